Source: an optimization exercise on an open RTL-to-GDS flow (aim: small area, a short achievable clock period and few clock cycles per item). Production flows keep margins and buffers that such runs may drop.
Only simulation tests tie the RTL to the original design; equivalence was not proved.
Order is by start time. A run may have started before the one above it ended, and the first run may already hold edits.
The series may have gaps, and a smaller design here may also do less where the tests do not look.

--- flow/config.mk ---
export PLATFORM = sky130hd
export DESIGN_NAME = triangle_setup
export DESIGN_NICKNAME = triangle_setup
export VERILOG_FILES = /design/flow/design.v
export SDC_FILE = /design/flow/constraint.sdc
export NUM_CORES = 4
export LEC_CHECK = 0
export CAP_MARGIN = 20
export CORE_MARGIN = 2
export CORE_UTILIZATION = 30
export SLEW_MARGIN = 20
--- flow/constraint.sdc ---
create_clock -name core_clock -period 8.5 [get_ports {clk}]
set_input_delay 1.7000 -clock core_clock [delete_from_list [all_inputs] [get_ports {clk}]]
set_output_delay 1.7000 -clock core_clock [all_outputs]
set_load 0.01 [all_outputs]
--- flow/design.v ---
module triangle_setup #(
  parameter int COORD_WIDTH   = 16,
  parameter int COEF_WIDTH    = 2*COORD_WIDTH+3,
  parameter int SCREEN_X_SIZE = 800,
  parameter int SCREEN_Y_SIZE = 600,
  parameter int CNT_WIDTH     = 16
) (
  input  logic                                    clk,
  input  logic                                    reset_n,
  input  logic                                    in_valid,
  output logic                                    in_ready,
  input  logic [2:0][1:0][COORD_WIDTH-1:0]        vertexes,
  input  logic [1:0]                              cull_mode,
  output logic                                    out_valid,
  input  logic                                    out_ready,
  output logic [2:0][COORD_WIDTH:0]               edge_a,
  output logic [2:0][COORD_WIDTH:0]               edge_b,
  output logic [2:0][COEF_WIDTH-1:0]              edge_c,
  output logic [COEF_WIDTH-1:0]                   area2,
  output logic [COORD_WIDTH-1:0]                  bbox_xmin,
  output logic [COORD_WIDTH-1:0]                  bbox_xmax,
  output logic [COORD_WIDTH-1:0]                  bbox_ymin,
  output logic [COORD_WIDTH-1:0]                  bbox_ymax,
  input  logic                                    stats_clr,
  output logic [CNT_WIDTH-1:0]                    cnt_in,
  output logic [CNT_WIDTH-1:0]                    cnt_out,
  output logic [CNT_WIDTH-1:0]                    cnt_culled,
  output logic                                    idle
);
  localparam int CW = COORD_WIDTH;
  localparam int AW = COORD_WIDTH + 1;
  localparam int PW = 2 * COORD_WIDTH;
  typedef logic signed [CW-1:0]         coord_t;
  typedef logic signed [AW-1:0]         ab_t;
  typedef logic signed [PW-1:0]         prod_t;
  typedef logic signed [COEF_WIDTH-1:0] coef_t;
  localparam coord_t X_LIM = coord_t'(SCREEN_X_SIZE - 1);
  localparam coord_t Y_LIM = coord_t'(SCREEN_Y_SIZE - 1);
  function automatic coord_t clip(input coord_t v, input coord_t lim);
    if (v[CW-1])     clip = '0;
    else if (v > lim) clip = lim;
    else             clip = v;
  endfunction
  logic stall;
  logic out_valid_q;
  assign stall     = out_valid_q & ~out_ready;
  assign in_ready  = ~stall;
  assign out_valid = out_valid_q;
  logic      s1_valid_q;
  coord_t    s1_x_q [3];
  coord_t    s1_y_q [3];
  logic [1:0] s1_cull_q;
  always_ff @(posedge clk or negedge reset_n) begin
    if (!reset_n) begin
      s1_valid_q <= 1'b0;
      s1_cull_q  <= '0;
      for (int i = 0; i < 3; i++) begin
        s1_x_q[i] <= '0;
        s1_y_q[i] <= '0;
      end
    end else if (!stall) begin
      s1_valid_q <= in_valid;
      if (in_valid) begin
        s1_cull_q <= cull_mode;
        for (int i = 0; i < 3; i++) begin
          s1_x_q[i] <= $signed(vertexes[i][0]);
          s1_y_q[i] <= $signed(vertexes[i][1]);
        end
      end
    end
  end
  coord_t s1_xn [3];
  coord_t s1_yn [3];
  ab_t    a_d [3];
  ab_t    b_d [3];
  coord_t xmin_d, xmax_d, ymin_d, ymax_d;
  always_comb begin
    s1_xn[0] = s1_x_q[1];
    s1_xn[1] = s1_x_q[2];
    s1_xn[2] = s1_x_q[0];
    s1_yn[0] = s1_y_q[1];
    s1_yn[1] = s1_y_q[2];
    s1_yn[2] = s1_y_q[0];
    xmin_d = s1_x_q[0];
    xmax_d = s1_x_q[0];
    ymin_d = s1_y_q[0];
    ymax_d = s1_y_q[0];
    for (int i = 0; i < 3; i++) begin
      a_d[i] = ab_t'(s1_y_q[i]) - ab_t'(s1_yn[i]);
      b_d[i] = ab_t'(s1_xn[i]) - ab_t'(s1_x_q[i]);
      if (s1_x_q[i] < xmin_d) xmin_d = s1_x_q[i];
      if (s1_x_q[i] > xmax_d) xmax_d = s1_x_q[i];
      if (s1_y_q[i] < ymin_d) ymin_d = s1_y_q[i];
      if (s1_y_q[i] > ymax_d) ymax_d = s1_y_q[i];
    end
  end
  logic       s2_valid_q;
  coord_t     s2_x_q [3];
  coord_t     s2_y_q [3];
  ab_t        s2_a_q [3];
  ab_t        s2_b_q [3];
  coord_t     s2_xmin_q, s2_xmax_q, s2_ymin_q, s2_ymax_q;
  logic [1:0] s2_cull_q;
  always_ff @(posedge clk or negedge reset_n) begin
    if (!reset_n) begin
      s2_valid_q <= 1'b0;
      s2_cull_q  <= '0;
      s2_xmin_q  <= '0;
      s2_xmax_q  <= '0;
      s2_ymin_q  <= '0;
      s2_ymax_q  <= '0;
      for (int i = 0; i < 3; i++) begin
        s2_x_q[i] <= '0;
        s2_y_q[i] <= '0;
        s2_a_q[i] <= '0;
        s2_b_q[i] <= '0;
      end
    end else if (!stall) begin
      s2_valid_q <= s1_valid_q;
      s2_cull_q  <= s1_cull_q;
      s2_xmin_q  <= xmin_d;
      s2_xmax_q  <= xmax_d;
      s2_ymin_q  <= ymin_d;
      s2_ymax_q  <= ymax_d;
      for (int i = 0; i < 3; i++) begin
        s2_x_q[i] <= s1_x_q[i];
        s2_y_q[i] <= s1_y_q[i];
        s2_a_q[i] <= a_d[i];
        s2_b_q[i] <= b_d[i];
      end
    end
  end
  coord_t s2_xn [3];
  coord_t s2_yn [3];
  prod_t  p_lo [3];
  prod_t  p_hi [3];
  coef_t  c_d [3];
  always_comb begin
    s2_xn[0] = s2_x_q[1];
    s2_xn[1] = s2_x_q[2];
    s2_xn[2] = s2_x_q[0];
    s2_yn[0] = s2_y_q[1];
    s2_yn[1] = s2_y_q[2];
    s2_yn[2] = s2_y_q[0];
    for (int i = 0; i < 3; i++) begin
      p_lo[i] = prod_t'(s2_x_q[i]) * prod_t'(s2_yn[i]);
      p_hi[i] = prod_t'(s2_xn[i]) * prod_t'(s2_y_q[i]);
      c_d[i]  = coef_t'(p_lo[i]) - coef_t'(p_hi[i]);
    end
  end
  logic       s3_valid_q;
  ab_t        s3_a_q [3];
  ab_t        s3_b_q [3];
  coef_t      s3_c_q [3];
  coord_t     s3_xmin_q, s3_xmax_q, s3_ymin_q, s3_ymax_q;
  logic [1:0] s3_cull_q;
  always_ff @(posedge clk or negedge reset_n) begin
    if (!reset_n) begin
      s3_valid_q <= 1'b0;
      s3_cull_q  <= '0;
      s3_xmin_q  <= '0;
      s3_xmax_q  <= '0;
      s3_ymin_q  <= '0;
      s3_ymax_q  <= '0;
      for (int i = 0; i < 3; i++) begin
        s3_a_q[i] <= '0;
        s3_b_q[i] <= '0;
        s3_c_q[i] <= '0;
      end
    end else if (!stall) begin
      s3_valid_q <= s2_valid_q;
      s3_cull_q  <= s2_cull_q;
      s3_xmin_q  <= s2_xmin_q;
      s3_xmax_q  <= s2_xmax_q;
      s3_ymin_q  <= s2_ymin_q;
      s3_ymax_q  <= s2_ymax_q;
      for (int i = 0; i < 3; i++) begin
        s3_a_q[i] <= s2_a_q[i];
        s3_b_q[i] <= s2_b_q[i];
        s3_c_q[i] <= c_d[i];
      end
    end
  end
  coef_t area_raw;
  logic  area_neg, area_zero, face_cull, offscreen, reject;
  ab_t   oa_d [3];
  ab_t   ob_d [3];
  coef_t oc_d [3];
  coef_t oarea_d;
  always_comb begin
    area_raw  = s3_c_q[0] + s3_c_q[1] + s3_c_q[2];
    area_neg  = area_raw[COEF_WIDTH-1];
    area_zero = (area_raw == '0);
    face_cull = ((s3_cull_q == 2'd1) && area_neg) ||
                ((s3_cull_q == 2'd2) && !area_neg && !area_zero);
    offscreen = s3_xmax_q[CW-1] || (s3_xmin_q > X_LIM) ||
                s3_ymax_q[CW-1] || (s3_ymin_q > Y_LIM);
    reject    = area_zero | face_cull | offscreen;
    oarea_d   = area_neg ? -area_raw : area_raw;
    for (int i = 0; i < 3; i++) begin
      oa_d[i] = area_neg ? -s3_a_q[i] : s3_a_q[i];
      ob_d[i] = area_neg ? -s3_b_q[i] : s3_b_q[i];
      oc_d[i] = area_neg ? -s3_c_q[i] : s3_c_q[i];
    end
  end
  logic [2:0][AW-1:0]         edge_a_q, edge_b_q;
  logic [2:0][COEF_WIDTH-1:0] edge_c_q;
  logic [COEF_WIDTH-1:0]      area2_q;
  logic [CW-1:0]              xmin_q, xmax_q, ymin_q, ymax_q;
  always_ff @(posedge clk or negedge reset_n) begin
    if (!reset_n) begin
      out_valid_q <= 1'b0;
      edge_a_q    <= '0;
      edge_b_q    <= '0;
      edge_c_q    <= '0;
      area2_q     <= '0;
      xmin_q      <= '0;
      xmax_q      <= '0;
      ymin_q      <= '0;
      ymax_q      <= '0;
    end else if (!stall) begin
      out_valid_q <= s3_valid_q & ~reject;
      if (s3_valid_q && !reject) begin
        for (int i = 0; i < 3; i++) begin
          edge_a_q[i] <= oa_d[i];
          edge_b_q[i] <= ob_d[i];
          edge_c_q[i] <= oc_d[i];
        end
        area2_q <= oarea_d;
        xmin_q  <= clip(s3_xmin_q, X_LIM);
        xmax_q  <= clip(s3_xmax_q, X_LIM);
        ymin_q  <= clip(s3_ymin_q, Y_LIM);
        ymax_q  <= clip(s3_ymax_q, Y_LIM);
      end
    end
  end
  assign edge_a    = edge_a_q;
  assign edge_b    = edge_b_q;
  assign edge_c    = edge_c_q;
  assign area2     = area2_q;
  assign bbox_xmin = xmin_q;
  assign bbox_xmax = xmax_q;
  assign bbox_ymin = ymin_q;
  assign bbox_ymax = ymax_q;
  logic [CNT_WIDTH-1:0] cnt_in_q, cnt_out_q, cnt_culled_q;
  always_ff @(posedge clk or negedge reset_n) begin
    if (!reset_n) begin
      cnt_in_q     <= '0;
      cnt_out_q    <= '0;
      cnt_culled_q <= '0;
    end else begin
      if (stats_clr)              cnt_in_q <= '0;
      else if (in_valid && !stall) cnt_in_q <= cnt_in_q + CNT_WIDTH'(1);
      if (stats_clr)                  cnt_out_q <= '0;
      else if (out_valid_q && out_ready) cnt_out_q <= cnt_out_q + CNT_WIDTH'(1);
      if (stats_clr)                          cnt_culled_q <= '0;
      else if (s3_valid_q && reject && !stall) cnt_culled_q <= cnt_culled_q + CNT_WIDTH'(1);
    end
  end
  assign cnt_in     = cnt_in_q;
  assign cnt_out    = cnt_out_q;
  assign cnt_culled = cnt_culled_q;
  assign idle       = ~(s1_valid_q | s2_valid_q | s3_valid_q | out_valid_q);
endmodule
--- flow/run.sh ---
#!/bin/bash
# synth_recipe.tcl (not shown) runs the flow's synth.tcl, then flattens the netlist and writes it again
# the make line also repeats each setting of config.mk as NAME=value (left out here)
make -C /OpenROAD-flow-scripts/flow DESIGN_CONFIG=/design/flow/config.mk WORK_HOME=/design/flow/orfs CLKGATE_MAP_FILE= SYNTH_SCRIPT=/design/flow/synth_recipe.tcl finish
==> results of run 1 <==
-- Yosys cell counts, types with 78 or more instances --
cell type and instances:
xnor2_1 317, clkbuf_1 474, ha_1 689, inv_1 2255, nand2_1 1681, and2_1 833, a21o_1 83, nand3_1 78
fa_1 1807, xor2_1 133, mux2i_1 87, a21oi_1 338, o21ai_0 450, nand2b_1 91, nor2_1 428, mux2_1 244
dfrtp_1 983, o31ai_1 92
-- path summary, 6_finish.rpt --
check                           depth (start not counted)          from       endpoint  slack (ns)
worst max-delay path                                   28  s2_y_q[1][5]  s3_c_q[0][23]        0.30
worst min-delay path                                    2  s2_ymin_q[4]   s3_ymin_q[4]        0.46
worst max register to register                         28  s2_y_q[1][5]  s3_c_q[0][23]        0.30
worst min register to register                          2  s2_ymin_q[4]   s3_ymin_q[4]        0.46
max in group asynchronous                               3       reset_n   s2_y_q[0][4]        5.99
min in group asynchronous                               1       reset_n   edge_a_q[25]        0.95
-- cells by family (layout without fill, tap and decap cells) --
group,after synthesis,count (layout),synth area share [%]
buffers and inverters,2792,3188,9.53
adders and majority gates,2496,2496,39.8
muxes,407,407,3.98
AOI/OAI and AO/OA,1242,1242,6.79
DFF,983,983,21.9
xor gates and xnor gates,450,450,3.50
and+or+nand+nor,3466,3466,14.5
other,1,25,0.00333
-- critical path: cells and delay by family (launching register included) --
family | cells | cell delay (ns)
adder cells (fa/ha/maj) | 9 | 4.09
AO/OA/AOI/OAI | 7 | 1.52
buffers and inverters | 7 | 0.89
AND/OR/NAND/NOR | 4 | 0.86
flip-flops | 1 | 0.53
XOR/XNOR | 1 | 0.18
-- stage by stage --
| step | hold slack [ns] | instances | instance area (um2) | TNS, ns | utilization (%) |
|---|---|---|---|---|---|
| after floorplan | 0.430 | 11840 | 113000 | 0 | - |
| after global placement | 0.442 | 16991 | 124000 | 0 | 33.2 |
| after detailed placement | 0.448 | 16991 | 124000 | 0 | 33.2 |
| after CTS | 0.460 | 17207 | 128000 | 0 | 34.3 |
| after global routing | 0.478 | 17220 | 128000 | -0.0124 | 34.3 |
| final | 0.458 | 17229 | 128000 | 0 | 34.3 |
-- registers in the layout (all words and copies together) (netlist names), 35 cells and up --
name,cells
area2_q,35
s1_y_q,48
edge_b_q,51
s3_c_q,99
s3_b_q,51
s2_y_q,48
s2_a_q,51
edge_a_q,51
s2_b_q,51
s3_a_q,51
s2_x_q,48
s1_x_q,48
edge_c_q,105
-- area by class of cell --
cell class | count | area (um2)
fillers | 38117 | 245000
multi-input cells | 8065 | 77300
flip-flops and latches | 983 | 24600
inverters | 2259 | 8490
repair buffers | 713 | 7020
well taps | 4972 | 6220
clock buffers | 156 | 3240
clock inverters | 60 | 847
diodes | 21 | 52.6
-- placed cells by master, fill, tap and decap left out, types with 25 or more instances in the layout --
cell type        count
a21boi_0            25
a21o_1              83
a21oi_1            336
and2_1             832
and3_1              41
buf_12              42
buf_4              216
clkbuf_16          113
clkbuf_8            25
clkdlybuf4s50_1    453
dfrtp_1            976
fa_1              1807
ha_1               689
inv_1             2253
mux2_1             244
mux2_2              76
mux2i_1             87
nand2_1           1680
nand2b_1            91
nand3_1             78
nand4_1             39
nor2_1             427
nor2b_1             38
nor3_1              71
nor4_1              30
o21a_1              30
o21ai_0            449
o31ai_1             92
or3_1               53
or4_1               28
xnor2_1            317
xor2_1             133
-- metal layers --
metal	vias up	share of wire (%)	GRT usage, %
li1	36946	-	-
met1	42046	44	26.5
met2	2629	45	29.8
met3	481	6.9	2.85
met4	6	4.1	6.86
met5	-	0.010	0
-- repair_timing --
action	4_1_cts	5_1_grt
hold buffers	0	0
resized for setup	0	16
setup buffers	0	1
endpoints found under the setup margin	0	16
==> impl_metrics.ini, run 1 <==
[hold_path]
hold_class = flip-flop to flip-flop

[drt]
via_count = 82108
route.detailed.drc = 0
avgViaCountPerCell = 4.77
drt_iter0_markers = 6739
detailedRoute.firstPassIterationCount = 6
drtAntennaViolNets = 0
wl_per_cell_um = 20.8
drt_wl_total_um = 358000

[synthesis]
syn_inst = 11837
synth-edff-count = 0
synth_area_leaders = fa_1 32%, dfrtp_1 22%, ha_1 7.7%
yosys_warnings = 22
synthFlopType = dfrtp_1
netlist-cell-type-count = 92
synth_top_cell_by_area = fa_1
syn_area_per_cell_um2 = 9.51
synth_area_um2 = 113000
synth-async-reset-ratio_pct = 100
yosysTopAreaCellShare_pct = 32.1
ys_ff_latch = 983
seq_area_frac_synth_pct = 21.9

[global_routing]
gr-total-overflow = 0
grtUsageTotal_pct = 19.0
grt_pass1_vias = 84236
grt_pass1_wl_um = 547000
grt_max_degree = 193
antenna_found_initial = 31

[clocking]
htree_levels = 3
clk-insertion-delay-late_ns = 0.84
cts_made_buffers = 113
clkTransAtPathRegs_ns = 0.07
root_buffer = clkbuf_16
clockBufferDepth = 3
cts_tree = built
cts_num_sinks = 983

[placed_design]
pre_cts_ws_ns = 0.193
hpwlAfterDp_um = 289000
gp_congestion = 0.980
portBuffers = 455

[final_layout]
finalNetCount = 14734
layout-drive-gt1-share_pct = 5.03
area_growth_pct = 13.6

[sta]
fin_crit_ns = 8.20
slew_violations = 0
min_period_over_period_pct = 96.5
fmax_ghz = 0.122
max_slew_margin_pct = 25.0
hold_viol_final = 0
finClkSkew_ns = 0.103
setup_viol = 0
setup_ws_ns = 0.295
worst_pin_slew_ns = 1.13

[worst_setup_path]
cp_slowest_cell = dfrtp_1
cp-start-kind = flip-flop
crit_path_frequent_cell = fa_1
arrival_ns = 8.84
cp_max_fo = 16
cp_data_required_time_ns = 9.14
slowest_delay_ns = 0.53
end_kind = flip-flop
criticalPathCategory = flip-flop to flip-flop

[floorplanning]
die_area_um2 = 380000
core_area_um2 = 373000
io_pins = 460
die_h_um = 616
initial_utilization_pct = 30.2
std_cell_rows = 224
die_x_um = 616

[flow_run]
maxCapViolCount = 0

[outcome]
status = complete, no violations
Testbench counts, summed over its fixed seeds: cycles 24,035, items 24,000.
Power of run 1 is left out: the tool's default activity adds up to more than one toggle a clock period on the data nets, which glitch-free logic cannot reach.
--- run 2: outline of the changes from run 1 ---
flow/design.v: 264 -> 2628 lines; modules unchanged: 0
  triangle_setup: edited, 264 -> 2628 lines, shown in part
==> module triangle_setup, changes in run 2, first 45 of 2801 lines <==
@@ -27,221 +27,2585 @@
   output logic [CNT_WIDTH-1:0]                    cnt_culled,
   output logic                                    idle
 );
-  localparam int CW = COORD_WIDTH;
-  localparam int AW = COORD_WIDTH + 1;
-  localparam int PW = 2 * COORD_WIDTH;
-  typedef logic signed [CW-1:0]         coord_t;
-  typedef logic signed [AW-1:0]         ab_t;
-  typedef logic signed [PW-1:0]         prod_t;
-  typedef logic signed [COEF_WIDTH-1:0] coef_t;
-  localparam coord_t X_LIM = coord_t'(SCREEN_X_SIZE - 1);
-  localparam coord_t Y_LIM = coord_t'(SCREEN_Y_SIZE - 1);
-  function automatic coord_t clip(input coord_t v, input coord_t lim);
-    if (v[CW-1])     clip = '0;
-    else if (v > lim) clip = lim;
-    else             clip = v;
+  function automatic logic [16:0] cneg17(input logic [16:0] v, input logic n);
+    logic [16:0] p;
+    p = v;
+    for (int d = 1; d < 17; d = d * 2) p = p | (p << d);
+    cneg17 = v ^ ({17{n}} & {p[15:0], 1'b0});
+  endfunction
+  function automatic logic [31:0] cneg32(input logic [31:0] v, input logic n);
+    logic [31:0] p;
+    p = v;
+    for (int d = 1; d < 32; d = d * 2) p = p | (p << d);
+    cneg32 = v ^ ({32{n}} & {p[30:0], 1'b0});
+  endfunction
+  function automatic logic [9:0] clip(input logic [15:0] v, input logic [9:0] lim);
+    if (v[15])                        clip = '0;
+    else if (v > {6'b0, lim})         clip = lim;
+    else                              clip = v[9:0];
   endfunction
   logic stall;
-  logic out_valid_q;
-  assign stall     = out_valid_q & ~out_ready;
-  assign in_ready  = ~stall;
-  assign out_valid = out_valid_q;
-  logic      s1_valid_q;
-  coord_t    s1_x_q [3];
-  coord_t    s1_y_q [3];
-  logic [1:0] s1_cull_q;
+  logic v1_q, v2_q;
+  assign stall    = v2_q & ~out_ready;
==> impl_metrics.ini, run 2 <==
[global_routing]
grtUsageTotal_pct = 23.4
grt_max_degree = 80
antenna_found_initial = 26
grt_pass1_vias = 54229
gr-total-overflow = 0
grt_pass1_wl_um = 373000

[placed_design]
portBuffers = 432
gp_congestion = 1.02
placed_area_um2 = 71700
pre_cts_ws_ns = 0.777
hpwlAfterDp_um = 204000

[clocking]
cts_tree = built
cts_made_buffers = 50
cts_num_sinks = 413
clockBufferDepth = 3
clk-insertion-delay-late_ns = 0.73
clkTransAtPathRegs_ns = 0.06
htree_levels = 2
root_buffer = clkbuf_16

[worst_setup_path]
cp_cell_sequence = fa_1, ha_1, inv_1, fa_1, nor2b_1, o21a_1, o21ai_0, a211oi_1, o2111ai_1, a2111oi_1, and3_1, and4bb_2, nand4_1, nor4_1, nand2_1, o21ai_1, xnor2_1, clkdlybuf4s50_1
criticalPathCategory = flip-flop to primary output
endpoint = area2[29]
crit_buf_inv = 2
cp_data_required_time_ns = 6.80
cp_slowest_cell = fa_1
worst_r2r_startpoint = x_q[43]
crit_path_frequent_cell = fa_1
cp_max_fo = 5
end_kind = primary output
crit_cells = 18
r2r_setup_slack_ns = 0.53
cp-start-kind = flip-flop
slowest_delay_ns = 0.58
arrival_ns = 6.35
timing.rr.end = c_q[95]
timing.critical_path.from = c_q[1]
r2r_cells = 27
cpLargestDelayFamily = compound AO/OA/AOI/OAI gates

[sta]
rsz0062_at_grt = no
min_period_over_period_pct = 94.7
worst_pin_slew_ns = 1.23
setup_ws_ns = 0.448
setup_viol = 0
max_slew_margin_pct = 17.5
finClkSkew_ns = 0.0960
fin_crit_ns = 8.05
fmax_ghz = 0.124
setup_tns_ns = 0
slew_violations = 0
hold_viol_final = 0

[synthesis]
syn_inst = 6762
synth_area_leaders = fa_1 22%, edfxtp_1 17%, xnor2_1 15%
ys_ff_latch = 413
yosysTopAreaCellShare_pct = 21.9
synth-edff-count = 363
synthFlopType = edfxtp_1
synth_most_common_cell = xnor2_1
seq_area_frac_synth_pct = 19.2
netlist-cell-type-count = 87
yosys_warnings = 1
syn_area_per_cell_um2 = 9.35
synth-async-reset-ratio_pct = 12.1
ys_top_cells_by_count = 1100 x xnor2_1, 790 x inv_1, 721 x a22oi_1
synth_top_cell_by_area = fa_1
synth_area_um2 = 63200

[outcome]
status = complete, no violations

[floorplanning]
std_cell_rows = 168
core_area_um2 = 210000
io_pins = 460
die_h_um = 463
initial_utilization_pct = 30.2
die_area_um2 = 214000
die_x_um = 463

[drt]
top_layer = met5
drtAntennaViolNets = 0
detailedRoute.firstPassIterationCount = 6
route.detailed.drc = 0
via_count = 54235
drt_iter0_markers = 6474
avgViaCountPerCell = 5.47
drt_wl_total_um = 260000
met2_wirelength_um = 113000
wl_per_cell_um = 26.3
wl_met1_um = 100000
route.met3.wl_um = 28300

[final_layout]
fillers = 21204
final_common_cell = xnor2_1
area_growth_pct = 16.2
reg_top3 = c_q: 96 flops, a_q: 51 flops, b_q: 51 flops
layout-drive-gt1-share_pct = 6.80
largest-register = c_q
largest_reg_flops = 96
finalNetCount = 8237
design_area_um2 = 73500
final_cell_mix = 1100 x xnor2_1, 790 x inv_1, 721 x a22oi_1

[flow_run]
maxCapViolCount = 0

[hold_path]
hold_class = flip-flop to flip-flop
[run 2: cell types whose count changed after synthesis, sizes merged, moves of 783 or more]
cell / previous run / this run
and2: 833 / 26
dfrtp: 983 / 50
fa: 1807 / 693
inv: 2256 / 803
nand2: 1681 / 285
xnor2: 317 / 1100
[run 2: final cells by class]
type | count | area (um2) | share of cell area (%)
Multi-Input combinational cell | 5020 | 46000 | 62.6
Sequential cell | 413 | 12200 | 16.5
Timing Repair Buffer | 777 | 7150 | 9.72
Tap cell | 2805 | 3510 | 4.78
Inverter | 806 | 3030 | 4.12
Clock buffer | 61 | 1310 | 1.79
Clock inverter | 28 | 348 | 0.473
Antenna cell | 9 | 22.5 | 0.0306
[run 2: cell families after synthesis]
kind of cell | after synthesis | synth area share [%]
other | 1 | 0.00593
XOR/XNOR | 1226 | 17.0
multiplexers | 77 | 1.25
AND/OR/NAND/NOR | 1071 | 8.29
AO/OA/AOI/OAI | 1553 | 16.6
adder cells (fa/ha/maj) | 1066 | 29.3
flip-flops | 413 | 19.2
buffers and inverters | 1355 | 8.31
[run 2: layer usage]
metal,GRT usage [%],up-vias
met5,0,-
met4,14.0,26
met3,5.65,868
met2,36.2,3338
met1,29.5,26556
li1,-,23447
[run 2: worst min path at each step]
stage,from,end,cells after the start
final,cm1_q[0],cm2_q[0],0
after CTS,cm1_q[0],cm2_q[0],0
after detailed placement,cm1_q[0],cm2_q[0],0
after global placement,cm1_q[1],cm2_q[1],0
after global routing,cm1_q[0],cm2_q[0],0
after floorplan,cm1_q[0],cm2_q[0],0
[run 2: through the flow]
step                hold WS [ns]  std cells  util [%]
detailed placement         0.407       9816      34.2
global placement           0.404       9816      34.2
floorplan                  0.400       6788         -
CTS                        0.422       9905      35.0
finish                     0.421       9919      35.1
global route               0.425       9916      35.1
[run 2: repair_timing]
item	4_1_cts	5_1_grt
resized for setup	0	1
setup buffers	0	5
setup endpoints to repair	0	24
hold buffers	0	0
Testbench counts for the RTL of run 2, summed over its fixed seeds: cycles 24,024, items 24,000.
Power of run 2 is left out for the same reason.
==> run 3: changes to the inputs <==
--- a/flow/config.mk
+++ b/flow/config.mk
@@ -7,5 +7,6 @@
 export LEC_CHECK = 0
 export CAP_MARGIN = 20
 export CORE_MARGIN = 2
-export CORE_UTILIZATION = 30
+export CORE_UTILIZATION = 40
+export SETUP_SLACK_MARGIN = 2
 export SLEW_MARGIN = 20
==> impl_metrics.ini, run 3 <==
[outcome]
status = complete, no violations

[worst_setup_path]
cp_data_required_time_ns = 8.89
criticalPathCategory = flip-flop to flip-flop
arrival_ns = 7.47
cp_max_fo = 5
end_kind = flip-flop
cp-start-kind = flip-flop

[synthesis]
synth-async-reset-ratio_pct = 12.1
synth_top_cell_by_area = fa_1
ys_ff_latch = 413
ys_top_cells_by_count = 1100 x xnor2_1, 790 x inv_1, 721 x a22oi_1
netlist-cell-type-count = 87
synth_area_um2 = 63200
synth_area_leaders = fa_1 22%, edfxtp_1 17%, xnor2_1 15%
seq_area_frac_synth_pct = 19.2
yosys_warnings = 1
syn_area_per_cell_um2 = 9.35
synth-edff-count = 363
yosysTopAreaCellShare_pct = 21.9
synth_most_common_cell = xnor2_1
syn_inst = 6762
synthFlopType = edfxtp_1

[floorplanning]
core_area_um2 = 157000
die_x_um = 402
die_area_um2 = 161000
io_pins = 460
std_cell_rows = 145
initial_utilization_pct = 40.4
die_h_um = 402

[final_layout]
largest_reg_flops = 96
fillers = 13834
area_growth_pct = 29.4
finalNetCount = 8787
layout-drive-gt1-share_pct = 23.9
final_cell_mix = 994 x xnor2_1, 766 x inv_1, 676 x fa_1
reg_top3 = c_q: 96 flops, a_q: 51 flops, b_q: 51 flops
largest-register = c_q
final_common_cell = xnor2_1

[sta]
finClkSkew_ns = 0.0514
worst_pin_slew_ns = 1.30
rsz0062_at_grt = yes
min_period_over_period_pct = 83.2
setup_tns_ns = 0
fin_crit_ns = 7.07
max_slew_margin_pct = 13.1
fmax_ghz = 0.141
hold_viol_final = 0
setup_viol = 0
slew_violations = 0

[clocking]
clockBufferDepth = 3
postCtsHoldBufs = 0
clk-insertion-delay-late_ns = 0.69
cts_made_buffers = 52
clkTransAtPathRegs_ns = 0.07
cts_num_sinks = 413
root_buffer = clkbuf_16
cts_tree = built
htree_levels = 2

[drt]
wl_per_cell_um = 28.3
drtAntennaViolNets = 0
drt_wl_total_um = 276000
route.detailed.drc = 0
avgViaCountPerCell = 5.91
via_count = 57473
drt_iter0_markers = 6320
detailedRoute.firstPassIterationCount = 6

[global_routing]
antenna_found_initial = 17
gr-total-overflow = 0
grtUsageTotal_pct = 32.5
grt_pass1_wl_um = 385000
grt_pass1_vias = 56864
grt_max_degree = 125

[placed_design]
gp_congestion = 0.995
portBuffers = 432
hpwlAfterDp_um = 196000

[hold_path]
hold_class = flip-flop to flip-flop

[flow_run]
maxCapViolCount = 0
run 3: cell counts after synthesis:
Identical to the previous run, type by type.
run 3: cells by family (layout without fill, tap and decap cells):
family,Yosys count,in the layout,share of synthesized area [%]
AND/OR/NAND/NOR,1071,1071,8.29
other,1,34,0.00593
buffers and inverters,1355,2224,8.31
multiplexers,77,77,1.25
flip-flops,413,413,19.2
XOR/XNOR,1226,1226,17.0
adder cells (fa/ha/maj),1066,1066,29.3
AO/OA/AOI/OAI,1553,1555,16.6
run 3: final cells by class:
type / count / area (um2) / area share [%]
sequential: 413 / 12200 / 14.9
clock buffer: 59 / 1350 / 1.65
antenna: 7 / 17.5 / 0.0214
tap: 2058 / 2570 / 3.15
inverter: 806 / 3080 / 3.76
timing repair buffer: 1323 / 12300 / 15.0
multi-input combinational: 5022 / 50100 / 61.2
clock inverter: 36 / 310 / 0.379
run 3: per-layer routing:
| metal | track usage [%] | part of all wire (%) |
|---|---|---|
| met2 | 50.9 | 45 |
| met5 | 0.238 | 0.041 |
| met4 | 19.7 | 7.4 |
| met1 | 39.6 | 37 |
| met3 | 9.08 | 11 |
run 3: repair_timing:
action	CTS	global route
setup endpoints to repair	296	293
endpoints found under the hold margin	0	0
pin swaps	191	259
setup buffers	414	137
resized for setup	1186	781
cloned	18	8
run 3: final timing paths:
kind	startpoint	slack (ns)	cells past startpoint	to
min reg2reg	cm1_q[1]	0.42	0	cm2_q[1]
min	cm1_q[1]	0.42	0	cm2_q[1]
max in group asynchronous	reset_n	6.90	2	cnt_culled_q[5]
max	yo_q[8]	1.43	25	c_q[31]
max reg2reg	yo_q[8]	1.43	25	c_q[31]
min in group asynchronous	reset_n	1.14	2	cnt_out_q[2]
run 3: per-stage QoR:
stage / util [%] / worst slack, ns / std cells / area [um2] / hold WS [ns]
after floorplan: - / 1.85 / 6788 / 63600 / 0.400
after global placement: 45.1 / 0.893 / 9044 / 70600 / 0.403
after detailed placement: 45.1 / 0.887 / 9044 / 70600 / 0.422
after CTS: 50.0 / 1.54 / 9571 / 78300 / 0.424
after global routing: 52.2 / 1.31 / 9719 / 81800 / 0.436
final: 52.3 / 1.43 / 9724 / 81800 / 0.423
run 3: critical path, stage by stage (launching register included):
cell and delay [ns]:
edfxtp_1 0.56, buf_6 0.21, a22oi_2 0.22, xnor2_2 0.12
fa_2 0.59, fa_1 0.44, fa_1 0.47, fa_1 0.49
inv_1 0.06, fa_1 0.45, fa_1 0.51, inv_2 0.05
ha_4 0.25, a21o_1 0.18, a21o_1 0.17, a21o_1 0.19
a21o_1 0.19, a21oi_2 0.17, a21boi_2 0.10, o21ai_2 0.27
a21o_1 0.26, a31oi_4 0.11, and4_1 0.24, a2111oi_4 0.26
a21oi_2 0.11, xnor2_1 0.13
Power of run 3 is left out for the same reason.
==> run 4: changes to the inputs <==
--- a/flow/config.mk
+++ b/flow/config.mk
@@ -8,5 +8,5 @@
 export CAP_MARGIN = 20
 export CORE_MARGIN = 2
 export CORE_UTILIZATION = 40
-export SETUP_SLACK_MARGIN = 2
+export SETUP_SLACK_MARGIN = 4
 export SLEW_MARGIN = 20
==> impl_metrics.ini, run 4 <==
[worst_setup_path]
crit_cells = 18
cp_max_fo = 3
cp_slowest_cell = fa_1
cpLargestDelayFamily = simple AND/OR/NAND/NOR gates
cp_data_required_time_ns = 6.80
criticalPathCategory = flip-flop to primary output
arrival_ns = 5.51
r2r_cells = 24
cp_cell_sequence = buf_6, fa_1, ha_4, inv_2, fa_2, xor2_1, nand3_1, a211oi_4, o2111ai_4, a2111oi_4, and3_4, and4bb_2, nand4_1, nor4_2, nand2_1, o21ai_2, xnor2_1, buf_2
cp-start-kind = flip-flop
crit_buf_inv = 3
end_kind = primary output
slowest_delay_ns = 0.55

[synthesis]
synthFlopType = edfxtp_1
synth_area_um2 = 63200
synth-edff-count = 363
syn_inst = 6762
synth_top_cell_by_area = fa_1
syn_area_per_cell_um2 = 9.35
synth_area_leaders = fa_1 22%, edfxtp_1 17%, xnor2_1 15%
yosysTopAreaCellShare_pct = 21.9
seq_area_frac_synth_pct = 19.2
ys_top_cells_by_count = 1100 x xnor2_1, 790 x inv_1, 721 x a22oi_1
netlist-cell-type-count = 87
synth-async-reset-ratio_pct = 12.1
ys_ff_latch = 413
synth_most_common_cell = xnor2_1
yosys_warnings = 1

[drt]
wl_per_cell_um = 29.0
via_count = 59464
detailedRoute.firstPassIterationCount = 8
avgViaCountPerCell = 6.03
drtAntennaViolNets = 0
drt_wl_total_um = 286000
route.detailed.drc = 0
drt_iter0_markers = 7005

[final_layout]
final_common_cell = xnor2_1
layout-drive-gt1-share_pct = 29.7
fillers = 13115
final_cell_mix = 959 x xnor2_1, 749 x inv_1, 663 x fa_1
finalNetCount = 8916
instances_no_fill = 9856
reg_top3 = c_q: 96 flops, a_q: 51 flops, b_q: 51 flops
multi_input_area_um2 = 52700
area_growth_pct = 36.6
seq_area_um2 = 12200
largest-register = c_q
largest_reg_flops = 96

[floorplanning]
die_h_um = 402
std_cell_rows = 145
core_area_um2 = 157000
die_area_um2 = 161000
die_x_um = 402
io_pins = 460
initial_utilization_pct = 40.4

[clocking]
clkTransAtPathRegs_ns = 0.07
root_buffer = clkbuf_16
cts_made_buffers = 51
clockBufferDepth = 3
htree_levels = 2
clk-insertion-delay-late_ns = 0.69
cts_num_sinks = 413
postCtsHoldBufs = 0
cts_tree = built

[global_routing]
grt_pass1_wl_um = 397000
antenna_found_initial = 18
grtUsageTotal_pct = 33.4
grt_max_degree = 121
gr-total-overflow = 0
grt_pass1_vias = 58875

[sta]
rsz0062_at_grt = yes
slew_violations = 0
fmax_ghz = 0.139
fin_crit_ns = 7.21
setup_tns_ns = 0
hold_viol_final = 0
max_slew_margin_pct = 17.5
worst_pin_slew_ns = 1.23
setup_viol = 0
min_period_over_period_pct = 84.9
finClkSkew_ns = 0.0472

[placed_design]
gp_congestion = 1.02
dp_cells = 9010
portBuffers = 432
hpwlAfterDp_um = 190000

[hold_path]
hold_class = flip-flop to flip-flop
min_path_cells = 0

[outcome]
status = complete, no violations

[flow_run]
maxCapViolCount = 0
-- run 4: cell counts after synthesis --
Identical to the previous run, type by type.
-- run 4: area by class of cell --
type,count,area share (%)
flip-flops and latches,413,14.1
inverters,806,3.57
clock inverters,36,0.478
multi-input cells,5024,61.0
well taps,2058,2.98
diodes,9,0.0261
repair buffers,1451,16.3
clock buffers,59,1.54
-- run 4: stage by stage --
step | hold WS [ns] | utilization [%] | setup WS [ns] | instance area, um2
2_1_floorplan | 0.400 | - | 2.10 | 64600
5_1_grt | 0.440 | 55.2 | 1.07 | 86400
4_1_cts | 0.429 | 52.2 | 1.58 | 81700
3_3_place_gp | 0.407 | 45.3 | 1.08 | 70900
6_report | 0.425 | 55.2 | 1.29 | 86400
3_5_place_dp | 0.419 | 45.3 | 0.953 | 70900
-- run 4: logic make-up (layout without fill, tap and decap cells) --
family / after synthesis / count (layout) / share of synthesized area, %
other: 1 / 36 / 0.00593
AND/OR/NAND/NOR: 1071 / 1071 / 8.29
adder cells (fa/ha/maj): 1066 / 1066 / 29.3
AO/OA/AOI/OAI: 1553 / 1557 / 16.6
multiplexers: 77 / 77 / 1.25
XOR/XNOR: 1226 / 1226 / 17.0
buffers and inverters: 1355 / 2352 / 8.31
flip-flops: 413 / 413 / 19.2
-- run 4: final timing paths --
path	start	to	slack, ns
min reg2reg	cm1_q[1]	cm2_q[1]	0.42
max	c_q[33]	area2[29]	1.29
max reg2reg	yo_q[9]	c_q[31]	1.50
max in group asynchronous	reset_n	cnt_culled_q[14]	6.84
min	cm1_q[1]	cm2_q[1]	0.42
min in group asynchronous	reset_n	cnt_out_q[5]	1.17
-- run 4: worst reg2reg max path, cell delays in order (launching register included) --
cell and delay [ns]:
edfxtp_1 0.57, buf_6 0.20, a22oi_2 0.42, xnor2_2 0.17, fa_1 0.46, fa_1 0.49
inv_1 0.05, fa_1 0.47, fa_1 0.50, fa_2 0.64, ha_4 0.23, a21o_1 0.16
a221o_1 0.37, a21oi_1 0.15, o21ai_1 0.10, buf_4 0.17, o311ai_4 0.26, a21boi_2 0.11
o21ai_2 0.18, a21o_1 0.17, a31oi_2 0.11, and4_1 0.24, a2111oi_4 0.26, a21oi_2 0.11
xnor2_1 0.13
-- run 4: what timing repair did --
item                        CTS  global route
pin swaps                   395           372
setup buffers               553           151
gates cloned                 33             4
setup endpoints to repair   394           401
resized for setup          1911           716
-- run 4: metal layers --
layer / track usage [%] / up-vias / part of all wire [%]
met2: 51.4 / 4008 / 44
met3: 10.4 / 1199 / 12
met1: 39.9 / 29369 / 35
met5: 0 / - / 0.020
met4: 22.7 / 8 / 8.6
li1: - / 24880 / -
Power of run 4 is left out for the same reason.
==> run 5: changes to the inputs <==
--- a/flow/design.v
+++ b/flow/design.v
@@ -45,16 +45,23 @@
     else                              clip = v[9:0];
   endfunction
   logic stall;
-  logic v1_q, v2_q;
-  assign stall    = v2_q & ~out_ready;
+  logic v1_q, v2_q, v3_q;
+  assign stall    = v3_q & ~out_ready;
   assign in_ready = ~stall;
+  always_ff @(posedge clk or negedge reset_n) begin
+    if (!reset_n) begin
+      v1_q <= 1'b0;
+      v2_q <= 1'b0;
+      v3_q <= 1'b0;
+    end else if (!stall) begin
+      v1_q <= in_valid;
+      v2_q <= v1_q;
+      v3_q <= v2_q;
+    end
+  end
   logic [2:0][15:0] x_q;
   logic [2:0][7:0]  ys_q, yo_q, yt_q;
   logic [1:0]       cm1_q;
-  always_ff @(posedge clk or negedge reset_n) begin
-    if (!reset_n)    v1_q <= 1'b0;
-    else if (!stall) v1_q <= in_valid;
-  end
   always_ff @(posedge clk) begin
     if (!stall) begin
       cm1_q <= cull_mode;
@@ -71,12 +78,8 @@
       end
     end
   end
-  logic [2:0][15:0] y_d;
-  logic [2:0][31:0] c_d;
-  logic [2:0][16:0] a_d, b_d;
-  logic [2:0][9:0]  cx_d, cy_d;
-  logic [9:0]       xmin_d, xmax_d, ymin_d, ymax_d;
-  logic             off_d;
+  logic [2:0][15:0]      y_d;
+  logic [2:0][1:0][32:0] cs_d;
   always_comb begin
     for (int i = 0; i < 3; i++) begin
       for (int k = 0; k < 8; k++) begin
@@ -2533,15 +2536,301 @@
   wire t_2446 = (t_2383 & t_2326) | (t_2382 & (t_2383 ^ t_2326));
   wire t_2447 = t_2385 ^ 1'b1 ^ t_2384;
   wire t_2448 = (t_2385 & 1'b1) | (t_2384 & (t_2385 ^ 1'b1));
-  assign c_d[0] = {t_754, t_815, t_813, t_811, t_809, t_807, t_805, t_803, t_801, t_799, t_797, t_795, t_793, t_791, t_789, t_787, t_785, t_783, t_781, t_779, t_777, t_775, t_773, t_771, t_769, t_767, t_765, t_763, t_761, t_759, t_757, t_755} + {t_816, t_814, t_812, t_810, t_808, t_806, t_804, t_802, t_800, t_798, t_796, t_794, t_792, t_790, t_788, t_786, t_784, t_782, t_780, t_778, t_776, t_774, t_772, t_770, t_768, t_766, t_764, t_762, t_760, t_758, t_756, t_153};
-  assign c_d[1] = {t_1570, t_1631, t_1629, t_1627, t_1625, t_1623, t_1621, t_1619, t_1617, t_1615, t_1613, t_1611, t_1609, t_1607, t_1605, t_1603, t_1601, t_1599, t_1597, t_1595, t_1593, t_1591, t_1589, t_1587, t_1585, t_1583, t_1581, t_1579, t_1577, t_1575, t_1573, t_1571} + {t_1632, t_1630, t_1628, t_1626, t_1624, t_1622, t_1620, t_1618, t_1616, t_1614, t_1612, t_1610, t_1608, t_1606, t_1604, t_1602, t_1600, t_1598, t_1596, t_1594, t_1592, t_1590, t_1588, t_1586, t_1584, t_1582, t_1580, t_1578, t_1576, t_1574, t_1572, t_969};
-  assign c_d[2] = {t_2386, t_2447, t_2445, t_2443, t_2441, t_2439, t_2437, t_2435, t_2433, t_2431, t_2429, t_2427, t_2425, t_2423, t_2421, t_2419, t_2417, t_2415, t_2413, t_2411, t_2409, t_2407, t_2405, t_2403, t_2401, t_2399, t_2397, t_2395, t_2393, t_2391, t_2389, t_2387} + {t_2448, t_2446, t_2444, t_2442, t_2440, t_2438, t_2436, t_2434, t_2432, t_2430, t_2428, t_2426, t_2424, t_2422, t_2420, t_2418, t_2416, t_2414, t_2412, t_2410, t_2408, t_2406, t_2404, t_2402, t_2400, t_2398, t_2396, t_2394, t_2392, t_2390, t_2388, t_1785};
+  assign cs_d[0][0] = {1'b1, t_754, t_815, t_813, t_811, t_809, t_807, t_805, t_803, t_801, t_799, t_797, t_795, t_793, t_791, t_789, t_787, t_785, t_783, t_781, t_779, t_777, t_775, t_773, t_771, t_769, t_767, t_765, t_763, t_761, t_759, t_757, t_755};
+  assign cs_d[0][1] = {1'b0, t_816, t_814, t_812, t_810, t_808, t_806, t_804, t_802, t_800, t_798, t_796, t_794, t_792, t_790, t_788, t_786, t_784, t_782, t_780, t_778, t_776, t_774, t_772, t_770, t_768, t_766, t_764, t_762, t_760, t_758, t_756, t_153};
+  assign cs_d[1][0] = {1'b1, t_1570, t_1631, t_1629, t_1627, t_1625, t_1623, t_1621, t_1619, t_1617, t_1615, t_1613, t_1611, t_1609, t_1607, t_1605, t_1603, t_1601, t_1599, t_1597, t_1595, t_1593, t_1591, t_1589, t_1587, t_1585, t_1583, t_1581, t_1579, t_1577, t_1575, t_1573, t_1571};
+  assign cs_d[1][1] = {1'b0, t_1632, t_1630, t_1628, t_1626, t_1624, t_1622, t_1620, t_1618, t_1616, t_1614, t_1612, t_1610, t_1608, t_1606, t_1604, t_1602, t_1600, t_1598, t_1596, t_1594, t_1592, t_1590, t_1588, t_1586, t_1584, t_1582, t_1580, t_1578, t_1576, t_1574, t_1572, t_969};
+  assign cs_d[2][0] = {1'b1, t_2386, t_2447, t_2445, t_2443, t_2441, t_2439, t_2437, t_2435, t_2433, t_2431, t_2429, t_2427, t_2425, t_2423, t_2421, t_2419, t_2417, t_2415, t_2413, t_2411, t_2409, t_2407, t_2405, t_2403, t_2401, t_2399, t_2397, t_2395, t_2393, t_2391, t_2389, t_2387};
+  assign cs_d[2][1] = {1'b0, t_2448, t_2446, t_2444, t_2442, t_2440, t_2438, t_2436, t_2434, t_2432, t_2430, t_2428, t_2426, t_2424, t_2422, t_2420, t_2418, t_2416, t_2414, t_2412, t_2410, t_2408, t_2406, t_2404, t_2402, t_2400, t_2398, t_2396, t_2394, t_2392, t_2390, t_2388, t_1785};
+  logic [2:0][1:0][32:0] cs_q;
+  logic [2:0][15:0]      x2_q, y2_q;
+  logic [1:0]            cm2_q;
+  always_ff @(posedge clk) begin
+    if (!stall) begin
+      cs_q  <= cs_d;
+      x2_q  <= x_q;
+      y2_q  <= y_d;
+      cm2_q <= cm1_q;
+    end
+  end
+  logic [2:0][31:0] c_d;
+  logic [32:0]      s_d;
+  logic [2:0][16:0] a_d, b_d;
+  logic [2:0][9:0]  cx_d, cy_d;
+  logic [9:0]       xmin_d, xmax_d, ymin_d, ymax_d;
+  logic             off_d;
+  wire u_1 = cs_q[0][0][0] ^ cs_q[0][1][0] ^ cs_q[1][0][0];
+  wire u_2 = (cs_q[0][0][0] & cs_q[0][1][0]) | (cs_q[1][0][0] & (cs_q[0][0][0] ^ cs_q[0][1][0]));
+  wire u_3 = cs_q[0][0][1] ^ cs_q[0][1][1] ^ cs_q[1][0][1];
+  wire u_4 = (cs_q[0][0][1] & cs_q[0][1][1]) | (cs_q[1][0][1] & (cs_q[0][0][1] ^ cs_q[0][1][1]));
+  wire u_5 = cs_q[1][1][1] ^ cs_q[2][0][1];
+  wire u_6 = cs_q[1][1][1] & cs_q[2][0][1];
+  wire u_7 = cs_q[0][0][2] ^ cs_q[0][1][2] ^ cs_q[1][0][2];
+  wire u_8 = (cs_q[0][0][2] & cs_q[0][1][2]) | (cs_q[1][0][2] & (cs_q[0][0][2] ^ cs_q[0][1][2]));
+  wire u_9 = cs_q[1][1][2] ^ cs_q[2][0][2] ^ cs_q[2][1][2];
+  wire u_10 = (cs_q[1][1][2] & cs_q[2][0][2]) | (cs_q[2][1][2] & (cs_q[1][1][2] ^ cs_q[2][0][2]));
+  wire u_11 = cs_q[0][0][3] ^ cs_q[0][1][3] ^ cs_q[1][0][3];
+  wire u_12 = (cs_q[0][0][3] & cs_q[0][1][3]) | (cs_q[1][0][3] & (cs_q[0][0][3] ^ cs_q[0][1][3]));
+  wire u_13 = cs_q[1][1][3] ^ cs_q[2][0][3] ^ cs_q[2][1][3];
+  wire u_14 = (cs_q[1][1][3] & cs_q[2][0][3]) | (cs_q[2][1][3] & (cs_q[1][1][3] ^ cs_q[2][0][3]));
+  wire u_15 = cs_q[0][0][4] ^ cs_q[0][1][4] ^ cs_q[1][0][4];
+  wire u_16 = (cs_q[0][0][4] & cs_q[0][1][4]) | (cs_q[1][0][4] & (cs_q[0][0][4] ^ cs_q[0][1][4]));
+  wire u_17 = cs_q[1][1][4] ^ cs_q[2][0][4] ^ cs_q[2][1][4];
+  wire u_18 = (cs_q[1][1][4] & cs_q[2][0][4]) | (cs_q[2][1][4] & (cs_q[1][1][4] ^ cs_q[2][0][4]));
+  wire u_19 = cs_q[0][0][5] ^ cs_q[0][1][5] ^ cs_q[1][0][5];
+  wire u_20 = (cs_q[0][0][5] & cs_q[0][1][5]) | (cs_q[1][0][5] & (cs_q[0][0][5] ^ cs_q[0][1][5]));
+  wire u_21 = cs_q[1][1][5] ^ cs_q[2][0][5] ^ cs_q[2][1][5];
+  wire u_22 = (cs_q[1][1][5] & cs_q[2][0][5]) | (cs_q[2][1][5] & (cs_q[1][1][5] ^ cs_q[2][0][5]));
+  wire u_23 = cs_q[0][0][6] ^ cs_q[0][1][6] ^ cs_q[1][0][6];
+  wire u_24 = (cs_q[0][0][6] & cs_q[0][1][6]) | (cs_q[1][0][6] & (cs_q[0][0][6] ^ cs_q[0][1][6]));
+  wire u_25 = cs_q[1][1][6] ^ cs_q[2][0][6] ^ cs_q[2][1][6];
+  wire u_26 = (cs_q[1][1][6] & cs_q[2][0][6]) | (cs_q[2][1][6] & (cs_q[1][1][6] ^ cs_q[2][0][6]));
+  wire u_27 = cs_q[0][0][7] ^ cs_q[0][1][7] ^ cs_q[1][0][7];
+  wire u_28 = (cs_q[0][0][7] & cs_q[0][1][7]) | (cs_q[1][0][7] & (cs_q[0][0][7] ^ cs_q[0][1][7]));
+  wire u_29 = cs_q[1][1][7] ^ cs_q[2][0][7] ^ cs_q[2][1][7];
+  wire u_30 = (cs_q[1][1][7] & cs_q[2][0][7]) | (cs_q[2][1][7] & (cs_q[1][1][7] ^ cs_q[2][0][7]));
+  wire u_31 = cs_q[0][0][8] ^ cs_q[0][1][8] ^ cs_q[1][0][8];
+  wire u_32 = (cs_q[0][0][8] & cs_q[0][1][8]) | (cs_q[1][0][8] & (cs_q[0][0][8] ^ cs_q[0][1][8]));
+  wire u_33 = cs_q[1][1][8] ^ cs_q[2][0][8] ^ cs_q[2][1][8];
+  wire u_34 = (cs_q[1][1][8] & cs_q[2][0][8]) | (cs_q[2][1][8] & (cs_q[1][1][8] ^ cs_q[2][0][8]));
+  wire u_35 = cs_q[0][0][9] ^ cs_q[0][1][9] ^ cs_q[1][0][9];
+  wire u_36 = (cs_q[0][0][9] & cs_q[0][1][9]) | (cs_q[1][0][9] & (cs_q[0][0][9] ^ cs_q[0][1][9]));
+  wire u_37 = cs_q[1][1][9] ^ cs_q[2][0][9] ^ cs_q[2][1][9];
+  wire u_38 = (cs_q[1][1][9] & cs_q[2][0][9]) | (cs_q[2][1][9] & (cs_q[1][1][9] ^ cs_q[2][0][9]));
+  wire u_39 = cs_q[0][0][10] ^ cs_q[0][1][10] ^ cs_q[1][0][10];
+  wire u_40 = (cs_q[0][0][10] & cs_q[0][1][10]) | (cs_q[1][0][10] & (cs_q[0][0][10] ^ cs_q[0][1][10]));
+  wire u_41 = cs_q[1][1][10] ^ cs_q[2][0][10] ^ cs_q[2][1][10];
+  wire u_42 = (cs_q[1][1][10] & cs_q[2][0][10]) | (cs_q[2][1][10] & (cs_q[1][1][10] ^ cs_q[2][0][10]));
+  wire u_43 = cs_q[0][0][11] ^ cs_q[0][1][11] ^ cs_q[1][0][11];
+  wire u_44 = (cs_q[0][0][11] & cs_q[0][1][11]) | (cs_q[1][0][11] & (cs_q[0][0][11] ^ cs_q[0][1][11]));
+  wire u_45 = cs_q[1][1][11] ^ cs_q[2][0][11] ^ cs_q[2][1][11];
+  wire u_46 = (cs_q[1][1][11] & cs_q[2][0][11]) | (cs_q[2][1][11] & (cs_q[1][1][11] ^ cs_q[2][0][11]));
+  wire u_47 = cs_q[0][0][12] ^ cs_q[0][1][12] ^ cs_q[1][0][12];
+  wire u_48 = (cs_q[0][0][12] & cs_q[0][1][12]) | (cs_q[1][0][12] & (cs_q[0][0][12] ^ cs_q[0][1][12]));
+  wire u_49 = cs_q[1][1][12] ^ cs_q[2][0][12] ^ cs_q[2][1][12];
+  wire u_50 = (cs_q[1][1][12] & cs_q[2][0][12]) | (cs_q[2][1][12] & (cs_q[1][1][12] ^ cs_q[2][0][12]));
+  wire u_51 = cs_q[0][0][13] ^ cs_q[0][1][13] ^ cs_q[1][0][13];
+  wire u_52 = (cs_q[0][0][13] & cs_q[0][1][13]) | (cs_q[1][0][13] & (cs_q[0][0][13] ^ cs_q[0][1][13]));
+  wire u_53 = cs_q[1][1][13] ^ cs_q[2][0][13] ^ cs_q[2][1][13];
+  wire u_54 = (cs_q[1][1][13] & cs_q[2][0][13]) | (cs_q[2][1][13] & (cs_q[1][1][13] ^ cs_q[2][0][13]));
+  wire u_55 = cs_q[0][0][14] ^ cs_q[0][1][14] ^ cs_q[1][0][14];
+  wire u_56 = (cs_q[0][0][14] & cs_q[0][1][14]) | (cs_q[1][0][14] & (cs_q[0][0][14] ^ cs_q[0][1][14]));
+  wire u_57 = cs_q[1][1][14] ^ cs_q[2][0][14] ^ cs_q[2][1][14];
+  wire u_58 = (cs_q[1][1][14] & cs_q[2][0][14]) | (cs_q[2][1][14] & (cs_q[1][1][14] ^ cs_q[2][0][14]));
+  wire u_59 = cs_q[0][0][15] ^ cs_q[0][1][15] ^ cs_q[1][0][15];
+  wire u_60 = (cs_q[0][0][15] & cs_q[0][1][15]) | (cs_q[1][0][15] & (cs_q[0][0][15] ^ cs_q[0][1][15]));
+  wire u_61 = cs_q[1][1][15] ^ cs_q[2][0][15] ^ cs_q[2][1][15];
+  wire u_62 = (cs_q[1][1][15] & cs_q[2][0][15]) | (cs_q[2][1][15] & (cs_q[1][1][15] ^ cs_q[2][0][15]));
+  wire u_63 = cs_q[0][0][16] ^ cs_q[0][1][16] ^ cs_q[1][0][16];
+  wire u_64 = (cs_q[0][0][16] & cs_q[0][1][16]) | (cs_q[1][0][16] & (cs_q[0][0][16] ^ cs_q[0][1][16]));
+  wire u_65 = cs_q[1][1][16] ^ cs_q[2][0][16] ^ cs_q[2][1][16];
+  wire u_66 = (cs_q[1][1][16] & cs_q[2][0][16]) | (cs_q[2][1][16] & (cs_q[1][1][16] ^ cs_q[2][0][16]));
+  wire u_67 = cs_q[0][0][17] ^ cs_q[0][1][17] ^ cs_q[1][0][17];
+  wire u_68 = (cs_q[0][0][17] & cs_q[0][1][17]) | (cs_q[1][0][17] & (cs_q[0][0][17] ^ cs_q[0][1][17]));
+  wire u_69 = cs_q[1][1][17] ^ cs_q[2][0][17] ^ cs_q[2][1][17];
+  wire u_70 = (cs_q[1][1][17] & cs_q[2][0][17]) | (cs_q[2][1][17] & (cs_q[1][1][17] ^ cs_q[2][0][17]));
+  wire u_71 = cs_q[0][0][18] ^ cs_q[0][1][18] ^ cs_q[1][0][18];
+  wire u_72 = (cs_q[0][0][18] & cs_q[0][1][18]) | (cs_q[1][0][18] & (cs_q[0][0][18] ^ cs_q[0][1][18]));
+  wire u_73 = cs_q[1][1][18] ^ cs_q[2][0][18] ^ cs_q[2][1][18];
+  wire u_74 = (cs_q[1][1][18] & cs_q[2][0][18]) | (cs_q[2][1][18] & (cs_q[1][1][18] ^ cs_q[2][0][18]));
+  wire u_75 = cs_q[0][0][19] ^ cs_q[0][1][19] ^ cs_q[1][0][19];
+  wire u_76 = (cs_q[0][0][19] & cs_q[0][1][19]) | (cs_q[1][0][19] & (cs_q[0][0][19] ^ cs_q[0][1][19]));
+  wire u_77 = cs_q[1][1][19] ^ cs_q[2][0][19] ^ cs_q[2][1][19];
+  wire u_78 = (cs_q[1][1][19] & cs_q[2][0][19]) | (cs_q[2][1][19] & (cs_q[1][1][19] ^ cs_q[2][0][19]));
+  wire u_79 = cs_q[0][0][20] ^ cs_q[0][1][20] ^ cs_q[1][0][20];
+  wire u_80 = (cs_q[0][0][20] & cs_q[0][1][20]) | (cs_q[1][0][20] & (cs_q[0][0][20] ^ cs_q[0][1][20]));
+  wire u_81 = cs_q[1][1][20] ^ cs_q[2][0][20] ^ cs_q[2][1][20];
+  wire u_82 = (cs_q[1][1][20] & cs_q[2][0][20]) | (cs_q[2][1][20] & (cs_q[1][1][20] ^ cs_q[2][0][20]));
+  wire u_83 = cs_q[0][0][21] ^ cs_q[0][1][21] ^ cs_q[1][0][21];
+  wire u_84 = (cs_q[0][0][21] & cs_q[0][1][21]) | (cs_q[1][0][21] & (cs_q[0][0][21] ^ cs_q[0][1][21]));
+  wire u_85 = cs_q[1][1][21] ^ cs_q[2][0][21] ^ cs_q[2][1][21];
+  wire u_86 = (cs_q[1][1][21] & cs_q[2][0][21]) | (cs_q[2][1][21] & (cs_q[1][1][21] ^ cs_q[2][0][21]));
+  wire u_87 = cs_q[0][0][22] ^ cs_q[0][1][22] ^ cs_q[1][0][22];
+  wire u_88 = (cs_q[0][0][22] & cs_q[0][1][22]) | (cs_q[1][0][22] & (cs_q[0][0][22] ^ cs_q[0][1][22]));
+  wire u_89 = cs_q[1][1][22] ^ cs_q[2][0][22] ^ cs_q[2][1][22];
+  wire u_90 = (cs_q[1][1][22] & cs_q[2][0][22]) | (cs_q[2][1][22] & (cs_q[1][1][22] ^ cs_q[2][0][22]));
+  wire u_91 = cs_q[0][0][23] ^ cs_q[0][1][23] ^ cs_q[1][0][23];
+  wire u_92 = (cs_q[0][0][23] & cs_q[0][1][23]) | (cs_q[1][0][23] & (cs_q[0][0][23] ^ cs_q[0][1][23]));
+  wire u_93 = cs_q[1][1][23] ^ cs_q[2][0][23] ^ cs_q[2][1][23];
+  wire u_94 = (cs_q[1][1][23] & cs_q[2][0][23]) | (cs_q[2][1][23] & (cs_q[1][1][23] ^ cs_q[2][0][23]));
+  wire u_95 = cs_q[0][0][24] ^ cs_q[0][1][24] ^ cs_q[1][0][24];
+  wire u_96 = (cs_q[0][0][24] & cs_q[0][1][24]) | (cs_q[1][0][24] & (cs_q[0][0][24] ^ cs_q[0][1][24]));
+  wire u_97 = cs_q[1][1][24] ^ cs_q[2][0][24] ^ cs_q[2][1][24];
+  wire u_98 = (cs_q[1][1][24] & cs_q[2][0][24]) | (cs_q[2][1][24] & (cs_q[1][1][24] ^ cs_q[2][0][24]));
+  wire u_99 = cs_q[0][0][25] ^ cs_q[0][1][25] ^ cs_q[1][0][25];
+  wire u_100 = (cs_q[0][0][25] & cs_q[0][1][25]) | (cs_q[1][0][25] & (cs_q[0][0][25] ^ cs_q[0][1][25]));
+  wire u_101 = cs_q[1][1][25] ^ cs_q[2][0][25] ^ cs_q[2][1][25];
+  wire u_102 = (cs_q[1][1][25] & cs_q[2][0][25]) | (cs_q[2][1][25] & (cs_q[1][1][25] ^ cs_q[2][0][25]));
+  wire u_103 = cs_q[0][0][26] ^ cs_q[0][1][26] ^ cs_q[1][0][26];
+  wire u_104 = (cs_q[0][0][26] & cs_q[0][1][26]) | (cs_q[1][0][26] & (cs_q[0][0][26] ^ cs_q[0][1][26]));
+  wire u_105 = cs_q[1][1][26] ^ cs_q[2][0][26] ^ cs_q[2][1][26];
+  wire u_106 = (cs_q[1][1][26] & cs_q[2][0][26]) | (cs_q[2][1][26] & (cs_q[1][1][26] ^ cs_q[2][0][26]));
+  wire u_107 = cs_q[0][0][27] ^ cs_q[0][1][27] ^ cs_q[1][0][27];
+  wire u_108 = (cs_q[0][0][27] & cs_q[0][1][27]) | (cs_q[1][0][27] & (cs_q[0][0][27] ^ cs_q[0][1][27]));
+  wire u_109 = cs_q[1][1][27] ^ cs_q[2][0][27] ^ cs_q[2][1][27];
+  wire u_110 = (cs_q[1][1][27] & cs_q[2][0][27]) | (cs_q[2][1][27] & (cs_q[1][1][27] ^ cs_q[2][0][27]));
+  wire u_111 = cs_q[0][0][28] ^ cs_q[0][1][28] ^ cs_q[1][0][28];
+  wire u_112 = (cs_q[0][0][28] & cs_q[0][1][28]) | (cs_q[1][0][28] & (cs_q[0][0][28] ^ cs_q[0][1][28]));
+  wire u_113 = cs_q[1][1][28] ^ cs_q[2][0][28] ^ cs_q[2][1][28];
+  wire u_114 = (cs_q[1][1][28] & cs_q[2][0][28]) | (cs_q[2][1][28] & (cs_q[1][1][28] ^ cs_q[2][0][28]));
+  wire u_115 = cs_q[0][0][29] ^ cs_q[0][1][29] ^ cs_q[1][0][29];
+  wire u_116 = (cs_q[0][0][29] & cs_q[0][1][29]) | (cs_q[1][0][29] & (cs_q[0][0][29] ^ cs_q[0][1][29]));
+  wire u_117 = cs_q[1][1][29] ^ cs_q[2][0][29] ^ cs_q[2][1][29];
+  wire u_118 = (cs_q[1][1][29] & cs_q[2][0][29]) | (cs_q[2][1][29] & (cs_q[1][1][29] ^ cs_q[2][0][29]));
+  wire u_119 = cs_q[0][0][30] ^ cs_q[0][1][30] ^ cs_q[1][0][30];
+  wire u_120 = (cs_q[0][0][30] & cs_q[0][1][30]) | (cs_q[1][0][30] & (cs_q[0][0][30] ^ cs_q[0][1][30]));
+  wire u_121 = cs_q[1][1][30] ^ cs_q[2][0][30] ^ cs_q[2][1][30];
+  wire u_122 = (cs_q[1][1][30] & cs_q[2][0][30]) | (cs_q[2][1][30] & (cs_q[1][1][30] ^ cs_q[2][0][30]));
+  wire u_123 = cs_q[0][0][31] ^ cs_q[0][1][31] ^ cs_q[1][0][31];
+  wire u_124 = (cs_q[0][0][31] & cs_q[0][1][31]) | (cs_q[1][0][31] & (cs_q[0][0][31] ^ cs_q[0][1][31]));
+  wire u_125 = cs_q[1][1][31] ^ cs_q[2][0][31] ^ cs_q[2][1][31];
+  wire u_126 = (cs_q[1][1][31] & cs_q[2][0][31]) | (cs_q[2][1][31] & (cs_q[1][1][31] ^ cs_q[2][0][31]));
+  wire u_127 = cs_q[0][0][32] ^ cs_q[0][1][32] ^ cs_q[1][0][32];
+  wire u_128 = (cs_q[0][0][32] & cs_q[0][1][32]) | (cs_q[1][0][32] & (cs_q[0][0][32] ^ cs_q[0][1][32]));
+  wire u_129 = cs_q[1][1][32] ^ cs_q[2][0][32] ^ cs_q[2][1][32];
+  wire u_130 = (cs_q[1][1][32] & cs_q[2][0][32]) | (cs_q[2][1][32] & (cs_q[1][1][32] ^ cs_q[2][0][32]));
+  wire u_131 = u_1 ^ cs_q[1][1][0];
+  wire u_132 = u_1 & cs_q[1][1][0];
+  wire u_133 = u_3 ^ u_5 ^ cs_q[2][1][1];
+  wire u_134 = (u_3 & u_5) | (cs_q[2][1][1] & (u_3 ^ u_5));
+  wire u_135 = u_7 ^ u_9 ^ u_4;
+  wire u_136 = (u_7 & u_9) | (u_4 & (u_7 ^ u_9));
+  wire u_137 = u_11 ^ u_13 ^ u_8;
+  wire u_138 = (u_11 & u_13) | (u_8 & (u_11 ^ u_13));
+  wire u_139 = u_15 ^ u_17 ^ u_12;
+  wire u_140 = (u_15 & u_17) | (u_12 & (u_15 ^ u_17));
+  wire u_141 = u_19 ^ u_21 ^ u_16;
+  wire u_142 = (u_19 & u_21) | (u_16 & (u_19 ^ u_21));
+  wire u_143 = u_23 ^ u_25 ^ u_20;
+  wire u_144 = (u_23 & u_25) | (u_20 & (u_23 ^ u_25));
+  wire u_145 = u_27 ^ u_29 ^ u_24;
+  wire u_146 = (u_27 & u_29) | (u_24 & (u_27 ^ u_29));
+  wire u_147 = u_31 ^ u_33 ^ u_28;
+  wire u_148 = (u_31 & u_33) | (u_28 & (u_31 ^ u_33));
+  wire u_149 = u_35 ^ u_37 ^ u_32;
+  wire u_150 = (u_35 & u_37) | (u_32 & (u_35 ^ u_37));
+  wire u_151 = u_39 ^ u_41 ^ u_36;
+  wire u_152 = (u_39 & u_41) | (u_36 & (u_39 ^ u_41));
+  wire u_153 = u_43 ^ u_45 ^ u_40;
+  wire u_154 = (u_43 & u_45) | (u_40 & (u_43 ^ u_45));
+  wire u_155 = u_47 ^ u_49 ^ u_44;
+  wire u_156 = (u_47 & u_49) | (u_44 & (u_47 ^ u_49));
+  wire u_157 = u_51 ^ u_53 ^ u_48;
+  wire u_158 = (u_51 & u_53) | (u_48 & (u_51 ^ u_53));
+  wire u_159 = u_55 ^ u_57 ^ u_52;
+  wire u_160 = (u_55 & u_57) | (u_52 & (u_55 ^ u_57));
+  wire u_161 = u_59 ^ u_61 ^ u_56;
+  wire u_162 = (u_59 & u_61) | (u_56 & (u_59 ^ u_61));
+  wire u_163 = u_63 ^ u_65 ^ u_60;
+  wire u_164 = (u_63 & u_65) | (u_60 & (u_63 ^ u_65));
+  wire u_165 = u_67 ^ u_69 ^ u_64;
+  wire u_166 = (u_67 & u_69) | (u_64 & (u_67 ^ u_69));
+  wire u_167 = u_71 ^ u_73 ^ u_68;
+  wire u_168 = (u_71 & u_73) | (u_68 & (u_71 ^ u_73));
+  wire u_169 = u_75 ^ u_77 ^ u_72;
+  wire u_170 = (u_75 & u_77) | (u_72 & (u_75 ^ u_77));
+  wire u_171 = u_79 ^ u_81 ^ u_76;
+  wire u_172 = (u_79 & u_81) | (u_76 & (u_79 ^ u_81));
+  wire u_173 = u_83 ^ u_85 ^ u_80;
+  wire u_174 = (u_83 & u_85) | (u_80 & (u_83 ^ u_85));
+  wire u_175 = u_87 ^ u_89 ^ u_84;
+  wire u_176 = (u_87 & u_89) | (u_84 & (u_87 ^ u_89));
+  wire u_177 = u_91 ^ u_93 ^ u_88;
+  wire u_178 = (u_91 & u_93) | (u_88 & (u_91 ^ u_93));
+  wire u_179 = u_95 ^ u_97 ^ u_92;
+  wire u_180 = (u_95 & u_97) | (u_92 & (u_95 ^ u_97));
+  wire u_181 = u_99 ^ u_101 ^ u_96;
+  wire u_182 = (u_99 & u_101) | (u_96 & (u_99 ^ u_101));
+  wire u_183 = u_103 ^ u_105 ^ u_100;
+  wire u_184 = (u_103 & u_105) | (u_100 & (u_103 ^ u_105));
+  wire u_185 = u_107 ^ u_109 ^ u_104;
+  wire u_186 = (u_107 & u_109) | (u_104 & (u_107 ^ u_109));
+  wire u_187 = u_111 ^ u_113 ^ u_108;
+  wire u_188 = (u_111 & u_113) | (u_108 & (u_111 ^ u_113));
+  wire u_189 = u_115 ^ u_117 ^ u_112;
+  wire u_190 = (u_115 & u_117) | (u_112 & (u_115 ^ u_117));
+  wire u_191 = u_119 ^ u_121 ^ u_116;
+  wire u_192 = (u_119 & u_121) | (u_116 & (u_119 ^ u_121));
+  wire u_193 = u_123 ^ u_125 ^ u_120;
+  wire u_194 = (u_123 & u_125) | (u_120 & (u_123 ^ u_125));
+  wire u_195 = u_127 ^ u_129 ^ u_124;
+  wire u_196 = (u_127 & u_129) | (u_124 & (u_127 ^ u_129));
+  wire u_197 = u_131 ^ cs_q[2][0][0];
+  wire u_198 = u_131 & cs_q[2][0][0];
+  wire u_199 = u_133 ^ u_2 ^ u_132;
+  wire u_200 = (u_133 & u_2) | (u_132 & (u_133 ^ u_2));
+  wire u_201 = u_135 ^ u_6 ^ u_134;
+  wire u_202 = (u_135 & u_6) | (u_134 & (u_135 ^ u_6));
+  wire u_203 = u_137 ^ u_10 ^ u_136;
+  wire u_204 = (u_137 & u_10) | (u_136 & (u_137 ^ u_10));
+  wire u_205 = u_139 ^ u_14 ^ u_138;
+  wire u_206 = (u_139 & u_14) | (u_138 & (u_139 ^ u_14));
+  wire u_207 = u_141 ^ u_18 ^ u_140;
+  wire u_208 = (u_141 & u_18) | (u_140 & (u_141 ^ u_18));
+  wire u_209 = u_143 ^ u_22 ^ u_142;
+  wire u_210 = (u_143 & u_22) | (u_142 & (u_143 ^ u_22));
+  wire u_211 = u_145 ^ u_26 ^ u_144;
+  wire u_212 = (u_145 & u_26) | (u_144 & (u_145 ^ u_26));
+  wire u_213 = u_147 ^ u_30 ^ u_146;
+  wire u_214 = (u_147 & u_30) | (u_146 & (u_147 ^ u_30));
+  wire u_215 = u_149 ^ u_34 ^ u_148;
+  wire u_216 = (u_149 & u_34) | (u_148 & (u_149 ^ u_34));
+  wire u_217 = u_151 ^ u_38 ^ u_150;
+  wire u_218 = (u_151 & u_38) | (u_150 & (u_151 ^ u_38));
+  wire u_219 = u_153 ^ u_42 ^ u_152;
+  wire u_220 = (u_153 & u_42) | (u_152 & (u_153 ^ u_42));
+  wire u_221 = u_155 ^ u_46 ^ u_154;
+  wire u_222 = (u_155 & u_46) | (u_154 & (u_155 ^ u_46));
+  wire u_223 = u_157 ^ u_50 ^ u_156;
+  wire u_224 = (u_157 & u_50) | (u_156 & (u_157 ^ u_50));
+  wire u_225 = u_159 ^ u_54 ^ u_158;
+  wire u_226 = (u_159 & u_54) | (u_158 & (u_159 ^ u_54));
+  wire u_227 = u_161 ^ u_58 ^ u_160;
+  wire u_228 = (u_161 & u_58) | (u_160 & (u_161 ^ u_58));
+  wire u_229 = u_163 ^ u_62 ^ u_162;
+  wire u_230 = (u_163 & u_62) | (u_162 & (u_163 ^ u_62));
+  wire u_231 = u_165 ^ u_66 ^ u_164;
+  wire u_232 = (u_165 & u_66) | (u_164 & (u_165 ^ u_66));
+  wire u_233 = u_167 ^ u_70 ^ u_166;
+  wire u_234 = (u_167 & u_70) | (u_166 & (u_167 ^ u_70));
+  wire u_235 = u_169 ^ u_74 ^ u_168;
+  wire u_236 = (u_169 & u_74) | (u_168 & (u_169 ^ u_74));
+  wire u_237 = u_171 ^ u_78 ^ u_170;
+  wire u_238 = (u_171 & u_78) | (u_170 & (u_171 ^ u_78));
+  wire u_239 = u_173 ^ u_82 ^ u_172;
+  wire u_240 = (u_173 & u_82) | (u_172 & (u_173 ^ u_82));
+  wire u_241 = u_175 ^ u_86 ^ u_174;
+  wire u_242 = (u_175 & u_86) | (u_174 & (u_175 ^ u_86));
+  wire u_243 = u_177 ^ u_90 ^ u_176;
+  wire u_244 = (u_177 & u_90) | (u_176 & (u_177 ^ u_90));
+  wire u_245 = u_179 ^ u_94 ^ u_178;
+  wire u_246 = (u_179 & u_94) | (u_178 & (u_179 ^ u_94));
+  wire u_247 = u_181 ^ u_98 ^ u_180;
+  wire u_248 = (u_181 & u_98) | (u_180 & (u_181 ^ u_98));
+  wire u_249 = u_183 ^ u_102 ^ u_182;
+  wire u_250 = (u_183 & u_102) | (u_182 & (u_183 ^ u_102));
+  wire u_251 = u_185 ^ u_106 ^ u_184;
+  wire u_252 = (u_185 & u_106) | (u_184 & (u_185 ^ u_106));
+  wire u_253 = u_187 ^ u_110 ^ u_186;
+  wire u_254 = (u_187 & u_110) | (u_186 & (u_187 ^ u_110));
+  wire u_255 = u_189 ^ u_114 ^ u_188;
+  wire u_256 = (u_189 & u_114) | (u_188 & (u_189 ^ u_114));
+  wire u_257 = u_191 ^ u_118 ^ u_190;
+  wire u_258 = (u_191 & u_118) | (u_190 & (u_191 ^ u_118));
+  wire u_259 = u_193 ^ u_122 ^ u_192;
+  wire u_260 = (u_193 & u_122) | (u_192 & (u_193 ^ u_122));
+  wire u_261 = u_195 ^ u_126 ^ u_194;
+  wire u_262 = (u_195 & u_126) | (u_194 & (u_195 ^ u_126));
+  assign s_d = {u_261, u_259, u_257, u_255, u_253, u_251, u_249, u_247, u_245, u_243, u_241, u_239, u_237, u_235, u_233, u_231, u_229, u_227, u_225, u_223, u_221, u_219, u_217, u_215, u_213, u_211, u_209, u_207, u_205, u_203, u_201, u_199, u_197} + {u_260, u_258, u_256, u_254, u_252, u_250, u_248, u_246, u_244, u_242, u_240, u_238, u_236, u_234, u_232, u_230, u_228, u_226, u_224, u_222, u_220, u_218, u_216, u_214, u_212, u_210, u_208, u_206, u_204, u_202, u_200, u_198, cs_q[2][1][0]};
+  assign c_d[0] = cs_q[0][0][31:0] + cs_q[0][1][31:0];
+  assign c_d[1] = cs_q[1][0][31:0] + cs_q[1][1][31:0];
+  assign c_d[2] = cs_q[2][0][31:0] + cs_q[2][1][31:0];
   always_comb begin
     for (int i = 0; i < 3; i++) begin
-      a_d[i] = {y_d[i][15], y_d[i]} - {y_d[(i+1)%3][15], y_d[(i+1)%3]};
-      b_d[i] = {x_q[(i+1)%3][15], x_q[(i+1)%3]} - {x_q[i][15], x_q[i]};
-      cx_d[i] = clip(x_q[i], 10'(SCREEN_X_SIZE - 1));
-      cy_d[i] = clip(y_d[i], 10'(SCREEN_Y_SIZE - 1));
+      a_d[i] = {y2_q[i][15], y2_q[i]} - {y2_q[(i+1)%3][15], y2_q[(i+1)%3]};
+      b_d[i] = {x2_q[(i+1)%3][15], x2_q[(i+1)%3]} - {x2_q[i][15], x2_q[i]};
+      cx_d[i] = clip(x2_q[i], 10'(SCREEN_X_SIZE - 1));
+      cy_d[i] = clip(y2_q[i], 10'(SCREEN_Y_SIZE - 1));
     end
     xmin_d = cx_d[0]; xmax_d = cx_d[0];
     ymin_d = cy_d[0]; ymax_d = cy_d[0];
@@ -2551,27 +2840,25 @@
       if (cy_d[i] < ymin_d) ymin_d = cy_d[i];
       if (cy_d[i] > ymax_d) ymax_d = cy_d[i];
     end
-    off_d = (x_q[0][15] & x_q[1][15] & x_q[2][15]) |
-            (y_d[0][15] & y_d[1][15] & y_d[2][15]) |
-            (!x_q[0][15] && x_q[0] > 16'(SCREEN_X_SIZE - 1) &&
-             !x_q[1][15] && x_q[1] > 16'(SCREEN_X_SIZE - 1) &&
-             !x_q[2][15] && x_q[2] > 16'(SCREEN_X_SIZE - 1)) |
-            (!y_d[0][15] && y_d[0] > 16'(SCREEN_Y_SIZE - 1) &&
-             !y_d[1][15] && y_d[1] > 16'(SCREEN_Y_SIZE - 1) &&
-             !y_d[2][15] && y_d[2] > 16'(SCREEN_Y_SIZE - 1));
+    off_d = (x2_q[0][15] & x2_q[1][15] & x2_q[2][15]) |
+            (y2_q[0][15] & y2_q[1][15] & y2_q[2][15]) |
+            (!x2_q[0][15] && x2_q[0] > 16'(SCREEN_X_SIZE - 1) &&
+             !x2_q[1][15] && x2_q[1] > 16'(SCREEN_X_SIZE - 1) &&
+             !x2_q[2][15] && x2_q[2] > 16'(SCREEN_X_SIZE - 1)) |
+            (!y2_q[0][15] && y2_q[0] > 16'(SCREEN_Y_SIZE - 1) &&
+             !y2_q[1][15] && y2_q[1] > 16'(SCREEN_Y_SIZE - 1) &&
+             !y2_q[2][15] && y2_q[2] > 16'(SCREEN_Y_SIZE - 1));
   end
   logic [2:0][31:0] c_q;
+  logic [32:0]      s_q;
   logic [2:0][16:0] a_q, b_q;
   logic [9:0]       xmin_q, xmax_q, ymin_q, ymax_q;
   logic             off_q;
-  logic [1:0]       cm2_q;
-  always_ff @(posedge clk or negedge reset_n) begin
-    if (!reset_n)    v2_q <= 1'b0;
-    else if (!stall) v2_q <= v1_q;
-  end
+  logic [1:0]       cm3_q;
   always_ff @(posedge clk) begin
     if (!stall) begin
       c_q    <= c_d;
+      s_q    <= s_d;
       a_q    <= a_d;
       b_q    <= b_d;
       xmin_q <= xmin_d;
@@ -2579,19 +2866,17 @@
       ymin_q <= ymin_d;
       ymax_q <= ymax_d;
       off_q  <= off_d;
-      cm2_q  <= cm1_q;
+      cm3_q  <= cm2_q;
     end
   end
-  logic [32:0] s_d;
-  logic        neg, zero, face_cull, reject;
+  logic neg, zero, face_cull, reject;
   always_comb begin
-    s_d  = {c_q[0][31], c_q[0]} + {c_q[1][31], c_q[1]} + {c_q[2][31], c_q[2]};
-    neg  = s_d[32];
-    zero = (s_d == '0);
-    face_cull = ((cm2_q == 2'd1) && neg) || ((cm2_q == 2'd2) && !neg && !zero);
+    neg  = s_q[32];
+    zero = (s_q == '0);
+    face_cull = ((cm3_q == 2'd1) && neg) || ((cm3_q == 2'd2) && !neg && !zero);
     reject = zero | face_cull | off_q;
   end
-  assign out_valid = v2_q & ~reject;
+  assign out_valid = v3_q & ~reject;
   always_comb begin
     for (int i = 0; i < 3; i++) begin
       logic [31:0] c;
@@ -2600,7 +2885,7 @@
       c = cneg32(c_q[i], neg);
       edge_c[i] = {{3{c[31]}}, c};
     end
-    area2 = {3'b000, cneg32(s_d[31:0], neg)};
+    area2 = {3'b000, cneg32(s_q[31:0], neg)};
   end
   assign bbox_xmin = {6'b0, xmin_q};
   assign bbox_xmax = {6'b0, xmax_q};
@@ -2618,11 +2903,11 @@
       if (stats_clr)                 cnt_out_q <= '0;
       else if (out_valid && out_ready) cnt_out_q <= cnt_out_q + CNT_WIDTH'(1);
       if (stats_clr)                 cnt_culled_q <= '0;
-      else if (v2_q && reject && !stall) cnt_culled_q <= cnt_culled_q + CNT_WIDTH'(1);
+      else if (v3_q && reject && !stall) cnt_culled_q <= cnt_culled_q + CNT_WIDTH'(1);
     end
   end
   assign cnt_in     = cnt_in_q;
   assign cnt_out    = cnt_out_q;
   assign cnt_culled = cnt_culled_q;
-  assign idle       = ~(v1_q | v2_q);
+  assign idle       = ~(v1_q | v2_q | v3_q);
 endmodule
--- a/flow/config.mk
+++ b/flow/config.mk
@@ -7,6 +7,5 @@
 export LEC_CHECK = 0
 export CAP_MARGIN = 20
 export CORE_MARGIN = 2
-export CORE_UTILIZATION = 40
-export SETUP_SLACK_MARGIN = 4
+export CORE_UTILIZATION = 30
 export SLEW_MARGIN = 20
==> impl_metrics.ini, run 5 <==
[synthesis]
yosys_warnings = 1
synth-edff-count = 686
synthFlopType = edfxtp_1
ys_top_cells_by_count = 897 x xnor2_1, 821 x inv_1, 785 x fa_1
synth-async-reset-ratio_pct = 6.92
ys_ff_latch = 737
yosysTopAreaCellShare_pct = 27.5
syn_inst = 7112
synth_area_leaders = edfxtp_1 28%, fa_1 21%, xnor2_1 10%
seq_area_frac_synth_pct = 29.2
synth_most_common_cell = xnor2_1
synth_top_cell_by_area = edfxtp_1
syn_area_per_cell_um2 = 10.5
synth_area_um2 = 74900
netlist-cell-type-count = 73

[clocking]
clkTransAtPathRegs_ns = 0.06
cts_num_sinks = 737
cts_setup_buffers = 0
clockBufferDepth = 3
htree_levels = 3
cts_made_buffers = 90
root_buffer = clkbuf_16
cts_tree = built
clk-insertion-delay-late_ns = 0.80
cts_resized = 0
postCtsHoldBufs = 0

[worst_setup_path]
r2r_cells = 23
cp_max_fo = 4
criticalPathCategory = flip-flop to primary output
cp_cell_sequence = or4_4, or4b_4, or4_4, or4_4, or3_4, or4_4, or4_1, or2_1, o21ai_2, xnor2_1, clkdlybuf4s50_1
arrival_ns = 6.01
cp_slowest_cell = clkdlybuf4s50_1
cp_data_required_time_ns = 6.80
timing.rr.end = xmax_q[8]
worst_r2r_startpoint = x2_q[15]
crit_path_frequent_cell = or4_4
r2r_setup_slack_ns = 2.30
cp-start-kind = flip-flop
end_kind = primary output
slowest_delay_ns = 0.62

[floorplanning]
die_h_um = 504
io_pins = 460
std_cell_rows = 183
die_x_um = 504
core_area_um2 = 248000
die_area_um2 = 254000
initial_utilization_pct = 30.1

[global_routing]
antenna_found_initial = 28
gr-total-overflow = 0
grt_max_degree = 163
grtUsageTotal_pct = 21.2
grt_pass1_wl_um = 397000
grt_pass1_vias = 60023

[final_layout]
layout-drive-gt1-share_pct = 4.94
design_area_um2 = 85700
largest_reg_flops = 192
final_common_cell = xnor2_1
fillers = 24752
reg_top3 = cs_q: 192 flops, c_q: 96 flops
instances_no_fill = 10732
final_cell_mix = 897 x xnor2_1, 821 x inv_1, 785 x fa_1
largest-register = cs_q
finalNetCount = 8583
area_growth_pct = 14.5

[sta]
fmax_ghz = 0.130
max_slew_margin_pct = 17.5
fin_crit_ns = 7.71
finClkSkew_ns = 0.0504
min_period_over_period_pct = 90.7
rsz0062_at_grt = no
slew_violations = 0
hold_viol_final = 0
worst_pin_slew_ns = 1.24
setup_tns_ns = 0
setup_viol = 0

[placed_design]
placed_area_um2 = 82600
dp_cells = 10556
portBuffers = 432
gp_congestion = 0.898
hpwlAfterDp_um = 195000

[hold_path]
hold_start = cm1_q[1]
hold_class = flip-flop to flip-flop
min_path_cells = 0
hold_end = cm2_q[1]

[outcome]
status = complete, no violations

[flow_run]
maxCapViolCount = 0

[drt]
avgViaCountPerCell = 5.34
via_count = 57353
drtAntennaViolNets = 0
met2_wirelength_um = 119000
route.detailed.drc = 0
route.met3.wl_um = 27800
detailedRoute.firstPassIterationCount = 6
wl_per_cell_um = 25.3
top_layer = met5
drt_wl_total_um = 272000
wl_met1_um = 109000
drt_iter0_markers = 6396
[run 5: cell count changes after synthesis, moves of 17 or more]
cell | previous run | this run
a21boi_0 | 47 | 22
buf_1 | 87 | 60
clkbuf_1 | 415 | 395
edfxtp_1 | 363 | 686
fa_1 | 693 | 785
inv_1 | 790 | 821
nand2_1 | 285 | 261
nor2_1 | 311 | 254
o21ai_1 | 18 | 1
xnor2_1 | 1100 | 897
xor2_1 | 126 | 393
[run 5: cell type report]
cell class              count  area [um2]  area share (%)
multi-input cells        5072       47900            55.9
flip-flops and latches    737       21900            25.5
repair buffers            591        5580            6.51
well taps                3330        4170            4.86
inverters                 827        3100            3.62
clock buffers              99        2310            2.69
clock inverters            70         753           0.878
diodes                      6        15.0          0.0175
[run 5: worst max-delay path by stage]
stage	start	endpoint	slack [ns]	cells past startpoint
2_1_floorplan	out_ready	cnt_in_q[15]	0.35	7
3_3_place_gp	c_q[66]	edge_c[101]	1.53	11
3_5_place_dp	c_q[66]	edge_c[101]	1.52	11
4_1_cts	c_q[66]	edge_c[101]	0.62	11
5_1_grt	c_q[66]	edge_c[101]	0.37	11
6_report	c_q[34]	edge_c[69]	0.79	11
[run 5: metrics by stage]
stage / hold slack [ns] / setup slack, ns / util (%)
2_1_floorplan: 0.400 / 0.351 / -
3_3_place_gp: 0.406 / 1.53 / 33.3
3_5_place_dp: 0.408 / 1.52 / 33.3
4_1_cts: 0.422 / 0.622 / 34.5
5_1_grt: 0.441 / 0.371 / 34.5
6_report: 0.419 / 0.793 / 34.5
[run 5: logic make-up (layout without fill, tap and decap cells)]
group / after synthesis / in the layout / share of synthesized area [%]
simple gates: 1006 / 1006 / 6.68
mux: 86 / 86 / 1.18
compound gates: 1502 / 1502 / 13.6
other cells: 1 / 33 / 0.00501
xor+xnor: 1290 / 1290 / 15.1
fa+ha+maj: 1161 / 1161 / 27.3
flops: 737 / 737 / 29.2
buf+inv: 1329 / 1587 / 6.90
[run 5: worst max-delay path, delay by kind of cell, from the launching register on]
kind | cells | cell delay, ns
compound gates | 1 | 0.14
xor+xnor | 1 | 0.23
buf+inv | 1 | 0.62
flops | 1 | 0.43
simple gates | 8 | 3.79
[run 5: routing by layer]
metal / up-vias / track usage, %
met4: 16 / 11.2
met2: 3246 / 32.5
li1: 24677 / -
met3: 737 / 5.62
met5: - / 0.228
met1: 28677 / 27.3
Testbench counts for the RTL of run 5, summed over its fixed seeds: cycles 24,032, items 24,000.
Power of run 5 is left out for the same reason.
==> run 6: changes to the inputs <==
--- a/flow/config.mk
+++ b/flow/config.mk
@@ -5,6 +5,7 @@
 export SDC_FILE = /design/flow/constraint.sdc
 export NUM_CORES = 4
 export LEC_CHECK = 0
+export ABC_AREA = 1
 export CAP_MARGIN = 20
 export CORE_MARGIN = 2
 export CORE_UTILIZATION = 30
==> impl_metrics.ini, run 6 <==
[synthesis]
synth_most_common_cell = inv_1
netlist-cell-type-count = 64
synth_top_cell_by_area = edfxtp_1
synth-async-reset-ratio_pct = 6.92
synth-edff-count = 686
syn_area_per_cell_um2 = 9.30
ys_top_cells_by_count = 1320 x inv_1, 1150 x xor2_1, 865 x nand2_1
syn_inst = 8314
synthFlopType = edfxtp_1
ys_ff_latch = 737
seq_area_frac_synth_pct = 28.3
yosysTopAreaCellShare_pct = 26.6
yosys_warnings = 1
synth_area_leaders = edfxtp_1 27%, fa_1 20%, xor2_1 13%
synth_area_um2 = 77300

[drt]
route.detailed.drc = 0
detailedRoute.firstPassIterationCount = 7
avgViaCountPerCell = 5.34
drt_iter0_markers = 7285
drt_wl_total_um = 322000
via_count = 64309
drtAntennaViolNets = 0
wl_per_cell_um = 26.8

[clocking]
root_buffer = clkbuf_16
cts_made_buffers = 90
clkTransAtPathRegs_ns = 0.07
cts_tree = built
cts_resized = 0
cts_setup_buffers = 0
clk-insertion-delay-late_ns = 0.79
htree_levels = 3
clockBufferDepth = 3
postCtsHoldBufs = 0
cts_num_sinks = 737

[floorplanning]
std_cell_rows = 186
io_pins = 460
die_h_um = 512
initial_utilization_pct = 30.1
core_area_um2 = 257000
die_x_um = 512
die_area_um2 = 262000

[hold_path]
min_path_cells = 0
hold_start = cm1_q[1]
hold_class = flip-flop to flip-flop
hold_end = cm2_q[1]

[sta]
rsz0062_at_grt = no
slew_violations = 0
worst_pin_slew_ns = 1.28
fmax_ghz = 0.163
setup_tns_ns = 0
min_period_over_period_pct = 72.3
hold_viol_final = 0
timing.hold.ws_ns = 0.419
finClkSkew_ns = 0.0603
fin_crit_ns = 6.15
max_slew_margin_pct = 13.8
setup_viol = 0

[worst_setup_path]
cp_data_required_time_ns = 6.80
cp_max_fo = 44
arrival_ns = 4.45
cp-start-kind = flip-flop
end_kind = primary output
criticalPathCategory = flip-flop to primary output
r2r_cells = 12
timing.rr.end = cs_q[17]
r2r_setup_slack_ns = 2.90
worst_r2r_startpoint = ys_q[14]

[global_routing]
antenna_found_initial = 48
grtUsageTotal_pct = 24.2
use_met3_pct = 6.23
use_met2_pct = 36.7
grt_pass1_wl_um = 462000
grt_max_degree = 192
grt_pass1_vias = 65295
top_usage_layer = met2
met1_usage_pct = 30.2
gr-total-overflow = 0

[final_layout]
largest_reg_flops = 192
multi_input_area_um2 = 48500
final_common_cell = inv_1
final_cell_mix = 1304 x inv_1, 1150 x xor2_1, 865 x nand2_1
seq_area_um2 = 21900
finalNetCount = 9815
area_growth_pct = 14.1
reg_top3 = cs_q: 192 flops, c_q: 96 flops
instances_no_fill = 12034
largest-register = cs_q
layout-drive-gt1-share_pct = 4.51
fillers = 26108

[placed_design]
hpwlAfterDp_um = 246000
portBuffers = 432
dp_cells = 11843
gp_congestion = 1.02

[outcome]
status = complete, no violations

[flow_run]
maxCapViolCount = 0
==> run 6: cell count changes in the layout (fill, tap and decap cells not counted), moves of 483 or more <==
cell / before / now
nand2_1: 261 / 865
xnor2_1: 897 / 129
o22ai_1: 6 / 720
xor2_1: 393 / 1150
a22oi_1: 721 / 0
inv_1: 821 / 1304
==> run 6: metal layers <==
layer / vias to the layer above / wire length (um)
li1: 27882 / -
met1: 31749 / 125000
met2: 3652 / 140000
met3: 984 / 30900
met4: 42 / 25600
met5: - / 287
==> run 6: critical path, stage by stage (launching register included) <==
cell and delay, ns:
edfxtp_1 0.43, buf_4 0.28, inv_4 0.59, buf_4 0.51, a21oi_1 0.18, a21oi_1 0.33
o21ai_0 0.25, nor2_1 0.17, xnor2_1 0.14, clkdlybuf4s50_1 0.56
==> run 6: cells by family (layout without fill, tap and decap cells) <==
logic type / count (synthesis) / after routing / synth area share (%)
compound gates: 1530 / 1530 / 11.7
xor+xnor: 1279 / 1279 / 14.5
fa+ha+maj: 1161 / 1161 / 26.4
buf+inv: 1810 / 2096 / 9.09
flops: 737 / 737 / 28.3
mux: 22 / 22 / 0.320
other cells: 1 / 51 / 0.00485
simple gates: 1774 / 1774 / 9.73
==> run 6: stage by stage <==
step / setup WS, ns / utilization, % / cell area (um2)
global placement: 2.96 / 33.2 / 85200
finish: 2.35 / 34.4 / 88200
global route: 2.20 / 34.4 / 88200
detailed placement: 3.01 / 33.2 / 85200
CTS: 2.33 / 34.3 / 88200
floorplan: 0.207 / - / 77400
==> run 6: worst max path at each step <==
stage                         start           end  slack (ns)  cells after the start
after CTS                   s_q[32]     area2[30]        2.33                      9
after global placement      yo_q[9]      cs_q[17]        2.96                     12
after global routing        s_q[32]     area2[30]        2.20                      9
final                       s_q[32]     area2[30]        2.35                      9
after floorplan           out_ready  cnt_in_q[14]        0.21                     10
after detailed placement    yo_q[9]      cs_q[17]        3.01                     12
==> run 6: final cells by class <==
type	instances	area share, %
diodes	24	0.0681
clock buffers	102	2.60
clock inverters	65	0.793
inverters	1346	5.73
multi-input cells	5793	55.0
flip-flops and latches	737	24.8
well taps	3384	4.80
repair buffers	583	6.22
Power of run 6 is left out for the same reason.
==> run 7: changes to the inputs <==
--- a/flow/config.mk
+++ b/flow/config.mk
@@ -9,4 +9,5 @@
 export CAP_MARGIN = 20
 export CORE_MARGIN = 2
 export CORE_UTILIZATION = 30
+export SETUP_SLACK_MARGIN = 2.5
 export SLEW_MARGIN = 20
==> impl_metrics.ini, run 7 <==
[worst_setup_path]
crit_path_frequent_cell = inv_1
cp_max_fo = 5
arrival_ns = 3.96
criticalPathCategory = flip-flop to primary output
cp_slowest_cell = clkdlybuf4s50_1
cpLargestDelayFamily = simple AND/OR/NAND/NOR gates
cp_cell_sequence = inv_1, nand4_1, nor2_1, nand4_1, inv_1, nand2_1, inv_1, nand2_1, o21ai_0, xnor2_1, clkdlybuf4s50_1
crit_buf_inv = 4
cp-start-kind = flip-flop
end_kind = primary output
slowest_delay_ns = 0.60
cp_data_required_time_ns = 6.80

[synthesis]
synth_most_common_cell = inv_1
ys_top_cells_by_count = 1320 x inv_1, 1150 x xor2_1, 865 x nand2_1
synth-async-reset-ratio_pct = 6.92
yosys_warnings = 1
synth_area_leaders = edfxtp_1 27%, fa_1 20%, xor2_1 13%
synth_area_um2 = 77300
synth-edff-count = 686
syn_area_per_cell_um2 = 9.30
seq_area_frac_synth_pct = 28.3
syn_inst = 8314
netlist-cell-type-count = 64
synth_top_cell_by_area = edfxtp_1
ys_ff_latch = 737
synthFlopType = edfxtp_1
yosysTopAreaCellShare_pct = 26.6

[sta]
setup_tns_ns = 0
worst_pin_slew_ns = 1.19
max_slew_margin_pct = 20.0
timing.hold.ws_ns = 0.421
finClkSkew_ns = 0.0741
fmax_ghz = 0.177
hold_viol_final = 0
setup_viol = 0
rsz0062_at_grt = no
fin_crit_ns = 5.66
min_period_over_period_pct = 66.6
slew_violations = 0

[clocking]
cts_tree = built
postCtsHoldBufs = 0
clkTransAtPathRegs_ns = 0.06
htree_levels = 3
clk-insertion-delay-late_ns = 0.80
cts_num_sinks = 737
cts_setup_buffers = 0
root_buffer = clkbuf_16
cts_resized = 0
clockBufferDepth = 3
cts_made_buffers = 88

[global_routing]
grtUsageTotal_pct = 23.9
grt_pass1_vias = 64757
gr-total-overflow = 0
antenna_found_initial = 35
grt_pass1_wl_um = 457000
grt_max_degree = 172

[placed_design]
gp_congestion = 0.997
hpwlAfterDp_um = 245000
placed_area_um2 = 85200
portBuffers = 432

[final_layout]
design_area_um2 = 88200
largest-register = cs_q
area_growth_pct = 14.0
finalNetCount = 9818
largest_reg_flops = 192
layout-drive-gt1-share_pct = 4.64
utilization_pct = 34.3
final_cell_mix = 1304 x inv_1, 1150 x xor2_1, 865 x nand2_1
reg_top3 = cs_q: 192 flops, c_q: 96 flops
final_common_cell = inv_1

[flow_run]
maxCapViolCount = 0

[floorplanning]
std_cell_rows = 186
io_pins = 460
die_area_um2 = 262000
core_area_um2 = 257000
die_h_um = 512
die_x_um = 512
initial_utilization_pct = 30.1

[drt]
avgViaCountPerCell = 5.35
wl_per_cell_um = 26.6
detailedRoute.firstPassIterationCount = 8
via_count = 64344
route.detailed.drc = 0
drt_iter0_markers = 7296
drtAntennaViolNets = 0
drt_wl_total_um = 320000

[outcome]
status = complete, no violations

[hold_path]
hold_class = flip-flop to flip-flop
## run 7: through the flow
step | cells | setup slack, ns
2_1_floorplan | 8340 | 3.11
3_3_place_gp | 11848 | 3.03
3_5_place_dp | 11848 | 2.99
4_1_cts | 12013 | 2.74
5_1_grt | 12026 | 2.52
6_report | 12038 | 2.84
## run 7: worst paths after layout
| kind | startpoint | cells after the start | slack, ns | to |
|---|---|---|---|---|
| worst max-delay path | c_q[67] | 11 | 2.84 | edge_c[102] |
| max in group asynchronous | reset_n | 2 | 6.94 | cnt_in_q[14] |
| worst min register to register | cm1_q[1] | 0 | 0.42 | cm2_q[1] |
| min in group asynchronous | reset_n | 2 | 1.07 | cnt_culled_q[9] |
| worst min-delay path | cm1_q[1] | 0 | 0.42 | cm2_q[1] |
| worst max register to register | ys_q[14] | 12 | 2.88 | cs_q[17] |
## run 7: area by class of cell
| type | instances | area (um2) |
|---|---|---|
| Clock buffer | 98 | 2260 |
| Inverter | 1346 | 5060 |
| Tap cell | 3384 | 4230 |
| Multi-Input combinational cell | 5793 | 48500 |
| Fill cell | 26041 | 169000 |
| Clock inverter | 67 | 621 |
| Timing Repair Buffer | 588 | 5530 |
| Antenna cell | 25 | 62.6 |
| Sequential cell | 737 | 21900 |
## run 7: kinds of logic after synthesis
logic type                 Yosys count  share of synthesized area [%]
muxes                               22                          0.320
AOI/OAI and AO/OA                 1530                           11.7
buffers and inverters             1810                           9.09
xor gates and xnor gates          1279                           14.5
adders and majority gates         1161                           26.4
and+or+nand+nor                   1774                           9.73
DFF                                737                           28.3
other                                1                        0.00485
## run 7: per-layer routing
| layer | GRT usage [%] | share of wire [%] |
|---|---|---|
| met1 | 30.0 | 39 |
| met2 | 35.9 | 43 |
| met3 | 5.91 | 9.9 |
| met4 | 17.1 | 8.4 |
| met5 | 0 | 0.045 |
Power of run 7 is left out for the same reason.
==> run 8: changes to the inputs <==
--- a/flow/config.mk
+++ b/flow/config.mk
@@ -9,5 +9,5 @@
 export CAP_MARGIN = 20
 export CORE_MARGIN = 2
 export CORE_UTILIZATION = 30
-export SETUP_SLACK_MARGIN = 2.5
+export SETUP_SLACK_MARGIN = 3.5
 export SLEW_MARGIN = 20
==> impl_metrics.ini, run 8 <==
[outcome]
status = complete, no violations

[hold_path]
hold_class = flip-flop to flip-flop

[sta]
worst_pin_slew_ns = 1.22
hold_viol_final = 0
fin_crit_ns = 4.95
slew_violations = 0
min_period_over_period_pct = 58.3
rsz0062_at_grt = yes
setup_viol = 0
fmax_ghz = 0.202
max_slew_margin_pct = 18.4
finClkSkew_ns = 0.0344
setup_tns_ns = 0

[drt]
avgViaCountPerCell = 5.34
drtAntennaViolNets = 0
route.detailed.drc = 0
drt_iter0_markers = 7168
drt_wl_total_um = 326000
wl_per_cell_um = 26.8
via_count = 64946
detailedRoute.firstPassIterationCount = 9

[clocking]
root_buffer = clkbuf_16
cts_made_buffers = 89
cts_num_sinks = 737
clk-insertion-delay-late_ns = 0.79
postCtsHoldBufs = 0
htree_levels = 3
clockBufferDepth = 3
clkTransAtPathRegs_ns = 0.06
cts_tree = built

[global_routing]
grt_pass1_vias = 65124
grtUsageTotal_pct = 24.4
antenna_found_initial = 34
grt_pass1_wl_um = 464000
gr-total-overflow = 0
grt_max_degree = 172

[worst_setup_path]
cpLargestDelayFamily = adder cells
cp_slowest_cell = fa_1
cp_cell_sequence = inv_2, buf_12, o22ai_1, xor2_1, ha_1, inv_1, fa_1, fa_1, fa_1, inv_1, fa_1, fa_1
cp_max_fo = 24
criticalPathCategory = flip-flop to flip-flop
r2r_setup_slack_ns = 3.55
cp-start-kind = flip-flop
cp_data_required_time_ns = 9.04
arrival_ns = 5.50
crit_buf_inv = 4
crit_path_frequent_cell = fa_1
slowest_delay_ns = 0.81
end_kind = flip-flop

[synthesis]
synth_most_common_cell = inv_1
ys_top_cells_by_count = 1320 x inv_1, 1150 x xor2_1, 865 x nand2_1
synth_area_leaders = edfxtp_1 27%, fa_1 20%, xor2_1 13%
synth-edff-count = 686
netlist-cell-type-count = 64
seq_area_frac_synth_pct = 28.3
syn_inst = 8314
yosys_warnings = 1
synth_top_cell_by_area = edfxtp_1
synth_area_um2 = 77300
synth-async-reset-ratio_pct = 6.92
synthFlopType = edfxtp_1
syn_area_per_cell_um2 = 9.30
yosysTopAreaCellShare_pct = 26.6
ys_ff_latch = 737

[final_layout]
largest-register = cs_q
final_cell_mix = 1272 x inv_1, 1145 x xor2_1, 857 x nand2_1
largest_reg_flops = 192
area_growth_pct = 16.5
finalNetCount = 9953
fillers = 26032
final_common_cell = inv_1
layout-drive-gt1-share_pct = 7.04
reg_top3 = cs_q: 192 flops, c_q: 96 flops

[placed_design]
gp_congestion = 1.02
portBuffers = 432
hpwlAfterDp_um = 246000

[floorplanning]
std_cell_rows = 186
die_x_um = 512
die_h_um = 512
initial_utilization_pct = 30.1
core_area_um2 = 257000
io_pins = 460
die_area_um2 = 262000

[flow_run]
maxCapViolCount = 0
[run 8: cell counts after synthesis]
No cell type changed its count.
[run 8: worst paths after layout]
path,startpoint,endpoint,cells past startpoint
worst max-delay path,yt_q[8],cs_q[10],12
worst min-delay path,cm2_q[1],cm3_q[1],0
worst max register to register,yt_q[8],cs_q[10],12
worst min register to register,cm2_q[1],cm3_q[1],0
max in group asynchronous,reset_n,cnt_in_q[4],2
min in group asynchronous,reset_n,cnt_culled_q[1],2
[run 8: repair_timing]
item / in CTS / in global routing
endpoints found under the setup margin: 279 / 181
pin swaps: 14 / 19
cloned: 1 / 1
setup buffers: 52 / 81
resized for setup: 130 / 159
[run 8: logic make-up after synthesis]
family | share of synthesized area [%]
buf+inv | 9.09
compound gates | 11.7
flops | 28.3
mux | 0.320
simple gates | 9.73
xor+xnor | 14.5
other cells | 0.00485
fa+ha+maj | 26.4
[run 8: worst reg2reg max path, stage by stage (launching register included)]
cell and delay (ns):
edfxtp_1 0.54, inv_2 0.25, buf_12 0.25, o22ai_1 0.14, xor2_1 0.18, ha_1 0.32
inv_1 0.06, fa_1 0.50, fa_1 0.53, fa_1 0.58, inv_1 0.07, fa_1 0.51
fa_1 0.81
[run 8: through the flow]
| step | utilization, % | instances | instance area, um2 | hold WS (ns) | setup WS [ns] |
|---|---|---|---|---|---|
| floorplan | - | 8340 | 77400 | 0.400 | 3.31 |
| global placement | 33.2 | 11845 | 85200 | 0.404 | 3.01 |
| detailed placement | 33.2 | 11845 | 85200 | 0.405 | 2.94 |
| CTS | 34.6 | 12065 | 88900 | 0.420 | 3.34 |
| global route | 35.1 | 12159 | 90100 | 0.422 | 3.33 |
| finish | 35.1 | 12164 | 90100 | 0.419 | 3.55 |
[run 8: per-layer routing]
layer	global-route usage (%)	vias up	part of all wire [%]
met5	0	-	0.063
met4	16.7	34	8.2
met3	6.56	974	10
met2	36.7	3847	43
met1	30.4	31972	39
li1	-	28119	-
[run 8: final cells by class]
type	instances	area (um2)	share of cell area, %
timing repair inverter	2	12.5	0.0139
clock buffer	97	2260	2.51
inverter	1346	5220	5.79
timing repair buffer	720	6850	7.60
clock inverter	70	816	0.906
multi-input combinational	5793	48800	54.2
sequential	737	21900	24.3
tap	3384	4230	4.70
antenna	15	37.5	0.0417
Power of run 8 is left out for the same reason.
==> run 9: changes to the inputs <==
--- a/flow/config.mk
+++ b/flow/config.mk
@@ -8,6 +8,6 @@
 export ABC_AREA = 1
 export CAP_MARGIN = 20
 export CORE_MARGIN = 2
-export CORE_UTILIZATION = 30
+export CORE_UTILIZATION = 50
 export SETUP_SLACK_MARGIN = 3.5
 export SLEW_MARGIN = 20
==> impl_metrics.ini, run 9 <==
[outcome]
status = complete, no violations

[floorplanning]
die_h_um = 397
die_area_um2 = 158000
core_area_um2 = 154000
die_x_um = 397
initial_utilization_pct = 50.3
io_pins = 460
std_cell_rows = 144

[placed_design]
hpwlAfterDp_um = 243000
portBuffers = 432
placed_area_um2 = 83400
gp_congestion = 1.02
pre_cts_ws_ns = 2.67

[final_layout]
design_area_um2 = 88800
final_common_cell = inv_1
multi_input_area_um2 = 48900
seq_area_um2 = 21900
final_cell_mix = 1281 x inv_1, 1140 x xor2_1, 860 x nand2_1
largest_reg_flops = 192
reg_top3 = cs_q: 192 flops, c_q: 96 flops
largest-register = cs_q
layout-drive-gt1-share_pct = 6.98
area_growth_pct = 14.9
fillers = 13660
finalNetCount = 9954

[sta]
setup_tns_ns = 0
min_period_over_period_pct = 58.6
hold_viol_final = 0
fmax_ghz = 0.201
slew_violations = 0
setup_ws_ns = 3.52
setup_viol = 0
timing.hold.ws_ns = 0.423
fin_crit_ns = 4.98
finClkSkew_ns = 0.0416
worst_pin_slew_ns = 1.36
max_slew_margin_pct = 9.00
rsz0062_at_grt = yes

[synthesis]
synth_area_leaders = edfxtp_1 27%, fa_1 20%, xor2_1 13%
synth_top_cell_by_area = edfxtp_1
syn_inst = 8314
yosysTopAreaCellShare_pct = 26.6
netlist-cell-type-count = 64
synthFlopType = edfxtp_1
syn_area_per_cell_um2 = 9.30
synth-async-reset-ratio_pct = 6.92
ys_ff_latch = 737
synth-edff-count = 686
seq_area_frac_synth_pct = 28.3
synth_most_common_cell = inv_1
synth_area_um2 = 77300
ys_top_cells_by_count = 1320 x inv_1, 1150 x xor2_1, 865 x nand2_1
yosys_warnings = 1

[worst_setup_path]
cp_max_fo = 32
timing.rr.end = cs_q[81]
worst_r2r_startpoint = x_q[18]
cp_slowest_cell = fa_1
crit_buf_inv = 3
cpLargestDelayFamily = adder cells
crit_path_frequent_cell = fa_1
r2r_cells = 11
arrival_ns = 5.38
cp_cell_sequence = inv_1, buf_4, o22ai_1, xor2_1, fa_1, fa_1, fa_1, fa_1, inv_1, fa_1, fa_1
r2r_setup_slack_ns = 3.52
cp_data_required_time_ns = 8.90
end_kind = flip-flop
criticalPathCategory = flip-flop to flip-flop
cp-start-kind = flip-flop
slowest_delay_ns = 0.58

[drt]
drtAntennaViolNets = 0
via_count = 66517
avgViaCountPerCell = 6.15
detailedRoute.firstPassIterationCount = 10
route.detailed.drc = 0
wl_per_cell_um = 30.1
drt_iter0_markers = 8628
drt_wl_total_um = 325000

[global_routing]
grt_max_degree = 173
grt_pass1_vias = 65483
grt_pass1_wl_um = 462000
antenna_found_initial = 13
gr-total-overflow = 0
grtUsageTotal_pct = 40.8

[hold_path]
min_path_cells = 0
hold_class = flip-flop to flip-flop
hold_start = cm2_q[0]
hold_end = cm3_q[0]

[clocking]
clk-insertion-delay-late_ns = 0.74
cts_num_sinks = 737
clockBufferDepth = 3
cts_made_buffers = 92
root_buffer = clkbuf_16
htree_levels = 3
clkTransAtPathRegs_ns = 0.06
cts_tree = built

[flow_run]
maxCapViolCount = 0
## run 9: timing repair
action | CTS | global route
endpoints found under the setup margin | 242 | 273
hold buffers | 0 | 0
pin swaps | 12 | 17
setup buffers | 58 | 83
gates cloned | 6 | 2
hold endpoints to repair | 0 | 0
resized for setup | 125 | 194
## run 9: area by class of cell
type / instances / area share [%]
multi-input combinational: 5794 / 55.0
sequential: 737 / 24.6
antenna: 9 / 0.0254
tap: 2044 / 2.88
clock inverter: 60 / 0.894
timing repair buffer: 715 / 7.92
timing repair inverter: 4 / 0.0225
clock buffer: 111 / 2.74
inverter: 1346 / 5.90
## run 9: worst max path at each step
| stage | slack (ns) | startpoint | cells after the start | endpoint |
|---|---|---|---|---|
| global route | 3.46 | s_q[1] | 10 | area2[23] |
| floorplan | 3.31 | out_ready | 2 | in_ready |
| detailed placement | 2.67 | ys_q[6] | 12 | cs_q[149] |
| finish | 3.52 | x_q[18] | 11 | cs_q[81] |
| global placement | 2.77 | ys_q[6] | 12 | cs_q[149] |
| CTS | 3.36 | s_q[0] | 10 | area2[27] |
## run 9: kinds of logic (layout without fill, tap and decap cells)
logic type | Yosys count | after routing | share of synthesized area [%]
AND/OR/NAND/NOR | 1774 | 1774 | 9.73
adder cells (fa/ha/maj) | 1161 | 1161 | 26.4
other | 1 | 36 | 0.00485
buffers and inverters | 1810 | 2236 | 9.09
flip-flops | 737 | 737 | 28.3
XOR/XNOR | 1279 | 1279 | 14.5
AO/OA/AOI/OAI | 1530 | 1531 | 11.7
multiplexers | 22 | 22 | 0.320
## run 9: per-layer routing
metal  wire (um)  vias up  GRT usage [%]
met4       26000        8           26.0
met3       42300     1018           13.6
met2      131000     4552           56.4
li1            -    28165              -
met5         243        -           1.27
met1      126000    32774           54.5
## run 9: stage by stage
step / util, % / cells
after floorplan: - / 8340
after global placement: 54.2 / 10491
after detailed placement: 54.2 / 10491
after CTS: 56.8 / 10726
after global routing: 57.7 / 10817
final: 57.7 / 10820
Power of run 9 is left out for the same reason.
## Run 10: large edit since run 9, in outline
flow/design.v: 2913 -> 2926 lines; modules unchanged: 0
  triangle_setup: edited, 2913 -> 2926 lines, shown in part
==> module triangle_setup as of run 10, first 37 of 2926 lines <==
module triangle_setup #(
  parameter int COORD_WIDTH   = 16,
  parameter int COEF_WIDTH    = 2*COORD_WIDTH+3,
  parameter int SCREEN_X_SIZE = 800,
  parameter int SCREEN_Y_SIZE = 600,
  parameter int CNT_WIDTH     = 16
) (
  input  logic                                    clk,
  input  logic                                    reset_n,
  input  logic                                    in_valid,
  output logic                                    in_ready,
  input  logic [2:0][1:0][COORD_WIDTH-1:0]        vertexes,
  input  logic [1:0]                              cull_mode,
  output logic                                    out_valid,
  input  logic                                    out_ready,
  output logic [2:0][COORD_WIDTH:0]               edge_a,
  output logic [2:0][COORD_WIDTH:0]               edge_b,
  output logic [2:0][COEF_WIDTH-1:0]              edge_c,
  output logic [COEF_WIDTH-1:0]                   area2,
  output logic [COORD_WIDTH-1:0]                  bbox_xmin,
  output logic [COORD_WIDTH-1:0]                  bbox_xmax,
  output logic [COORD_WIDTH-1:0]                  bbox_ymin,
  output logic [COORD_WIDTH-1:0]                  bbox_ymax,
  input  logic                                    stats_clr,
  output logic [CNT_WIDTH-1:0]                    cnt_in,
  output logic [CNT_WIDTH-1:0]                    cnt_out,
  output logic [CNT_WIDTH-1:0]                    cnt_culled,
  output logic                                    idle
);
  function automatic logic [16:0] cneg17(input logic [16:0] v, input logic n);
    logic [16:0] p;
    p = v;
    for (int d = 1; d < 17; d = d * 2) p = p | (p << d);
    cneg17 = v ^ ({17{n}} & {p[15:0], 1'b0});
  endfunction
  function automatic logic [31:0] cneg32(input logic [31:0] v, input logic n);
    logic [31:0] p;
--- a/flow/config.mk
+++ b/flow/config.mk
@@ -8,6 +8,6 @@
 export ABC_AREA = 1
 export CAP_MARGIN = 20
 export CORE_MARGIN = 2
-export CORE_UTILIZATION = 50
+export CORE_UTILIZATION = 30
 export SETUP_SLACK_MARGIN = 3.5
 export SLEW_MARGIN = 20
==> impl_metrics.ini, run 10 <==
[outcome]
status = complete, no violations

[sta]
min_period_over_period_pct = 58.1
timing.hold.ws_ns = 0.424
fmax_ghz = 0.202
max_slew_margin_pct = 13.1
setup_tns_ns = 0
hold_viol_final = 0
setup_ws_ns = 3.56
rsz0062_at_grt = yes
slew_violations = 0
finClkSkew_ns = 0.0379
worst_pin_slew_ns = 1.30
fin_crit_ns = 4.94
setup_viol = 0

[global_routing]
gr-total-overflow = 0
grt_pass1_vias = 67546
grtUsageTotal_pct = 24.7
grt_pass1_wl_um = 485000
grt_max_degree = 160
antenna_found_initial = 51

[worst_setup_path]
crit_buf_inv = 3
end_kind = flip-flop
cpLargestDelayFamily = adder cells
arrival_ns = 5.48
crit_cells = 9
cp-start-kind = flip-flop
r2r_cells = 9
cp_slowest_cell = fa_1
slowest_delay_ns = 0.79
cp_data_required_time_ns = 9.04
criticalPathCategory = flip-flop to flip-flop
cp_max_fo = 14
crit_path_frequent_cell = fa_1
cp_cell_sequence = buf_4, clkinvlp_4, xor2_1, fa_1, fa_1, inv_1, fa_1, fa_1, fa_1

[synthesis]
synth_compound_area_share_pct = 11.1
synth_fa_ha_area_share_pct = 25.6
synth_xor_area_share_pct = 14.0
synth_simple_gate_area_share_pct = 9.24
synth_most_common_cell = inv_1
ys_ff_latch = 824
netlist-cell-type-count = 57
synth-async-reset-ratio_pct = 6.19
synth_comb_area_leader = adder cells
synth_area_leaders = edfxtp_1 29%, fa_1 20%, xor2_1 13%
synth_area_um2 = 80100
yosys_warnings = 1
synthMuxAreaShare_pct = 0.379
synth-edff-count = 773
synthFlopType = edfxtp_1
seq_area_frac_synth_pct = 30.6
synth_top_cell_by_area = edfxtp_1
ys_top_cells_by_count = 1371 x inv_1, 1156 x xor2_1, 840 x nand2_1
syn_inst = 8402
yosysTopAreaCellShare_pct = 29.0
syn_area_per_cell_um2 = 9.54

[final_layout]
final_common_cell = inv_1
largest_reg_flops = 279
seq_area_um2 = 24500
area_growth_pct = 14.8
multi_input_area_um2 = 48900
finalNetCount = 9940
design_area_um2 = 92000
final_cell_mix = 1319 x inv_1, 1150 x xor2_1, 832 x nand2_1
layout-drive-gt1-share_pct = 6.28
reg_top3 = cs_q: 279 flops, c_q: 96 flops
fillers = 26853
largest-register = cs_q

[floorplanning]
die_x_um = 521
die_h_um = 521
die_area_um2 = 271000
std_cell_rows = 189
initial_utilization_pct = 30.2
core_area_um2 = 265000
io_pins = 460

[flow_run]
maxCapViolCount = 0

[clocking]
postCtsHoldBufs = 0
cts_tree = built
clk-insertion-delay-late_ns = 0.78
cts_num_sinks = 824
clockBufferDepth = 3
cts_made_buffers = 97
clkTransAtPathRegs_ns = 0.06
root_buffer = clkbuf_16
htree_levels = 3

[placed_design]
portBuffers = 432
gp_congestion = 1.02
pre_cts_ws_ns = 2.99
hpwlAfterDp_um = 251000
placed_area_um2 = 88100

[drt]
drt_wl_total_um = 341000
drt_iter0_markers = 8136
detailedRoute.firstPassIterationCount = 9
via_count = 66593
route.detailed.drc = 0
wl_per_cell_um = 27.7
avgViaCountPerCell = 5.41
drtAntennaViolNets = 0

[hold_path]
hold_class = flip-flop to flip-flop
min_path_cells = 0
## run 10: worst paths after layout
| path | to | slack [ns] | start |
|---|---|---|---|
| min in group asynchronous | cnt_culled_q[7] | 1.05 | reset_n |
| setup reg to reg | cs_q[12] | 3.56 | ys_q[9] |
| max in group asynchronous | cnt_out_q[3] | 6.99 | reset_n |
| hold / removal | cm3_q[0] | 0.42 | cm2_q[0] |
| hold reg to reg | cm3_q[0] | 0.42 | cm2_q[0] |
| setup / recovery | cs_q[12] | 3.56 | ys_q[9] |
## run 10: timing repair
item                                    4_1_cts  5_1_grt
gates resized for setup                     113      109
gates cloned                                  0        2
endpoints found under the setup margin      212      139
pin swaps                                    25       20
setup buffers                                12       23
## run 10: layout make-up
type / count / area share [%]
antenna: 26 / 0.0707
clock buffer: 114 / 2.74
inverter: 1391 / 5.70
tap: 3533 / 4.81
timing repair buffer: 622 / 6.29
clock inverter: 64 / 0.626
timing repair inverter: 2 / 0.0163
multi-input combinational: 5737 / 53.1
sequential: 824 / 26.6
## run 10: worst reg2reg max path, stage by stage, from the launching register on
cell and delay (ns):
edfxtp_1 0.60, buf_4 0.41, clkinvlp_4 0.44, xor2_1 0.34, fa_1 0.49, fa_1 0.54
inv_1 0.06, fa_1 0.52, fa_1 0.53, fa_1 0.79
## run 10: logic make-up (layout without fill, tap and decap cells)
| kind of cell | Yosys count | after routing |
|---|---|---|
| buffers and inverters | 1867 | 2193 |
| multiplexers | 27 | 27 |
| adder cells (fa/ha/maj) | 1162 | 1162 |
| AO/OA/AOI/OAI | 1515 | 1515 |
| XOR/XNOR | 1285 | 1285 |
| other | 1 | 53 |
| AND/OR/NAND/NOR | 1721 | 1721 |
| flip-flops | 824 | 824 |
## run 10: through the flow
step	std cells	utilization, %
final	12313	34.7
after global routing	12300	34.7
after CTS	12261	34.5
after detailed placement	12071	33.2
after global placement	12071	33.2
after floorplan	8428	-
## run 10: layer usage
metal / track usage (%) / vias up / routed length, um
met5: 0 / - / 366
met4: 14.9 / 38 / 25400
met3: 7.69 / 1101 / 39200
met2: 37.1 / 4325 / 145000
met1: 31.0 / 32878 / 132000
li1: - / 28251 / -
Testbench counts for the RTL of run 10, summed over its fixed seeds: cycles 24,032, items 24,000.
Power of run 10 is left out for the same reason.
==> run 11: changes to the inputs <==
--- a/flow/config.mk
+++ b/flow/config.mk
@@ -9,5 +9,5 @@
 export CAP_MARGIN = 20
 export CORE_MARGIN = 2
 export CORE_UTILIZATION = 30
-export SETUP_SLACK_MARGIN = 3.5
+export SETUP_SLACK_MARGIN = 4.0
 export SLEW_MARGIN = 20
==> impl_metrics.ini, run 11 <==
[floorplanning]
die_h_um = 521
core_area_um2 = 265000
std_cell_rows = 189
initial_utilization_pct = 30.2
die_x_um = 521
die_area_um2 = 271000
io_pins = 460

[drt]
wl_per_cell_um = 27.9
avgViaCountPerCell = 5.42
drtAntennaViolNets = 0
via_count = 67751
drt_iter0_markers = 8239
drt_wl_total_um = 348000
detailedRoute.firstPassIterationCount = 7
route.detailed.drc = 0

[global_routing]
grtUsageTotal_pct = 24.9
grt_pass1_wl_um = 491000
gr-total-overflow = 0
grt_max_degree = 160
grt_pass1_vias = 68311
antenna_found_initial = 49

[synthesis]
ys_ff_latch = 824
syn_area_per_cell_um2 = 9.54
synthFlopType = edfxtp_1
seq_area_frac_synth_pct = 30.6
yosysTopAreaCellShare_pct = 29.0
yosys_warnings = 1
ys_top_cells_by_count = 1371 x inv_1, 1156 x xor2_1, 840 x nand2_1
synth-async-reset-ratio_pct = 6.19
synth_top_cell_by_area = edfxtp_1
synth-edff-count = 773
netlist-cell-type-count = 57
syn_inst = 8402
synth_area_um2 = 80100
synth_area_leaders = edfxtp_1 29%, fa_1 20%, xor2_1 13%
synth_most_common_cell = inv_1

[worst_setup_path]
cp-start-kind = flip-flop
cp_max_fo = 4
arrival_ns = 2.97
end_kind = primary output
cp_data_required_time_ns = 6.80
criticalPathCategory = flip-flop to primary output

[sta]
fin_crit_ns = 4.67
fmax_ghz = 0.214
worst_pin_slew_ns = 1.28
rsz0062_at_grt = yes
setup_tns_ns = 0
slew_violations = 0
max_slew_margin_pct = 14.3
setup_viol = 0
min_period_over_period_pct = 54.9
hold_viol_final = 0
finClkSkew_ns = 0.0407

[flow_run]
maxCapViolCount = 0

[clocking]
clkTransAtPathRegs_ns = 0.06
clk-insertion-delay-late_ns = 0.77
postCtsHoldBufs = 0
clockBufferDepth = 3
htree_levels = 3
cts_made_buffers = 97
cts_tree = built
cts_num_sinks = 824
root_buffer = clkbuf_16

[final_layout]
largest_reg_flops = 279
area_growth_pct = 18.9
finalNetCount = 10118
layout-drive-gt1-share_pct = 12.9
final_cell_mix = 1275 x inv_1, 1132 x xor2_1, 793 x nand2_1
reg_top3 = cs_q: 279 flops, c_q: 96 flops
final_common_cell = inv_1
largest-register = cs_q

[placed_design]
gp_congestion = 1.02
portBuffers = 432
hpwlAfterDp_um = 251000

[hold_path]
hold_class = flip-flop to flip-flop

[outcome]
status = complete, no violations
## run 11: cell counts after synthesis
No cell type changed its count.
## run 11: repair_timing
action | 4_1_cts | 5_1_grt
setup buffers | 87 | 114
gates cloned | 4 | 10
gates resized for setup | 775 | 473
endpoints found under the setup margin | 356 | 277
pin swaps | 102 | 143
## run 11: stage by stage
step	util (%)	area, um2	hold WS (ns)	worst slack [ns]	cells
6_report	35.9	95300	0.418	3.83	12494
5_1_grt	35.9	95200	0.438	3.67	12479
4_1_cts	35.0	92800	0.425	3.71	12340
3_5_place_dp	33.2	88100	0.416	2.99	12071
3_3_place_gp	33.2	88100	0.409	3.03	12071
2_1_floorplan	-	80200	0.400	2.07	8428
## run 11: worst paths after layout
check                         start               to  slack [ns]  cells past startpoint
min in group asynchronous   reset_n  cnt_culled_q[7]        1.06                      2
max in group asynchronous   reset_n     cnt_out_q[3]        6.98                      2
hold / removal             cm2_q[0]         cm3_q[0]        0.42                      0
hold reg to reg            cm2_q[0]         cm3_q[0]        0.42                      0
setup / recovery             c_q[0]       edge_c[32]        3.83                     12
setup reg to reg           yo_q[14]        cs_q[120]        4.02                     11
## run 11: logic make-up after synthesis
kind of cell	synth area share, %
flops	30.6
buf+inv	9.07
compound gates	11.1
other cells	0.00468
fa+ha+maj	25.6
xor+xnor	14.0
mux	0.379
simple gates	9.24
## run 11: area by class of cell
cell class              count  area [um2]
diodes                     29        72.6
clock buffers             114        2520
clock inverters            64         576
fillers                 26644      170000
inverters                1391        5470
multi-input cells        5742       50500
flip-flops and latches    824       24500
well taps                3533        4420
repair buffers            793        7150
repair inverters            4        33.8
## run 11: routing by layer
metal	track usage, %	routed length (um)	up-vias
li1	-	-	28600
met1	31.3	133000	33399
met2	37.2	147000	4502
met3	7.75	39800	1214
met4	15.7	27200	36
met5	0	290	-
## run 11: worst max-delay path: stages (launching register included)
cell and delay [ns]:
edfxtp_1 0.43, nor2_4 0.16, nand4_1 0.19, nor2_4 0.20, inv_4 0.06, nor3_4 0.17, nand2_2 0.11, nor2_4 0.14
buf_4 0.14, nand4_1 0.10, nand2_1 0.13, xnor2_2 0.17, buf_2 0.20
Power of run 11 is left out for the same reason.
==> run 12: changes to the inputs <==
--- a/flow/config.mk
+++ b/flow/config.mk
@@ -9,5 +9,7 @@
 export CAP_MARGIN = 20
 export CORE_MARGIN = 2
 export CORE_UTILIZATION = 30
+export CTS_BUF_LIST = sky130_fd_sc_hd__clkbuf_4 sky130_fd_sc_hd__clkbuf_8
+export CTS_CLUSTER_SIZE = 25
 export SETUP_SLACK_MARGIN = 4.0
 export SLEW_MARGIN = 20
==> impl_metrics.ini, run 12 <==
[worst_setup_path]
criticalPathCategory = flip-flop to primary output
cp_cell_sequence = nor2_4, nand4_1, nor2_4, inv_2, nor3_4, nand2_2, nor2_4, nand4_1, nand2_1, xnor2_2, buf_2
cp_max_fo = 6
slowest_delay_ns = 0.42
cp_data_required_time_ns = 6.80
cp-start-kind = flip-flop
arrival_ns = 3.10
crit_path_frequent_cell = nor2_4
end_kind = primary output
cp_slowest_cell = edfxtp_1
r2r_setup_slack_ns = 4.00

[synthesis]
syn_inst = 8402
yosys_warnings = 1
synth-edff-count = 773
synth_area_leaders = edfxtp_1 29%, fa_1 20%, xor2_1 13%
netlist-cell-type-count = 57
seq_area_frac_synth_pct = 30.6
yosysTopAreaCellShare_pct = 29.0
synthFlopType = edfxtp_1
ys_top_cells_by_count = 1371 x inv_1, 1156 x xor2_1, 840 x nand2_1
synth_area_um2 = 80100
synth-async-reset-ratio_pct = 6.19
syn_area_per_cell_um2 = 9.54
ys_ff_latch = 824
synth_top_cell_by_area = edfxtp_1
synth_most_common_cell = inv_1

[sta]
fin_crit_ns = 4.80
min_period_over_period_pct = 56.5
slew_violations = 0
setup_tns_ns = 0
max_slew_margin_pct = 22.1
setup_viol = 0
hold_viol_final = 0
worst_pin_slew_ns = 1.17
fmax_ghz = 0.208
rsz0062_at_grt = yes
finClkSkew_ns = 0.0637

[global_routing]
grt_max_degree = 160
grt_pass1_wl_um = 495000
grt_pass1_vias = 69337
grtUsageTotal_pct = 25.2
antenna_found_initial = 49
gr-total-overflow = 0

[floorplanning]
die_h_um = 521
io_pins = 460
core_area_um2 = 265000
die_area_um2 = 271000
die_x_um = 521
initial_utilization_pct = 30.2
std_cell_rows = 189

[drt]
drtAntennaViolNets = 0
detailedRoute.firstPassIterationCount = 8
avgViaCountPerCell = 5.40
wl_per_cell_um = 27.8
via_count = 68278
drt_iter0_markers = 8053
drt_wl_total_um = 351000
route.detailed.drc = 0

[clocking]
clockBufferDepth = 3
htree_levels = 4
root_buffer = clkbuf_8
clkTransAtPathRegs_ns = 0.05
cts_tree = built
cts_made_buffers = 153
postCtsHoldBufs = 0
clk-insertion-delay-late_ns = 0.98
cts_num_sinks = 824

[final_layout]
layout-drive-gt1-share_pct = 15.7
largest-register = cs_q
reg_top3 = cs_q: 279 flops, c_q: 96 flops
final_cell_mix = 1272 x inv_1, 1115 x xor2_1, 780 x nand2_1
area_growth_pct = 20.4
finalNetCount = 10242
final_common_cell = inv_1
fillers = 26591
utilization_pct = 36.4
largest_reg_flops = 279

[placed_design]
gp_congestion = 1.02
portBuffers = 432
hpwlAfterDp_um = 251000

[hold_path]
hold_class = flip-flop to flip-flop

[flow_run]
maxCapViolCount = 0

[outcome]
status = complete, no violations
## run 12: cell counts after synthesis
Identical to the previous run, type by type.
## run 12: final timing paths
kind,start,endpoint,cells past startpoint
hold reg to reg,cm1_q[1],cm2_q[1],0
min in group asynchronous,reset_n,cnt_culled_q[6],2
max in group asynchronous,reset_n,cnt_in_q[2],2
setup reg to reg,ys_q[9],cs_q[12],9
hold / removal,cm1_q[1],cm2_q[1],0
setup / recovery,c_q[0],edge_c[32],11
## run 12: routing by layer
| layer | up-vias | track usage (%) | wire (um) |
|---|---|---|---|
| met5 | - | 0.544 | 461 |
| met4 | 38 | 16.5 | 28700 |
| met3 | 1233 | 7.59 | 38900 |
| met2 | 4352 | 37.6 | 149000 |
| met1 | 33794 | 31.5 | 134000 |
| li1 | 28861 | - | - |
## run 12: metrics by stage
step           cells  cell area (um2)  setup slack, ns  hold slack, ns
2_1_floorplan   8428            80200             2.07           0.400
3_3_place_gp   12071            88100             3.03           0.409
3_5_place_dp   12071            88100             2.99           0.416
4_1_cts        12479            93500             3.52           0.429
5_1_grt        12643            96500             3.50           0.440
6_report       12652            96500             3.70           0.424
## run 12: final cells by class
| class | instances | area [um2] | share of cell area, % |
|---|---|---|---|
| Multi-Input combinational cell | 5741 | 51200 | 53.0 |
| Sequential cell | 824 | 24500 | 25.4 |
| Timing Repair Buffer | 862 | 7660 | 7.94 |
| Inverter | 1391 | 5480 | 5.68 |
| Tap cell | 3533 | 4420 | 4.58 |
| Clock buffer | 194 | 2430 | 2.52 |
| Clock inverter | 83 | 753 | 0.781 |
| Antenna cell | 20 | 50.0 | 0.0519 |
| Timing Repair inverter | 4 | 33.8 | 0.0350 |
## run 12: logic make-up after synthesis
family / Yosys count / share of synthesized area (%)
buffers and inverters: 1867 / 9.07
AND/OR/NAND/NOR: 1721 / 9.24
AO/OA/AOI/OAI: 1515 / 11.1
XOR/XNOR: 1285 / 14.0
adder cells (fa/ha/maj): 1162 / 25.6
flip-flops: 824 / 30.6
multiplexers: 27 / 0.379
other: 1 / 0.00468
## run 12: critical path: cells and delay by family, from the launching register on
family	cells	cell delay, ns
AND/OR/NAND/NOR	8	1.29
buffers and inverters	2	0.27
XOR/XNOR	1	0.17
flip-flops	1	0.42
## run 12: repair_timing
item,4_1_cts,5_1_grt
setup endpoints to repair,367,273
pin swaps,136,179
setup buffers,122,145
gates cloned,9,7
gates resized for setup,1129,472
Power of run 12 is left out for the same reason.
==> run 13: changes to the inputs <==
--- a/flow/design.v
+++ b/flow/design.v
@@ -2376,468 +2376,10 @@
   logic [2:0][9:0]  cx_d, cy_d;
   logic [9:0]       xmin_d, xmax_d, ymin_d, ymax_d;
   logic             off_d;
-  wire u_1 = cs_q[0][0][0] ^ cs_q[0][1][0] ^ cs_q[0][2][0];
-  wire u_2 = (cs_q[0][0][0] & cs_q[0][1][0]) | (cs_q[0][2][0] & (cs_q[0][0][0] ^ cs_q[0][1][0]));
-  wire u_3 = cs_q[1][0][0] ^ cs_q[1][1][0];
-  wire u_4 = cs_q[1][0][0] & cs_q[1][1][0];
-  wire u_5 = cs_q[0][0][1] ^ cs_q[0][1][1] ^ cs_q[0][2][1];
-  wire u_6 = (cs_q[0][0][1] & cs_q[0][1][1]) | (cs_q[0][2][1] & (cs_q[0][0][1] ^ cs_q[0][1][1]));
-  wire u_7 = cs_q[1][0][1] ^ cs_q[1][1][1] ^ cs_q[1][2][1];
-  wire u_8 = (cs_q[1][0][1] & cs_q[1][1][1]) | (cs_q[1][2][1] & (cs_q[1][0][1] ^ cs_q[1][1][1]));
-  wire u_9 = cs_q[2][0][1] ^ cs_q[2][1][1];
-  wire u_10 = cs_q[2][0][1] & cs_q[2][1][1];
-  wire u_11 = cs_q[0][0][2] ^ cs_q[0][1][2] ^ cs_q[0][2][2];
-  wire u_12 = (cs_q[0][0][2] & cs_q[0][1][2]) | (cs_q[0][2][2] & (cs_q[0][0][2] ^ cs_q[0][1][2]));
-  wire u_13 = cs_q[1][0][2] ^ cs_q[1][1][2] ^ cs_q[1][2][2];
-  wire u_14 = (cs_q[1][0][2] & cs_q[1][1][2]) | (cs_q[1][2][2] & (cs_q[1][0][2] ^ cs_q[1][1][2]));
-  wire u_15 = cs_q[2][0][2] ^ cs_q[2][1][2] ^ cs_q[2][2][2];
-  wire u_16 = (cs_q[2][0][2] & cs_q[2][1][2]) | (cs_q[2][2][2] & (cs_q[2][0][2] ^ cs_q[2][1][2]));
-  wire u_17 = cs_q[0][0][3] ^ cs_q[0][1][3] ^ cs_q[0][2][3];
-  wire u_18 = (cs_q[0][0][3] & cs_q[0][1][3]) | (cs_q[0][2][3] & (cs_q[0][0][3] ^ cs_q[0][1][3]));
-  wire u_19 = cs_q[1][0][3] ^ cs_q[1][1][3] ^ cs_q[1][2][3];
-  wire u_20 = (cs_q[1][0][3] & cs_q[1][1][3]) | (cs_q[1][2][3] & (cs_q[1][0][3] ^ cs_q[1][1][3]));
-  wire u_21 = cs_q[2][0][3] ^ cs_q[2][1][3] ^ cs_q[2][2][3];
-  wire u_22 = (cs_q[2][0][3] & cs_q[2][1][3]) | (cs_q[2][2][3] & (cs_q[2][0][3] ^ cs_q[2][1][3]));
-  wire u_23 = cs_q[0][0][4] ^ cs_q[0][1][4] ^ cs_q[0][2][4];
-  wire u_24 = (cs_q[0][0][4] & cs_q[0][1][4]) | (cs_q[0][2][4] & (cs_q[0][0][4] ^ cs_q[0][1][4]));
-  wire u_25 = cs_q[1][0][4] ^ cs_q[1][1][4] ^ cs_q[1][2][4];
-  wire u_26 = (cs_q[1][0][4] & cs_q[1][1][4]) | (cs_q[1][2][4] & (cs_q[1][0][4] ^ cs_q[1][1][4]));
-  wire u_27 = cs_q[2][0][4] ^ cs_q[2][1][4] ^ cs_q[2][2][4];
-  wire u_28 = (cs_q[2][0][4] & cs_q[2][1][4]) | (cs_q[2][2][4] & (cs_q[2][0][4] ^ cs_q[2][1][4]));
-  wire u_29 = cs_q[0][0][5] ^ cs_q[0][1][5] ^ cs_q[0][2][5];
-  wire u_30 = (cs_q[0][0][5] & cs_q[0][1][5]) | (cs_q[0][2][5] & (cs_q[0][0][5] ^ cs_q[0][1][5]));
-  wire u_31 = cs_q[1][0][5] ^ cs_q[1][1][5] ^ cs_q[1][2][5];
-  wire u_32 = (cs_q[1][0][5] & cs_q[1][1][5]) | (cs_q[1][2][5] & (cs_q[1][0][5] ^ cs_q[1][1][5]));
-  wire u_33 = cs_q[2][0][5] ^ cs_q[2][1][5] ^ cs_q[2][2][5];
-  wire u_34 = (cs_q[2][0][5] & cs_q[2][1][5]) | (cs_q[2][2][5] & (cs_q[2][0][5] ^ cs_q[2][1][5]));
-  wire u_35 = cs_q[0][0][6] ^ cs_q[0][1][6] ^ cs_q[0][2][6];
-  wire u_36 = (cs_q[0][0][6] & cs_q[0][1][6]) | (cs_q[0][2][6] & (cs_q[0][0][6] ^ cs_q[0][1][6]));
-  wire u_37 = cs_q[1][0][6] ^ cs_q[1][1][6] ^ cs_q[1][2][6];
-  wire u_38 = (cs_q[1][0][6] & cs_q[1][1][6]) | (cs_q[1][2][6] & (cs_q[1][0][6] ^ cs_q[1][1][6]));
-  wire u_39 = cs_q[2][0][6] ^ cs_q[2][1][6] ^ cs_q[2][2][6];
-  wire u_40 = (cs_q[2][0][6] & cs_q[2][1][6]) | (cs_q[2][2][6] & (cs_q[2][0][6] ^ cs_q[2][1][6]));
-  wire u_41 = cs_q[0][0][7] ^ cs_q[0][1][7] ^ cs_q[0][2][7];
-  wire u_42 = (cs_q[0][0][7] & cs_q[0][1][7]) | (cs_q[0][2][7] & (cs_q[0][0][7] ^ cs_q[0][1][7]));
-  wire u_43 = cs_q[1][0][7] ^ cs_q[1][1][7] ^ cs_q[1][2][7];
-  wire u_44 = (cs_q[1][0][7] & cs_q[1][1][7]) | (cs_q[1][2][7] & (cs_q[1][0][7] ^ cs_q[1][1][7]));
-  wire u_45 = cs_q[2][0][7] ^ cs_q[2][1][7] ^ cs_q[2][2][7];
-  wire u_46 = (cs_q[2][0][7] & cs_q[2][1][7]) | (cs_q[2][2][7] & (cs_q[2][0][7] ^ cs_q[2][1][7]));
-  wire u_47 = cs_q[0][0][8] ^ cs_q[0][1][8] ^ cs_q[0][2][8];
-  wire u_48 = (cs_q[0][0][8] & cs_q[0][1][8]) | (cs_q[0][2][8] & (cs_q[0][0][8] ^ cs_q[0][1][8]));
-  wire u_49 = cs_q[1][0][8] ^ cs_q[1][1][8] ^ cs_q[1][2][8];
-  wire u_50 = (cs_q[1][0][8] & cs_q[1][1][8]) | (cs_q[1][2][8] & (cs_q[1][0][8] ^ cs_q[1][1][8]));
-  wire u_51 = cs_q[2][0][8] ^ cs_q[2][1][8] ^ cs_q[2][2][8];
-  wire u_52 = (cs_q[2][0][8] & cs_q[2][1][8]) | (cs_q[2][2][8] & (cs_q[2][0][8] ^ cs_q[2][1][8]));
-  wire u_53 = cs_q[0][0][9] ^ cs_q[0][1][9] ^ cs_q[0][2][9];
-  wire u_54 = (cs_q[0][0][9] & cs_q[0][1][9]) | (cs_q[0][2][9] & (cs_q[0][0][9] ^ cs_q[0][1][9]));
-  wire u_55 = cs_q[1][0][9] ^ cs_q[1][1][9] ^ cs_q[1][2][9];
-  wire u_56 = (cs_q[1][0][9] & cs_q[1][1][9]) | (cs_q[1][2][9] & (cs_q[1][0][9] ^ cs_q[1][1][9]));
-  wire u_57 = cs_q[2][0][9] ^ cs_q[2][1][9] ^ cs_q[2][2][9];
-  wire u_58 = (cs_q[2][0][9] & cs_q[2][1][9]) | (cs_q[2][2][9] & (cs_q[2][0][9] ^ cs_q[2][1][9]));
-  wire u_59 = cs_q[0][0][10] ^ cs_q[0][1][10] ^ cs_q[0][2][10];
-  wire u_60 = (cs_q[0][0][10] & cs_q[0][1][10]) | (cs_q[0][2][10] & (cs_q[0][0][10] ^ cs_q[0][1][10]));
-  wire u_61 = cs_q[1][0][10] ^ cs_q[1][1][10] ^ cs_q[1][2][10];
-  wire u_62 = (cs_q[1][0][10] & cs_q[1][1][10]) | (cs_q[1][2][10] & (cs_q[1][0][10] ^ cs_q[1][1][10]));
-  wire u_63 = cs_q[2][0][10] ^ cs_q[2][1][10] ^ cs_q[2][2][10];
-  wire u_64 = (cs_q[2][0][10] & cs_q[2][1][10]) | (cs_q[2][2][10] & (cs_q[2][0][10] ^ cs_q[2][1][10]));
-  wire u_65 = cs_q[0][0][11] ^ cs_q[0][1][11] ^ cs_q[0][2][11];
-  wire u_66 = (cs_q[0][0][11] & cs_q[0][1][11]) | (cs_q[0][2][11] & (cs_q[0][0][11] ^ cs_q[0][1][11]));
-  wire u_67 = cs_q[1][0][11] ^ cs_q[1][1][11] ^ cs_q[1][2][11];
-  wire u_68 = (cs_q[1][0][11] & cs_q[1][1][11]) | (cs_q[1][2][11] & (cs_q[1][0][11] ^ cs_q[1][1][11]));
-  wire u_69 = cs_q[2][0][11] ^ cs_q[2][1][11] ^ cs_q[2][2][11];
-  wire u_70 = (cs_q[2][0][11] & cs_q[2][1][11]) | (cs_q[2][2][11] & (cs_q[2][0][11] ^ cs_q[2][1][11]));
-  wire u_71 = cs_q[0][0][12] ^ cs_q[0][1][12] ^ cs_q[0][2][12];
-  wire u_72 = (cs_q[0][0][12] & cs_q[0][1][12]) | (cs_q[0][2][12] & (cs_q[0][0][12] ^ cs_q[0][1][12]));
-  wire u_73 = cs_q[1][0][12] ^ cs_q[1][1][12] ^ cs_q[1][2][12];
-  wire u_74 = (cs_q[1][0][12] & cs_q[1][1][12]) | (cs_q[1][2][12] & (cs_q[1][0][12] ^ cs_q[1][1][12]));
-  wire u_75 = cs_q[2][0][12] ^ cs_q[2][1][12] ^ cs_q[2][2][12];
-  wire u_76 = (cs_q[2][0][12] & cs_q[2][1][12]) | (cs_q[2][2][12] & (cs_q[2][0][12] ^ cs_q[2][1][12]));
-  wire u_77 = cs_q[0][0][13] ^ cs_q[0][1][13] ^ cs_q[0][2][13];
-  wire u_78 = (cs_q[0][0][13] & cs_q[0][1][13]) | (cs_q[0][2][13] & (cs_q[0][0][13] ^ cs_q[0][1][13]));
-  wire u_79 = cs_q[1][0][13] ^ cs_q[1][1][13] ^ cs_q[1][2][13];
-  wire u_80 = (cs_q[1][0][13] & cs_q[1][1][13]) | (cs_q[1][2][13] & (cs_q[1][0][13] ^ cs_q[1][1][13]));
-  wire u_81 = cs_q[2][0][13] ^ cs_q[2][1][13] ^ cs_q[2][2][13];
-  wire u_82 = (cs_q[2][0][13] & cs_q[2][1][13]) | (cs_q[2][2][13] & (cs_q[2][0][13] ^ cs_q[2][1][13]));
-  wire u_83 = cs_q[0][0][14] ^ cs_q[0][1][14] ^ cs_q[0][2][14];
-  wire u_84 = (cs_q[0][0][14] & cs_q[0][1][14]) | (cs_q[0][2][14] & (cs_q[0][0][14] ^ cs_q[0][1][14]));
-  wire u_85 = cs_q[1][0][14] ^ cs_q[1][1][14] ^ cs_q[1][2][14];
-  wire u_86 = (cs_q[1][0][14] & cs_q[1][1][14]) | (cs_q[1][2][14] & (cs_q[1][0][14] ^ cs_q[1][1][14]));
-  wire u_87 = cs_q[2][0][14] ^ cs_q[2][1][14] ^ cs_q[2][2][14];
-  wire u_88 = (cs_q[2][0][14] & cs_q[2][1][14]) | (cs_q[2][2][14] & (cs_q[2][0][14] ^ cs_q[2][1][14]));
-  wire u_89 = cs_q[0][0][15] ^ cs_q[0][1][15] ^ cs_q[0][2][15];
-  wire u_90 = (cs_q[0][0][15] & cs_q[0][1][15]) | (cs_q[0][2][15] & (cs_q[0][0][15] ^ cs_q[0][1][15]));
-  wire u_91 = cs_q[1][0][15] ^ cs_q[1][1][15] ^ cs_q[1][2][15];
-  wire u_92 = (cs_q[1][0][15] & cs_q[1][1][15]) | (cs_q[1][2][15] & (cs_q[1][0][15] ^ cs_q[1][1][15]));
-  wire u_93 = cs_q[2][0][15] ^ cs_q[2][1][15] ^ cs_q[2][2][15];
-  wire u_94 = (cs_q[2][0][15] & cs_q[2][1][15]) | (cs_q[2][2][15] & (cs_q[2][0][15] ^ cs_q[2][1][15]));
-  wire u_95 = cs_q[0][0][16] ^ cs_q[0][1][16] ^ cs_q[0][2][16];
-  wire u_96 = (cs_q[0][0][16] & cs_q[0][1][16]) | (cs_q[0][2][16] & (cs_q[0][0][16] ^ cs_q[0][1][16]));
-  wire u_97 = cs_q[1][0][16] ^ cs_q[1][1][16] ^ cs_q[1][2][16];
-  wire u_98 = (cs_q[1][0][16] & cs_q[1][1][16]) | (cs_q[1][2][16] & (cs_q[1][0][16] ^ cs_q[1][1][16]));
-  wire u_99 = cs_q[2][0][16] ^ cs_q[2][1][16] ^ cs_q[2][2][16];
-  wire u_100 = (cs_q[2][0][16] & cs_q[2][1][16]) | (cs_q[2][2][16] & (cs_q[2][0][16] ^ cs_q[2][1][16]));
-  wire u_101 = cs_q[0][0][17] ^ cs_q[0][1][17] ^ cs_q[0][2][17];
-  wire u_102 = (cs_q[0][0][17] & cs_q[0][1][17]) | (cs_q[0][2][17] & (cs_q[0][0][17] ^ cs_q[0][1][17]));
-  wire u_103 = cs_q[1][0][17] ^ cs_q[1][1][17] ^ cs_q[1][2][17];
-  wire u_104 = (cs_q[1][0][17] & cs_q[1][1][17]) | (cs_q[1][2][17] & (cs_q[1][0][17] ^ cs_q[1][1][17]));
-  wire u_105 = cs_q[2][0][17] ^ cs_q[2][1][17] ^ cs_q[2][2][17];
-  wire u_106 = (cs_q[2][0][17] & cs_q[2][1][17]) | (cs_q[2][2][17] & (cs_q[2][0][17] ^ cs_q[2][1][17]));
-  wire u_107 = cs_q[0][0][18] ^ cs_q[0][1][18] ^ cs_q[0][2][18];
-  wire u_108 = (cs_q[0][0][18] & cs_q[0][1][18]) | (cs_q[0][2][18] & (cs_q[0][0][18] ^ cs_q[0][1][18]));
-  wire u_109 = cs_q[1][0][18] ^ cs_q[1][1][18] ^ cs_q[1][2][18];
-  wire u_110 = (cs_q[1][0][18] & cs_q[1][1][18]) | (cs_q[1][2][18] & (cs_q[1][0][18] ^ cs_q[1][1][18]));
-  wire u_111 = cs_q[2][0][18] ^ cs_q[2][1][18] ^ cs_q[2][2][18];
-  wire u_112 = (cs_q[2][0][18] & cs_q[2][1][18]) | (cs_q[2][2][18] & (cs_q[2][0][18] ^ cs_q[2][1][18]));
-  wire u_113 = cs_q[0][0][19] ^ cs_q[0][1][19] ^ cs_q[0][2][19];
-  wire u_114 = (cs_q[0][0][19] & cs_q[0][1][19]) | (cs_q[0][2][19] & (cs_q[0][0][19] ^ cs_q[0][1][19]));
-  wire u_115 = cs_q[1][0][19] ^ cs_q[1][1][19] ^ cs_q[1][2][19];
-  wire u_116 = (cs_q[1][0][19] & cs_q[1][1][19]) | (cs_q[1][2][19] & (cs_q[1][0][19] ^ cs_q[1][1][19]));
-  wire u_117 = cs_q[2][0][19] ^ cs_q[2][1][19] ^ cs_q[2][2][19];
-  wire u_118 = (cs_q[2][0][19] & cs_q[2][1][19]) | (cs_q[2][2][19] & (cs_q[2][0][19] ^ cs_q[2][1][19]));
-  wire u_119 = cs_q[0][0][20] ^ cs_q[0][1][20] ^ cs_q[0][2][20];
-  wire u_120 = (cs_q[0][0][20] & cs_q[0][1][20]) | (cs_q[0][2][20] & (cs_q[0][0][20] ^ cs_q[0][1][20]));
-  wire u_121 = cs_q[1][0][20] ^ cs_q[1][1][20] ^ cs_q[1][2][20];
-  wire u_122 = (cs_q[1][0][20] & cs_q[1][1][20]) | (cs_q[1][2][20] & (cs_q[1][0][20] ^ cs_q[1][1][20]));
-  wire u_123 = cs_q[2][0][20] ^ cs_q[2][1][20] ^ cs_q[2][2][20];
-  wire u_124 = (cs_q[2][0][20] & cs_q[2][1][20]) | (cs_q[2][2][20] & (cs_q[2][0][20] ^ cs_q[2][1][20]));
-  wire u_125 = cs_q[0][0][21] ^ cs_q[0][1][21] ^ cs_q[0][2][21];
-  wire u_126 = (cs_q[0][0][21] & cs_q[0][1][21]) | (cs_q[0][2][21] & (cs_q[0][0][21] ^ cs_q[0][1][21]));
-  wire u_127 = cs_q[1][0][21] ^ cs_q[1][1][21] ^ cs_q[1][2][21];
-  wire u_128 = (cs_q[1][0][21] & cs_q[1][1][21]) | (cs_q[1][2][21] & (cs_q[1][0][21] ^ cs_q[1][1][21]));
-  wire u_129 = cs_q[2][0][21] ^ cs_q[2][1][21] ^ cs_q[2][2][21];
-  wire u_130 = (cs_q[2][0][21] & cs_q[2][1][21]) | (cs_q[2][2][21] & (cs_q[2][0][21] ^ cs_q[2][1][21]));
-  wire u_131 = cs_q[0][0][22] ^ cs_q[0][1][22] ^ cs_q[0][2][22];
-  wire u_132 = (cs_q[0][0][22] & cs_q[0][1][22]) | (cs_q[0][2][22] & (cs_q[0][0][22] ^ cs_q[0][1][22]));
-  wire u_133 = cs_q[1][0][22] ^ cs_q[1][1][22] ^ cs_q[1][2][22];
-  wire u_134 = (cs_q[1][0][22] & cs_q[1][1][22]) | (cs_q[1][2][22] & (cs_q[1][0][22] ^ cs_q[1][1][22]));
-  wire u_135 = cs_q[2][0][22] ^ cs_q[2][1][22] ^ cs_q[2][2][22];
-  wire u_136 = (cs_q[2][0][22] & cs_q[2][1][22]) | (cs_q[2][2][22] & (cs_q[2][0][22] ^ cs_q[2][1][22]));
-  wire u_137 = cs_q[0][0][23] ^ cs_q[0][1][23] ^ cs_q[0][2][23];
-  wire u_138 = (cs_q[0][0][23] & cs_q[0][1][23]) | (cs_q[0][2][23] & (cs_q[0][0][23] ^ cs_q[0][1][23]));
-  wire u_139 = cs_q[1][0][23] ^ cs_q[1][1][23] ^ cs_q[1][2][23];
-  wire u_140 = (cs_q[1][0][23] & cs_q[1][1][23]) | (cs_q[1][2][23] & (cs_q[1][0][23] ^ cs_q[1][1][23]));
-  wire u_141 = cs_q[2][0][23] ^ cs_q[2][1][23] ^ cs_q[2][2][23];
-  wire u_142 = (cs_q[2][0][23] & cs_q[2][1][23]) | (cs_q[2][2][23] & (cs_q[2][0][23] ^ cs_q[2][1][23]));
-  wire u_143 = cs_q[0][0][24] ^ cs_q[0][1][24] ^ cs_q[0][2][24];
-  wire u_144 = (cs_q[0][0][24] & cs_q[0][1][24]) | (cs_q[0][2][24] & (cs_q[0][0][24] ^ cs_q[0][1][24]));
-  wire u_145 = cs_q[1][0][24] ^ cs_q[1][1][24] ^ cs_q[1][2][24];
-  wire u_146 = (cs_q[1][0][24] & cs_q[1][1][24]) | (cs_q[1][2][24] & (cs_q[1][0][24] ^ cs_q[1][1][24]));
-  wire u_147 = cs_q[2][0][24] ^ cs_q[2][1][24] ^ cs_q[2][2][24];
-  wire u_148 = (cs_q[2][0][24] & cs_q[2][1][24]) | (cs_q[2][2][24] & (cs_q[2][0][24] ^ cs_q[2][1][24]));
-  wire u_149 = cs_q[0][0][25] ^ cs_q[0][1][25] ^ cs_q[0][2][25];
-  wire u_150 = (cs_q[0][0][25] & cs_q[0][1][25]) | (cs_q[0][2][25] & (cs_q[0][0][25] ^ cs_q[0][1][25]));
-  wire u_151 = cs_q[1][0][25] ^ cs_q[1][1][25] ^ cs_q[1][2][25];
-  wire u_152 = (cs_q[1][0][25] & cs_q[1][1][25]) | (cs_q[1][2][25] & (cs_q[1][0][25] ^ cs_q[1][1][25]));
-  wire u_153 = cs_q[2][0][25] ^ cs_q[2][1][25] ^ cs_q[2][2][25];
-  wire u_154 = (cs_q[2][0][25] & cs_q[2][1][25]) | (cs_q[2][2][25] & (cs_q[2][0][25] ^ cs_q[2][1][25]));
-  wire u_155 = cs_q[0][0][26] ^ cs_q[0][1][26] ^ cs_q[0][2][26];
-  wire u_156 = (cs_q[0][0][26] & cs_q[0][1][26]) | (cs_q[0][2][26] & (cs_q[0][0][26] ^ cs_q[0][1][26]));
-  wire u_157 = cs_q[1][0][26] ^ cs_q[1][1][26] ^ cs_q[1][2][26];
-  wire u_158 = (cs_q[1][0][26] & cs_q[1][1][26]) | (cs_q[1][2][26] & (cs_q[1][0][26] ^ cs_q[1][1][26]));
-  wire u_159 = cs_q[2][0][26] ^ cs_q[2][1][26] ^ cs_q[2][2][26];
-  wire u_160 = (cs_q[2][0][26] & cs_q[2][1][26]) | (cs_q[2][2][26] & (cs_q[2][0][26] ^ cs_q[2][1][26]));
-  wire u_161 = cs_q[0][0][27] ^ cs_q[0][1][27] ^ cs_q[0][2][27];
-  wire u_162 = (cs_q[0][0][27] & cs_q[0][1][27]) | (cs_q[0][2][27] & (cs_q[0][0][27] ^ cs_q[0][1][27]));
-  wire u_163 = cs_q[1][0][27] ^ cs_q[1][1][27] ^ cs_q[1][2][27];
-  wire u_164 = (cs_q[1][0][27] & cs_q[1][1][27]) | (cs_q[1][2][27] & (cs_q[1][0][27] ^ cs_q[1][1][27]));
-  wire u_165 = cs_q[2][0][27] ^ cs_q[2][1][27] ^ cs_q[2][2][27];
-  wire u_166 = (cs_q[2][0][27] & cs_q[2][1][27]) | (cs_q[2][2][27] & (cs_q[2][0][27] ^ cs_q[2][1][27]));
-  wire u_167 = cs_q[0][0][28] ^ cs_q[0][1][28] ^ cs_q[0][2][28];
-  wire u_168 = (cs_q[0][0][28] & cs_q[0][1][28]) | (cs_q[0][2][28] & (cs_q[0][0][28] ^ cs_q[0][1][28]));
-  wire u_169 = cs_q[1][0][28] ^ cs_q[1][1][28] ^ cs_q[1][2][28];
-  wire u_170 = (cs_q[1][0][28] & cs_q[1][1][28]) | (cs_q[1][2][28] & (cs_q[1][0][28] ^ cs_q[1][1][28]));
-  wire u_171 = cs_q[2][0][28] ^ cs_q[2][1][28] ^ cs_q[2][2][28];
-  wire u_172 = (cs_q[2][0][28] & cs_q[2][1][28]) | (cs_q[2][2][28] & (cs_q[2][0][28] ^ cs_q[2][1][28]));
-  wire u_173 = cs_q[0][0][29] ^ cs_q[0][1][29] ^ cs_q[0][2][29];
-  wire u_174 = (cs_q[0][0][29] & cs_q[0][1][29]) | (cs_q[0][2][29] & (cs_q[0][0][29] ^ cs_q[0][1][29]));
-  wire u_175 = cs_q[1][0][29] ^ cs_q[1][1][29] ^ cs_q[1][2][29];
-  wire u_176 = (cs_q[1][0][29] & cs_q[1][1][29]) | (cs_q[1][2][29] & (cs_q[1][0][29] ^ cs_q[1][1][29]));
-  wire u_177 = cs_q[2][0][29] ^ cs_q[2][1][29] ^ cs_q[2][2][29];
-  wire u_178 = (cs_q[2][0][29] & cs_q[2][1][29]) | (cs_q[2][2][29] & (cs_q[2][0][29] ^ cs_q[2][1][29]));
-  wire u_179 = cs_q[0][0][30] ^ cs_q[0][1][30] ^ cs_q[0][2][30];
-  wire u_180 = (cs_q[0][0][30] & cs_q[0][1][30]) | (cs_q[0][2][30] & (cs_q[0][0][30] ^ cs_q[0][1][30]));
-  wire u_181 = cs_q[1][0][30] ^ cs_q[1][1][30] ^ cs_q[1][2][30];
-  wire u_182 = (cs_q[1][0][30] & cs_q[1][1][30]) | (cs_q[1][2][30] & (cs_q[1][0][30] ^ cs_q[1][1][30]));
-  wire u_183 = cs_q[2][0][30] ^ cs_q[2][1][30] ^ cs_q[2][2][30];
-  wire u_184 = (cs_q[2][0][30] & cs_q[2][1][30]) | (cs_q[2][2][30] & (cs_q[2][0][30] ^ cs_q[2][1][30]));
-  wire u_185 = cs_q[0][0][31] ^ cs_q[0][1][31] ^ cs_q[0][2][31];
-  wire u_186 = (cs_q[0][0][31] & cs_q[0][1][31]) | (cs_q[0][2][31] & (cs_q[0][0][31] ^ cs_q[0][1][31]));
-  wire u_187 = cs_q[1][0][31] ^ cs_q[1][1][31] ^ cs_q[1][2][31];
-  wire u_188 = (cs_q[1][0][31] & cs_q[1][1][31]) | (cs_q[1][2][31] & (cs_q[1][0][31] ^ cs_q[1][1][31]));
-  wire u_189 = cs_q[2][0][31] ^ cs_q[2][1][31] ^ cs_q[2][2][31];
-  wire u_190 = (cs_q[2][0][31] & cs_q[2][1][31]) | (cs_q[2][2][31] & (cs_q[2][0][31] ^ cs_q[2][1][31]));
-  wire u_191 = cs_q[0][0][32] ^ cs_q[0][1][32] ^ cs_q[0][2][32];
-  wire u_192 = (cs_q[0][0][32] & cs_q[0][1][32]) | (cs_q[0][2][32] & (cs_q[0][0][32] ^ cs_q[0][1][32]));
-  wire u_193 = cs_q[1][0][32] ^ cs_q[1][1][32] ^ cs_q[1][2][32];
-  wire u_194 = (cs_q[1][0][32] & cs_q[1][1][32]) | (cs_q[1][2][32] & (cs_q[1][0][32] ^ cs_q[1][1][32]));
-  wire u_195 = cs_q[2][0][32] ^ cs_q[2][1][32] ^ cs_q[2][2][32];
-  wire u_196 = (cs_q[2][0][32] & cs_q[2][1][32]) | (cs_q[2][2][32] & (cs_q[2][0][32] ^ cs_q[2][1][32]));
-  wire u_197 = u_1 ^ u_3 ^ cs_q[1][2][0];
-  wire u_198 = (u_1 & u_3) | (cs_q[1][2][0] & (u_1 ^ u_3));
-  wire u_199 = u_5 ^ u_7 ^ u_9;
-  wire u_200 = (u_5 & u_7) | (u_9 & (u_5 ^ u_7));
-  wire u_201 = cs_q[2][2][1] ^ u_2;
-  wire u_202 = cs_q[2][2][1] & u_2;
-  wire u_203 = u_11 ^ u_13 ^ u_15;
-  wire u_204 = (u_11 & u_13) | (u_15 & (u_11 ^ u_13));
-  wire u_205 = u_6 ^ u_8 ^ u_10;
-  wire u_206 = (u_6 & u_8) | (u_10 & (u_6 ^ u_8));
-  wire u_207 = u_17 ^ u_19 ^ u_21;
-  wire u_208 = (u_17 & u_19) | (u_21 & (u_17 ^ u_19));
-  wire u_209 = u_12 ^ u_14 ^ u_16;
-  wire u_210 = (u_12 & u_14) | (u_16 & (u_12 ^ u_14));
-  wire u_211 = u_23 ^ u_25 ^ u_27;
-  wire u_212 = (u_23 & u_25) | (u_27 & (u_23 ^ u_25));
-  wire u_213 = u_18 ^ u_20 ^ u_22;
-  wire u_214 = (u_18 & u_20) | (u_22 & (u_18 ^ u_20));
-  wire u_215 = u_29 ^ u_31 ^ u_33;
-  wire u_216 = (u_29 & u_31) | (u_33 & (u_29 ^ u_31));
-  wire u_217 = u_24 ^ u_26 ^ u_28;
-  wire u_218 = (u_24 & u_26) | (u_28 & (u_24 ^ u_26));
-  wire u_219 = u_35 ^ u_37 ^ u_39;
-  wire u_220 = (u_35 & u_37) | (u_39 & (u_35 ^ u_37));
-  wire u_221 = u_30 ^ u_32 ^ u_34;
-  wire u_222 = (u_30 & u_32) | (u_34 & (u_30 ^ u_32));
-  wire u_223 = u_41 ^ u_43 ^ u_45;
-  wire u_224 = (u_41 & u_43) | (u_45 & (u_41 ^ u_43));
-  wire u_225 = u_36 ^ u_38 ^ u_40;
-  wire u_226 = (u_36 & u_38) | (u_40 & (u_36 ^ u_38));
-  wire u_227 = u_47 ^ u_49 ^ u_51;
-  wire u_228 = (u_47 & u_49) | (u_51 & (u_47 ^ u_49));
-  wire u_229 = u_42 ^ u_44 ^ u_46;
-  wire u_230 = (u_42 & u_44) | (u_46 & (u_42 ^ u_44));
-  wire u_231 = u_53 ^ u_55 ^ u_57;
-  wire u_232 = (u_53 & u_55) | (u_57 & (u_53 ^ u_55));
-  wire u_233 = u_48 ^ u_50 ^ u_52;
-  wire u_234 = (u_48 & u_50) | (u_52 & (u_48 ^ u_50));
-  wire u_235 = u_59 ^ u_61 ^ u_63;
-  wire u_236 = (u_59 & u_61) | (u_63 & (u_59 ^ u_61));
-  wire u_237 = u_54 ^ u_56 ^ u_58;
-  wire u_238 = (u_54 & u_56) | (u_58 & (u_54 ^ u_56));
-  wire u_239 = u_65 ^ u_67 ^ u_69;
-  wire u_240 = (u_65 & u_67) | (u_69 & (u_65 ^ u_67));
-  wire u_241 = u_60 ^ u_62 ^ u_64;
-  wire u_242 = (u_60 & u_62) | (u_64 & (u_60 ^ u_62));
-  wire u_243 = u_71 ^ u_73 ^ u_75;
-  wire u_244 = (u_71 & u_73) | (u_75 & (u_71 ^ u_73));
-  wire u_245 = u_66 ^ u_68 ^ u_70;
-  wire u_246 = (u_66 & u_68) | (u_70 & (u_66 ^ u_68));
-  wire u_247 = u_77 ^ u_79 ^ u_81;
-  wire u_248 = (u_77 & u_79) | (u_81 & (u_77 ^ u_79));
-  wire u_249 = u_72 ^ u_74 ^ u_76;
-  wire u_250 = (u_72 & u_74) | (u_76 & (u_72 ^ u_74));
-  wire u_251 = u_83 ^ u_85 ^ u_87;
-  wire u_252 = (u_83 & u_85) | (u_87 & (u_83 ^ u_85));
-  wire u_253 = u_78 ^ u_80 ^ u_82;
-  wire u_254 = (u_78 & u_80) | (u_82 & (u_78 ^ u_80));
-  wire u_255 = u_89 ^ u_91 ^ u_93;
-  wire u_256 = (u_89 & u_91) | (u_93 & (u_89 ^ u_91));
-  wire u_257 = u_84 ^ u_86 ^ u_88;
-  wire u_258 = (u_84 & u_86) | (u_88 & (u_84 ^ u_86));
-  wire u_259 = u_95 ^ u_97 ^ u_99;
-  wire u_260 = (u_95 & u_97) | (u_99 & (u_95 ^ u_97));
-  wire u_261 = u_90 ^ u_92 ^ u_94;
-  wire u_262 = (u_90 & u_92) | (u_94 & (u_90 ^ u_92));
-  wire u_263 = u_101 ^ u_103 ^ u_105;
-  wire u_264 = (u_101 & u_103) | (u_105 & (u_101 ^ u_103));
-  wire u_265 = u_96 ^ u_98 ^ u_100;
-  wire u_266 = (u_96 & u_98) | (u_100 & (u_96 ^ u_98));
-  wire u_267 = u_107 ^ u_109 ^ u_111;
-  wire u_268 = (u_107 & u_109) | (u_111 & (u_107 ^ u_109));
-  wire u_269 = u_102 ^ u_104 ^ u_106;
-  wire u_270 = (u_102 & u_104) | (u_106 & (u_102 ^ u_104));
-  wire u_271 = u_113 ^ u_115 ^ u_117;
-  wire u_272 = (u_113 & u_115) | (u_117 & (u_113 ^ u_115));
-  wire u_273 = u_108 ^ u_110 ^ u_112;
-  wire u_274 = (u_108 & u_110) | (u_112 & (u_108 ^ u_110));
-  wire u_275 = u_119 ^ u_121 ^ u_123;
-  wire u_276 = (u_119 & u_121) | (u_123 & (u_119 ^ u_121));
-  wire u_277 = u_114 ^ u_116 ^ u_118;
-  wire u_278 = (u_114 & u_116) | (u_118 & (u_114 ^ u_116));
-  wire u_279 = u_125 ^ u_127 ^ u_129;
-  wire u_280 = (u_125 & u_127) | (u_129 & (u_125 ^ u_127));
-  wire u_281 = u_120 ^ u_122 ^ u_124;
-  wire u_282 = (u_120 & u_122) | (u_124 & (u_120 ^ u_122));
-  wire u_283 = u_131 ^ u_133 ^ u_135;
-  wire u_284 = (u_131 & u_133) | (u_135 & (u_131 ^ u_133));
-  wire u_285 = u_126 ^ u_128 ^ u_130;
-  wire u_286 = (u_126 & u_128) | (u_130 & (u_126 ^ u_128));
-  wire u_287 = u_137 ^ u_139 ^ u_141;
-  wire u_288 = (u_137 & u_139) | (u_141 & (u_137 ^ u_139));
-  wire u_289 = u_132 ^ u_134 ^ u_136;
-  wire u_290 = (u_132 & u_134) | (u_136 & (u_132 ^ u_134));
-  wire u_291 = u_143 ^ u_145 ^ u_147;
-  wire u_292 = (u_143 & u_145) | (u_147 & (u_143 ^ u_145));
-  wire u_293 = u_138 ^ u_140 ^ u_142;
-  wire u_294 = (u_138 & u_140) | (u_142 & (u_138 ^ u_140));
-  wire u_295 = u_149 ^ u_151 ^ u_153;
-  wire u_296 = (u_149 & u_151) | (u_153 & (u_149 ^ u_151));
-  wire u_297 = u_144 ^ u_146 ^ u_148;
-  wire u_298 = (u_144 & u_146) | (u_148 & (u_144 ^ u_146));
-  wire u_299 = u_155 ^ u_157 ^ u_159;
-  wire u_300 = (u_155 & u_157) | (u_159 & (u_155 ^ u_157));
-  wire u_301 = u_150 ^ u_152 ^ u_154;
-  wire u_302 = (u_150 & u_152) | (u_154 & (u_150 ^ u_152));
-  wire u_303 = u_161 ^ u_163 ^ u_165;
-  wire u_304 = (u_161 & u_163) | (u_165 & (u_161 ^ u_163));
-  wire u_305 = u_156 ^ u_158 ^ u_160;
-  wire u_306 = (u_156 & u_158) | (u_160 & (u_156 ^ u_158));
-  wire u_307 = u_167 ^ u_169 ^ u_171;
-  wire u_308 = (u_167 & u_169) | (u_171 & (u_167 ^ u_169));
-  wire u_309 = u_162 ^ u_164 ^ u_166;
-  wire u_310 = (u_162 & u_164) | (u_166 & (u_162 ^ u_164));
-  wire u_311 = u_173 ^ u_175 ^ u_177;
-  wire u_312 = (u_173 & u_175) | (u_177 & (u_173 ^ u_175));
-  wire u_313 = u_168 ^ u_170 ^ u_172;
-  wire u_314 = (u_168 & u_170) | (u_172 & (u_168 ^ u_170));
-  wire u_315 = u_179 ^ u_181 ^ u_183;
-  wire u_316 = (u_179 & u_181) | (u_183 & (u_179 ^ u_181));
-  wire u_317 = u_174 ^ u_176 ^ u_178;
-  wire u_318 = (u_174 & u_176) | (u_178 & (u_174 ^ u_176));
-  wire u_319 = u_185 ^ u_187 ^ u_189;
-  wire u_320 = (u_185 & u_187) | (u_189 & (u_185 ^ u_187));
-  wire u_321 = u_180 ^ u_182 ^ u_184;
-  wire u_322 = (u_180 & u_182) | (u_184 & (u_180 ^ u_182));
-  wire u_323 = u_191 ^ u_193 ^ u_195;
-  wire u_324 = (u_191 & u_193) | (u_195 & (u_191 ^ u_193));
-  wire u_325 = u_186 ^ u_188 ^ u_190;
-  wire u_326 = (u_186 & u_188) | (u_190 & (u_186 ^ u_188));
-  wire u_327 = u_197 ^ cs_q[2][0][0];
-  wire u_328 = u_197 & cs_q[2][0][0];
-  wire u_329 = u_199 ^ u_201 ^ u_4;
-  wire u_330 = (u_199 & u_201) | (u_4 & (u_199 ^ u_201));
-  wire u_331 = u_203 ^ u_205 ^ u_200;
-  wire u_332 = (u_203 & u_205) | (u_200 & (u_203 ^ u_205));
-  wire u_333 = u_207 ^ u_209 ^ u_204;
-  wire u_334 = (u_207 & u_209) | (u_204 & (u_207 ^ u_209));
-  wire u_335 = u_211 ^ u_213 ^ u_208;
-  wire u_336 = (u_211 & u_213) | (u_208 & (u_211 ^ u_213));
-  wire u_337 = u_215 ^ u_217 ^ u_212;
-  wire u_338 = (u_215 & u_217) | (u_212 & (u_215 ^ u_217));
-  wire u_339 = u_219 ^ u_221 ^ u_216;
-  wire u_340 = (u_219 & u_221) | (u_216 & (u_219 ^ u_221));
-  wire u_341 = u_223 ^ u_225 ^ u_220;
-  wire u_342 = (u_223 & u_225) | (u_220 & (u_223 ^ u_225));
-  wire u_343 = u_227 ^ u_229 ^ u_224;
-  wire u_344 = (u_227 & u_229) | (u_224 & (u_227 ^ u_229));
-  wire u_345 = u_231 ^ u_233 ^ u_228;
-  wire u_346 = (u_231 & u_233) | (u_228 & (u_231 ^ u_233));
-  wire u_347 = u_235 ^ u_237 ^ u_232;
-  wire u_348 = (u_235 & u_237) | (u_232 & (u_235 ^ u_237));
-  wire u_349 = u_239 ^ u_241 ^ u_236;
-  wire u_350 = (u_239 & u_241) | (u_236 & (u_239 ^ u_241));
-  wire u_351 = u_243 ^ u_245 ^ u_240;
-  wire u_352 = (u_243 & u_245) | (u_240 & (u_243 ^ u_245));
-  wire u_353 = u_247 ^ u_249 ^ u_244;
-  wire u_354 = (u_247 & u_249) | (u_244 & (u_247 ^ u_249));
-  wire u_355 = u_251 ^ u_253 ^ u_248;
-  wire u_356 = (u_251 & u_253) | (u_248 & (u_251 ^ u_253));
-  wire u_357 = u_255 ^ u_257 ^ u_252;
-  wire u_358 = (u_255 & u_257) | (u_252 & (u_255 ^ u_257));
-  wire u_359 = u_259 ^ u_261 ^ u_256;
-  wire u_360 = (u_259 & u_261) | (u_256 & (u_259 ^ u_261));
-  wire u_361 = u_263 ^ u_265 ^ u_260;
-  wire u_362 = (u_263 & u_265) | (u_260 & (u_263 ^ u_265));
-  wire u_363 = u_267 ^ u_269 ^ u_264;
-  wire u_364 = (u_267 & u_269) | (u_264 & (u_267 ^ u_269));
-  wire u_365 = u_271 ^ u_273 ^ u_268;
-  wire u_366 = (u_271 & u_273) | (u_268 & (u_271 ^ u_273));
-  wire u_367 = u_275 ^ u_277 ^ u_272;
-  wire u_368 = (u_275 & u_277) | (u_272 & (u_275 ^ u_277));
-  wire u_369 = u_279 ^ u_281 ^ u_276;
-  wire u_370 = (u_279 & u_281) | (u_276 & (u_279 ^ u_281));
-  wire u_371 = u_283 ^ u_285 ^ u_280;
-  wire u_372 = (u_283 & u_285) | (u_280 & (u_283 ^ u_285));
-  wire u_373 = u_287 ^ u_289 ^ u_284;
-  wire u_374 = (u_287 & u_289) | (u_284 & (u_287 ^ u_289));
-  wire u_375 = u_291 ^ u_293 ^ u_288;
-  wire u_376 = (u_291 & u_293) | (u_288 & (u_291 ^ u_293));
-  wire u_377 = u_295 ^ u_297 ^ u_292;
-  wire u_378 = (u_295 & u_297) | (u_292 & (u_295 ^ u_297));
-  wire u_379 = u_299 ^ u_301 ^ u_296;
-  wire u_380 = (u_299 & u_301) | (u_296 & (u_299 ^ u_301));
-  wire u_381 = u_303 ^ u_305 ^ u_300;
-  wire u_382 = (u_303 & u_305) | (u_300 & (u_303 ^ u_305));
-  wire u_383 = u_307 ^ u_309 ^ u_304;
-  wire u_384 = (u_307 & u_309) | (u_304 & (u_307 ^ u_309));
-  wire u_385 = u_311 ^ u_313 ^ u_308;
-  wire u_386 = (u_311 & u_313) | (u_308 & (u_311 ^ u_313));
-  wire u_387 = u_315 ^ u_317 ^ u_312;
-  wire u_388 = (u_315 & u_317) | (u_312 & (u_315 ^ u_317));
-  wire u_389 = u_319 ^ u_321 ^ u_316;
-  wire u_390 = (u_319 & u_321) | (u_316 & (u_319 ^ u_321));
-  wire u_391 = u_323 ^ u_325 ^ u_320;
-  wire u_392 = (u_323 & u_325) | (u_320 & (u_323 ^ u_325));
-  wire u_393 = u_327 ^ cs_q[2][1][0];
-  wire u_394 = u_327 & cs_q[2][1][0];
-  wire u_395 = u_329 ^ u_198 ^ u_328;
-  wire u_396 = (u_329 & u_198) | (u_328 & (u_329 ^ u_198));
-  wire u_397 = u_331 ^ u_202 ^ u_330;
-  wire u_398 = (u_331 & u_202) | (u_330 & (u_331 ^ u_202));
-  wire u_399 = u_333 ^ u_206 ^ u_332;
-  wire u_400 = (u_333 & u_206) | (u_332 & (u_333 ^ u_206));
-  wire u_401 = u_335 ^ u_210 ^ u_334;
-  wire u_402 = (u_335 & u_210) | (u_334 & (u_335 ^ u_210));
-  wire u_403 = u_337 ^ u_214 ^ u_336;
-  wire u_404 = (u_337 & u_214) | (u_336 & (u_337 ^ u_214));
-  wire u_405 = u_339 ^ u_218 ^ u_338;
-  wire u_406 = (u_339 & u_218) | (u_338 & (u_339 ^ u_218));
-  wire u_407 = u_341 ^ u_222 ^ u_340;
-  wire u_408 = (u_341 & u_222) | (u_340 & (u_341 ^ u_222));
-  wire u_409 = u_343 ^ u_226 ^ u_342;
-  wire u_410 = (u_343 & u_226) | (u_342 & (u_343 ^ u_226));
-  wire u_411 = u_345 ^ u_230 ^ u_344;
-  wire u_412 = (u_345 & u_230) | (u_344 & (u_345 ^ u_230));
-  wire u_413 = u_347 ^ u_234 ^ u_346;
-  wire u_414 = (u_347 & u_234) | (u_346 & (u_347 ^ u_234));
-  wire u_415 = u_349 ^ u_238 ^ u_348;
-  wire u_416 = (u_349 & u_238) | (u_348 & (u_349 ^ u_238));
-  wire u_417 = u_351 ^ u_242 ^ u_350;
-  wire u_418 = (u_351 & u_242) | (u_350 & (u_351 ^ u_242));
-  wire u_419 = u_353 ^ u_246 ^ u_352;
-  wire u_420 = (u_353 & u_246) | (u_352 & (u_353 ^ u_246));
-  wire u_421 = u_355 ^ u_250 ^ u_354;
-  wire u_422 = (u_355 & u_250) | (u_354 & (u_355 ^ u_250));
-  wire u_423 = u_357 ^ u_254 ^ u_356;
-  wire u_424 = (u_357 & u_254) | (u_356 & (u_357 ^ u_254));
-  wire u_425 = u_359 ^ u_258 ^ u_358;
-  wire u_426 = (u_359 & u_258) | (u_358 & (u_359 ^ u_258));
-  wire u_427 = u_361 ^ u_262 ^ u_360;
-  wire u_428 = (u_361 & u_262) | (u_360 & (u_361 ^ u_262));
-  wire u_429 = u_363 ^ u_266 ^ u_362;
-  wire u_430 = (u_363 & u_266) | (u_362 & (u_363 ^ u_266));
-  wire u_431 = u_365 ^ u_270 ^ u_364;
-  wire u_432 = (u_365 & u_270) | (u_364 & (u_365 ^ u_270));
-  wire u_433 = u_367 ^ u_274 ^ u_366;
-  wire u_434 = (u_367 & u_274) | (u_366 & (u_367 ^ u_274));
-  wire u_435 = u_369 ^ u_278 ^ u_368;
-  wire u_436 = (u_369 & u_278) | (u_368 & (u_369 ^ u_278));
-  wire u_437 = u_371 ^ u_282 ^ u_370;
-  wire u_438 = (u_371 & u_282) | (u_370 & (u_371 ^ u_282));
-  wire u_439 = u_373 ^ u_286 ^ u_372;
-  wire u_440 = (u_373 & u_286) | (u_372 & (u_373 ^ u_286));
-  wire u_441 = u_375 ^ u_290 ^ u_374;
-  wire u_442 = (u_375 & u_290) | (u_374 & (u_375 ^ u_290));
-  wire u_443 = u_377 ^ u_294 ^ u_376;
-  wire u_444 = (u_377 & u_294) | (u_376 & (u_377 ^ u_294));
-  wire u_445 = u_379 ^ u_298 ^ u_378;
-  wire u_446 = (u_379 & u_298) | (u_378 & (u_379 ^ u_298));
-  wire u_447 = u_381 ^ u_302 ^ u_380;
-  wire u_448 = (u_381 & u_302) | (u_380 & (u_381 ^ u_302));
-  wire u_449 = u_383 ^ u_306 ^ u_382;
-  wire u_450 = (u_383 & u_306) | (u_382 & (u_383 ^ u_306));
-  wire u_451 = u_385 ^ u_310 ^ u_384;
-  wire u_452 = (u_385 & u_310) | (u_384 & (u_385 ^ u_310));
-  wire u_453 = u_387 ^ u_314 ^ u_386;
-  wire u_454 = (u_387 & u_314) | (u_386 & (u_387 ^ u_314));
-  wire u_455 = u_389 ^ u_318 ^ u_388;
-  wire u_456 = (u_389 & u_318) | (u_388 & (u_389 ^ u_318));
-  wire u_457 = u_391 ^ u_322 ^ u_390;
-  wire u_458 = (u_391 & u_322) | (u_390 & (u_391 ^ u_322));
-  assign s_d = {u_457, u_455, u_453, u_451, u_449, u_447, u_445, u_443, u_441, u_439, u_437, u_435, u_433, u_431, u_429, u_427, u_425, u_423, u_421, u_419, u_417, u_415, u_413, u_411, u_409, u_407, u_405, u_403, u_401, u_399, u_397, u_395, u_393} + {u_456, u_454, u_452, u_450, u_448, u_446, u_444, u_442, u_440, u_438, u_436, u_434, u_432, u_430, u_428, u_426, u_424, u_422, u_420, u_418, u_416, u_414, u_412, u_410, u_408, u_406, u_404, u_402, u_400, u_398, u_396, u_394, cs_q[2][2][0]};
   assign c_d[0] = cs_q[0][0][31:0] + cs_q[0][1][31:0] + cs_q[0][2][31:0];
   assign c_d[1] = cs_q[1][0][31:0] + cs_q[1][1][31:0] + cs_q[1][2][31:0];
   assign c_d[2] = cs_q[2][0][31:0] + cs_q[2][1][31:0] + cs_q[2][2][31:0];
+  assign s_d = {c_d[0][31], c_d[0]} + {c_d[1][31], c_d[1]} + {c_d[2][31], c_d[2]};
   always_comb begin
     for (int i = 0; i < 3; i++) begin
       a_d[i] = {y2_q[i][15], y2_q[i]} - {y2_q[(i+1)%3][15], y2_q[(i+1)%3]};
--- a/flow/config.mk
+++ b/flow/config.mk
@@ -9,7 +9,5 @@
 export CAP_MARGIN = 20
 export CORE_MARGIN = 2
 export CORE_UTILIZATION = 30
-export CTS_BUF_LIST = sky130_fd_sc_hd__clkbuf_4 sky130_fd_sc_hd__clkbuf_8
-export CTS_CLUSTER_SIZE = 25
 export SETUP_SLACK_MARGIN = 4.0
 export SLEW_MARGIN = 20
==> impl_metrics.ini, run 13 <==
[synthesis]
synth_area_leaders = edfxtp_1 30%, fa_1 18%, xor2_1 13%
netlist-cell-type-count = 65
syn_area_per_cell_um2 = 9.55
ys_top_cells_by_count = 1213 x inv_1, 1142 x xor2_1, 824 x nand2_1
yosys_warnings = 1
syn_inst = 8090
synth-async-reset-ratio_pct = 6.19
ys_ff_latch = 824
yosysTopAreaCellShare_pct = 30.0
synth-edff-count = 773
seq_area_frac_synth_pct = 31.7
synth_most_common_cell = inv_1
synthFlopType = edfxtp_1
synth_top_cell_by_area = edfxtp_1
synth_area_um2 = 77300

[drt]
detailedRoute.firstPassIterationCount = 10
drtAntennaViolNets = 0
drt_wl_total_um = 337000
route.detailed.drc = 0
via_count = 66792
wl_per_cell_um = 27.6
avgViaCountPerCell = 5.47
drt_iter0_markers = 8549

[global_routing]
grt_pass1_vias = 66748
grt_pass1_wl_um = 474000
antenna_found_initial = 27
grt_max_degree = 146
grtUsageTotal_pct = 24.8
gr-total-overflow = 0

[sta]
fmax_ghz = 0.206
finClkSkew_ns = 0.0497
fin_crit_ns = 4.86
slew_violations = 0
rsz0062_at_grt = yes
setup_ws_ns = 3.64
max_slew_margin_pct = 29.7
setup_tns_ns = 0
worst_pin_slew_ns = 1.05
timing.hold.ws_ns = 0.420
hold_viol_final = 0
setup_viol = 0
min_period_over_period_pct = 57.2

[worst_setup_path]
cp_data_required_time_ns = 9.02
cpLargestDelayFamily = adder cells
criticalPathCategory = flip-flop to flip-flop
end_kind = flip-flop
cp_max_fo = 4
crit_buf_inv = 4
arrival_ns = 5.38
cp-start-kind = flip-flop
slowest_delay_ns = 0.55
cp_slowest_cell = fa_1
cp_cell_sequence = fa_1, ha_2, inv_2, fa_2, o31ai_4, buf_4, a21oi_4, o21bai_1, or2_4, nand2_8, fa_1, inv_2, ha_4, nand2_4, o21a_1, buf_4, o21ai_0, a21oi_1, nand2_1, xor2_1

[floorplanning]
die_area_um2 = 262000
std_cell_rows = 186
die_h_um = 512
die_x_um = 512
core_area_um2 = 256000
io_pins = 460
initial_utilization_pct = 30.1

[clocking]
clkTransAtPathRegs_ns = 0.06
cts_num_sinks = 824
postCtsHoldBufs = 0
clockBufferDepth = 3
clk-insertion-delay-late_ns = 0.79
htree_levels = 3
cts_made_buffers = 97
cts_tree = built
root_buffer = clkbuf_16

[placed_design]
dp_cells = 11609
pre_cts_ws_ns = 2.74
gp_congestion = 0.989
hpwlAfterDp_um = 239000
portBuffers = 432

[final_layout]
multi_input_area_um2 = 50400
final_cell_mix = 1117 x inv_1, 1079 x xor2_1, 773 x edfxtp_1
largest_reg_flops = 279
finalNetCount = 9892
largest-register = cs_q
reg_top3 = cs_q: 279 flops, c_q: 96 flops
fillers = 25260
layout-drive-gt1-share_pct = 18.1
instances_no_fill = 12204
area_growth_pct = 24.3
seq_area_um2 = 24500
final_common_cell = inv_1

[flow_run]
maxCapViolCount = 0

[hold_path]
hold_class = flip-flop to flip-flop

[outcome]
status = complete, no violations
run 13: changes by cell type after synthesis, moves of 11 or more:
cell,delta
nor2_1,-35
fa_1,-92
xor2_1,-14
o21a_1,-15
nand3_1,-11
o21ai_1,+17
a31oi_1,-14
buf_1,-11
a21oi_1,+29
nand2_1,-16
inv_1,-158
run 13: final cells by class:
cell class                 instances  share of cell area (%)
multi-input combinational       5588                    52.4
sequential                       824                    25.5
timing repair buffer             977                    9.18
inverter                        1232                    5.07
tap                             3384                    4.41
clock buffer                     114                    2.66
clock inverter                    69                   0.708
timing repair inverter             5                  0.0365
antenna                           11                  0.0286
run 13: stage by stage:
stage,instance area [um2],utilization (%)
floorplan,77400,-
global placement,85100,33.2
detailed placement,85100,33.2
CTS,92800,36.2
global route,96100,37.5
finish,96100,37.5
run 13: routing by layer:
metal | wire [um] | vias to the layer above | global-route usage (%)
met1 | 126000 | 33031 | 31.0
li1 | - | 28145 | -
met3 | 39700 | 1133 | 7.30
met2 | 146000 | 4467 | 37.6
met4 | 25200 | 16 | 15.2
met5 | 99 | - | 0
run 13: timing repair:
action	4_1_cts	5_1_grt
cloned	12	7
resized for setup	1108	536
endpoints found under the setup margin	362	252
setup buffers	223	159
pin swaps	203	257
run 13: final timing paths:
kind / slack [ns] / from / cells after the start / end
max reg2reg: 3.64 / cs_q[1] / 20 / s_q[31]
max in group asynchronous: 6.94 / reset_n / 2 / cnt_culled_q[1]
min reg2reg: 0.42 / cm2_q[0] / 0 / cm3_q[0]
min in group asynchronous: 1.08 / reset_n / 2 / cnt_out_q[10]
min: 0.42 / cm2_q[0] / 0 / cm3_q[0]
max: 3.64 / cs_q[1] / 20 / s_q[31]
run 13: kinds of logic after synthesis:
logic type      after synthesis  share of synthesized area (%)
fa+ha+maj                  1064                           24.0
flops                       824                           31.7
simple gates               1672                           9.28
xor+xnor                   1272                           14.4
buf+inv                    1710                           8.65
other cells                   1                        0.00485
mux                          28                          0.408
compound gates             1519                           11.5
Testbench counts for the RTL of run 13, summed over its fixed seeds: cycles 24,032, items 24,000.
Power of run 13 is left out for the same reason.
==> run 14: changes to the inputs <==
--- a/flow/config.mk
+++ b/flow/config.mk
@@ -9,5 +9,6 @@
 export CAP_MARGIN = 20
 export CORE_MARGIN = 2
 export CORE_UTILIZATION = 30
+export PLACE_DENSITY = 0.75
 export SETUP_SLACK_MARGIN = 4.0
 export SLEW_MARGIN = 20
==> impl_metrics.ini, run 14 <==
[sta]
min_period_over_period_pct = 57.4
max_slew_margin_pct = 31.2
fin_crit_ns = 4.88
setup_tns_ns = 0
worst_pin_slew_ns = 1.03
hold_viol_final = 0
slew_violations = 0
setup_viol = 0
fmax_ghz = 0.205
rsz0062_at_grt = yes
finClkSkew_ns = 0.0704

[drt]
via_count = 67296
drt_iter0_markers = 9815
wl_per_cell_um = 25.6
drtAntennaViolNets = 0
detailedRoute.firstPassIterationCount = 13
route.detailed.drc = 0
drt_wl_total_um = 310000
avgViaCountPerCell = 5.54

[synthesis]
yosys_warnings = 1
synth-async-reset-ratio_pct = 6.19
synth_simple_gate_area_share_pct = 9.28
seq_area_frac_synth_pct = 31.7
synth_area_um2 = 77300
syn_area_per_cell_um2 = 9.55
synth-edff-count = 773
yosysTopAreaCellShare_pct = 30.0
synth_xor_area_share_pct = 14.4
synth_compound_area_share_pct = 11.5
synthFlopType = edfxtp_1
syn_inst = 8090
synthMuxAreaShare_pct = 0.408
synth_top_cell_by_area = edfxtp_1
ys_ff_latch = 824
synth_most_common_cell = inv_1
ys_top_cells_by_count = 1213 x inv_1, 1142 x xor2_1, 824 x nand2_1
netlist-cell-type-count = 65
synth_comb_area_leader = adder cells
synth_area_leaders = edfxtp_1 30%, fa_1 18%, xor2_1 13%
synth_fa_ha_area_share_pct = 24.0

[global_routing]
antenna_found_initial = 40
grt_pass1_vias = 65650
grtUsageTotal_pct = 22.6
gr-total-overflow = 0
grt_pass1_wl_um = 438000
grt_max_degree = 184

[flow_run]
maxCapViolCount = 0

[worst_setup_path]
timing.rr.end = s_q[31]
cp_data_required_time_ns = 9.00
end_kind = flip-flop
cp_slowest_cell = fa_1
crit_path_frequent_cell = nand2_1
cp_max_fo = 5
cp-start-kind = flip-flop
r2r_setup_slack_ns = 3.62
r2r_cells = 20
slowest_delay_ns = 0.60
arrival_ns = 5.38
criticalPathCategory = flip-flop to flip-flop
cp_cell_sequence = fa_1, ha_4, a21oi_2, o21ai_1, nand2_1, nand2_1, nand2_1, nand3_4, nand2_1, o211ai_1, xor2_4, fa_2, inv_1, ha_2, a21o_1, a21oi_1, o21ai_0, a21oi_1, nand2_1, xor2_1
worst_r2r_startpoint = cs_q[40]

[floorplanning]
die_h_um = 512
initial_utilization_pct = 30.1
std_cell_rows = 186
core_area_um2 = 256000
die_area_um2 = 262000
die_x_um = 512
io_pins = 460

[final_layout]
layout-drive-gt1-share_pct = 16.8
instances_no_fill = 12137
final_common_cell = inv_1
area_growth_pct = 23.0
final_cell_mix = 1131 x inv_1, 1086 x xor2_1, 773 x edfxtp_1
reg_top3 = cs_q: 279 flops, c_q: 96 flops
largest-register = cs_q
finalNetCount = 9835
largest_reg_flops = 279

[clocking]
clockBufferDepth = 3
clkTransAtPathRegs_ns = 0.06
root_buffer = clkbuf_16
cts_made_buffers = 90
cts_tree = built
cts_num_sinks = 824
htree_levels = 3
clk-insertion-delay-late_ns = 0.78

[placed_design]
gp_congestion = 1.05
hpwlAfterDp_um = 213000
dp_cells = 11621
portBuffers = 432

[hold_path]
hold_end = cm3_q[0]
hold_start = cm2_q[0]
hold_class = flip-flop to flip-flop
min_path_cells = 0

[outcome]
status = complete, no violations
-- run 14: cell count changes in the layout (fill, tap and decap cells not counted), moves of 12 or more --
cell / change
clkinvlp_4: -15
inv_4: -12
nand2_2: +14
nand2_4: -13
buf_4: -37
inv_1: +14
a21oi_1: +16
clkinv_1: +17
-- run 14: through the flow --
stage               cell area [um2]  setup slack, ns  hold WS, ns  util [%]
CTS                           92800             3.79        0.422      36.2
global placement              85200             2.98        0.405      33.2
floorplan                     77400             3.11        0.400         -
detailed placement            85200             2.94        0.408      33.2
finish                        95100             3.62        0.421      37.1
global route                  95100             3.50        0.436      37.1
-- run 14: metal layers --
metal  wire length (um)  part of all wire, %  track usage (%)  up-vias
met5                487                 0.16            0.913        -
met4              27700                  8.9             15.4       28
met3              44200                   14             8.88     1567
met2             128000                   41             32.9     5342
met1             110000                   35             27.3    32371
li1                   -                    -                -    27988
-- run 14: repair_timing --
action | 4_1_cts | 5_1_grt
setup endpoints to repair | 512 | 443
gates resized for setup | 1077 | 487
hold buffers | 0 | 0
cloned | 7 | 11
setup buffers | 220 | 101
pin swaps | 212 | 175
-- run 14: final cells by class --
cell class	instances	area, um2
Antenna cell	11	27.5
Clock buffer	107	2320
Clock inverter	59	683
Fill cell	24699	161000
Inverter	1232	4740
Multi-Input combinational cell	5586	50100
Sequential cell	824	24500
Tap cell	3384	4230
Timing Repair Buffer	930	8460
Timing Repair inverter	4	27.5
-- run 14: cell families after synthesis --
kind of cell | Yosys count
buffers and inverters | 1710
and+or+nand+nor | 1672
AOI/OAI and AO/OA | 1519
xor gates and xnor gates | 1272
adders and majority gates | 1064
DFF | 824
muxes | 28
other | 1
-- run 14: worst max path at each step --
stage / startpoint / cells after the start / end / slack, ns
after floorplan: out_ready / 2 / in_ready / 3.11
after global placement: cs_q[1] / 20 / s_q[31] / 2.98
after detailed placement: cs_q[1] / 17 / s_q[32] / 2.94
after CTS: c_q[64] / 11 / edge_c[104] / 3.79
after global routing: cs_q[6] / 20 / s_q[31] / 3.50
final: cs_q[40] / 20 / s_q[31] / 3.62
-- run 14: critical path, delay by kind of cell, from the launching register on --
family          cells  cell delay [ns]
compound gates      7             1.31
buf+inv             1             0.07
flops               1             0.44
fa+ha+maj           4             1.66
xor+xnor            2             0.60
simple gates        6             0.56
Power of run 14 is left out for the same reason.
==> run 15: changes to the inputs <==
==> flow/design.v: back to that of run 10 <==
--- a/flow/config.mk
+++ b/flow/config.mk
@@ -9,6 +9,5 @@
 export CAP_MARGIN = 20
 export CORE_MARGIN = 2
 export CORE_UTILIZATION = 30
-export PLACE_DENSITY = 0.75
-export SETUP_SLACK_MARGIN = 4.0
+export SETUP_SLACK_MARGIN = 4.25
 export SLEW_MARGIN = 20
==> impl_metrics.ini, run 15 <==
[worst_setup_path]
arrival_ns = 2.94
criticalPathCategory = flip-flop to primary output
r2r_setup_slack_ns = 4.11
crit_path_frequent_cell = nor2_4
cp-start-kind = flip-flop
cp_slowest_cell = edfxtp_1
cp_cell_sequence = nor2_4, nand4_1, nor2_4, inv_4, nor3_4, nand2_2, nor2_4, nand4_1, nand2_1, xnor2_2, buf_2
cp_data_required_time_ns = 6.80
r2r_cells = 15
timing.critical_path.from = c_q[0]
slowest_delay_ns = 0.43
endpoint = edge_c[32]
end_kind = primary output
worst_r2r_startpoint = cs_q[19]
cp_max_fo = 6
timing.rr.end = s_q[32]

[synthesis]
syn_area_per_cell_um2 = 9.54
synth_area_um2 = 80100
yosys_warnings = 1
synth-edff-count = 773
synth_area_leaders = edfxtp_1 29%, fa_1 20%, xor2_1 13%
yosysTopAreaCellShare_pct = 29.0
ys_ff_latch = 824
synthFlopType = edfxtp_1
ys_top_cells_by_count = 1371 x inv_1, 1156 x xor2_1, 840 x nand2_1
syn_inst = 8402
synth_top_cell_by_area = edfxtp_1
netlist-cell-type-count = 57
seq_area_frac_synth_pct = 30.6
synth_most_common_cell = inv_1
synth-async-reset-ratio_pct = 6.19

[sta]
setup_tns_ns = 0
rsz0062_at_grt = yes
fmax_ghz = 0.215
max_slew_margin_pct = 13.0
finClkSkew_ns = 0.0387
min_period_over_period_pct = 54.6
setup_viol = 0
hold_viol_final = 0
fin_crit_ns = 4.64
timing.hold.ws_ns = 0.418
slew_violations = 0
worst_pin_slew_ns = 1.30

[final_layout]
finalNetCount = 10384
seq_area_um2 = 24500
largest-register = cs_q
final_common_cell = inv_1
layout-drive-gt1-share_pct = 19.7
multi_input_area_um2 = 52600
fillers = 26071
reg_top3 = cs_q: 279 flops, c_q: 96 flops
largest_reg_flops = 279
final_cell_mix = 1212 x inv_1, 1107 x xor2_1, 773 x edfxtp_1
area_growth_pct = 26.1
utilization_pct = 38.1
instances_no_fill = 12766

[global_routing]
grt_max_degree = 160
grtUsageTotal_pct = 25.2
grt_pass1_wl_um = 496000
gr-total-overflow = 0
antenna_found_initial = 51
grt_pass1_vias = 69242

[clocking]
cts_made_buffers = 97
clk-insertion-delay-late_ns = 0.78
cts_tree = built
root_buffer = clkbuf_16
clockBufferDepth = 3
clkTransAtPathRegs_ns = 0.06
postCtsHoldBufs = 0
htree_levels = 3
cts_num_sinks = 824

[drt]
wl_per_cell_um = 28.5
route.detailed.drc = 0
wl_met1_um = 137000
drt_iter0_markers = 8693
met2_wirelength_um = 154000
drt_wl_total_um = 364000
drtAntennaViolNets = 0
detailedRoute.firstPassIterationCount = 8
top_layer = met5
via_count = 69654
avgViaCountPerCell = 5.46
route.met3.wl_um = 42300

[flow_run]
maxCapViolCount = 0

[floorplanning]
die_area_um2 = 271000
die_h_um = 521
io_pins = 460
core_area_um2 = 265000
std_cell_rows = 189
die_x_um = 521
initial_utilization_pct = 30.2

[outcome]
status = complete, no violations

[hold_path]
hold_class = flip-flop to flip-flop
hold_start = cm2_q[0]

[placed_design]
gp_congestion = 1.02
portBuffers = 432
dp_cells = 12071
hpwlAfterDp_um = 251000
## run 15: routing by layer
layer	GRT usage (%)	up-vias
li1	-	29190
met1	31.7	34374
met2	37.9	4731
met3	7.66	1327
met4	15.5	32
met5	0	-
## run 15: final cells by class
cell class	count	share of cell area, %
repair buffers	1052	10.4
diodes	35	0.0867
clock buffers	114	2.50
multi-input cells	5746	52.0
repair inverters	7	0.0569
clock inverters	64	0.569
inverters	1391	5.79
flip-flops and latches	824	24.2
well taps	3533	4.37
## run 15: logic make-up (layout without fill, tap and decap cells)
family                     count (synthesis)  count (layout)  synth area share [%]
and+or+nand+nor                         1721            1730                  9.24
AOI/OAI and AO/OA                       1515            1515                  11.1
muxes                                     27              27                 0.379
buffers and inverters                   1867            2628                  9.07
adders and majority gates               1162            1162                  25.6
xor gates and xnor gates                1285            1285                  14.0
DFF                                      824             824                  30.6
other                                      1              62               0.00468
## run 15: how the worst min path moves through the flow
stage / slack, ns / endpoint / cells after the start
after floorplan: 0.40 / cm2_q[0] / 0
after global placement: 0.41 / cm3_q[0] / 0
after detailed placement: 0.42 / cm3_q[0] / 0
after CTS: 0.42 / cm3_q[0] / 0
after global routing: 0.44 / cm2_q[1] / 0
final: 0.42 / cm3_q[0] / 0
## run 15: worst max-delay path: cells and delay by family (launching register included)
kind	cells	cell delay [ns]
DFF	1	0.43
buffers and inverters	2	0.26
and+or+nand+nor	8	1.31
xor gates and xnor gates	1	0.17
## run 15: what timing repair did
action                                  in CTS  in global routing
endpoints found under the setup margin     559                316
pin swaps                                  184                410
gates resized for setup                   1434                918
cloned                                      10                 37
setup buffers                              194                240
hold endpoints to repair                     0                  0
## run 15: through the flow
stage	worst slack [ns]	instance area [um2]
final	3.86	101000
after global routing	3.70	101000
after CTS	3.71	95200
after detailed placement	2.99	88100
after global placement	3.03	88100
after floorplan	2.07	80200
Testbench counts for the RTL of run 15, summed over its fixed seeds: cycles 24,032, items 24,000.
Power of run 15 is left out for the same reason.
==> run 16: changes to the inputs <==
==> flow/flow/run.sh (new file) <==
#!/bin/bash
# The standard layout (standard.sh: standard synthesis, floorplan, place,
# CTS, route, finish), with one change: the buffers that placement puts on
# every input and output port are made from sky130_fd_sc_hd__buf_1 rather
# than the cell buffer_ports picks by default. Timing repair still resizes
# them as needed. The full make/OpenROAD/Yosys output goes to standard.log;
# ORFS's per-step logs stay under orfs/logs/.
set -euo pipefail
export BUFFER_PORTS_ARGS="-buffer_cell sky130_fd_sc_hd__buf_1"
bash standard.sh > standard.log 2>&1
==> flow/standard.sh (new file) <==
#!/bin/bash
# synth_recipe.tcl (not shown) runs the flow's synth.tcl, then flattens the netlist and writes it again
# the make line also repeats each setting of config.mk as NAME=value (left out here)
make -C /OpenROAD-flow-scripts/flow DESIGN_CONFIG=/design/flow/config.mk WORK_HOME=/design/flow/orfs CLKGATE_MAP_FILE= SYNTH_SCRIPT=/design/flow/synth_recipe.tcl "${@:-finish}"
--- a/flow/config.mk
+++ b/flow/config.mk
@@ -9,5 +9,5 @@
 export CAP_MARGIN = 20
 export CORE_MARGIN = 2
 export CORE_UTILIZATION = 30
-export SETUP_SLACK_MARGIN = 4.25
+export SETUP_SLACK_MARGIN = 4.0
 export SLEW_MARGIN = 20
removed: flow/run.sh
==> impl_metrics.ini, run 16 <==
[worst_setup_path]
cp_max_fo = 3
r2r_setup_slack_ns = 4.00
slowest_delay_ns = 0.48
cpLargestDelayFamily = simple AND/OR/NAND/NOR gates
cp_data_required_time_ns = 6.80
worst_r2r_startpoint = x_q[7]
crit_buf_inv = 3
cp-start-kind = flip-flop
arrival_ns = 2.90
timing.rr.end = cs_q[12]
cp_cell_sequence = nor2_1, nand3_1, inv_1, nand4_1, nor2_4, nand4_1, buf_6, o21ai_4, xnor2_2, buf_2
cp_slowest_cell = edfxtp_1
criticalPathCategory = flip-flop to primary output
r2r_cells = 9
crit_path_frequent_cell = nand4_1
end_kind = primary output

[clocking]
root_buffer = clkbuf_16
clk-insertion-delay-late_ns = 0.78
clockBufferDepth = 3
cts_tree = built
clkTransAtPathRegs_ns = 0.06
cts_num_sinks = 824
cts_made_buffers = 97
htree_levels = 3

[synthesis]
yosysTopAreaCellShare_pct = 29.0
syn_area_per_cell_um2 = 9.54
synth_fa_ha_area_share_pct = 25.6
synth_simple_gate_area_share_pct = 9.24
syn_inst = 8402
synth_area_um2 = 80100
synth_top_cell_by_area = edfxtp_1
synth_comb_area_leader = adder cells
synth-edff-count = 773
ys_top_cells_by_count = 1371 x inv_1, 1156 x xor2_1, 840 x nand2_1
synth_most_common_cell = inv_1
netlist-cell-type-count = 57
ys_ff_latch = 824
seq_area_frac_synth_pct = 30.6
synthMuxAreaShare_pct = 0.379
synth_area_leaders = edfxtp_1 29%, fa_1 20%, xor2_1 13%
synthFlopType = edfxtp_1
synth-async-reset-ratio_pct = 6.19
synth_compound_area_share_pct = 11.1
yosys_warnings = 1
synth_xor_area_share_pct = 14.0

[floorplanning]
io_pins = 460
die_area_um2 = 271000
std_cell_rows = 189
initial_utilization_pct = 30.2
core_area_um2 = 265000
die_h_um = 521
die_x_um = 521

[sta]
fin_crit_ns = 4.60
rsz0062_at_grt = yes
worst_pin_slew_ns = 1.24
hold_viol_final = 0
max_slew_margin_pct = 17.6
finClkSkew_ns = 0.0532
slew_violations = 0
setup_viol = 0
setup_tns_ns = 0
min_period_over_period_pct = 54.1
fmax_ghz = 0.218

[drt]
drt_iter0_markers = 8073
detailedRoute.firstPassIterationCount = 10
via_count = 67340
wl_per_cell_um = 27.1
drtAntennaViolNets = 0
avgViaCountPerCell = 5.40
drt_wl_total_um = 338000
route.detailed.drc = 0

[final_layout]
finalNetCount = 10101
final_cell_mix = 1277 x inv_1, 1136 x xor2_1, 793 x nand2_1
area_growth_pct = 15.9
final_common_cell = inv_1
largest-register = cs_q
reg_top3 = cs_q: 279 flops, c_q: 96 flops
largest_reg_flops = 279
layout-drive-gt1-share_pct = 12.1

[global_routing]
grt_pass1_vias = 67375
antenna_found_initial = 51
grt_pass1_wl_um = 476000
grtUsageTotal_pct = 24.2
gr-total-overflow = 0
grt_max_degree = 88

[hold_path]
hold_start = cm1_q[1]
hold_class = flip-flop to flip-flop
min_path_cells = 0
hold_end = cm2_q[1]

[outcome]
status = complete, no violations

[placed_design]
gp_congestion = 1.01
hpwlAfterDp_um = 250000
portBuffers = 432

[flow_run]
maxCapViolCount = 0
==> run 16: cell counts after synthesis <==
Identical to the previous run, type by type.
==> run 16: cell type report <==
type                            count  area [um2]
Timing Repair inverter              4        27.5
Tap cell                         3533        4420
Inverter                         1391        5440
Clock inverter                     69         832
Sequential cell                   824       24500
Antenna cell                       28        70.1
Clock buffer                      113        2510
Multi-Input combinational cell   5742       50300
Timing Repair Buffer              776        4790
Fill cell                       26881      172000
==> run 16: metal layers <==
| metal | global-route usage (%) | wire (um) |
|---|---|---|
| met1 | 30.4 | 131000 |
| met2 | 36.3 | 144000 |
| met3 | 7.61 | 38700 |
| met4 | 14.5 | 24500 |
| met5 | 0.176 | 324 |
==> run 16: logic make-up after synthesis <==
group,after synthesis
AO/OA/AOI/OAI,1515
XOR/XNOR,1285
adder cells (fa/ha/maj),1162
buffers and inverters,1867
flip-flops,824
multiplexers,27
other,1
AND/OR/NAND/NOR,1721
==> run 16: worst max-delay path by stage <==
stage               slack [ns]      start  cells after the start    endpoint
floorplan                 2.07  out_ready                      2    in_ready
global placement          2.93   x2_q[15]                     27   xmax_q[5]
detailed placement        2.98   x2_q[15]                     27   xmax_q[7]
CTS                       3.76    c_q[32]                     13  edge_c[65]
global route              3.69     c_q[1]                     11  edge_c[32]
finish                    3.90    s_q[14]                     10   area2[30]
==> run 16: through the flow <==
stage | hold WS, ns | worst slack (ns) | instances | utilization, % | instance area (um2)
global route | 0.429 | 3.69 | 12460 | 35.0 | 92800
CTS | 0.426 | 3.76 | 12344 | 34.1 | 90500
floorplan | 0.400 | 2.07 | 8428 | - | 80200
finish | 0.421 | 3.90 | 12480 | 35.0 | 92800
detailed placement | 0.411 | 2.98 | 12082 | 32.2 | 85500
global placement | 0.405 | 2.93 | 12082 | 32.2 | 85500
==> run 16: repair_timing <==
item	4_1_cts	5_1_grt
endpoints found under the setup margin	336	224
setup buffers	77	98
hold buffers	0	0
pin swaps	56	144
cloned	3	10
resized for setup	325	431
Power of run 16 is left out for the same reason.
==> run 17: changes to the inputs <==
--- a/flow/flow/run.sh
+++ b/flow/flow/run.sh
@@ -7,4 +7,5 @@
 # ORFS's per-step logs stay under orfs/logs/.
 set -euo pipefail
 export BUFFER_PORTS_ARGS="-buffer_cell sky130_fd_sc_hd__buf_1"
+export RECOVER_POWER=100
 bash standard.sh > standard.log 2>&1
==> impl_metrics.ini, run 17 <==
[hold_path]
hold_class = flip-flop to flip-flop

[sta]
max_slew_margin_pct = -148
min_period_over_period_pct = 78.6
finClkSkew_ns = 0.0568
worst_pin_slew_ns = 3.73
hold_viol_final = 0
slew_violations = 1121
setup_viol = 0
timing.hold.ws_ns = 0.422
fmax_ghz = 0.150
setup_tns_ns = 0
rsz0062_at_grt = yes
fin_crit_ns = 6.68

[clocking]
root_buffer = clkbuf_16
cts_num_sinks = 824
clockBufferDepth = 3
clkTransAtPathRegs_ns = 0.07
clk-insertion-delay-late_ns = 0.79
htree_levels = 3
postCtsHoldBufs = 0
cts_made_buffers = 97
cts_tree = built

[worst_setup_path]
r2r_setup_slack_ns = 1.82
timing.critical_path.from = ys_q[3]
r2r_cells = 10
arrival_ns = 7.18
cp_data_required_time_ns = 8.99
end_kind = flip-flop
criticalPathCategory = flip-flop to flip-flop
endpoint = cs_q[217]
timing.rr.end = cs_q[217]
cp_max_fo = 18
cp-start-kind = flip-flop
worst_r2r_startpoint = ys_q[3]

[synthesis]
netlist-cell-type-count = 57
synth-edff-count = 773
synth_area_leaders = edfxtp_1 29%, fa_1 20%, xor2_1 13%
syn_area_per_cell_um2 = 9.54
synthFlopType = edfxtp_1
synth_most_common_cell = inv_1
synth-async-reset-ratio_pct = 6.19
seq_area_frac_synth_pct = 30.6
synth_area_um2 = 80100
yosys_warnings = 1
syn_inst = 8402
ys_ff_latch = 824
ys_top_cells_by_count = 1371 x inv_1, 1156 x xor2_1, 840 x nand2_1
yosysTopAreaCellShare_pct = 29.0
synth_top_cell_by_area = edfxtp_1

[placed_design]
dp_cells = 12082
gp_congestion = 1.01
placed_area_um2 = 85500
hpwlAfterDp_um = 250000
portBuffers = 432

[floorplanning]
die_area_um2 = 271000
core_area_um2 = 265000
io_pins = 460
std_cell_rows = 189
die_x_um = 521
die_h_um = 521
initial_utilization_pct = 30.2

[drt]
route.detailed.drc = 0
drtAntennaViolNets = 0
detailedRoute.firstPassIterationCount = 8
wl_per_cell_um = 27.1
drt_iter0_markers = 8012
drt_wl_total_um = 338000
via_count = 67332
avgViaCountPerCell = 5.39

[final_layout]
layout-drive-gt1-share_pct = 9.74
finalNetCount = 10101
final_cell_mix = 1278 x inv_1, 1143 x xor2_1, 815 x nand2_1
instances_no_fill = 12483
fillers = 27087
design_area_um2 = 91800
reg_top3 = cs_q: 279 flops, c_q: 96 flops
area_growth_pct = 14.5
largest-register = cs_q
largest_reg_flops = 279
final_common_cell = inv_1

[global_routing]
grtUsageTotal_pct = 24.2
grt_pass1_wl_um = 476000
gr-total-overflow = 0
grt_max_degree = 88
antenna_found_initial = 51
grt_pass1_vias = 67375

[flow_run]
maxCapViolCount = 43

[outcome]
violations = max-capacitance violations, max-slew violations
status = failed layout checks
==> run 17: changes by cell type in the layout (fill, tap and decap cells not counted), sizes merged <==
cell | before | now
buf | 762 | 629
clkbuf | 127 | 257
clkdlybuf4s25 | 0 | 3
clkinvlp | 47 | 48
diode | 28 | 31
clkinv | 42 | 41
==> run 17: through the flow <==
step | util [%] | setup slack [ns]
2_1_floorplan | - | 2.07
3_3_place_gp | 32.2 | 2.93
3_5_place_dp | 32.2 | 2.98
4_1_cts | 34.1 | 3.76
5_1_grt | 34.6 | 1.87
6_report | 34.6 | 1.82
==> run 17: per-layer routing <==
metal	GRT usage, %	wire (um)	up-vias
met5	0.176	298	-
met4	14.5	25600	46
met3	7.61	38700	1188
met2	36.3	143000	4256
met1	30.4	130000	33268
li1	-	-	28574
==> run 17: cells by family after synthesis <==
logic type | after synthesis | share of synthesized area, %
AOI/OAI and AO/OA | 1515 | 11.1
and+or+nand+nor | 1721 | 9.24
other | 1 | 0.00468
DFF | 824 | 30.6
adders and majority gates | 1162 | 25.6
xor gates and xnor gates | 1285 | 14.0
muxes | 27 | 0.379
buffers and inverters | 1867 | 9.07
==> run 17: final cells by class <==
| class | instances | area (um2) | share of cell area, % |
|---|---|---|---|
| well taps | 3533 | 4420 | 4.82 |
| clock inverters | 69 | 832 | 0.906 |
| diodes | 31 | 77.6 | 0.0845 |
| clock buffers | 113 | 2510 | 2.73 |
| multi-input cells | 5742 | 49700 | 54.1 |
| inverters | 1391 | 5430 | 5.91 |
| repair buffers | 776 | 4350 | 4.73 |
| repair inverters | 4 | 22.5 | 0.0245 |
| flip-flops and latches | 824 | 24500 | 26.7 |
==> run 17: worst max-delay path, stage by stage, from the launching register on <==
cell and delay (ns):
edfxtp_1 0.33, clkbuf_1 1.69, clkinvlp_4 0.39, clkbuf_1 0.77
xor2_1 0.48, fa_1 0.50, fa_1 0.54, inv_1 0.06
fa_1 0.69, fa_1 0.47, fa_1 0.48
==> run 17: repair_timing <==
| item | 4_1_cts | 5_1_grt |
|---|---|---|
| cloned | 3 | 10 |
| setup buffers | 77 | 98 |
| pin swaps | 56 | 144 |
| endpoints found under the hold margin | 0 | 0 |
| gates resized for setup | 325 | 431 |
| setup endpoints to repair | 336 | 224 |
==> run 17: worst min path at each step <==
| stage | start | endpoint | cells after the start |
|---|---|---|---|
| floorplan | cm1_q[0] | cm2_q[0] | 0 |
| global placement | cm2_q[1] | cm3_q[1] | 0 |
| detailed placement | cm1_q[1] | cm2_q[1] | 0 |
| CTS | cm2_q[0] | cm3_q[0] | 0 |
| global route | cm1_q[1] | cm2_q[1] | 0 |
| finish | cm1_q[1] | cm2_q[1] | 0 |
Power of run 17 is left out for the same reason.
==> run 18: changes to the inputs <==
==> flow/design.v: back to that of run 5 <==
--- a/flow/flow/run.sh
+++ b/flow/flow/run.sh
@@ -7,5 +7,4 @@
 # ORFS's per-step logs stay under orfs/logs/.
 set -euo pipefail
 export BUFFER_PORTS_ARGS="-buffer_cell sky130_fd_sc_hd__buf_1"
-export RECOVER_POWER=100
 bash standard.sh > standard.log 2>&1
--- a/flow/config.mk
+++ b/flow/config.mk
@@ -9,5 +9,5 @@
 export CAP_MARGIN = 20
 export CORE_MARGIN = 2
 export CORE_UTILIZATION = 30
-export SETUP_SLACK_MARGIN = 4.0
+export SETUP_SLACK_MARGIN = 3.75
 export SLEW_MARGIN = 20
==> impl_metrics.ini, run 18 <==
[synthesis]
synth_fa_ha_area_share_pct = 26.4
syn_area_per_cell_um2 = 9.30
synth_top_cell_by_area = edfxtp_1
yosys_warnings = 1
ys_ff_latch = 737
synth_xor_area_share_pct = 14.5
seq_area_frac_synth_pct = 28.3
synth_area_leaders = edfxtp_1 27%, fa_1 20%, xor2_1 13%
synth-edff-count = 686
synth_most_common_cell = inv_1
synth_area_um2 = 77300
synthFlopType = edfxtp_1
synth-async-reset-ratio_pct = 6.92
yosysTopAreaCellShare_pct = 26.6
synth_comb_area_leader = adder cells
synth_compound_area_share_pct = 11.7
ys_top_cells_by_count = 1320 x inv_1, 1150 x xor2_1, 865 x nand2_1
netlist-cell-type-count = 64
syn_inst = 8314
synthMuxAreaShare_pct = 0.320
synth_simple_gate_area_share_pct = 9.73

[global_routing]
antenna_found_initial = 62
grt_max_degree = 139
grtUsageTotal_pct = 24.3
gr-total-overflow = 0
grt_pass1_wl_um = 464000
grt_pass1_vias = 65288

[final_layout]
finalNetCount = 10024
layout-drive-gt1-share_pct = 8.81
final_common_cell = inv_1
area_growth_pct = 15.2
largest_reg_flops = 192
largest-register = cs_q
fillers = 26052
reg_top3 = cs_q: 192 flops, c_q: 96 flops
final_cell_mix = 1262 x inv_1, 1132 x xor2_1, 853 x nand2_1

[sta]
slew_violations = 0
setup_viol = 0
fin_crit_ns = 4.79
fmax_ghz = 0.209
finClkSkew_ns = 0.0482
rsz0062_at_grt = yes
worst_pin_slew_ns = 1.01
hold_viol_final = 0
setup_tns_ns = 0
max_slew_margin_pct = 32.7
min_period_over_period_pct = 56.3

[clocking]
clockBufferDepth = 3
htree_levels = 3
cts_made_buffers = 89
clk-insertion-delay-late_ns = 0.80
cts_num_sinks = 737
root_buffer = clkbuf_16
postCtsHoldBufs = 0
cts_tree = built
clkTransAtPathRegs_ns = 0.07

[hold_path]
hold_class = flip-flop to flip-flop

[drt]
avgViaCountPerCell = 5.38
detailedRoute.firstPassIterationCount = 7
drtAntennaViolNets = 0
route.detailed.drc = 0
via_count = 65940
wl_per_cell_um = 26.8
drt_iter0_markers = 7231
drt_wl_total_um = 329000

[floorplanning]
std_cell_rows = 186
die_h_um = 512
initial_utilization_pct = 30.1
die_x_um = 512
core_area_um2 = 257000
die_area_um2 = 262000
io_pins = 460

[placed_design]
hpwlAfterDp_um = 247000
gp_congestion = 1.02
portBuffers = 432

[worst_setup_path]
arrival_ns = 5.33
criticalPathCategory = flip-flop to flip-flop
cp-start-kind = flip-flop
cp_data_required_time_ns = 9.04
cp_max_fo = 21
end_kind = flip-flop

[outcome]
status = complete, no violations

[flow_run]
maxCapViolCount = 0
run 18: changes by cell type in the layout (fill, tap and decap cells not counted), sizes merged, moves of 30 or more:
cell	previous run	this run
buf	629	771
clkbuf	257	120
edfxtp	773	686
inv	1362	1318
a21oi	272	302
run 18: timing repair:
item / 4_1_cts / 5_1_grt
pin swaps: 34 / 78
endpoints found under the setup margin: 319 / 162
cloned: 3 / 9
setup buffers: 111 / 84
endpoints found under the hold margin: 0 / 0
gates resized for setup: 231 / 276
run 18: worst paths after layout:
check,start,end,slack (ns),depth (start not counted)
setup / recovery,x_q[13],cs_q[149],3.71,14
hold / removal,cm2_q[1],cm3_q[1],0.43,0
setup reg to reg,x_q[13],cs_q[149],3.71,14
hold reg to reg,cm2_q[1],cm3_q[1],0.43,0
max in group asynchronous,reset_n,cnt_in_q[1],6.98,2
min in group asynchronous,reset_n,cnt_culled_q[11],1.04,2
run 18: through the flow:
step / utilization (%) / hold slack [ns] / setup slack [ns] / instance area (um2) / instances
final: 34.7 / 0.432 / 3.71 / 89100 / 12249
after global routing: 34.7 / 0.435 / 3.59 / 89100 / 12240
after CTS: 33.9 / 0.435 / 3.67 / 87100 / 12126
after detailed placement: 32.1 / 0.422 / 2.82 / 82500 / 11846
after global placement: 32.1 / 0.406 / 2.84 / 82500 / 11846
after floorplan: - / 0.400 / 3.31 / 77400 / 8340
run 18: metal layers:
layer / track usage, % / share of wire, % / vias up
met3: 6.45 / 11 / 1013
met4: 19.2 / 9.0 / 46
met2: 35.8 / 42 / 3969
met5: 0 / 0.12 / -
li1: - / - / 28344
met1: 30.1 / 38 / 32568
run 18: cells by family (layout without fill, tap and decap cells):
group,count (synthesis),in the layout
other cells,1,57
buf+inv,1810,2302
fa+ha+maj,1161,1161
compound gates,1530,1533
mux,22,22
xor+xnor,1279,1279
flops,737,737
simple gates,1774,1774
run 18: cell type report:
type | instances | area, um2 | share of cell area (%)
clock buffer | 103 | 2280 | 2.56
sequential | 737 | 21900 | 24.6
tap | 3384 | 4230 | 4.75
timing repair buffer | 789 | 5400 | 6.06
antenna | 30 | 75.1 | 0.0843
clock inverter | 63 | 641 | 0.719
inverter | 1346 | 5310 | 5.96
timing repair inverter | 1 | 7.51 | 0.00843
multi-input combinational | 5796 | 49300 | 55.3
run 18: worst max-delay path, stage by stage, from the launching register on:
cell and delay (ns):
edfxtp_1 0.46, clkinvlp_4 0.16, buf_4 0.17, buf_12 0.16, o22ai_1 0.19, xor2_1 0.19, fa_1 0.45, fa_1 0.49
inv_1 0.06, fa_1 0.53, inv_1 0.05, fa_1 0.55, inv_1 0.07, fa_1 0.51, fa_1 0.48
Testbench counts for the RTL of run 18, summed over its fixed seeds: cycles 24,032, items 24,000.
Power of run 18 is left out for the same reason.
==> run 19: changes to the inputs <==
==> flow/design.v: back to that of run 10 <==
==> impl_metrics.ini, run 19 <==
[final_layout]
layout-drive-gt1-share_pct = 7.67
finalNetCount = 9988
final_common_cell = inv_1
reg_top3 = cs_q: 279 flops, c_q: 96 flops
area_growth_pct = 12.7
final_cell_mix = 1312 x inv_1, 1152 x xor2_1, 818 x nand2_1
utilization_pct = 34.0
multi_input_area_um2 = 49100
largest_reg_flops = 279
fillers = 27050
largest-register = cs_q
seq_area_um2 = 24500

[synthesis]
syn_inst = 8402
synth_area_um2 = 80100
yosysTopAreaCellShare_pct = 29.0
synth_top_cell_by_area = edfxtp_1
syn_area_per_cell_um2 = 9.54
synth-edff-count = 773
ys_ff_latch = 824
synthFlopType = edfxtp_1
synth-async-reset-ratio_pct = 6.19
ys_top_cells_by_count = 1371 x inv_1, 1156 x xor2_1, 840 x nand2_1
yosys_warnings = 1
seq_area_frac_synth_pct = 30.6
synth_area_leaders = edfxtp_1 29%, fa_1 20%, xor2_1 13%
netlist-cell-type-count = 57
synth_most_common_cell = inv_1

[clocking]
htree_levels = 3
cts_made_buffers = 97
cts_num_sinks = 824
cts_tree = built
clkTransAtPathRegs_ns = 0.08
clk-insertion-delay-late_ns = 0.77
clockBufferDepth = 3
postCtsHoldBufs = 0
root_buffer = clkbuf_16

[sta]
slew_violations = 0
setup_viol = 0
rsz0062_at_grt = yes
max_slew_margin_pct = 25.0
hold_viol_final = 0
fin_crit_ns = 4.77
finClkSkew_ns = 0.0551
worst_pin_slew_ns = 1.12
setup_tns_ns = 0
fmax_ghz = 0.210
min_period_over_period_pct = 56.1

[worst_setup_path]
arrival_ns = 5.26
cp_max_fo = 32
endpoint = cs_q[13]
criticalPathCategory = flip-flop to flip-flop
end_kind = flip-flop
worst_r2r_startpoint = x_q[5]
timing.critical_path.from = x_q[5]
r2r_setup_slack_ns = 3.73
cp_data_required_time_ns = 8.99
timing.rr.end = cs_q[13]
cp-start-kind = flip-flop
r2r_cells = 10

[global_routing]
grtUsageTotal_pct = 24.0
gr-total-overflow = 0
grt_pass1_vias = 66933
antenna_found_initial = 50
grt_pass1_wl_um = 473000
grt_max_degree = 88

[placed_design]
portBuffers = 432
gp_congestion = 1.01
hpwlAfterDp_um = 250000

[floorplanning]
core_area_um2 = 265000
std_cell_rows = 189
die_x_um = 521
die_h_um = 521
io_pins = 460
initial_utilization_pct = 30.2
die_area_um2 = 271000

[drt]
drt_iter0_markers = 8207
avgViaCountPerCell = 5.38
drt_wl_total_um = 334000
route.detailed.drc = 0
wl_per_cell_um = 27.0
detailedRoute.firstPassIterationCount = 11
drtAntennaViolNets = 0
via_count = 66444

[hold_path]
min_path_cells = 0
hold_class = flip-flop to flip-flop

[outcome]
status = complete, no violations

[flow_run]
maxCapViolCount = 0
## run 19: cells by family after synthesis
logic type,count (synthesis),synth area share [%]
buffers and inverters,1867,9.07
AND/OR/NAND/NOR,1721,9.24
AO/OA/AOI/OAI,1515,11.1
XOR/XNOR,1285,14.0
adder cells (fa/ha/maj),1162,25.6
flip-flops,824,30.6
multiplexers,27,0.379
other,1,0.00468
## run 19: worst min path at each step
stage	from	to
detailed placement	cm1_q[1]	cm2_q[1]
floorplan	cm1_q[0]	cm2_q[0]
global placement	cm2_q[1]	cm3_q[1]
finish	cm2_q[0]	cm3_q[0]
CTS	cm2_q[0]	cm3_q[0]
global route	cm1_q[1]	cm2_q[1]
## run 19: final cells by class
type / count / share of cell area (%)
multi-input combinational: 5738 / 54.3
sequential: 824 / 27.1
inverter: 1391 / 5.89
tap: 3533 / 4.90
timing repair buffer: 667 / 3.98
clock buffer: 113 / 2.78
clock inverter: 69 / 0.921
antenna: 22 / 0.0610
timing repair inverter: 4 / 0.0277
## run 19: critical path, cell delays in order, from the launching register on
cell      delay, ns
edfxtp_1       0.62
inv_2          0.87
o22ai_1        0.21
xor2_1         0.21
ha_1           0.30
inv_1          0.05
fa_1           0.53
inv_1          0.08
fa_1           0.52
fa_1           0.53
fa_1           0.60
## run 19: routing by layer
| layer | GRT usage [%] | up-vias | routed length, um |
|---|---|---|---|
| li1 | - | 28311 | - |
| met1 | 30.2 | 32846 | 130000 |
| met2 | 36.1 | 4131 | 142000 |
| met3 | 7.62 | 1112 | 37500 |
| met4 | 14.3 | 44 | 24200 |
| met5 | 0 | - | 269 |
## run 19: through the flow
step	hold WS, ns	instance area [um2]	instances	worst slack (ns)
6_report	0.425	90300	12361	3.73
2_1_floorplan	0.400	80200	8428	2.07
5_1_grt	0.429	90300	12346	3.65
3_5_place_dp	0.411	85500	12082	2.98
3_3_place_gp	0.405	85500	12082	2.93
4_1_cts	0.426	89400	12296	3.67
## run 19: timing repair
action,in CTS,in global routing
setup buffers,31,38
endpoints found under the setup margin,198,143
pin swaps,20,40
gates resized for setup,96,182
endpoints found under the hold margin,0,0
cloned,1,4
Testbench counts for the RTL of run 19, summed over its fixed seeds: cycles 24,032, items 24,000.
Power of run 19 is left out for the same reason.
==> run 20: changes to the inputs <==
==> flow/design.v: back to that of run 5 <==
--- a/flow/config.mk
+++ b/flow/config.mk
@@ -9,5 +9,5 @@
 export CAP_MARGIN = 20
 export CORE_MARGIN = 2
 export CORE_UTILIZATION = 30
-export SETUP_SLACK_MARGIN = 3.75
+export SETUP_SLACK_MARGIN = 4.0
 export SLEW_MARGIN = 20
==> impl_metrics.ini, run 20 <==
[sta]
setup_tns_ns = 0
hold_viol_final = 0
slew_violations = 0
setup_viol = 0
fmax_ghz = 0.209
timing.hold.ws_ns = 0.401
finClkSkew_ns = 0.0671
min_period_over_period_pct = 56.3
max_slew_margin_pct = 21.8
rsz0062_at_grt = yes
worst_pin_slew_ns = 1.16
fin_crit_ns = 4.79

[synthesis]
yosys_warnings = 1
synth-edff-count = 686
synth-async-reset-ratio_pct = 6.92
synth_top_cell_by_area = edfxtp_1
syn_inst = 8314
synth_area_um2 = 77300
netlist-cell-type-count = 64
syn_area_per_cell_um2 = 9.30
ys_ff_latch = 737
ys_top_cells_by_count = 1320 x inv_1, 1150 x xor2_1, 865 x nand2_1
synthFlopType = edfxtp_1
synth_area_leaders = edfxtp_1 27%, fa_1 20%, xor2_1 13%
synth_most_common_cell = inv_1
yosysTopAreaCellShare_pct = 26.6
seq_area_frac_synth_pct = 28.3

[clocking]
cts_num_sinks = 737
cts_tree = built
cts_made_buffers = 89
clockBufferDepth = 3
clkTransAtPathRegs_ns = 0.07
htree_levels = 3
root_buffer = clkbuf_16
clk-insertion-delay-late_ns = 0.81

[outcome]
status = complete, no violations

[worst_setup_path]
r2r_setup_slack_ns = 3.71
crit_buf_inv = 7
timing.rr.end = cs_q[17]
r2r_cells = 15
slowest_delay_ns = 0.56
cp_slowest_cell = fa_2
criticalPathCategory = flip-flop to flip-flop
cp_max_fo = 3
arrival_ns = 5.31
cpLargestDelayFamily = adder cells
cp-start-kind = flip-flop
cp_data_required_time_ns = 9.03
worst_r2r_startpoint = yo_q[9]
cp_cell_sequence = clkinvlp_4, buf_12, buf_6, buf_6, o22ai_4, xor2_2, fa_1, fa_1, inv_2, fa_1, inv_2, fa_2, inv_2, fa_2, fa_2
end_kind = flip-flop

[floorplanning]
die_area_um2 = 262000
std_cell_rows = 186
initial_utilization_pct = 30.1
die_h_um = 512
core_area_um2 = 257000
io_pins = 460
die_x_um = 512

[drt]
wl_per_cell_um = 27.8
avgViaCountPerCell = 5.43
drt_wl_total_um = 345000
route.detailed.drc = 0
drt_iter0_markers = 8117
via_count = 67313
drtAntennaViolNets = 0
detailedRoute.firstPassIterationCount = 8

[final_layout]
final_common_cell = inv_1
utilization_pct = 36.2
area_growth_pct = 20.3
largest-register = cs_q
final_cell_mix = 1193 x inv_1, 1110 x xor2_1, 833 x nand2_1
layout-drive-gt1-share_pct = 14.0
reg_top3 = cs_q: 192 flops, c_q: 96 flops
instances_no_fill = 12394
finalNetCount = 10172
largest_reg_flops = 192

[global_routing]
antenna_found_initial = 53
grt_pass1_vias = 66516
grtUsageTotal_pct = 25.3
grt_pass1_wl_um = 480000
grt_max_degree = 162
gr-total-overflow = 0

[hold_path]
hold_end = cm3_q[1]
hold_start = cm2_q[1]
hold_class = flip-flop to flip-flop
min_path_cells = 0

[placed_design]
dp_cells = 11842
hpwlAfterDp_um = 248000
portBuffers = 432
gp_congestion = 1.00

[flow_run]
maxCapViolCount = 0
run 20: changes by cell type in the layout (fill, tap and decap cells not counted), sizes merged, moves of 11 or more:
cell | before | now
nand2 | 851 | 869
nand3b | 17 | 28
bufbuf | 0 | 32
buf | 662 | 875
edfxtp | 773 | 686
a21oi | 272 | 302
a31oi | 32 | 21
inv | 1376 | 1315
clkinvlp | 32 | 46
nor3 | 68 | 81
run 20: kinds of logic (layout without fill, tap and decap cells):
| kind of cell | Yosys count | after routing | share of synthesized area [%] |
|---|---|---|---|
| other | 1 | 54 | 0.00485 |
| multiplexers | 22 | 22 | 0.320 |
| adder cells (fa/ha/maj) | 1161 | 1161 | 26.4 |
| buffers and inverters | 1810 | 2451 | 9.09 |
| AND/OR/NAND/NOR | 1774 | 1776 | 9.73 |
| AO/OA/AOI/OAI | 1530 | 1530 | 11.7 |
| flip-flops | 737 | 737 | 28.3 |
| XOR/XNOR | 1279 | 1279 | 14.5 |
run 20: timing repair:
item / CTS / global route
gates resized for setup: 572 / 510
pin swaps: 115 / 211
endpoints found under the setup margin: 361 / 232
hold buffers: 0 / 0
cloned: 35 / 18
setup buffers: 206 / 99
run 20: final cells by class:
type / instances / area, um2
multi-input combinational: 5795 / 50500
tap: 3384 / 4230
clock buffer: 100 / 2300
clock inverter: 66 / 623
antenna: 27 / 67.6
fill: 25812 / 164000
inverter: 1346 / 5390
timing repair inverter: 4 / 22.5
timing repair buffer: 935 / 8000
sequential: 737 / 21900
run 20: through the flow:
step | setup slack, ns | area (um2)
floorplan | 3.31 | 77600
global placement | 3.09 | 82500
detailed placement | 3.08 | 82500
CTS | 3.69 | 90100
global route | 3.69 | 93000
finish | 3.71 | 93000
run 20: layer usage:
metal  wire [um]  up-vias  share of wire (%)  global-route usage (%)
li1            -    28639                  -                       -
met1      127000    33041                 37                    31.0
met2      146000     4358                 42                    37.6
met3       38600     1235                 11                    7.26
met4       32600       40                9.4                    19.6
met5         244        -              0.071                       0
run 20: how the worst max path moves through the flow:
stage | depth (start not counted) | startpoint | endpoint | slack [ns]
floorplan | 2 | out_ready | in_ready | 3.31
global placement | 13 | yo_q[9] | cs_q[83] | 3.09
detailed placement | 13 | yo_q[9] | cs_q[83] | 3.08
CTS | 10 | c_q[33] | edge_c[54] | 3.69
global route | 15 | yo_q[9] | cs_q[17] | 3.69
finish | 15 | yo_q[9] | cs_q[17] | 3.71
Testbench counts for the RTL of run 20, summed over its fixed seeds: cycles 24,032, items 24,000.
Power of run 20 is left out for the same reason.
==> run 21: changes to the inputs <==
==> flow/design.v: back to that of run 10 <==
--- a/flow/config.mk
+++ b/flow/config.mk
@@ -8,6 +8,6 @@
 export ABC_AREA = 1
 export CAP_MARGIN = 20
 export CORE_MARGIN = 2
-export CORE_UTILIZATION = 30
+export CORE_UTILIZATION = 45
 export SETUP_SLACK_MARGIN = 4.0
 export SLEW_MARGIN = 20
==> impl_metrics.ini, run 21 <==
[sta]
fmax_ghz = 0.219
hold_viol_final = 0
min_period_over_period_pct = 53.8
fin_crit_ns = 4.57
worst_pin_slew_ns = 1.17
rsz0062_at_grt = yes
slew_violations = 0
setup_viol = 0
setup_tns_ns = 0
max_slew_margin_pct = 21.8
finClkSkew_ns = 0.0654

[clocking]
cts_num_sinks = 824
clockBufferDepth = 3
clk-insertion-delay-late_ns = 0.78
postCtsHoldBufs = 0
htree_levels = 3
clkTransAtPathRegs_ns = 0.06
cts_made_buffers = 99
root_buffer = clkbuf_16
cts_tree = built

[final_layout]
largest-register = cs_q
design_area_um2 = 90500
utilization_pct = 51.3
reg_top3 = cs_q: 279 flops, c_q: 96 flops
final_common_cell = inv_1
largest_reg_flops = 279
area_growth_pct = 12.9
layout-drive-gt1-share_pct = 10.8
finalNetCount = 10054
final_cell_mix = 1284 x inv_1, 1148 x xor2_1, 802 x nand2_1

[placed_design]
placed_area_um2 = 83900
portBuffers = 432
gp_congestion = 1.05
hpwlAfterDp_um = 243000

[synthesis]
synth_xor_area_share_pct = 14.0
seq_area_frac_synth_pct = 30.6
synth_compound_area_share_pct = 11.1
synth_most_common_cell = inv_1
yosys_warnings = 1
yosysTopAreaCellShare_pct = 29.0
synthMuxAreaShare_pct = 0.379
synth_fa_ha_area_share_pct = 25.6
synth_top_cell_by_area = edfxtp_1
synth-async-reset-ratio_pct = 6.19
syn_inst = 8402
ys_top_cells_by_count = 1371 x inv_1, 1156 x xor2_1, 840 x nand2_1
synth_area_um2 = 80100
ys_ff_latch = 824
synthFlopType = edfxtp_1
syn_area_per_cell_um2 = 9.54
synth_comb_area_leader = adder cells
synth_area_leaders = edfxtp_1 29%, fa_1 20%, xor2_1 13%
synth_simple_gate_area_share_pct = 9.24
synth-edff-count = 773
netlist-cell-type-count = 57

[drt]
route.detailed.drc = 0
drtAntennaViolNets = 0
avgViaCountPerCell = 6.03
drt_wl_total_um = 334000
detailedRoute.firstPassIterationCount = 9
via_count = 67654
drt_iter0_markers = 8441
wl_per_cell_um = 29.7

[worst_setup_path]
cp-start-kind = flip-flop
cp_max_fo = 17
end_kind = flip-flop
arrival_ns = 5.04
crit_path_frequent_cell = fa_1
cp_slowest_cell = xor2_1
criticalPathCategory = flip-flop to flip-flop
cp_data_required_time_ns = 8.97
slowest_delay_ns = 0.76
cp_cell_sequence = buf_4, clkinvlp_4, buf_4, xor2_1, ha_1, inv_1, fa_1, fa_1, inv_1, fa_1, fa_1

[floorplanning]
core_area_um2 = 176000
std_cell_rows = 154
io_pins = 460
initial_utilization_pct = 45.4
die_h_um = 426
die_x_um = 426
die_area_um2 = 181000

[outcome]
status = complete, no violations

[global_routing]
grtUsageTotal_pct = 36.1
antenna_found_initial = 17
grt_pass1_vias = 66509
grt_pass1_wl_um = 470000
gr-total-overflow = 0
grt_max_degree = 165

[flow_run]
maxCapViolCount = 0

[hold_path]
hold_class = flip-flop to flip-flop
[run 21: layout make-up]
type / instances / area [um2]
sequential: 824 / 24500
clock buffer: 109 / 2510
antenna: 16 / 40.0
tap: 2340 / 2930
clock inverter: 73 / 963
timing repair buffer: 730 / 4270
inverter: 1391 / 5370
fill: 16411 / 86000
timing repair inverter: 2 / 15.0
multi-input combinational: 5741 / 49900
[run 21: per-layer routing]
layer | vias to the layer above | track usage [%] | wire, um
li1 | 28467 | - | -
met1 | 33583 | 47.2 | 130000
met2 | 4460 | 51.5 | 138000
met3 | 1140 | 11.2 | 39600
met4 | 4 | 23.2 | 26100
met5 | - | 0 | 41
[run 21: final timing paths]
| check | start | endpoint | slack (ns) | depth (start not counted) |
|---|---|---|---|---|
| min in group asynchronous | reset_n | v1_q | 1.07 | 2 |
| hold / removal | cm1_q[0] | cm2_q[0] | 0.42 | 0 |
| hold reg to reg | cm1_q[0] | cm2_q[0] | 0.42 | 0 |
| max in group asynchronous | reset_n | cnt_out_q[1] | 6.95 | 2 |
| setup / recovery | ys_q[9] | cs_q[117] | 3.93 | 11 |
| setup reg to reg | ys_q[9] | cs_q[117] | 3.93 | 11 |
[run 21: through the flow]
step	std cells	worst slack [ns]	hold slack, ns
2_1_floorplan	8428	2.07	0.400
3_3_place_gp	10878	3.00	0.412
3_5_place_dp	10878	2.96	0.409
4_1_cts	11119	3.83	0.423
5_1_grt	11214	3.78	0.433
6_report	11226	3.93	0.419
[run 21: critical path, delay by kind of cell, from the launching register on]
| kind | cells | cell delay (ns) |
|---|---|---|
| xor+xnor | 1 | 0.76 |
| buf+inv | 5 | 0.96 |
| flops | 1 | 0.32 |
| fa+ha+maj | 5 | 2.20 |
[run 21: logic make-up (layout without fill, tap and decap cells)]
| group | count (synthesis) | in the layout |
|---|---|---|
| other cells | 1 | 43 |
| mux | 27 | 27 |
| buf+inv | 1867 | 2305 |
| compound gates | 1515 | 1515 |
| fa+ha+maj | 1162 | 1162 |
| simple gates | 1721 | 1725 |
| xor+xnor | 1285 | 1285 |
| flops | 824 | 824 |
[run 21: repair_timing]
action / 4_1_cts / 5_1_grt
gates cloned: 2 / 5
setup endpoints to repair: 254 / 257
setup buffers: 57 / 86
pin swaps: 31 / 118
endpoints found under the hold margin: 0 / 0
resized for setup: 236 / 408
Testbench counts for the RTL of run 21, summed over its fixed seeds: cycles 24,032, items 24,000.
Power of run 21 is left out for the same reason.
==> run 22: changes to the inputs <==
--- a/flow/config.mk
+++ b/flow/config.mk
@@ -8,6 +8,6 @@
 export ABC_AREA = 1
 export CAP_MARGIN = 20
 export CORE_MARGIN = 2
-export CORE_UTILIZATION = 45
+export CORE_UTILIZATION = 60
 export SETUP_SLACK_MARGIN = 4.0
 export SLEW_MARGIN = 20
==> impl_metrics.ini, run 22 <==
[synthesis]
synthFlopType = edfxtp_1
ys_ff_latch = 824
synth-edff-count = 773
synth_area_um2 = 80100
syn_area_per_cell_um2 = 9.54
seq_area_frac_synth_pct = 30.6
synth_area_leaders = edfxtp_1 29%, fa_1 20%, xor2_1 13%
yosys_warnings = 1
synth-async-reset-ratio_pct = 6.19
synth_comb_area_leader = adder cells
synth_xor_area_share_pct = 14.0
syn_inst = 8402
synthMuxAreaShare_pct = 0.379
yosysTopAreaCellShare_pct = 29.0
netlist-cell-type-count = 57
synth_most_common_cell = inv_1
synth_simple_gate_area_share_pct = 9.24
synth_top_cell_by_area = edfxtp_1
ys_top_cells_by_count = 1371 x inv_1, 1156 x xor2_1, 840 x nand2_1
synth_compound_area_share_pct = 11.1
synth_fa_ha_area_share_pct = 25.6

[worst_setup_path]
cp_data_required_time_ns = 6.80
cp-start-kind = flip-flop
end_kind = primary output
cp_max_fo = 4
arrival_ns = 2.91
criticalPathCategory = flip-flop to primary output

[sta]
fin_crit_ns = 4.61
worst_pin_slew_ns = 1.36
fmax_ghz = 0.217
finClkSkew_ns = 0.0434
slew_violations = 0
min_period_over_period_pct = 54.2
setup_viol = 0
hold_viol_final = 0
rsz0062_at_grt = yes
max_slew_margin_pct = 9.12
setup_tns_ns = 0

[final_layout]
seq_area_um2 = 24500
instances_no_fill = 10653
utilization_pct = 67.2
multi_input_area_um2 = 49700
design_area_um2 = 89300
finalNetCount = 10049
final_cell_mix = 1303 x inv_1, 1147 x xor2_1, 807 x nand2_1
fillers = 10633
largest-register = cs_q
layout-drive-gt1-share_pct = 9.63
reg_top3 = cs_q: 279 flops, c_q: 96 flops
final_common_cell = inv_1
area_growth_pct = 11.4
largest_reg_flops = 279

[floorplanning]
io_pins = 460
die_area_um2 = 136000
std_cell_rows = 134
initial_utilization_pct = 60.3
die_x_um = 369
die_h_um = 369
core_area_um2 = 133000

[hold_path]
hold_class = flip-flop to flip-flop

[flow_run]
maxCapViolCount = 0

[clocking]
htree_levels = 3
root_buffer = clkbuf_16
cts_tree = built
postCtsHoldBufs = 0
cts_num_sinks = 824
clkTransAtPathRegs_ns = 0.06
clockBufferDepth = 3
cts_made_buffers = 96
clk-insertion-delay-late_ns = 0.76

[global_routing]
grt_pass1_wl_um = 448000
grtUsageTotal_pct = 45.4
grt_max_degree = 177
grt_pass1_vias = 68021
antenna_found_initial = 24
gr-total-overflow = 0

[drt]
route.detailed.drc = 0
via_count = 68728
detailedRoute.firstPassIterationCount = 14
drt_iter0_markers = 10166
drt_wl_total_um = 312000
avgViaCountPerCell = 6.45
wl_per_cell_um = 29.3
drtAntennaViolNets = 0

[placed_design]
gp_congestion = 1.02
portBuffers = 432
placed_area_um2 = 83200
dp_cells = 10309
hpwlAfterDp_um = 222000

[outcome]
status = complete, no violations
[run 22: cell types whose count changed in the layout (fill, tap and decap cells not counted), sizes merged]
cell	change
bufinv	-6
clkinv	-4
diode	+4
buf	-3
inv	+3
clkbuf	+2
clkinvlp	+2
nand3	+1
[run 22: logic make-up (layout without fill, tap and decap cells)]
group,count (synthesis),after routing
adders and majority gates,1162,1162
DFF,824,824
buffers and inverters,1867,2299
AOI/OAI and AO/OA,1515,1515
other,1,47
xor gates and xnor gates,1285,1285
muxes,27,27
and+or+nand+nor,1721,1726
[run 22: final timing paths]
kind                       cells after the start                to      from  slack (ns)
min in group asynchronous                      2     cnt_out_q[12]   reset_n        1.09
setup reg to reg                              10         cs_q[210]   x_q[42]        3.99
hold reg to reg                                0          cm2_q[0]  cm1_q[0]        0.42
max in group asynchronous                      2  cnt_culled_q[12]   reset_n        6.93
setup / recovery                              12       edge_c[104]   c_q[64]        3.89
hold / removal                                 0          cm2_q[0]  cm1_q[0]        0.42
[run 22: cell type report]
| class | count | area share [%] |
|---|---|---|
| repair inverters | 3 | 0.0224 |
| well taps | 1768 | 2.48 |
| multi-input cells | 5742 | 55.7 |
| clock buffers | 112 | 2.76 |
| flip-flops and latches | 824 | 27.4 |
| diodes | 20 | 0.0560 |
| inverters | 1391 | 5.99 |
| clock inverters | 67 | 0.907 |
| repair buffers | 726 | 4.69 |
[run 22: metrics by stage]
stage / hold WS [ns] / setup WS [ns]
final: 0.417 / 3.89
after global routing: 0.431 / 3.77
after CTS: 0.419 / 3.88
after detailed placement: 0.405 / 3.12
after global placement: 0.404 / 3.20
after floorplan: 0.400 / 2.07
[run 22: critical path, cell delays in order, from the launching register on]
cell	delay, ns
edfxtp_1	0.44
nor2_2	0.17
nand2_2	0.12
nor2_4	0.15
nand2_4	0.12
nor2_4	0.15
nand3_4	0.10
nor2_4	0.15
nand4_1	0.16
nand2_2	0.18
nand2_4	0.10
xor2_4	0.19
buf_2	0.16
[run 22: layer usage]
metal  vias to the layer above  routed length [um]  GRT usage [%]
li1                      28478                   -              -
met1                     33069              112000           57.5
met2                      5635              125000           62.7
met3                      1530               47500           19.4
met4                        16               26600           30.2
met5                         -                 549           1.75
[run 22: timing repair]
item / in CTS / in global routing
endpoints found under the hold margin: 0 / 0
setup buffers: 65 / 70
endpoints found under the setup margin: 289 / 209
pin swaps: 34 / 97
cloned: 4 / 4
resized for setup: 192 / 309
Power of run 22 is left out for the same reason.

-- port drivers added, routing unchanged --
How much do the figures lean on ideal ports? The routed layouts below were timed once more, with nothing changed but the port constraints.
Step 1: set_driving_cell puts a clkbuf_16 on clk and a buf_2 on each other input, an assumption about the parent block.
Step 2 adds t to the input delays and takes it off the output delays; t is the mean of the earliest and latest rising clock arrival at the registers after step 1. Input paths then give back, and output paths get back, about the clock's delay inside the block.
a / b / c = ideal / step 1 / step 2; a / b = the first two.
run | shift t [ns] | slack for setup (ns) | pins driven straight from the clock port
run 1 | 0.877 | 0.295 / 0.295 / 0.295 | 1
run 2 | 0.763 | 0.448 / 0.364 / 0.532 | 1
run 3 | 0.752 | 1.425 / 1.378 / 1.425 | 1
run 4 | 0.742 | 1.286 / 1.209 / 1.501 | 1
run 5 | 0.857 | 0.793 / 0.711 / 1.568 | 1
run 6 | 0.865 | 2.354 / 2.251 / 2.898 | 1
run 7 | 0.860 | 2.838 / 2.742 / 2.877 | 1
run 8 | 0.864 | 3.547 / 3.477 / 3.524 | 1
run 9 | 0.813 | 3.521 / 3.498 / 2.942 | 1
run 10 | 0.857 | 3.560 / 3.540 / 3.352 | 1
run 11 | 0.849 | 3.833 / 3.739 / 3.467 | 1
run 12 | 1.052 | 3.699 / 3.598 / 3.469 | 1
run 13 | 0.854 | 3.641 / 3.641 / 3.557 | 1
run 14 | 0.844 | 3.622 / 3.622 / 3.322 | 1
run 15 | 0.865 | 3.858 / 3.752 / 3.738 | 1
run 16 | 0.851 | 3.903 / 3.809 / 3.852 | 1
run 17 | 0.867 | 1.816 / 1.816 / 1.462 | 1
run 18 | 0.865 | 3.714 / 3.664 / 3.714 | 1
run 19 | 0.845 | 3.729 / 3.729 / 3.729 | 1
run 20 | 0.874 | 3.714 / 3.714 / 3.714 | 1
run 21 | 0.837 | 3.930 / 3.896 / 3.930 | 1
run 22 | 0.830 | 3.893 / 3.800 / 3.870 | 1
The setup slack of run 9, which loses most, moves by -0.023 ns with the drivers and by -0.579 ns with both steps.
